What follows belongs to an exercise in optimizing a design on an open flow for small area, a short achievable clock period and few clock cycles per item; a production flow would make more cautious choices.
At most, simulation tests tie the RTL to the original design; equivalence was not proved.
The runs stand in the order in which they began. Some may have run side by side, so a run need not build on the results above it, and the first need not be the original design.
Not every run is shown, and edits may drop behaviour that the tests do not exercise.
Only the layout flow was run in runs 2 to 5, 17 and 21; the RTL was not checked for function there.

==> flow/design.v <==
module dts_match (
    input  logic [31:0]  win_bytes,    
    input  logic [2:0]   win_count,
    input  logic [127:0] cfg_bytes,    
    input  logic [11:0]  cfg_lens,
    input  logic [2:0]   cfg_count,
    output logic [3:0]   hit,          
    output logic [7:0]   hit_num,      
    output logic [11:0]  hit_len       
);
    localparam int WIN_BYTES = 4;
    localparam int SLOTS     = 4;
    logic [55:0] ext;
    assign ext = {24'h000000, win_bytes};
    always_comb begin
        logic [2:0] used;
        logic [2:0] avail;
        logic [2:0] dl;
        logic       ok;
        used    = (cfg_count > 3'd4) ? 3'd4 : cfg_count;
        avail   = '0;
        dl      = '0;
        ok      = 1'b0;
        hit     = '0;
        hit_num = '0;
        hit_len = '0;
        for (int i = 0; i < WIN_BYTES; i++) begin
            avail = win_count - 3'(i);
            for (int d = 0; d < SLOTS; d++) begin
                dl = cfg_lens[d*3 +: 3];
                if (dl > 3'd4) begin
                    dl = 3'd4;
                end
                ok = (3'(d) < used) && (dl != '0) && (3'(i) < win_count)
                     && ({1'b0, dl} <= {1'b0, avail});
                for (int j = 0; j < WIN_BYTES; j++) begin
                    if (3'(j) < dl && ext[8*(i+j) +: 8] != cfg_bytes[32*d + 8*j +: 8]) begin
                        ok = 1'b0;
                    end
                end
                if (ok && !hit[i]) begin
                    hit[i]           = 1'b1;
                    hit_num[2*i +: 2] = 2'(d);
                    hit_len[3*i +: 3] = dl;
                end
            end
        end
    end
endmodule
module delimiter_text_splitter_core (
    input  logic        aclk,
    input  logic        aresetn,
    input  logic        cfg_we,
    input  logic [2:0]  cfg_addr,
    input  logic [31:0] cfg_wdata,
    input  logic        s_tvalid,
    output logic        s_tready,
    input  logic [7:0]  s_tdata,    
    input  logic        s_tlast,
    output logic        m_tvalid,
    input  logic        m_tready,
    output logic [47:0] m_tdata,    
    output logic [3:0]  m_tuser,    
    output logic        m_tlast
);
    localparam int WIN_BYTES   = 4;
    localparam int NRES        = 4;
    localparam int OFFSET_BITS = 20;
    localparam int POS_W       = 21;
    localparam logic [POS_W-1:0]       POS_LIMIT = 21'h100000;
    localparam logic [OFFSET_BITS-1:0] OFF_MAX   = 20'hFFFFF;
    localparam int RW    = 46;
    localparam int R_LEN = 20;
    localparam int R_END = 41;
    localparam int R_NUM = 42;
    localparam int R_FIN = 44;
    localparam int R_TL  = 45;
    logic [127:0]              cfg_bytes;
    logic [11:0]               cfg_lens;
    logic [2:0]                cfg_count;
    logic [23:0]               win_reg;
    logic [1:0]                fill_reg;
    logic [POS_W-1:0]          pos_reg;
    logic [OFFSET_BITS-1:0]    start_reg;
    logic [1:0]                skip_reg;
    logic                      ovf_reg;
    logic [NRES*RW-1:0]        obuf_reg;
    logic [2:0]                ocnt_reg;
    logic [31:0]               buf_c;
    logic [2:0]                n_c;
    logic [POS_W-1:0]          pos_next;
    logic                      ovf_next;
    logic [3:0]                hit;
    logic [7:0]                hit_num;
    logic [11:0]               hit_len;
    logic [NRES*RW-1:0]        res_c;
    logic [2:0]                k_c;
    logic [OFFSET_BITS-1:0]    start_next;
    logic [1:0]                skip_next;
    logic                      s_acc;
    logic                      m_acc;
    assign s_acc = s_tvalid && s_tready;
    assign m_acc = m_tvalid && m_tready;
    assign ovf_next = ovf_reg | pos_reg[OFFSET_BITS];
    assign pos_next = pos_reg[OFFSET_BITS] ? pos_reg : pos_reg + 21'd1;
    assign n_c      = {1'b0, fill_reg} + 3'd1;
    always_comb begin
        for (int i = 0; i < WIN_BYTES; i++) begin
            if (i < WIN_BYTES - 1 && 2'(i) < fill_reg) begin
                buf_c[8*i +: 8] = win_reg[8*(i%3) +: 8];
            end else if (3'(i) == {1'b0, fill_reg}) begin
                buf_c[8*i +: 8] = s_tdata;
            end else begin
                buf_c[8*i +: 8] = 8'h00;
            end
        end
    end
    dts_match u_match (
        .win_bytes (buf_c),
        .win_count (n_c),
        .cfg_bytes (cfg_bytes),
        .cfg_lens  (cfg_lens),
        .cfg_count (cfg_count),
        .hit       (hit),
        .hit_num   (hit_num),
        .hit_len   (hit_len)
    );
    always_comb begin
        logic [POS_W-1:0]       base;
        logic [POS_W-1:0]       q;
        logic [POS_W:0]         sum;
        logic [POS_W-1:0]       cend;
        logic [OFFSET_BITS-1:0] st;
        logic [1:0]             sk;
        logic [2:0]             k;
        logic [2:0]             hl;
        logic                   act;
        logic [1:0]             kl;
        logic [RW-1:0]          rec;
        base  = pos_next - {18'd0, n_c};
        q     = '0;
        sum   = '0;
        cend  = '0;
        st    = start_reg;
        sk    = skip_reg;
        k     = '0;
        hl    = '0;
        act   = 1'b0;
        kl    = '0;
        rec   = '0;
        res_c = '0;
        for (int i = 0; i < WIN_BYTES; i++) begin
            act = s_tlast ? (3'(i) < n_c) : (i == 0 && n_c == 3'd4);
            q   = base + 21'(i);
            hl  = hit_len[3*i +: 3];
            if (act) begin
                if (sk != '0) begin
                    sk = sk - 2'd1;
                end else if (hit[i]) begin
                    sum  = {1'b0, q} + {19'd0, hl};
                    cend = (sum > {1'b0, POS_LIMIT}) ? POS_LIMIT : sum[POS_W-1:0];
                    rec = {ovf_next, 1'b0, hit_num[2*i +: 2], 1'b1,
                           (cend > {1'b0, st}) ? cend - {1'b0, st} : 21'd0, st};
                    for (int e = 0; e < NRES; e++) begin
                        if (k[1:0] == 2'(e)) res_c[RW*e +: RW] = rec;
                    end
                    k  = k + 3'd1;
                    st = (cend < {1'b0, OFF_MAX}) ? cend[OFFSET_BITS-1:0] : OFF_MAX;
                    sk = 2'(hl - 3'd1);
                end
            end
        end
        if (s_tlast) begin
            if (k < 3'd4) begin
                rec = {ovf_next, 1'b0, 2'd0, 1'b0,
                       (pos_next > {1'b0, st}) ? pos_next - {1'b0, st} : 21'd0, st};
                for (int e = 0; e < NRES; e++) begin
                    if (k[1:0] == 2'(e)) res_c[RW*e +: RW] = rec;
                end
                k = k + 3'd1;
            end
            kl = k[1:0] - 2'd1;
            for (int e = 0; e < NRES; e++) begin
                if (kl == 2'(e)) res_c[RW*e + R_FIN] = 1'b1;
            end
        end
        k_c        = k;
        start_next = st;
        skip_next  = sk;
    end
    assign s_tready = (ocnt_reg == 3'd0) || (ocnt_reg == 3'd1 && m_tready);
    always_ff @(posedge aclk) begin
        if (!aresetn) begin
            cfg_bytes <= {32'd8238, 32'd9, 32'd10, 32'd2570};
            cfg_lens  <= 12'd1098;
            cfg_count <= 3'd3;
        end else if (cfg_we) begin
            case (cfg_addr)
                3'd0: cfg_bytes[31:0]   <= cfg_wdata;
                3'd1: cfg_bytes[63:32]  <= cfg_wdata;
                3'd2: cfg_bytes[95:64]  <= cfg_wdata;
                3'd3: cfg_bytes[127:96] <= cfg_wdata;
                3'd4: cfg_lens          <= cfg_wdata[11:0];
                3'd5: cfg_count         <= cfg_wdata[2:0];
                default: begin
                end
            endcase
        end
    end
    always_ff @(posedge aclk) begin
        if (!aresetn) begin
            fill_reg  <= '0;
            pos_reg   <= '0;
            start_reg <= '0;
            skip_reg  <= '0;
            ovf_reg   <= 1'b0;
        end else if (s_acc) begin
            if (s_tlast) begin
                fill_reg  <= '0;
                pos_reg   <= '0;
                start_reg <= '0;
                skip_reg  <= '0;
                ovf_reg   <= 1'b0;
            end else begin
                fill_reg  <= (n_c == 3'd4) ? 2'd3 : n_c[1:0];
                pos_reg   <= pos_next;
                start_reg <= start_next;
                skip_reg  <= skip_next;
                ovf_reg   <= ovf_next;
            end
        end
    end
    always_ff @(posedge aclk) begin
        if (s_acc && !s_tlast) begin
            if (n_c == 3'd4) begin
                win_reg <= buf_c[31:8];
            end else begin
                case (fill_reg)
                    2'd0:    win_reg[7:0]   <= s_tdata;
                    2'd1:    win_reg[15:8]  <= s_tdata;
                    default: win_reg[23:16] <= s_tdata;
                endcase
            end
        end
    end
    always_ff @(posedge aclk) begin
        if (!aresetn) begin
            ocnt_reg <= '0;
        end else if (s_acc) begin
            ocnt_reg <= k_c;
        end else if (m_acc) begin
            ocnt_reg <= ocnt_reg - 3'd1;
        end
    end
    always_ff @(posedge aclk) begin
        if (s_acc) begin
            obuf_reg <= res_c;
        end else if (m_acc) begin
            obuf_reg <= {{RW{1'b0}}, obuf_reg[NRES*RW-1:RW]};
        end
    end
    assign m_tvalid = (ocnt_reg != 3'd0);
    assign m_tdata  = {7'b0, obuf_reg[R_LEN +: POS_W], obuf_reg[OFFSET_BITS-1:0]};
    assign m_tuser  = {obuf_reg[R_TL], obuf_reg[R_NUM +: 2], obuf_reg[R_END]};
    assign m_tlast  = obuf_reg[R_FIN];
endmodule
==> flow/run.sh <==
#!/bin/bash
# synth_recipe.tcl (not shown) runs the flow's synth.tcl, then flattens the netlist and writes it again
# the make line also repeats each setting of config.mk as NAME=value (left out here)
make -C /OpenROAD-flow-scripts/flow DESIGN_CONFIG=/design/flow/config.mk WORK_HOME=/design/flow/orfs CLKGATE_MAP_FILE= SYNTH_SCRIPT=/design/flow/synth_recipe.tcl finish
==> flow/config.mk <==
export PLATFORM = sky130hd
export DESIGN_NAME = delimiter_text_splitter_core
export DESIGN_NICKNAME = delimiter_text_splitter_core
export VERILOG_FILES = /design/flow/design.v
export SDC_FILE = /design/flow/constraint.sdc
export NUM_CORES = 4
export LEC_CHECK = 0
export CAP_MARGIN = 20
export CORE_MARGIN = 2
export CORE_UTILIZATION = 25
export SLEW_MARGIN = 20
==> flow/constraint.sdc <==
create_clock -name core_clock -period 16.0 [get_ports {aclk}]
set_input_delay 3.2000 -clock core_clock [delete_from_list [all_inputs] [get_ports {aclk}]]
set_output_delay 3.2000 -clock core_clock [all_outputs]
set_load 0.01 [all_outputs]
==> results.py, run 1 <==
metrics = {
    "clock_tree": {
        "root_buffer": "clkbuf_16",
        "cts_max_level": 2,
        "path_clk_slew_ns": 0.06,
        "cts.sinks": 400,
        "cts_resized": 0,
        "cts_buffers": 49,
        "cts_setup_buffers": 0,
        "cts_tree": "built",
        "clk_latency_ns": 0.69,
        "hold_buffers": 0,
        "clock_path_buffers": 3,
    },
    "finish": {
        "layout.nets": 6167,
        "area_delta_synth_final_pct": 14.8,
        "final_common_cell": "nand2_1",
        "layout_common_cells": "nand2_1 (696), nor2_1 (475), a21oi_1 (421)",
        "instances_no_fill": 8314,
        "layout-drive-gt1-share_pct": 11.4,
        "largest_reg_flops": 184,
    },
    "logic_synthesis": {
        "synth-warning-count": 2,
        "synth_flop_cell": "edfxtp_1",
        "yosys.cell_types.count": 137,
        "synth_area_um2": 44100,
        "ys_ff_latch": 400,
        "synth.top_cell.area_share_pct": 14.2,
        "synth_cells": 5900,
        "synthArstFlopShare_pct": 0,
        "yosys.area_share.simple_pct": 26.6,
        "synth_comb_area_leader": "compound AO/OA/AOI/OAI gates",
        "synth_edf_count": 208,
        "avgSynthCellArea_um2": 7.48,
        "seq_area_frac_synth_pct": 22.9,
        "synth_top_cell_by_area": "edfxtp_1",
        "synthAdderAreaFrac_pct": 5.44,
        "synth_compound_area_share_pct": 27.6,
        "synth_xor_area_share_pct": 9.52,
        "muxShareOfSynthArea_pct": 1.02,
        "synth_top_cells_by_area": "edfxtp_1 (14%), dfxtp_1 (8.7%), nand2_1 (5.9%)",
    },
    "worst_setup_path": {
        "critical_path_class": "primary input to register",
        "rr_worst_depth": 50,
        "reg2reg_slack_ns": 2.25,
        "end_kind": "register",
        "cpMaxStageDelayCell": "nor2b_1",
        "cp_data_required_time_ns": 16.51,
        "crit_buf_inv": 6,
        "cp.arrival_ns": 15.18,
        "r2r-start": "fill_reg[0]",
        "critical_path.top_delay_family": "compound AO/OA/AOI/OAI gates",
        "crit_fanout": 14,
        "crit_path_start_kind": "primary input",
        "regToRegEndpoint": "obuf_reg[177]",
        "critical_path_depth": 43,
        "cpPeakStageDelay_ns": 0.76,
    },
    "flow_run": {
        "drv_cap": 0,
    },
    "hold_path": {
        "hp-class": "register to register",
        "hp-start": "ovf_reg",
        "holdPathStages": 2,
        "whs_endpoint": "ovf_reg",
    },
    "placement": {
        "place_congestion": 1.07,
        "io_buffers": 96,
        "dp_hpwl_mm": 204,
        "place_inst": 8222,
    },
    "route": {
        "postRouteAntennaNets": 0,
        "drtPass1Iterations": 10,
        "vias_per_cell": 6.06,
        "wl_per_cell_um": 31.4,
        "route.vias.total": 50418,
        "drtIter0Drc": 7044,
        "wirelength_mm": 261,
        "drc": 0,
    },
    "global_routing": {
        "overflow": 0,
        "grt_max_degree": 112,
        "grt_antenna_before_repair": 16,
        "grt_usage_pct": 27.8,
        "grt_pass1_vias": 46136,
        "grt_pass1_wl_mm": 361,
    },
    "outcome": {
        "status": "finished clean",
    },
    "floorplanning": {
        "coreArea_um2": 176000,
        "pin_count": 104,
        "die_y_um": 424,
        "die_x_um": 424,
        "start_util_pct": 25.1,
        "die_area_um2": 180000,
        "rows": 154,
    },
    "timing": {
        "fin_skew_ns": 0.0528,
        "tightest_slew_ns": 1.32,
        "fmax_mhz": 68.2,
        "rsz0062_at_grt": "no",
        "fin_crit_sh_pct": 91.7,
        "drv_slew": 0,
        "setup_viol": 0,
        "hold_viol": 0,
        "fin_crit_ns": 14.67,
        "setup_tns_ns": 0,
        "slew_headroom_pct": 12.0,
    },
}
-- how the worst max path moves through the flow --
stage | startpoint | to | slack, ns
finish | s_tdata[5] | obuf_reg[22] | 1.33
global route | s_tdata[6] | obuf_reg[75] | 0.73
CTS | s_tdata[5] | obuf_reg[80] | 1.66
detailed placement | s_tdata[5] | obuf_reg[80] | 1.06
global placement | s_tdata[5] | obuf_reg[31] | 0.78
floorplan | s_tdata[6] | obuf_reg[84] | 2.86
-- layer usage --
| metal | global-route usage [%] | vias up | routed length (µm) |
|---|---|---|---|
| met2 | 41.7 | 3203 | 110000 |
| met1 | 35.7 | 24514 | 105000 |
| met3 | 6.23 | 787 | 24700 |
| met4 | 18.3 | 20 | 21200 |
| met5 | 0 | - | 132 |
| li1 | - | 21894 | - |
-- metrics by stage --
stage               util (%)  hold WS (ns)  instance area [µm²]  worst slack (ns)
floorplan                  -         0.431                44200              2.86
global placement        27.8         0.447                48900             0.776
detailed placement      27.8         0.462                48900              1.06
CTS                     28.8         0.478                50700              1.66
global route            28.8         0.511                50700             0.730
finish                  28.8         0.473                50700              1.33
-- cell families after synthesis --
group	count (synthesis)
and+or+nand+nor	2316
AOI/OAI and AO/OA	1763
buffers and inverters	724
xor gates and xnor gates	468
DFF	400
adders and majority gates	187
muxes	41
other	1
-- final cells by class --
cell class              instances  area (µm²)
diodes                          2        5.00
clock buffers                  62        1360
clock inverters                27         389
fillers                     19070      125000
inverters                     231         882
multi-input cells            4783       31200
flip-flops and latches        400       10100
well taps                    2340        2930
repair buffers                469        3790
-- synthesized netlist by cell type, types with 62 or more instances --
cell type    n
dfxtp_1    192
a21oi_1    422
inv_1      209
nand4_1    109
nand3_1    218
clkbuf_1   310
a211oi_1    67
buf_4       63
ha_1       175
buf_2       62
and3_1      79
a22oi_1    121
nor4_1      98
a21o_1      69
and2_1      76
xor2_1     163
nand2_1    698
o211ai_1    90
nor2_1     485
edfxtp_1   208
nor3_1     121
o21ai_0    243
xnor2_1    295
a31oi_1    112
o22ai_1     82
nand2b_1    65
nor2b_1     63
-- worst reg2reg max path, delay by kind of cell, from the launching register on --
kind | cells | cell delay, ns
XOR/XNOR | 2 | 0.82
buffers and inverters | 8 | 1.27
adder cells (fa/ha/maj) | 5 | 1.68
AO/OA/AOI/OAI | 20 | 4.49
flip-flops | 1 | 0.78
AND/OR/NAND/NOR | 15 | 4.50
Testbench counts, summed over its fixed seeds: cycles 167,792, bytes 166,651.
Power of run 1 is not shown: the default activity estimate is doubtful for this run.
==> run 2: changes to the inputs <==
==> flow/design.v (replaced) <==
module dts_match (
    input  logic [31:0]  w,
    input  logic [3:0]   avail_ge,     
    input  logic [127:0] cfg_bytes,    
    input  logic [11:0]  leff,         
    output logic         match,
    output logic [1:0]   num,
    output logic [2:0]   len
);
    logic [3:0] m;
    always_comb begin
        for (int d = 0; d < 4; d++) begin
            m[d] = (leff[3*d +: 3] != 3'd0);
            for (int j = 0; j < 4; j++) begin
                if (leff[3*d +: 3] > 3'(j) &&
                    (!avail_ge[j] || w[8*j +: 8] != cfg_bytes[32*d + 8*j +: 8])) begin
                    m[d] = 1'b0;
                end
            end
        end
    end
    always_comb begin
        match = |m;
        num   = m[0] ? 2'd0 : m[1] ? 2'd1 : m[2] ? 2'd2 : 2'd3;
        len   = leff[3*num +: 3];
    end
endmodule
module delimiter_text_splitter_core (
    input  logic        aclk,
    input  logic        aresetn,
    input  logic        cfg_we,
    input  logic [2:0]  cfg_addr,
    input  logic [31:0] cfg_wdata,
    input  logic        s_tvalid,
    output logic        s_tready,
    input  logic [7:0]  s_tdata,    
    input  logic        s_tlast,
    output logic        m_tvalid,
    input  logic        m_tready,
    output logic [47:0] m_tdata,    
    output logic [3:0]  m_tuser,    
    output logic        m_tlast
);
    localparam logic [20:0] TOP = 21'h100000;
    logic [127:0] cfg_bytes;
    logic [11:0]  cfg_lens;
    logic [2:0]   cfg_count;
    logic [11:0]  leff;
    always_ff @(posedge aclk) begin
        if (!aresetn) begin
            cfg_bytes <= {32'h0000_202E, 32'h0000_0009, 32'h0000_000A, 32'h0000_0A0A};
            cfg_lens  <= 12'o2112;
            cfg_count <= 3'd3;
        end else if (cfg_we) begin
            case (cfg_addr)
                3'd0: cfg_bytes[31:0]   <= cfg_wdata;
                3'd1: cfg_bytes[63:32]  <= cfg_wdata;
                3'd2: cfg_bytes[95:64]  <= cfg_wdata;
                3'd3: cfg_bytes[127:96] <= cfg_wdata;
                3'd4: cfg_lens          <= cfg_wdata[11:0];
                3'd5: cfg_count         <= cfg_wdata[2:0];
                default: begin
                end
            endcase
        end
    end
    always_comb begin
        for (int d = 0; d < 4; d++) begin
            logic [2:0] c;
            c = cfg_lens[3*d +: 3];
            if (c > 3'd4) c = 3'd4;
            if (cfg_count <= 3'(d)) c = 3'd0;
            leff[3*d +: 3] = c;
        end
    end
    logic        rdy_q;                  
    logic        in_v, in_l;
    logic [7:0]  in_d;
    logic [23:0] rb;                     
    logic [2:0]  rv, rl;                 
    logic [20:0] pos;                    
    logic [1:0]  skip;
    logic [1:0]  hrun;                   
    logic        e_v;                    
    logic [20:0] e_end;
    logic        e_hit, e_tl, e_fin, e_dbl;
    logic [1:0]  e_num;
    logic        o_v;
    logic [19:0] o_off;
    logic [20:0] o_len;
    logic        o_hit, o_tl, o_fin, o_dbl, o_top;
    logic [1:0]  o_num;
    logic [19:0] nstart;
    logic        flush, adv, step;
    logic [3:0]  avail_ge;
    logic        match;
    logic [1:0]  mnum;
    logic [2:0]  mlen;
    logic        hit, produce;
    logic [2:0]  a;
    logic [20:0] q, t_end;
    logic        t_tl;
    assign flush = !in_v && (rv[2] ? rl[2] : rv[1] ? rl[1] : rv[0] && rl[0]);
    assign adv   = !e_v || !o_v;
    assign step  = adv && (in_v || flush);
    assign avail_ge = {!(rl[0] || rl[1] || rl[2]), !(rl[0] || rl[1]), !rl[0], 1'b1};
    assign a        = rl[0] ? 3'd1 : rl[1] ? 3'd2 : rl[2] ? 3'd3 : 3'd4;
    dts_match u_match (
        .w         ({in_d, rb}),
        .avail_ge  (avail_ge),
        .cfg_bytes (cfg_bytes),
        .leff      (leff),
        .match     (match),
        .num       (mnum),
        .len       (mlen)
    );
    assign hit     = rv[0] && skip == 2'd0 && match;
    assign produce = rv[0] && (match && skip == 2'd0 || rl[0]);
    always_comb begin
        q     = (pos > TOP - 21'(a)) ? TOP - 21'(a) : pos;
        t_end = q + 21'(hit ? mlen : 3'd1);
        t_tl  = (pos + 21'(a) > TOP);
    end
    always_ff @(posedge aclk) begin
        if (!aresetn) begin
            rv   <= '0;
            rl   <= '0;
            pos  <= '0;
            skip <= '0;
            hrun <= '0;
        end else if (step) begin
            rv <= {in_v, rv[2:1]};
            rl <= {in_v && in_l, rl[2:1]};
            if (rv[0] && !rl[0]) begin
                pos <= pos[20] ? pos : pos + 21'd1;
            end else begin
                pos <= '0;
            end
            if (rv[0]) begin
                if (skip != 2'd0) begin
                    skip <= skip - 2'd1;
                end else if (match) begin
                    skip <= 2'(mlen - 3'd1);
                end
            end
            if (!rv[0] || rl[0] || !hit) begin
                hrun <= '0;
            end else if (hrun != 2'd3) begin
                hrun <= hrun + 2'd1;
            end
        end
    end
    always_ff @(posedge aclk) begin
        if (step) begin
            rb <= {in_d, rb[23:8]};
        end
    end
    logic in_v_nx, e_v_nx, o_v_nx, e_move, m_acc;
    assign in_v_nx = rdy_q ? s_tvalid : (in_v && !step);
    always_ff @(posedge aclk) begin
        if (!aresetn) begin
            in_v  <= 1'b0;
            rdy_q <= 1'b1;
        end else begin
            in_v  <= in_v_nx;
            rdy_q <= !in_v_nx || !e_v_nx || !o_v_nx;
        end
    end
    always_ff @(posedge aclk) begin
        if (rdy_q) begin
            in_d <= s_tdata;
            in_l <= s_tlast;
        end
    end
    assign m_acc  = o_v && m_tready;
    assign e_move = e_v && (!o_v || (m_tready && !o_dbl));
    assign e_v_nx = (step && produce) || (e_v && !e_move);
    assign o_v_nx = e_move || (o_v && !(m_tready && !o_dbl));
    always_ff @(posedge aclk) begin
        if (!aresetn) begin
            e_v <= 1'b0;
        end else begin
            e_v <= e_v_nx;
        end
    end
    always_ff @(posedge aclk) begin
        if (step && produce) begin
            e_end <= t_end;
            e_hit <= hit;
            e_num <= hit ? mnum : 2'd0;
            e_tl  <= t_tl;
            e_fin <= rl[0] && !(hit && hrun != 2'd3);
            e_dbl <= rl[0] && hit && hrun != 2'd3;
        end
    end
    always_ff @(posedge aclk) begin
        if (!aresetn) begin
            o_v    <= 1'b0;
            o_dbl  <= 1'b0;
            nstart <= '0;
        end else begin
            o_v <= o_v_nx;
            if (e_move) begin
                o_off  <= nstart;
                o_len  <= (e_end > {1'b0, nstart}) ? e_end - {1'b0, nstart} : 21'd0;
                o_hit  <= e_hit;
                o_num  <= e_num;
                o_tl   <= e_tl;
                o_fin  <= e_fin;
                o_dbl  <= e_dbl;
                o_top  <= e_end[20];
                nstart <= e_fin ? 20'd0 : (e_end[20] ? 20'hFFFFF : e_end[19:0]);
            end else if (m_acc && o_dbl) begin
                o_off  <= nstart;
                o_len  <= {20'd0, o_top};
                o_hit  <= 1'b0;
                o_num  <= 2'd0;
                o_fin  <= 1'b1;
                o_dbl  <= 1'b0;
                nstart <= '0;
            end
        end
    end
    assign s_tready = rdy_q;
    assign m_tvalid = o_v;
    assign m_tdata  = {7'd0, o_len, o_off};
    assign m_tuser  = {o_tl, o_num, o_hit};
    assign m_tlast  = o_fin;
endmodule
==> run 2 against run 1 <==
  * Still clean on timing, DRC and antenna
  * Design area is 64% lower
  * Global-route usage fell by 15 points
  * Worst hold slack lost 0.026 ns
  * Clock skew down 0.026 ns
  * Sequential share of layout area is 20 points higher
  * Core utilization is 1.1 points higher
  * Synthesized cell count decreased by 71%
  * Area after synthesis fell by 65%
  * Final cell count is 69% lower
  * Routed wire length fell by 85%
  * Die area decreased by 65%
  * Critical path type is now register to register
==> results.py, run 2 <==
metrics = {
    "placement": {
        "io_buffers": 96,
        "place_congestion": 0.866,
        "dp_hpwl_mm": 28.7,
    },
    "worst_setup_path": {
        "crit_path_start_kind": "register",
        "critical_path_class": "register to register",
        "cp_data_required_time_ns": 16.27,
        "cpPeakStageDelay_ns": 0.78,
        "crit_buf_inv": 1,
        "r2r-start": "rl[0]",
        "regToRegEndpoint": "e_end[20]",
        "cpMaxStageDelayCell": "dfxtp_1",
        "rr_worst_depth": 21,
        "crit_chain": "a21o_1, inv_1, ha_1, ha_1, ha_1, a21oi_1, o21bai_1, a31oi_1, a21oi_1, o21bai_1, a21oi_1, o21ai_2, mux2i_1, ha_1, fa_1, a21oi_1, nor2_1, nand4_1, nor2_1, xor2_1, mux2_1",
        "reg2reg_slack_ns": 10.63,
        "end_kind": "register",
        "critical_path.top_delay_family": "compound AO/OA/AOI/OAI gates",
        "crit_fanout": 20,
        "cp.arrival_ns": 5.65,
    },
    "logic_synthesis": {
        "avgSynthCellArea_um2": 8.87,
        "synth-warning-count": 2,
        "ys_ff_latch": 306,
        "synth_edf_count": 107,
        "synth_flop_cell": "dfxtp_1",
        "synth_top_cells_by_area": "dfxtp_1 (26%), edfxtp_1 (21%), nand2_1 (9.1%)",
        "synth_common_cells": "nand2_1 (369), dfxtp_1 (199), a21oi_1 (187)",
        "seq_area_frac_synth_pct": 47.2,
        "synth_cells": 1717,
        "yosysMostFrequentCell": "nand2_1",
        "synth.top_cell.area_share_pct": 26.2,
        "yosys.cell_types.count": 76,
        "synth_area_um2": 15200,
        "synth_top_cell_by_area": "dfxtp_1",
        "synthArstFlopShare_pct": 0,
    },
    "clock_tree": {
        "path_clk_slew_ns": 0.06,
        "cts_setup_buffers": 0,
        "hold_buffers": 0,
        "root_buffer": "clkbuf_16",
        "clock_path_buffers": 3,
        "cts_max_level": 2,
        "cts_resized": 0,
        "clk_latency_ns": 0.55,
        "cts_buffers": 35,
        "cts_tree": "built",
        "cts.sinks": 306,
    },
    "finish": {
        "utilization_pct": 29.9,
        "final_common_cell": "nand2_1",
        "n_fill_cell": 6283,
        "layout.nets": 1864,
        "multiInputGateArea_um2": 7410,
        "area_delta_synth_final_pct": 18.3,
        "seq_area_um2": 7200,
        "layout_common_cells": "nand2_1 (369), dfxtp_1 (199), a21oi_1 (187)",
        "largest_reg_flops": 128,
        "layout-drive-gt1-share_pct": 5.35,
        "n_antenna_cell": 0,
    },
    "floorplanning": {
        "die_y_um": 251,
        "rows": 90,
        "start_util_pct": 25.3,
        "pin_count": 104,
        "coreArea_um2": 60200,
        "die_x_um": 251,
        "die_area_um2": 62900,
    },
    "timing": {
        "rsz0062_at_grt": "no",
        "fin_crit_ns": 5.37,
        "slew_headroom_pct": 25.1,
        "setup_tns_ns": 0,
        "fin_skew_ns": 0.0266,
        "hold_viol": 0,
        "setup_viol": 0,
        "fin_crit_sh_pct": 33.6,
        "fmax_mhz": 186,
        "drv_slew": 0,
        "tightest_slew_ns": 1.12,
    },
    "hold_path": {
        "holdPathStages": 0,
        "hp-class": "register to register",
        "hp-start": "e_tl",
        "whs_endpoint": "o_tl",
    },
    "route": {
        "drtIter0Drc": 906,
        "postRouteAntennaNets": 0,
        "route.vias.total": 12160,
        "wirelength_mm": 40.3,
        "drc": 0,
        "wl_per_cell_um": 15.6,
        "vias_per_cell": 4.72,
        "drtPass1Iterations": 7,
    },
    "outcome": {
        "status": "finished clean",
    },
    "global_routing": {
        "grt_pass1_vias": 11844,
        "grt_pass1_wl_mm": 64.2,
        "overflow": 0,
        "grt_antenna_before_repair": 0,
        "grt_max_degree": 90,
        "grt_usage_pct": 12.6,
    },
    "flow_run": {
        "drv_cap": 0,
    },
}
[run 2: cell count changes after synthesis, sizes merged, moves of 105 or more]
cell | previous run | this run
ha | 175 | 42
clkbuf | 313 | 78
nand2 | 701 | 369
o21ai | 265 | 52
nor2 | 488 | 85
a22oi | 122 | 3
inv | 222 | 57
nand3 | 224 | 51
buf | 180 | 22
a31oi | 116 | 11
xnor2 | 304 | 61
a21oi | 424 | 190
[run 2: final cells by class]
type | count | area share (%)
Timing Repair Buffer | 110 | 6.00
Inverter | 58 | 1.22
Tap cell | 782 | 5.43
Sequential cell | 306 | 39.9
Multi-Input combinational cell | 1259 | 41.1
Clock inverter | 12 | 0.833
Clock buffer | 51 | 5.48
[run 2: cells by family (layout without fill, tap and decap cells)]
kind of cell    count (synthesis)  in the layout  share of synthesized area (%)
xor+xnor                      176            176                           10.1
buf+inv                       158            231                           4.39
mux                            23             23                           1.53
compound gates                330            330                           12.8
simple gates                  678            678                           20.1
fa+ha+maj                      45             45                           3.84
flops                         306            306                           47.2
other cells                     1              7                         0.0246
[run 2: through the flow]
stage	std cells	area, µm²	setup slack, ns	hold slack [ns]
after floorplan	1723	15300	9.99	0.400
after global placement	2513	16900	10.10	0.416
after detailed placement	2514	16900	10.05	0.435
after CTS	2577	18000	10.58	0.452
after global routing	2578	18000	10.10	0.468
final	2578	18000	10.63	0.448
[run 2: metal layers]
layer	up-vias	track usage (%)	part of all wire (%)
met3	69	2.41	6.1
li1	5992	-	-
met5	-	0	0
met2	375	20.3	45
met4	0	3.93	2.3
met1	5724	17.2	47
[run 2: worst max path at each step]
stage	from	to	slack, ns	cells after the start
detailed placement	aresetn	o_off[17]	10.05	4
floorplan	aresetn	o_fin	9.99	4
global placement	aresetn	o_fin	10.10	4
finish	rl[0]	e_end[20]	10.63	21
CTS	rl[0]	e_end[13]	10.58	22
global route	rl[0]	e_end[13]	10.10	22
[run 2: worst reg2reg max path, delay by kind of cell (launching register included)]
family | cells | cell delay, ns
multiplexers | 2 | 0.47
XOR/XNOR | 1 | 0.14
buffers and inverters | 1 | 0.07
adder cells (fa/ha/maj) | 5 | 1.43
flip-flops | 1 | 0.78
AND/OR/NAND/NOR | 3 | 0.41
AO/OA/AOI/OAI | 9 | 1.80
Power of run 2 is not shown: the default activity estimate is doubtful for this run.
==> run 3: changes to the inputs <==
==> flow/design.v (replaced) <==
module dts_match (
    input  logic [31:0]  w,
    input  logic [3:0]   avail_ge,     
    input  logic [127:0] cfg_bytes,    
    input  logic [11:0]  leff,         
    output logic         match,
    output logic [1:0]   num,
    output logic [2:0]   len
);
    logic [3:0] m;
    always_comb begin
        for (int d = 0; d < 4; d++) begin
            m[d] = (leff[3*d +: 3] != 3'd0);
            for (int j = 0; j < 4; j++) begin
                if (leff[3*d +: 3] > 3'(j) &&
                    (!avail_ge[j] || w[8*j +: 8] != cfg_bytes[32*d + 8*j +: 8])) begin
                    m[d] = 1'b0;
                end
            end
        end
    end
    always_comb begin
        match = |m;
        num   = m[0] ? 2'd0 : m[1] ? 2'd1 : m[2] ? 2'd2 : 2'd3;
        len   = leff[3*num +: 3];
    end
endmodule
module delimiter_text_splitter_core (
    input  logic        aclk,
    input  logic        aresetn,
    input  logic        cfg_we,
    input  logic [2:0]  cfg_addr,
    input  logic [31:0] cfg_wdata,
    input  logic        s_tvalid,
    output logic        s_tready,
    input  logic [7:0]  s_tdata,    
    input  logic        s_tlast,
    output logic        m_tvalid,
    input  logic        m_tready,
    output logic [47:0] m_tdata,    
    output logic [3:0]  m_tuser,    
    output logic        m_tlast
);
    logic [127:0] cfg_bytes;
    logic [11:0]  cfg_lens;
    logic [2:0]   cfg_count;
    logic [11:0]  leff;
    logic [5:0]   cfg_en;
    logic [31:0]  cfg_d0, cfg_d1, cfg_d2, cfg_d3;
    logic [11:0]  cfg_d4;
    logic [2:0]   cfg_d5;
    always_comb begin
        for (int k = 0; k < 6; k++) begin
            cfg_en[k] = !aresetn || (cfg_we && cfg_addr == 3'(k));
        end
        cfg_d0 = aresetn ? cfg_wdata : 32'h0000_0A0A;
        cfg_d1 = aresetn ? cfg_wdata : 32'h0000_000A;
        cfg_d2 = aresetn ? cfg_wdata : 32'h0000_0009;
        cfg_d3 = aresetn ? cfg_wdata : 32'h0000_202E;
        cfg_d4 = aresetn ? cfg_wdata[11:0] : 12'o2112;
        cfg_d5 = aresetn ? cfg_wdata[2:0] : 3'd3;
    end
    always_ff @(posedge aclk) begin
        if (cfg_en[0]) cfg_bytes[31:0]   <= cfg_d0;
        if (cfg_en[1]) cfg_bytes[63:32]  <= cfg_d1;
        if (cfg_en[2]) cfg_bytes[95:64]  <= cfg_d2;
        if (cfg_en[3]) cfg_bytes[127:96] <= cfg_d3;
        if (cfg_en[4]) cfg_lens          <= cfg_d4;
        if (cfg_en[5]) cfg_count         <= cfg_d5;
    end
    always_comb begin
        for (int d = 0; d < 4; d++) begin
            logic [2:0] c;
            c = cfg_lens[3*d +: 3];
            if (c > 3'd4) c = 3'd4;
            if (cfg_count <= 3'(d)) c = 3'd0;
            leff[3*d +: 3] = c;
        end
    end
    logic        rdy_q;                  
    logic        in_v, in_l, sk_l;
    logic [7:0]  in_d, sk_d;
    logic [23:0] rb;                     
    logic [2:0]  rv, rl;                 
    logic [20:0] pos;                    
    logic [1:0]  skip;
    logic [1:0]  hrun;                   
    logic        o_v;
    logic [19:0] o_off;
    logic [20:0] o_len;
    logic        o_hit, o_tl, o_fin, o_dbl, o_top;
    logic [1:0]  o_num;
    logic [19:0] nstart;                 
    logic        flush, ok, step, main_free;
    logic [3:0]  avail_ge;
    logic        match;
    logic [1:0]  mnum;
    logic [2:0]  mlen;
    logic        hit, produce, fin, dbl;
    logic        near;
    logic [2:0]  pr, qlo;
    logic [20:0] q;
    logic [2:0]  lx;
    logic        t_tl;
    logic [20:0] t_end;
    logic [21:0] d0, len_raw;
    logic [20:0] t_len;
    assign flush = !in_v && (rv[2] ? rl[2] : rv[1] ? rl[1] : rv[0] && rl[0]);
    assign avail_ge = {!(rl[0] || rl[1] || rl[2]), !(rl[0] || rl[1]), !rl[0], 1'b1};
    dts_match u_match (
        .w         ({in_d, rb}),
        .avail_ge  (avail_ge),
        .cfg_bytes (cfg_bytes),
        .leff      (leff),
        .match     (match),
        .num       (mnum),
        .len       (mlen)
    );
    assign hit     = rv[0] && skip == 2'd0 && match;
    assign produce = rv[0] && (skip == 2'd0 && match || rl[0]);
    assign fin     = rl[0] && !(hit && hrun != 2'd3);
    assign dbl     = rl[0] && hit && hrun != 2'd3;
    assign ok        = !produce || !o_v || (m_tready && !o_dbl);
    assign step      = (in_v || flush) && ok;
    assign main_free = !in_v || ok;
    always_comb begin
        logic [2:0] a4;                  
        a4   = rl[0] ? 3'd3 : rl[1] ? 3'd2 : rl[2] ? 3'd1 : 3'd0;
        near = pos[20] || (&pos[19:2]);
        pr   = pos[20] ? 3'd4 : {1'b0, pos[1:0]};
        qlo  = (pr > a4) ? a4 : pr;
        q    = near ? {19'h3FFFF, qlo[1:0]} : pos;
        t_tl = near && (pr > a4);
        lx   = hit ? mlen : 3'd1;
    end
    always_comb begin
        logic [2:0] s3;
        logic [2:0] t3;
        d0    = {1'b0, q} - {2'b00, nstart};
        s3    = {1'b0, d0[1:0]} + lx;
        len_raw = {s3[2] ? d0[21:2] + 20'd1 : d0[21:2], s3[1:0]};
        t_len = len_raw[21] ? 21'd0 : len_raw[20:0];
        t3    = {1'b0, q[1:0]} + lx;
        t_end = {t3[2] ? q[20:2] + 19'd1 : q[20:2], t3[1:0]};
    end
    always_ff @(posedge aclk) begin
        if (!aresetn) begin
            rv   <= '0;
            rl   <= '0;
            pos  <= '0;
            skip <= '0;
            hrun <= '0;
        end else if (step) begin
            rv <= {in_v, rv[2:1]};
            rl <= {in_v && in_l, rl[2:1]};
            if (rv[0] && !rl[0]) begin
                pos <= pos[20] ? pos : pos + 21'd1;
            end else begin
                pos <= '0;
            end
            if (rv[0]) begin
                if (skip != 2'd0) begin
                    skip <= skip - 2'd1;
                end else if (match) begin
                    skip <= 2'(mlen - 3'd1);
                end
            end
            if (!rv[0] || rl[0] || !hit) begin
                hrun <= '0;
            end else if (hrun != 2'd3) begin
                hrun <= hrun + 2'd1;
            end
        end
    end
    always_ff @(posedge aclk) begin
        if (step) begin
            rb <= {in_d, rb[23:8]};
        end
    end
    always_ff @(posedge aclk) begin
        if (!aresetn) begin
            in_v  <= 1'b0;
            rdy_q <= 1'b1;
        end else begin
            in_v  <= !main_free || !rdy_q || s_tvalid;
            rdy_q <= main_free || (rdy_q && !s_tvalid);
        end
    end
    always_ff @(posedge aclk) begin
        if (main_free) begin
            in_d <= rdy_q ? s_tdata : sk_d;
            in_l <= rdy_q ? s_tlast : sk_l;
        end
        if (rdy_q) begin
            sk_d <= s_tdata;
            sk_l <= s_tlast;
        end
    end
    logic load;
    assign load = step && produce;
    always_ff @(posedge aclk) begin
        if (!aresetn) begin
            o_v    <= 1'b0;
            o_dbl  <= 1'b0;
            nstart <= '0;
        end else begin
            if (load) begin
                o_v    <= 1'b1;
                o_off  <= nstart;
                o_len  <= t_len;
                o_hit  <= hit;
                o_num  <= hit ? mnum : 2'd0;
                o_tl   <= t_tl;
                o_fin  <= fin;
                o_dbl  <= dbl;
                o_top  <= t_end[20];
                nstart <= fin ? 20'd0 : (t_end[20] ? 20'hFFFFF : t_end[19:0]);
            end else if (o_v && m_tready) begin
                if (o_dbl) begin
                    o_off  <= nstart;
                    o_len  <= {20'd0, o_top};
                    o_hit  <= 1'b0;
                    o_num  <= 2'd0;
                    o_fin  <= 1'b1;
                    o_dbl  <= 1'b0;
                    nstart <= '0;
                end else begin
                    o_v <= 1'b0;
                end
            end
        end
    end
    assign s_tready = rdy_q;
    assign m_tvalid = o_v;
    assign m_tdata  = {7'd0, o_len, o_off};
    assign m_tuser  = {o_tl, o_num, o_hit};
    assign m_tlast  = o_fin;
endmodule
==> run 3 against run 2 <==
  * Worst hold slack gained 0.025 ns
  * Synthesized cell count is 26% lower
  * Clock skew is 0.0040 ns higher
  * Critical endpoint is now o_len[0]
  * Routed wire length shrank 10%
  * Final cell count is 17% lower
  * Flip-flop and latch count is 19 lower
  * Fmax is 13% lower
  * Highest routed layer is now met5
  * Design area is 4.0% lower
  * Core utilization up 0.70 points
  * Die area shrank 5.8%
  * Critical path type unchanged
==> results.py, run 3 <==
metrics = {
    "logic_synthesis": {
        "seq_area_frac_synth_pct": 55.6,
        "synth_area_um2": 14300,
        "synth-warning-count": 2,
        "synth_flop_cell": "edfxtp_1",
        "synth.top_cell.area_share_pct": 46.7,
        "ys_ff_latch": 287,
        "synth_top_cell_by_area": "edfxtp_1",
        "avgSynthCellArea_um2": 11.4,
        "synth_cells": 1262,
        "synth_common_cells": "edfxtp_1 (223), xor2_1 (116), nor2_1 (101)",
        "synthArstFlopShare_pct": 0,
        "synth_edf_count": 223,
        "synth_top_cells_by_area": "edfxtp_1 (47%), dfxtp_1 (8.9%), xor2_1 (7.1%)",
        "yosysMostFrequentCell": "edfxtp_1",
        "yosys.cell_types.count": 83,
    },
    "worst_setup_path": {
        "crit_chain": "nor2_4, ha_1, a21oi_1, a21oi_1, o21ai_0, mux2i_1, ha_1, inv_1, fa_1, a21o_1, a221o_1, a41o_1, xnor2_1, nor4_2, nand4_1, nor3_2, nor4b_1, and4_1, maj3_1, a31o_1",
        "cp_data_required_time_ns": 16.41,
        "crit_fanout": 16,
        "crit_buf_inv": 1,
        "critical_path_class": "register to register",
        "cp.arrival_ns": 6.60,
        "cpPeakStageDelay_ns": 0.71,
        "critical_path.top_delay_family": "simple AND/OR/NAND/NOR gates",
        "crit_path_start_kind": "register",
        "cpMaxStageDelayCell": "dfxtp_1",
        "end_kind": "register",
    },
    "timing": {
        "setup_viol": 0,
        "fmax_mhz": 162,
        "fin_crit_sh_pct": 38.7,
        "drv_slew": 0,
        "hold_ws_ns": 0.473,
        "hold_viol": 0,
        "setup_tns_ns": 0,
        "slew_headroom_pct": 34.2,
        "fin_crit_ns": 6.19,
        "tightest_slew_ns": 0.974,
        "rsz0062_at_grt": "no",
        "fin_skew_ns": 0.0305,
    },
    "floorplanning": {
        "die_x_um": 243,
        "start_util_pct": 25.4,
        "die_y_um": 243,
        "rows": 87,
        "coreArea_um2": 56500,
        "pin_count": 104,
        "die_area_um2": 59300,
    },
    "global_routing": {
        "grt_pass1_wl_mm": 56.9,
        "grt_use_met2_pct": 20.1,
        "met3_usage_pct": 2.37,
        "grt_max_degree": 68,
        "overflow": 0,
        "grt_pass1_vias": 10017,
        "grt_antenna_before_repair": 1,
        "busiest_layer": "met2",
        "grt_usage_pct": 12.2,
        "use_met1_pct": 16.0,
    },
    "finish": {
        "layout-drive-gt1-share_pct": 8.42,
        "utilization_pct": 30.6,
        "n_antenna_cell": 0,
        "layout_common_cells": "edfxtp_1 (223), xor2_1 (116), nor2_1 (100)",
        "final_common_cell": "edfxtp_1",
        "n_fill_cell": 5737,
        "seq_area_um2": 7980,
        "area_delta_synth_final_pct": 20.7,
        "largest_reg_flops": 128,
        "design_area_um2": 17300,
        "layout.nets": 1442,
        "multiInputGateArea_um2": 5990,
    },
    "placement": {
        "place_area_um2": 16100,
        "dp_hpwl_mm": 26.9,
        "place_congestion": 0.865,
        "io_buffers": 96,
    },
    "clock_tree": {
        "cts_setup_buffers": 0,
        "cts_resized": 0,
        "cts_tree": "built",
        "cts_max_level": 2,
        "root_buffer": "clkbuf_16",
        "hold_buffers": 0,
        "cts.sinks": 287,
        "clk_latency_ns": 0.56,
        "cts_buffers": 35,
        "clock_path_buffers": 3,
        "path_clk_slew_ns": 0.06,
    },
    "route": {
        "postRouteAntennaNets": 0,
        "wl_per_cell_um": 16.8,
        "wirelength_mm": 36.1,
        "drtIter0Drc": 680,
        "drc": 0,
        "vias_per_cell": 4.57,
        "route.vias.total": 9808,
        "drtPass1Iterations": 5,
    },
    "flow_run": {
        "drv_cap": 0,
    },
    "hold_path": {
        "hp-class": "register to register",
    },
    "outcome": {
        "status": "finished clean",
    },
}
==> run 3: cell count changes after synthesis, moves of 11 or more <==
cell	delta
dfxtp_1	-135
mux2i_1	-16
and2_1	+32
a31oi_1	+11
edfxtp_1	+116
nand3_1	-24
nor3_1	-23
a21oi_1	-126
nor2_1	+18
clkbuf_1	-45
nand2_1	-295
nand2b_1	+30
ha_1	-14
==> run 3: final timing paths <==
kind         cells after the start        to  slack, ns    start
min reg2reg                      2   skip[0]       0.47  skip[0]
min                              2   skip[0]       0.47  skip[0]
max                             20  o_len[0]       9.81    rl[0]
max reg2reg                     20  o_len[0]       9.81    rl[0]
==> run 3: through the flow <==
| stage | std cells | setup WS (ns) |
|---|---|---|
| global placement | 2081 | 9.96 |
| CTS | 2145 | 9.86 |
| finish | 2145 | 9.81 |
| detailed placement | 2081 | 9.81 |
| global route | 2145 | 9.37 |
| floorplan | 1268 | 9.75 |
==> run 3: routing by layer <==
layer | wire length, µm | vias to the layer above
li1 | - | 4797
met1 | 16600 | 4702
met2 | 17000 | 253
met3 | 1670 | 54
met4 | 888 | 2
met5 | 16 | -
==> run 3: cell families after synthesis <==
group                      Yosys count  synth area share [%]
adders and majority gates           32                  2.93
muxes                               15                  1.13
and+or+nand+nor                    426                  15.8
other                                1                0.0262
DFF                                287                  55.6
xor gates and xnor gates           180                  11.0
buffers and inverters              100                  3.07
AOI/OAI and AO/OA                  221                  10.4
==> run 3: worst min-delay path, cell delays in order, from the launching register on <==
cell and delay, ns:
dfxtp_1 0.30, nand2_1 0.06, a21oi_1 0.06
==> run 3: cell type report <==
type / instances / share of cell area [%]
timing repair buffer: 110 / 6.13
inverter: 47 / 1.02
tap: 756 / 5.47
clock buffer: 43 / 5.29
clock inverter: 21 / 1.37
multi-input combinational: 881 / 34.6
sequential: 287 / 46.1
Power of run 3 is not shown: the default activity estimate is doubtful for this run.
==> run 4: changes to the inputs <==
--- a/flow/config.mk
+++ b/flow/config.mk
@@ -8,4 +8,5 @@
 export CAP_MARGIN = 20
 export CORE_MARGIN = 2
 export CORE_UTILIZATION = 25
+export CTS_BUF_LIST = sky130_fd_sc_hd__clkbuf_4 sky130_fd_sc_hd__clkbuf_8
 export SLEW_MARGIN = 20
==> run 4 against run 3 <==
  * Core utilization down 0.095 points
  * Non-clock buffer count did not move
  * Fmax increased by 0.47%
  * Synthesized cell count stayed put
  * Area after synthesis unchanged
  * Critical path depth did not move
  * Routed wire length increased by 1.2%
  * Critical path type unchanged
  * Highest routed layer unchanged
==> results.py, run 4 <==
metrics = {
    "logic_synthesis": {
        "ys_ff_latch": 287,
        "synth_edf_count": 223,
        "seq_area_frac_synth_pct": 55.6,
        "avgSynthCellArea_um2": 11.4,
        "synth_cells": 1262,
        "synth_area_um2": 14300,
        "synth-warning-count": 2,
        "synth_common_cells": "edfxtp_1 (223), xor2_1 (116), nor2_1 (101)",
        "yosys.cell_types.count": 83,
        "synth_flop_cell": "edfxtp_1",
        "synth.top_cell.area_share_pct": 46.7,
        "synth_top_cells_by_area": "edfxtp_1 (47%), dfxtp_1 (8.9%), xor2_1 (7.1%)",
        "synthArstFlopShare_pct": 0,
        "synth_top_cell_by_area": "edfxtp_1",
        "yosysMostFrequentCell": "edfxtp_1",
    },
    "placement": {
        "io_buffers": 96,
        "pre_cts_slack_ns": 9.81,
        "dp_hpwl_mm": 26.9,
        "place_inst": 2081,
        "place_congestion": 0.865,
        "place_area_um2": 16100,
    },
    "worst_setup_path": {
        "critical_path.top_delay_family": "simple AND/OR/NAND/NOR gates",
        "cpPeakStageDelay_ns": 0.71,
        "crit_path_start_kind": "register",
        "reg2reg_slack_ns": 9.84,
        "crit_path_start": "rl[0]",
        "cpMaxStageDelayCell": "dfxtp_1",
        "rr_worst_depth": 20,
        "cp_data_required_time_ns": 16.50,
        "r2r-start": "rl[0]",
        "crit_chain": "nor2_4, ha_1, a21oi_1, a21oi_1, o21ai_0, mux2i_1, ha_1, inv_1, fa_1, a21o_1, a221o_1, a41o_1, xnor2_1, nor4_2, nand4_1, nor3_2, nor4b_1, and4_1, maj3_1, a31o_1",
        "crit_fanout": 16,
        "crit_buf_inv": 1,
        "cp.arrival_ns": 6.65,
        "regToRegEndpoint": "o_len[0]",
        "end_kind": "register",
        "critical_path_class": "register to register",
    },
    "global_routing": {
        "grt_usage_pct": 12.3,
        "grt_antenna_before_repair": 2,
        "grt_pass1_wl_mm": 57.4,
        "overflow": 0,
        "grt_max_degree": 68,
        "grt_pass1_vias": 10184,
    },
    "finish": {
        "final_common_cell": "edfxtp_1",
        "instances_no_fill": 2172,
        "layout_common_cells": "edfxtp_1 (223), xor2_1 (116), nor2_1 (100)",
        "area_delta_synth_final_pct": 20.3,
        "layout.nets": 1457,
        "largest_reg_flops": 128,
        "layout-drive-gt1-share_pct": 10.6,
        "design_area_um2": 17200,
    },
    "clock_tree": {
        "root_buffer": "clkbuf_8",
        "hold_buffers": 0,
        "cts.sinks": 287,
        "cts_buffers": 50,
        "cts_tree": "built",
        "cts_resized": 0,
        "clk_latency_ns": 0.63,
        "clock_path_buffers": 3,
        "cts_setup_buffers": 0,
        "cts_max_level": 2,
        "path_clk_slew_ns": 0.06,
    },
    "timing": {
        "fin_crit_ns": 6.16,
        "hold_viol": 0,
        "fmax_mhz": 162,
        "setup_tns_ns": 0,
        "drv_slew": 0,
        "tightest_slew_ns": 0.949,
        "fin_skew_ns": 0.0276,
        "setup_viol": 0,
        "rsz0062_at_grt": "no",
        "slew_headroom_pct": 35.9,
        "fin_ws_ns": 9.84,
        "fin_crit_sh_pct": 38.5,
    },
    "route": {
        "wl_per_cell_um": 16.8,
        "wirelength_mm": 36.6,
        "vias_per_cell": 4.58,
        "route.vias.total": 9942,
        "drc": 0,
        "postRouteAntennaNets": 0,
        "drtPass1Iterations": 6,
        "drtIter0Drc": 681,
    },
    "hold_path": {
        "hp-class": "register to register",
        "holdPathStages": 2,
        "whs_endpoint": "skip[0]",
        "hp-start": "skip[0]",
    },
    "floorplanning": {
        "rows": 87,
        "coreArea_um2": 56500,
        "die_y_um": 243,
        "die_area_um2": 59300,
        "die_x_um": 243,
        "start_util_pct": 25.4,
        "pin_count": 104,
    },
    "flow_run": {
        "drv_cap": 0,
    },
    "outcome": {
        "status": "finished clean",
    },
}
run 4: through the flow:
stage | utilization, % | hold WS (ns)
floorplan | - | 0.421
finish | 30.5 | 0.472
detailed placement | 28.6 | 0.446
global route | 30.5 | 0.488
CTS | 30.5 | 0.463
global placement | 28.6 | 0.453
run 4: cells by family after synthesis:
kind of cell             Yosys count  share of synthesized area (%)
other                              1                         0.0262
buffers and inverters            100                           3.07
multiplexers                      15                           1.13
XOR/XNOR                         180                           11.0
AO/OA/AOI/OAI                    221                           10.4
adder cells (fa/ha/maj)           32                           2.93
flip-flops                       287                           55.6
AND/OR/NAND/NOR                  426                           15.8
run 4: cell type report:
type,instances,area (µm²)
tap,756,946
sequential,287,7980
antenna,1,2.50
timing repair buffer,110,1060
inverter,47,176
clock inverter,12,130
fill,5779,39200
clock buffer,78,967
multi-input combinational,881,5990
run 4: worst max path at each step:
stage / endpoint / slack [ns] / cells past startpoint
floorplan: cfg_bytes[0] / 9.75 / 2
finish: o_len[0] / 9.84 / 20
global route: o_len[0] / 9.38 / 20
detailed placement: hrun[1] / 9.81 / 9
global placement: rl[1] / 9.96 / 8
CTS: o_len[0] / 9.86 / 20
run 4: tightest hold or removal path: stages, from the launching register on:
cell	delay, ns
dfxtp_1	0.30
nand2_1	0.06
a21oi_1	0.06
run 4: routing by layer:
| metal | wire length (µm) | GRT usage, % | up-vias |
|---|---|---|---|
| li1 | - | - | 4822 |
| met1 | 16500 | 15.6 | 4754 |
| met2 | 16700 | 20.0 | 277 |
| met3 | 1980 | 2.71 | 87 |
| met4 | 1380 | 5.56 | 2 |
| met5 | 16 | 0 | - |
Power of run 4 is not shown: the default activity estimate is doubtful for this run.
==> run 5: changes to the inputs <==
==> flow/flow/run.sh (new file) <==
#!/bin/bash
# The standard layout, with buf_2 cells as the port buffers instead of the default choice.
set -euo pipefail
bash standard.sh BUFFER_PORTS_ARGS="-buffer_cell sky130_fd_sc_hd__buf_2" finish > standard_flow.log 2>&1
==> flow/standard.sh (new file) <==
#!/bin/bash
# synth_recipe.tcl (not shown) runs the flow's synth.tcl, then flattens the netlist and writes it again
# the make line also repeats each setting of config.mk as NAME=value (left out here)
make -C /OpenROAD-flow-scripts/flow DESIGN_CONFIG=/design/flow/config.mk WORK_HOME=/design/flow/orfs CLKGATE_MAP_FILE= SYNTH_SCRIPT=/design/flow/synth_recipe.tcl "${@:-finish}"
--- a/flow/config.mk
+++ b/flow/config.mk
@@ -8,5 +8,4 @@
 export CAP_MARGIN = 20
 export CORE_MARGIN = 2
 export CORE_UTILIZATION = 25
-export CTS_BUF_LIST = sky130_fd_sc_hd__clkbuf_4 sky130_fd_sc_hd__clkbuf_8
 export SLEW_MARGIN = 20
removed: flow/run.sh
==> run 5 against run 4 <==
  * Still clean on timing, DRC and antenna
  * Flip-flop and latch count did not move
  * Fmax rose by 2.2%
  * Die area did not move
  * Design area fell by 2.7%
  * Highest routed layer unchanged
==> results.py, run 5 <==
metrics = {
    "finish": {
        "layout_common_cells": "edfxtp_1 (223), xor2_1 (116), nor2_1 (100)",
        "final_common_cell": "edfxtp_1",
        "multiInputGateArea_um2": 5990,
        "n_fill_cell": 5764,
        "n_antenna_cell": 0,
        "layout-drive-gt1-share_pct": 15.3,
        "design_area_um2": 16800,
        "largest_reg_flops": 128,
        "area_delta_synth_final_pct": 17.0,
        "seq_area_um2": 7980,
        "layout.nets": 1439,
    },
    "timing": {
        "hold_ws_ns": 0.466,
        "hold_viol": 0,
        "tightest_slew_ns": 0.982,
        "rsz0062_at_grt": "no",
        "setup_viol": 0,
        "fin_crit_sh_pct": 37.6,
        "setup_tns_ns": 0,
        "fin_crit_ns": 6.02,
        "fmax_mhz": 166,
        "slew_headroom_pct": 33.7,
        "fin_skew_ns": 0.0194,
        "drv_slew": 0,
        "fin_ws_ns": 9.98,
    },
    "logic_synthesis": {
        "avgSynthCellArea_um2": 11.4,
        "synth_cells": 1262,
        "synth_top_cells_by_area": "edfxtp_1 (47%), dfxtp_1 (8.9%), xor2_1 (7.1%)",
        "yosys.cell_types.count": 83,
        "ys_ff_latch": 287,
        "synth_top_cell_by_area": "edfxtp_1",
        "synth_edf_count": 223,
        "synth.top_cell.area_share_pct": 46.7,
        "synth_flop_cell": "edfxtp_1",
        "synth_area_um2": 14300,
        "synth-warning-count": 2,
        "yosysMostFrequentCell": "edfxtp_1",
        "synth_common_cells": "edfxtp_1 (223), xor2_1 (116), nor2_1 (101)",
        "synthArstFlopShare_pct": 0,
        "seq_area_frac_synth_pct": 55.6,
    },
    "worst_setup_path": {
        "crit_fanout": 16,
        "cp.arrival_ns": 6.44,
        "cp_data_required_time_ns": 16.42,
        "rr_worst_depth": 20,
        "crit_chain": "nor2_4, ha_1, a21oi_1, a21oi_1, o21ai_0, mux2i_1, ha_1, inv_1, fa_1, a21o_1, a221o_1, a41o_1, xnor2_1, nor4_2, nand4_1, nor3_2, nor4b_1, and4_1, maj3_1, a31o_1",
        "regToRegEndpoint": "o_len[0]",
        "critical_path_class": "register to register",
        "end_kind": "register",
        "cpMaxStageDelayCell": "dfxtp_1",
        "crit_path_start": "rl[0]",
        "reg2reg_slack_ns": 9.98,
        "crit_path_start_kind": "register",
        "r2r-start": "rl[0]",
        "cpPeakStageDelay_ns": 0.71,
    },
    "floorplanning": {
        "die_y_um": 243,
        "start_util_pct": 25.4,
        "coreArea_um2": 56500,
        "rows": 87,
        "die_x_um": 243,
        "die_area_um2": 59300,
        "pin_count": 104,
    },
    "route": {
        "postRouteAntennaNets": 0,
        "drtIter0Drc": 722,
        "route.vias.total": 9910,
        "drc": 0,
        "drtPass1Iterations": 5,
        "wirelength_mm": 36.3,
        "vias_per_cell": 4.63,
        "wl_per_cell_um": 17.0,
    },
    "global_routing": {
        "overflow": 0,
        "grt_max_degree": 68,
        "grt_pass1_vias": 10008,
        "grt_antenna_before_repair": 1,
        "grt_pass1_wl_mm": 57.0,
        "grt_usage_pct": 12.2,
    },
    "clock_tree": {
        "cts_setup_buffers": 0,
        "cts_tree": "built",
        "cts.sinks": 287,
        "root_buffer": "clkbuf_16",
        "hold_buffers": 0,
        "cts_resized": 0,
        "clk_latency_ns": 0.55,
        "cts_buffers": 34,
        "cts_max_level": 2,
        "clock_path_buffers": 3,
        "path_clk_slew_ns": 0.06,
    },
    "placement": {
        "place_area_um2": 15700,
        "dp_hpwl_mm": 26.6,
        "pre_cts_slack_ns": 9.89,
        "io_buffers": 96,
        "place_congestion": 0.883,
    },
    "hold_path": {
        "holdPathStages": 2,
        "hp-start": "skip[0]",
        "hp-class": "register to register",
        "whs_endpoint": "skip[0]",
    },
    "flow_run": {
        "drv_cap": 0,
    },
    "outcome": {
        "status": "finished clean",
    },
}
## run 5: stage by stage
stage          utilization (%)  instances
2_1_floorplan                -       1268
3_3_place_gp              27.7       2079
3_5_place_dp              27.7       2079
4_1_cts                   29.7       2141
5_1_grt                   29.7       2141
6_report                  29.7       2141
## run 5: cells by family (layout without fill, tap and decap cells)
logic type / after synthesis / count (layout) / synth area share (%)
AOI/OAI and AO/OA: 221 / 221 / 10.4
xor gates and xnor gates: 180 / 180 / 11.0
adders and majority gates: 32 / 32 / 2.93
buffers and inverters: 100 / 217 / 3.07
DFF: 287 / 287 / 55.6
muxes: 15 / 15 / 1.13
other: 1 / 7 / 0.0262
and+or+nand+nor: 426 / 426 / 15.8
## run 5: worst max-delay path, delay by kind of cell, from the launching register on
family / cells / cell delay (ns)
adder cells (fa/ha/maj): 4 / 1.18
flip-flops: 1 / 0.71
AO/OA/AOI/OAI: 7 / 1.59
multiplexers: 1 / 0.36
AND/OR/NAND/NOR: 6 / 1.84
buffers and inverters: 1 / 0.05
XOR/XNOR: 1 / 0.16
## run 5: how the worst max path moves through the flow
stage,slack [ns],to
after global placement,9.99,nstart[18]
final,9.98,o_len[0]
after global routing,9.53,o_len[0]
after floorplan,9.75,cfg_bytes[0]
after CTS,9.97,o_len[0]
after detailed placement,9.89,nstart[18]
## run 5: metal layers
metal	vias to the layer above	global-route usage, %	part of all wire (%)
met5	-	0	0.036
met4	2	3.91	2.2
met3	55	2.23	4.8
met2	275	20.0	47
met1	4800	16.1	46
li1	4778	-	-
## run 5: layout make-up
| class | count | area share, % |
|---|---|---|
| Timing Repair Buffer | 108 | 3.40 |
| Sequential cell | 287 | 47.6 |
| Clock buffer | 40 | 5.39 |
| Clock inverter | 22 | 1.22 |
| Inverter | 47 | 1.05 |
| Multi-Input combinational cell | 881 | 35.7 |
| Tap cell | 756 | 5.64 |
Power of run 5 is not shown: the default activity estimate is doubtful for this run.
==> run 6: changes to the inputs <==
--- a/flow/design.v
+++ b/flow/design.v
@@ -80,9 +80,14 @@
     logic        rdy_q;                  
     logic        in_v, in_l, sk_l;
     logic [7:0]  in_d, sk_d;
-    logic [23:0] rb;                     
-    logic [2:0]  rv, rl;                 
-    logic [20:0] pos;                    
+    logic [31:0] rb;                     
+    logic [3:0]  rv, rl;                 
+    logic        mr_match;               
+    logic [1:0]  mr_num;
+    logic [2:0]  mr_len;
+    logic [20:0] qr;
+    logic        near;
+    logic [2:0]  pr;
     logic [1:0]  skip;
     logic [1:0]  hrun;                   
     logic        o_v;
@@ -97,18 +102,15 @@
     logic [1:0]  mnum;
     logic [2:0]  mlen;
     logic        hit, produce, fin, dbl;
-    logic        near;
-    logic [2:0]  pr, qlo;
-    logic [20:0] q;
     logic [2:0]  lx;
     logic        t_tl;
     logic [20:0] t_end;
     logic [21:0] d0, len_raw;
     logic [20:0] t_len;
-    assign flush = !in_v && (rv[2] ? rl[2] : rv[1] ? rl[1] : rv[0] && rl[0]);
-    assign avail_ge = {!(rl[0] || rl[1] || rl[2]), !(rl[0] || rl[1]), !rl[0], 1'b1};
+    assign flush = !in_v && (rv[3] ? rl[3] : rv[2] ? rl[2] : rv[1] ? rl[1] : rv[0] && rl[0]);
+    assign avail_ge = {!(rl[1] || rl[2] || rl[3]), !(rl[1] || rl[2]), !rl[1], 1'b1};
     dts_match u_match (
-        .w         ({in_d, rb}),
+        .w         ({in_d, rb[31:8]}),
         .avail_ge  (avail_ge),
         .cfg_bytes (cfg_bytes),
         .leff      (leff),
@@ -116,8 +118,8 @@
         .num       (mnum),
         .len       (mlen)
     );
-    assign hit     = rv[0] && skip == 2'd0 && match;
-    assign produce = rv[0] && (skip == 2'd0 && match || rl[0]);
+    assign hit     = rv[0] && skip == 2'd0 && mr_match;
+    assign produce = rv[0] && (skip == 2'd0 && mr_match || rl[0]);
     assign fin     = rl[0] && !(hit && hrun != 2'd3);
     assign dbl     = rl[0] && hit && hrun != 2'd3;
     assign ok        = !produce || !o_v || (m_tready && !o_dbl);
@@ -125,56 +127,70 @@
     assign main_free = !in_v || ok;
     always_comb begin
         logic [2:0] a4;                  
-        a4   = rl[0] ? 3'd3 : rl[1] ? 3'd2 : rl[2] ? 3'd1 : 3'd0;
-        near = pos[20] || (&pos[19:2]);
-        pr   = pos[20] ? 3'd4 : {1'b0, pos[1:0]};
-        qlo  = (pr > a4) ? a4 : pr;
-        q    = near ? {19'h3FFFF, qlo[1:0]} : pos;
-        t_tl = near && (pr > a4);
-        lx   = hit ? mlen : 3'd1;
-    end
-    always_comb begin
         logic [2:0] s3;
         logic [2:0] t3;
-        d0    = {1'b0, q} - {2'b00, nstart};
-        s3    = {1'b0, d0[1:0]} + lx;
+        a4      = rl[0] ? 3'd3 : rl[1] ? 3'd2 : rl[2] ? 3'd1 : 3'd0;
+        t_tl    = near && (pr > a4);
+        lx      = hit ? mr_len : 3'd1;
+        d0      = {1'b0, qr} - {2'b00, nstart};
+        s3      = {1'b0, d0[1:0]} + lx;
         len_raw = {s3[2] ? d0[21:2] + 20'd1 : d0[21:2], s3[1:0]};
-        t_len = len_raw[21] ? 21'd0 : len_raw[20:0];
-        t3    = {1'b0, q[1:0]} + lx;
-        t_end = {t3[2] ? q[20:2] + 19'd1 : q[20:2], t3[1:0]};
+        t_len   = len_raw[21] ? 21'd0 : len_raw[20:0];
+        t3      = {1'b0, qr[1:0]} + lx;
+        t_end   = {t3[2] ? qr[20:2] + 19'd1 : qr[20:2], t3[1:0]};
+    end
+    logic [20:0] qr_nx;
+    logic        near_nx;
+    logic [2:0]  pr_nx;
+    always_comb begin
+        logic [2:0] a4n;
+        logic [2:0] qlo;
+        a4n = rl[1] ? 3'd3 : rl[2] ? 3'd2 : rl[3] ? 3'd1 : 3'd0;
+        if (rv[0] && !rl[0]) begin
+            near_nx = near || qr == 21'h0FFFFB;
+            pr_nx   = !near ? 3'd0 : (pr == 3'd4) ? 3'd4 : pr + 3'd1;
+        end else begin
+            near_nx = 1'b0;
+            pr_nx   = 3'd0;
+        end
+        qlo = (pr_nx > a4n) ? a4n : pr_nx;
+        if (near_nx) begin
+            qr_nx = {19'h3FFFF, qlo[1:0]};
+        end else if (rv[0] && !rl[0]) begin
+            qr_nx = qr + 21'd1;
+        end else begin
+            qr_nx = '0;
+        end
     end
     always_ff @(posedge aclk) begin
         if (!aresetn) begin
-            rv   <= '0;
-            rl   <= '0;
-            pos  <= '0;
-            skip <= '0;
-            hrun <= '0;
+            rv <= '0;
         end else if (step) begin
-            rv <= {in_v, rv[2:1]};
-            rl <= {in_v && in_l, rl[2:1]};
-            if (rv[0] && !rl[0]) begin
-                pos <= pos[20] ? pos : pos + 21'd1;
-            end else begin
-                pos <= '0;
-            end
-            if (rv[0]) begin
-                if (skip != 2'd0) begin
-                    skip <= skip - 2'd1;
-                end else if (match) begin
-                    skip <= 2'(mlen - 3'd1);
-                end
+            rv <= {in_v, rv[3:1]};
+        end
+    end
+    always_ff @(posedge aclk) begin
+        if (step) begin
+            rb   <= {in_d, rb[31:8]};
+            rl   <= {in_v && in_l, rl[3:1]};
+            mr_match <= match;
+            mr_num   <= mnum;
+            mr_len   <= mlen;
+            qr   <= qr_nx;
+            near <= near_nx;
+            pr   <= pr_nx;
+            if (!rv[0]) begin
+                skip <= '0;
+            end else if (skip != 2'd0) begin
+                skip <= skip - 2'd1;
+            end else if (mr_match) begin
+                skip <= 2'(mr_len - 3'd1);
             end
             if (!rv[0] || rl[0] || !hit) begin
                 hrun <= '0;
             end else if (hrun != 2'd3) begin
                 hrun <= hrun + 2'd1;
             end
-        end
-    end
-    always_ff @(posedge aclk) begin
-        if (step) begin
-            rb <= {in_d, rb[23:8]};
         end
     end
     always_ff @(posedge aclk) begin
@@ -209,7 +225,7 @@
                 o_off  <= nstart;
                 o_len  <= t_len;
                 o_hit  <= hit;
-                o_num  <= hit ? mnum : 2'd0;
+                o_num  <= hit ? mr_num : 2'd0;
                 o_tl   <= t_tl;
                 o_fin  <= fin;
                 o_dbl  <= dbl;
==> flow/run.sh (new file) <==
#!/bin/bash
# synth_recipe.tcl (not shown) runs the flow's synth.tcl, then flattens the netlist and writes it again
# the make line also repeats each setting of config.mk as NAME=value (left out here)
make -C /OpenROAD-flow-scripts/flow DESIGN_CONFIG=/design/flow/config.mk WORK_HOME=/design/flow/orfs CLKGATE_MAP_FILE= SYNTH_SCRIPT=/design/flow/synth_recipe.tcl finish
--- a/flow/config.mk
+++ b/flow/config.mk
@@ -8,4 +8,4 @@
 export CAP_MARGIN = 20
 export CORE_MARGIN = 2
 export CORE_UTILIZATION = 25
-export SLEW_MARGIN = 20
+export SLEW_MARGIN = 70
removed: flow/flow/run.sh
removed: flow/standard.sh
==> run 6 against run 5 <==
  * Routed wire length down 5.3%
  * Critical endpoint is now s_tready
  * Clock skew grew 0.0043 ns
  * Worst hold slack improved by 0.0059 ns
  * Design area rose by 7.5%
  * Still clean
==> results.py, run 6 <==
metrics = {
    "logic_synthesis": {
        "muxShareOfSynthArea_pct": 0.956,
        "synth_cells": 1204,
        "synth_comb_area_leader": "simple AND/OR/NAND/NOR gates",
        "yosys.cell_types.count": 85,
        "synth_compound_area_share_pct": 9.16,
        "synthAdderAreaFrac_pct": 3.20,
        "yosysMostFrequentCell": "edfxtp_1",
        "synth_xor_area_share_pct": 11.5,
        "synth_flop_cell": "edfxtp_1",
        "synth_top_cells_by_area": "edfxtp_1 (53%), xor2_1 (7.6%), dfxtp_1 (5.0%)",
        "yosys.area_share.simple_pct": 14.3,
        "synthArstFlopShare_pct": 0,
        "ys_ff_latch": 299,
        "synth.top_cell.area_share_pct": 53.2,
        "synth-warning-count": 2,
        "synth_edf_count": 262,
        "synth_top_cell_by_area": "edfxtp_1",
        "synth_area_um2": 14800,
        "seq_area_frac_synth_pct": 58.2,
        "avgSynthCellArea_um2": 12.3,
        "synth_common_cells": "edfxtp_1 (262), xor2_1 (128), a21oi_1 (72)",
    },
    "timing": {
        "setup_viol": 0,
        "fin_skew_ns": 0.0237,
        "rsz0062_at_grt": "no",
        "hold_viol": 0,
        "fmax_mhz": 205,
        "fin_crit_ns": 4.89,
        "setup_tns_ns": 0,
        "fin_crit_sh_pct": 30.5,
        "drv_slew": 0,
    },
    "global_routing": {
        "met3_usage_pct": 2.01,
        "grt_pass1_wl_mm": 53.3,
        "overflow": 0,
        "use_met1_pct": 15.8,
        "grt_max_degree": 51,
        "grt_use_met2_pct": 17.5,
        "grt_pass1_vias": 9194,
        "grt_usage_pct": 11.1,
        "grt_antenna_before_repair": 0,
        "busiest_layer": "met2",
    },
    "hold_path": {
        "hp-class": "register to register",
        "hp-start": "nstart[12]",
        "holdPathStages": 0,
        "whs_endpoint": "o_off[12]",
    },
    "worst_setup_path": {
        "cpPeakStageDelay_ns": 0.57,
        "cpMaxStageDelayCell": "clkdlybuf4s50_1",
        "cp_data_required_time_ns": 12.80,
        "critical_path.top_delay_family": "buffers and inverters",
        "regToRegEndpoint": "o_len[2]",
        "end_kind": "output port",
        "crit_chain": "buf_4, clkdlybuf4s50_1",
        "cp.arrival_ns": 1.69,
        "critical_path_class": "register to output port",
        "crit_buf_inv": 2,
        "crit_path_start_kind": "register",
        "reg2reg_slack_ns": 11.83,
        "crit_fanout": 12,
        "rr_worst_depth": 13,
        "r2r-start": "qr[0]",
    },
    "floorplanning": {
        "start_util_pct": 25.2,
        "die_x_um": 247,
        "coreArea_um2": 58800,
        "die_area_um2": 61100,
        "rows": 89,
        "die_y_um": 247,
        "pin_count": 104,
    },
    "finish": {
        "area_delta_synth_final_pct": 21.8,
        "n_fill_cell": 5984,
        "layout.nets": 1396,
        "seq_area_um2": 8610,
        "multiInputGateArea_um2": 6020,
        "layout_common_cells": "edfxtp_1 (262), xor2_1 (127), clkdlybuf4s50_1 (95)",
        "n_antenna_cell": 0,
        "layout-drive-gt1-share_pct": 12.3,
        "largest_reg_flops": 128,
        "final_common_cell": "edfxtp_1",
    },
    "placement": {
        "io_buffers": 96,
        "place_congestion": 0.847,
        "dp_hpwl_mm": 25.4,
    },
    "clock_tree": {
        "root_buffer": "clkbuf_16",
        "clock_path_buffers": 3,
        "cts_buffers": 31,
        "cts_max_level": 1,
        "cts_tree": "built",
        "path_clk_slew_ns": 0.06,
        "cts.sinks": 299,
        "cts_resized": 0,
        "cts_setup_buffers": 0,
        "hold_buffers": 0,
        "clk_latency_ns": 0.59,
    },
    "route": {
        "drtPass1Iterations": 5,
        "wirelength_mm": 34.4,
        "drc": 0,
        "drtIter0Drc": 797,
        "postRouteAntennaNets": 0,
        "route.vias.total": 9520,
        "wl_per_cell_um": 16.3,
        "vias_per_cell": 4.51,
    },
    "outcome": {
        "status": "finished clean",
    },
    "flow_run": {
        "drv_cap": 0,
    },
}
## run 6: cell count changes after synthesis, sizes merged, moves of 12 or more
cell / delta
nor3: +21
xor2: +14
dfxtp: -27
nand2: -12
a21oi: +12
a31oi: -13
o21ai: -16
nand2b: -15
a21o: +18
edfxtp: +39
nor2: -40
## run 6: worst max-delay path by stage
| stage | start | to | slack, ns | depth (start not counted) |
|---|---|---|---|---|
| floorplan | m_tready | o_fin | 9.65 | 7 |
| global placement | m_tready | nstart[17] | 10.11 | 9 |
| detailed placement | m_tready | o_off[19] | 10.54 | 9 |
| CTS | rdy_q | s_tready | 11.05 | 2 |
| global route | m_tready | o_len[5] | 10.98 | 9 |
| finish | rdy_q | s_tready | 11.11 | 2 |
## run 6: logic make-up after synthesis
group / Yosys count
buffers and inverters: 90
multiplexers: 13
AND/OR/NAND/NOR: 371
adder cells (fa/ha/maj): 36
other: 1
XOR/XNOR: 193
flip-flops: 299
AO/OA/AOI/OAI: 201
## run 6: through the flow
step | instances | utilization [%] | cell area, µm² | hold WS [ns] | setup slack (ns)
floorplan | 1210 | - | 14800 | 0.431 | 9.65
global placement | 2044 | 28.3 | 16600 | 0.460 | 10.11
detailed placement | 2049 | 28.6 | 16800 | 0.457 | 10.54
CTS | 2107 | 30.6 | 18000 | 0.472 | 11.05
global route | 2109 | 30.7 | 18000 | 0.489 | 10.98
finish | 2109 | 30.7 | 18000 | 0.472 | 11.11
## run 6: cell type report
type | instances | area share, %
Tap cell | 773 | 5.37
Sequential cell | 299 | 47.8
Timing Repair Buffer | 116 | 6.32
Multi-Input combinational cell | 821 | 33.4
Inverter | 42 | 0.875
Clock inverter | 22 | 1.82
Clock buffer | 36 | 4.46
## run 6: layer usage
metal / routed length (µm) / up-vias / part of all wire [%]
met5: 0 / - / 0
met4: 744 / 0 / 2.2
met3: 1940 / 46 / 5.7
met2: 15300 / 282 / 45
met1: 16400 / 4596 / 48
li1: - / 4596 / -
Testbench counts for the RTL of run 6, summed over its fixed seeds: cycles 167,081, bytes 166,651.
Power of run 6 is not shown: the default activity estimate is doubtful for this run.
==> run 7: changes to the inputs <==
==> flow/flow/run.sh (new file) <==
#!/bin/bash
# The standard layout, with buf_2 cells as the port buffers instead of the default choice.
set -euo pipefail
bash standard.sh BUFFER_PORTS_ARGS="-buffer_cell sky130_fd_sc_hd__buf_2" finish > standard_flow.log 2>&1
==> flow/standard.sh (new file) <==
#!/bin/bash
# synth_recipe.tcl (not shown) runs the flow's synth.tcl, then flattens the netlist and writes it again
# the make line also repeats each setting of config.mk as NAME=value (left out here)
make -C /OpenROAD-flow-scripts/flow DESIGN_CONFIG=/design/flow/config.mk WORK_HOME=/design/flow/orfs CLKGATE_MAP_FILE= SYNTH_SCRIPT=/design/flow/synth_recipe.tcl "${@:-finish}"
--- a/flow/config.mk
+++ b/flow/config.mk
@@ -8,4 +8,4 @@
 export CAP_MARGIN = 20
 export CORE_MARGIN = 2
 export CORE_UTILIZATION = 25
-export SLEW_MARGIN = 70
+export SLEW_MARGIN = 20
removed: flow/run.sh
==> run 7 against run 6 <==
  * Still clean
  * Non-clock buffer count decreased by 7
  * Worst hold slack got worse by 0.00067 ns
  * Final cell count decreased by 0.19%
  * Sequential share of layout area increased by 2.1 points
  * Critical endpoint is now nstart[12]
==> results.py, run 7 <==
metrics = {
    "outcome": {
        "status": "finished clean",
    },
    "worst_setup_path": {
        "end_kind": "register",
        "crit_fanout": 20,
        "r2r-start": "qr[0]",
        "critical_path_class": "primary input to register",
        "cpMaxStageDelayCell": "and2_1",
        "cp_data_required_time_ns": 16.46,
        "crit_path_start": "m_tready",
        "crit_chain": "buf_2, inv_1, o21ai_0, or2_2, o21ai_1, nor2_1, a31oi_1, and2_1, a21o_1",
        "crit_path_start_kind": "primary input",
        "cpPeakStageDelay_ns": 0.66,
        "cp.arrival_ns": 5.55,
    },
    "floorplanning": {
        "coreArea_um2": 58800,
        "die_x_um": 247,
        "die_y_um": 247,
        "start_util_pct": 25.2,
        "die_area_um2": 61100,
        "pin_count": 104,
        "rows": 89,
    },
    "finish": {
        "layout.nets": 1392,
        "n_antenna_cell": 0,
        "area_delta_synth_final_pct": 16.6,
        "largest_reg_flops": 128,
        "n_fill_cell": 6055,
        "layout_common_cells": "edfxtp_1 (262), xor2_1 (128), buf_2 (96)",
        "final_common_cell": "edfxtp_1",
        "layout-drive-gt1-share_pct": 16.8,
    },
    "logic_synthesis": {
        "synth.top_cell.area_share_pct": 53.2,
        "yosys.cell_types.count": 85,
        "synthArstFlopShare_pct": 0,
        "synth_top_cell_by_area": "edfxtp_1",
        "yosysMostFrequentCell": "edfxtp_1",
        "synth_area_um2": 14800,
        "avgSynthCellArea_um2": 12.3,
        "seq_area_frac_synth_pct": 58.2,
        "synth_top_cells_by_area": "edfxtp_1 (53%), xor2_1 (7.6%), dfxtp_1 (5.0%)",
        "synth-warning-count": 2,
        "synth_flop_cell": "edfxtp_1",
        "synth_edf_count": 262,
        "synth_cells": 1204,
        "ys_ff_latch": 299,
        "synth_common_cells": "edfxtp_1 (262), xor2_1 (128), a21oi_1 (72)",
    },
    "global_routing": {
        "grt_pass1_vias": 9195,
        "grt_usage_pct": 11.2,
        "overflow": 0,
        "grt_max_degree": 62,
        "grt_pass1_wl_mm": 53.3,
        "grt_antenna_before_repair": 0,
    },
    "timing": {
        "fmax_mhz": 196,
        "fin_crit_ns": 5.09,
        "fin_skew_ns": 0.0229,
        "drv_slew": 0,
        "hold_viol": 0,
        "setup_viol": 0,
        "tightest_slew_ns": 0.977,
        "fin_ws_ns": 10.91,
        "slew_headroom_pct": 34.9,
        "setup_tns_ns": 0,
        "rsz0062_at_grt": "no",
        "fin_crit_sh_pct": 31.8,
    },
    "route": {
        "drtIter0Drc": 855,
        "wl_per_cell_um": 16.1,
        "vias_per_cell": 4.49,
        "drc": 0,
        "wirelength_mm": 34.0,
        "postRouteAntennaNets": 0,
        "drtPass1Iterations": 5,
        "route.vias.total": 9442,
    },
    "clock_tree": {
        "cts_resized": 0,
        "clock_path_buffers": 3,
        "cts_setup_buffers": 0,
        "hold_buffers": 0,
        "path_clk_slew_ns": 0.05,
        "cts.sinks": 299,
        "cts_tree": "built",
        "root_buffer": "clkbuf_16",
        "cts_max_level": 2,
        "cts_buffers": 34,
        "clk_latency_ns": 0.53,
    },
    "flow_run": {
        "drv_cap": 0,
    },
    "hold_path": {
        "hp-class": "register to register",
        "hp-start": "sk_d[3]",
    },
    "placement": {
        "dp_hpwl_mm": 25.2,
        "place_congestion": 0.877,
        "pre_cts_slack_ns": 10.41,
        "io_buffers": 96,
    },
}
[run 7: cell types whose count changed in the layout (fill, tap and decap cells not counted), moves of 4 or more]
cell,previous run,this run
clkdlybuf4s50_1,95,0
buf_2,4,96
nor4_1,17,26
nor4_2,11,2
buf_4,7,13
clkbuf_1,5,11
bufinv_16,8,3
nor3_1,27,32
nor3_2,22,17
buf_6,4,0
[run 7: per-stage QoR]
| stage | std cells | cell area (µm²) | utilization (%) | hold slack [ns] |
|---|---|---|---|---|
| floorplan | 1210 | 14800 | - | 0.431 |
| global placement | 2044 | 16200 | 27.5 | 0.458 |
| detailed placement | 2044 | 16200 | 27.5 | 0.463 |
| CTS | 2105 | 17300 | 29.3 | 0.477 |
| global route | 2105 | 17300 | 29.3 | 0.488 |
| finish | 2105 | 17300 | 29.3 | 0.472 |
[run 7: cells by family after synthesis]
kind of cell	Yosys count	share of synthesized area (%)
AO/OA/AOI/OAI	201	9.16
XOR/XNOR	193	11.5
adder cells (fa/ha/maj)	36	3.20
buffers and inverters	90	2.71
flip-flops	299	58.2
multiplexers	13	0.956
other	1	0.0253
AND/OR/NAND/NOR	371	14.3
[run 7: cell type report]
type                            instances  area, µm²  share of cell area (%)
Inverter                               42        158                   0.914
Clock inverter                         15        176                    1.02
Timing Repair Buffer                  109        578                    3.35
Sequential cell                       299       8610                    49.9
Tap cell                              773        967                    5.61
Multi-Input combinational cell        821       5860                    34.0
Clock buffer                           46        906                    5.25
[run 7: final timing paths]
| check | end | slack [ns] | depth (start not counted) |
|---|---|---|---|
| setup / recovery | nstart[12] | 10.91 | 9 |
| hold / removal | sk_d[3] | 0.47 | 1 |
| setup reg to reg | o_len[2] | 11.86 | 13 |
| hold reg to reg | sk_d[3] | 0.47 | 1 |
[run 7: layer usage]
metal,vias up,track usage (%),wire length (µm)
met4,0,2.40,456
met3,36,1.96,1910
li1,4598,-,-
met1,4552,15.7,16100
met2,256,18.0,15500
met5,-,0,0
[run 7: worst max-delay path, delay by kind of cell]
kind	cells	cell delay, ns
AOI/OAI and AO/OA	4	1.05
and+or+nand+nor	3	1.13
buffers and inverters	2	0.16
Power of run 7 is not shown: the default activity estimate is doubtful for this run.
==> run 8: changes to the inputs <==
==> flow/flow/run.sh (replaced) <==
#!/bin/bash
# The standard layout with buf_2 port buffers, and timing repair aimed at a
# setup slack well above zero so that the layout's paths get sized for speed.
set -euo pipefail
bash standard.sh BUFFER_PORTS_ARGS="-buffer_cell sky130_fd_sc_hd__buf_2" SETUP_SLACK_MARGIN=12.0 TNS_END_PERCENT=100 finish > standard_flow.log 2>&1
==> run 8 against run 7 <==
  * Clock skew rose by 0.015 ns
  * Routed wire length grew 13%
  * Sequential share of layout area fell by 3.3 points
  * Fmax rose by 15%
==> results.py, run 8 <==
metrics = {
    "worst_setup_path": {
        "crit_buf_inv": 1,
        "cp_data_required_time_ns": 12.80,
        "reg2reg_slack_ns": 12.21,
        "cpMaxStageDelayCell": "edfxtp_1",
        "crit_path_start_kind": "register",
        "end_kind": "output port",
        "cpPeakStageDelay_ns": 0.47,
        "crit_path_end": "m_tuser[1]",
        "rr_worst_depth": 14,
        "critical_path_class": "register to output port",
        "regToRegEndpoint": "o_len[1]",
        "crit_fanout": 1,
        "crit_chain": "buf_2",
        "critical_path.top_delay_family": "flip-flops",
        "cp.arrival_ns": 1.22,
        "crit_path_start": "o_num[0]",
        "r2r-start": "qr[0]",
        "critical_path_depth": 1,
    },
    "logic_synthesis": {
        "synth_top_cells_by_area": "edfxtp_1 (53%), xor2_1 (7.6%), dfxtp_1 (5.0%)",
        "seq_area_frac_synth_pct": 58.2,
        "ys_ff_latch": 299,
        "yosys.cell_types.count": 85,
        "synthArstFlopShare_pct": 0,
        "synth_flop_cell": "edfxtp_1",
        "synth.top_cell.area_share_pct": 53.2,
        "synth_cells": 1204,
        "synth_edf_count": 262,
        "avgSynthCellArea_um2": 12.3,
        "synth_common_cells": "edfxtp_1 (262), xor2_1 (128), a21oi_1 (72)",
        "synth-warning-count": 2,
        "synth_top_cell_by_area": "edfxtp_1",
        "yosysMostFrequentCell": "edfxtp_1",
        "synth_area_um2": 14800,
    },
    "finish": {
        "layout_common_cells": "edfxtp_1 (262), xor2_1 (128), buf_2 (92)",
        "largest_reg_flops": 128,
        "layout.nets": 1450,
        "layout-drive-gt1-share_pct": 23.5,
        "n_antenna_cell": 0,
        "final_common_cell": "edfxtp_1",
        "area_delta_synth_final_pct": 24.8,
        "instances_no_fill": 2162,
        "n_fill_cell": 5943,
    },
    "clock_tree": {
        "cts_max_level": 1,
        "cts_buffers": 30,
        "clock_path_buffers": 3,
        "cts.sinks": 299,
        "cts_tree": "built",
        "hold_buffers": 0,
        "root_buffer": "clkbuf_16",
        "clk_latency_ns": 0.60,
        "path_clk_slew_ns": 0.06,
    },
    "floorplanning": {
        "die_area_um2": 61100,
        "rows": 89,
        "pin_count": 104,
        "start_util_pct": 25.2,
        "coreArea_um2": 58800,
        "die_x_um": 247,
        "die_y_um": 247,
    },
    "global_routing": {
        "grt_pass1_vias": 9799,
        "overflow": 0,
        "grt_pass1_wl_mm": 57.1,
        "grt_antenna_before_repair": 0,
        "grt_max_degree": 62,
        "grt_usage_pct": 12.0,
    },
    "hold_path": {
        "hp-class": "register to register",
    },
    "timing": {
        "setup_tns_ns": 0,
        "hold_viol": 0,
        "fin_crit_sh_pct": 27.6,
        "fin_skew_ns": 0.0381,
        "fmax_mhz": 226,
        "rsz0062_at_grt": "yes",
        "setup_viol": 0,
        "fin_crit_ns": 4.42,
        "fin_ws_ns": 11.58,
        "drv_slew": 0,
        "slew_headroom_pct": 33.7,
        "tightest_slew_ns": 0.995,
    },
    "route": {
        "vias_per_cell": 4.58,
        "drtPass1Iterations": 5,
        "route.vias.total": 9897,
        "drc": 0,
        "drtIter0Drc": 697,
        "postRouteAntennaNets": 0,
        "wirelength_mm": 38.3,
        "wl_per_cell_um": 17.7,
    },
    "placement": {
        "pre_cts_slack_ns": 10.60,
        "io_buffers": 96,
        "place_inst": 2042,
        "dp_hpwl_mm": 24.9,
        "place_congestion": 0.847,
    },
    "flow_run": {
        "drv_cap": 0,
    },
    "outcome": {
        "status": "finished clean",
    },
}
## run 8: area by class of cell
class | count | area (µm²) | share of cell area, %
inverter | 42 | 179 | 0.969
timing repair buffer | 161 | 1410 | 7.63
clock buffer | 40 | 798 | 4.32
sequential | 299 | 8610 | 46.6
clock inverter | 16 | 218 | 1.18
tap | 773 | 967 | 5.24
multi-input combinational | 831 | 6280 | 34.0
## run 8: stage by stage
stage	instance area (µm²)	hold slack, ns	util (%)
floorplan	15100	0.431	-
global placement	16300	0.457	27.7
detailed placement	16300	0.461	27.7
CTS	18100	0.476	30.7
global route	18500	0.486	31.4
finish	18500	0.473	31.4
## run 8: how the worst min path moves through the flow
stage / cells past startpoint / start / slack [ns] / to
finish: 1 / sk_d[7] / 0.47 / sk_d[7]
global route: 1 / sk_d[7] / 0.49 / sk_d[7]
detailed placement: 1 / sk_d[7] / 0.46 / sk_d[7]
floorplan: 0 / nstart[10] / 0.43 / o_off[10]
global placement: 1 / sk_d[6] / 0.46 / sk_d[6]
CTS: 1 / sk_d[7] / 0.48 / sk_d[7]
## run 8: kinds of logic after synthesis
group	Yosys count	share of synthesized area, %
AO/OA/AOI/OAI	201	9.16
XOR/XNOR	193	11.5
adder cells (fa/ha/maj)	36	3.20
buffers and inverters	90	2.71
flip-flops	299	58.2
multiplexers	13	0.956
other	1	0.0253
AND/OR/NAND/NOR	371	14.3
## run 8: repair_timing
action,4_1_cts,5_1_grt
endpoints found under the hold margin,0,0
gates cloned,12,10
resized for setup,69,39
setup buffers,33,9
endpoints found under the setup margin,201,202
pin swaps,9,12
## run 8: per-layer routing
metal	vias to the layer above	wire length (µm)	track usage (%)
li1	4724	-	-
met1	4839	17100	16.3
met2	276	18300	20.1
met3	58	1890	1.78
met4	0	970	2.78
met5	-	0	0
Power of run 8 is not shown: the default activity estimate is doubtful for this run.
==> run 9: changes to the inputs <==
==> flow/design.v (replaced) <==
module dts_match (
    input  logic [31:0]  w,
    input  logic [3:0]   avail_ge,     
    input  logic [127:0] cfg_bytes,    
    input  logic [11:0]  leff,         
    output logic         match,
    output logic [1:0]   num,
    output logic [2:0]   len
);
    logic [3:0] m;
    always_comb begin
        for (int d = 0; d < 4; d++) begin
            m[d] = (leff[3*d +: 3] != 3'd0);
            for (int j = 0; j < 4; j++) begin
                if (leff[3*d +: 3] > 3'(j) &&
                    (!avail_ge[j] || w[8*j +: 8] != cfg_bytes[32*d + 8*j +: 8])) begin
                    m[d] = 1'b0;
                end
            end
        end
    end
    always_comb begin
        match = |m;
        num   = m[0] ? 2'd0 : m[1] ? 2'd1 : m[2] ? 2'd2 : 2'd3;
        len   = leff[3*num +: 3];
    end
endmodule
module delimiter_text_splitter_core (
    input  logic        aclk,
    input  logic        aresetn,
    input  logic        cfg_we,
    input  logic [2:0]  cfg_addr,
    input  logic [31:0] cfg_wdata,
    input  logic        s_tvalid,
    output logic        s_tready,
    input  logic [7:0]  s_tdata,    
    input  logic        s_tlast,
    output logic        m_tvalid,
    input  logic        m_tready,
    output logic [47:0] m_tdata,    
    output logic [3:0]  m_tuser,    
    output logic        m_tlast
);
    logic [127:0] cfg_bytes;
    logic [11:0]  cfg_lens;
    logic [2:0]   cfg_count;
    logic [11:0]  leff;
    logic [5:0]   cfg_en;
    logic [31:0]  cfg_d0, cfg_d1, cfg_d2, cfg_d3;
    logic [11:0]  cfg_d4;
    logic [2:0]   cfg_d5;
    always_comb begin
        for (int k = 0; k < 6; k++) begin
            cfg_en[k] = !aresetn || (cfg_we && cfg_addr == 3'(k));
        end
        cfg_d0 = aresetn ? cfg_wdata : 32'h0000_0A0A;
        cfg_d1 = aresetn ? cfg_wdata : 32'h0000_000A;
        cfg_d2 = aresetn ? cfg_wdata : 32'h0000_0009;
        cfg_d3 = aresetn ? cfg_wdata : 32'h0000_202E;
        cfg_d4 = aresetn ? cfg_wdata[11:0] : 12'o2112;
        cfg_d5 = aresetn ? cfg_wdata[2:0] : 3'd3;
    end
    always_ff @(posedge aclk) begin
        if (cfg_en[0]) cfg_bytes[31:0]   <= cfg_d0;
        if (cfg_en[1]) cfg_bytes[63:32]  <= cfg_d1;
        if (cfg_en[2]) cfg_bytes[95:64]  <= cfg_d2;
        if (cfg_en[3]) cfg_bytes[127:96] <= cfg_d3;
        if (cfg_en[4]) cfg_lens          <= cfg_d4;
        if (cfg_en[5]) cfg_count         <= cfg_d5;
    end
    always_comb begin
        for (int d = 0; d < 4; d++) begin
            logic [2:0] c;
            c = cfg_lens[3*d +: 3];
            if (c > 3'd4) c = 3'd4;
            if (cfg_count <= 3'(d)) c = 3'd0;
            leff[3*d +: 3] = c;
        end
    end
    logic        rdy_q;                  
    logic        in_v, in_l;
    logic [7:0]  in_d;
    logic [31:0] rb;                     
    logic [3:0]  rv, rl;                 
    logic        mr_match;               
    logic [1:0]  mr_num;
    logic [2:0]  mr_len;
    logic [1:0]  skip;
    logic [1:0]  hrun;                   
    logic        phase;                  
    logic [20:0] qr;
    logic        near;
    logic [2:0]  pr;
    logic        o_v;
    logic [19:0] o_off;
    logic [20:0] o_len;
    logic        o_hit, o_tl, o_fin;
    logic [1:0]  o_num;
    logic [19:0] nstart;                 
    logic [21:0] d0;                     
    function automatic logic [2:0] head_yield(input logic v0, input logic l0,
                                              input logic m, input logic [1:0] sk,
                                              input logic [1:0] hr, input logic ph);
        logic h;
        h = v0 && sk == 2'd0 && m && !ph;
        head_yield = {h, v0 && (h || l0), l0 && h && hr != 2'd3};
    endfunction
    logic        flush, shift, load, hit, produce, split, fin;
    logic [3:0]  avail_ge;
    logic        match;
    logic [1:0]  mnum;
    logic [2:0]  mlen;
    logic [2:0]  lx;
    logic        t_tl;
    logic [20:0] t_end;
    logic [21:0] len_raw;
    logic [20:0] t_len;
    assign flush = !in_v && (rv[3] ? rl[3] : rv[2] ? rl[2] : rv[1] ? rl[1] : rv[0] && rl[0]);
    assign {hit, produce, split} = head_yield(rv[0], rl[0], mr_match, skip, hrun, phase);
    assign fin   = rl[0] && !split;
    assign load  = (in_v || flush) && produce && !o_v;
    assign shift = (in_v || flush) && (!produce || !o_v) && !split;
    assign avail_ge = {!(rl[1] || rl[2] || rl[3]), !(rl[1] || rl[2]), !rl[1], 1'b1};
    dts_match u_match (
        .w         ({in_d, rb[31:8]}),
        .avail_ge  (avail_ge),
        .cfg_bytes (cfg_bytes),
        .leff      (leff),
        .match     (match),
        .num       (mnum),
        .len       (mlen)
    );
    always_comb begin
        logic [2:0] a4;                  
        logic [2:0] s3;
        logic [2:0] t3;
        a4      = rl[0] ? 3'd3 : rl[1] ? 3'd2 : rl[2] ? 3'd1 : 3'd0;
        t_tl    = near && (pr > a4);
        lx      = hit ? mr_len : 3'd1;
        s3      = {1'b0, d0[1:0]} + lx;
        len_raw = {s3[2] ? d0[21:2] + 20'd1 : d0[21:2], s3[1:0]};
        t_len   = len_raw[21] ? 21'd0 : len_raw[20:0];
        t3      = {1'b0, qr[1:0]} + lx;
        t_end   = {t3[2] ? qr[20:2] + 19'd1 : qr[20:2], t3[1:0]};
    end
    logic [3:0]  rv_nx, rl_nx;
    logic        mr_match_nx;
    logic [1:0]  skip_nx, hrun_nx;
    logic        phase_nx;
    logic [20:0] qr_nx;
    logic        near_nx;
    logic [2:0]  pr_nx;
    always_comb begin
        logic [2:0] a4n;
        logic [2:0] qlo;
        logic       adv;                 
        a4n         = '0;
        qlo         = '0;
        adv         = 1'b0;
        rv_nx       = rv;
        rl_nx       = rl;
        mr_match_nx = mr_match;
        skip_nx     = skip;
        hrun_nx     = hrun;
        phase_nx    = phase;
        qr_nx       = qr;
        near_nx     = near;
        pr_nx       = pr;
        if (load && split) begin
            phase_nx = 1'b1;
        end
        if (shift) begin
            rv_nx       = {in_v, rv[3:1]};
            rl_nx       = {in_v && in_l, rl[3:1]};
            mr_match_nx = match;
            phase_nx    = 1'b0;
            if (!rv[0]) begin
                skip_nx = '0;
            end else if (skip != 2'd0) begin
                skip_nx = skip - 2'd1;
            end else if (mr_match) begin
                skip_nx = 2'(mr_len - 3'd1);
            end
            if (!rv[0] || rl[0] || !hit) begin
                hrun_nx = '0;
            end else if (hrun != 2'd3) begin
                hrun_nx = hrun + 2'd1;
            end
            adv = rv[0] && !rl[0];
            a4n = rl[1] ? 3'd3 : rl[2] ? 3'd2 : rl[3] ? 3'd1 : 3'd0;
            if (adv) begin
                near_nx = near || qr == 21'h0FFFFB;
                pr_nx   = !near ? 3'd0 : (pr == 3'd4) ? 3'd4 : pr + 3'd1;
            end else begin
                near_nx = 1'b0;
                pr_nx   = 3'd0;
            end
            qlo = (pr_nx > a4n) ? a4n : pr_nx;
            if (near_nx) begin
                qr_nx = {19'h3FFFF, qlo[1:0]};
            end else if (adv) begin
                qr_nx = qr + 21'd1;
            end else begin
                qr_nx = '0;
            end
        end
        if (!aresetn) begin
            rv_nx    = '0;
            phase_nx = 1'b0;
        end
    end
    always_ff @(posedge aclk) begin
        rv    <= rv_nx;
        phase <= phase_nx;
    end
    always_ff @(posedge aclk) begin
        if (shift) begin
            rb       <= {in_d, rb[31:8]};
            mr_num   <= mnum;
            mr_len   <= mlen;
        end
        rl       <= rl_nx;
        mr_match <= mr_match_nx;
        skip     <= skip_nx;
        hrun     <= hrun_nx;
        qr       <= qr_nx;
        d0       <= {1'b0, qr_nx} - {2'b00, nstart};
        near     <= near_nx;
        pr       <= pr_nx;
    end
    logic in_v_nx, o_v_nx;
    logic [2:0] y_nx;
    assign in_v_nx = rdy_q ? s_tvalid : in_v;
    assign o_v_nx  = load || (o_v && !m_tready);
    assign y_nx    = head_yield(rv_nx[0], rl_nx[0], mr_match_nx, skip_nx, hrun_nx, phase_nx);
    always_ff @(posedge aclk) begin
        if (!aresetn) begin
            in_v  <= 1'b0;
            rdy_q <= 1'b1;
        end else begin
            in_v  <= in_v_nx;
            rdy_q <= !in_v_nx || ((!y_nx[1] || !o_v_nx) && !y_nx[0]);
        end
    end
    always_ff @(posedge aclk) begin
        if (rdy_q) begin
            in_d <= s_tdata;
            in_l <= s_tlast;
        end
    end
    always_ff @(posedge aclk) begin
        if (!aresetn) begin
            o_v    <= 1'b0;
            nstart <= '0;
        end else begin
            o_v <= o_v_nx;
            if (load) begin
                nstart <= fin ? 20'd0 : (t_end[20] ? 20'hFFFFF : t_end[19:0]);
            end
        end
    end
    always_ff @(posedge aclk) begin
        o_off <= ({20{load}} & nstart) | ({20{!load}} & o_off);
        o_len <= ({21{load}} & t_len) | ({21{!load}} & o_len);
        o_hit <= (load & hit) | (!load & o_hit);
        o_num <= ({2{load & hit}} & mr_num) | ({2{!load}} & o_num);
        o_tl  <= (load & t_tl) | (!load & o_tl);
        o_fin <= (load & fin) | (!load & o_fin);
    end
    assign s_tready = rdy_q;
    assign m_tvalid = o_v;
    assign m_tdata  = {7'd0, o_len, o_off};
    assign m_tuser  = {o_tl, o_num, o_hit};
    assign m_tlast  = o_fin;
endmodule
==> flow/flow/run.sh (replaced) <==
#!/bin/bash
# The standard layout with buf_2 port buffers, and timing repair aimed at a
# setup slack well above zero so that the layout's paths get sized for speed.
set -euo pipefail
bash standard.sh BUFFER_PORTS_ARGS="-buffer_cell sky130_fd_sc_hd__buf_2" SETUP_SLACK_MARGIN=11.9 TNS_END_PERCENT=100 finish > standard_flow.log 2>&1
--- a/flow/config.mk
+++ b/flow/config.mk
@@ -8,4 +8,6 @@
 export CAP_MARGIN = 20
 export CORE_MARGIN = 2
 export CORE_UTILIZATION = 25
+export CTS_CLUSTER_DIAMETER = 80
+export CTS_CLUSTER_SIZE = 30
 export SLEW_MARGIN = 20
==> run 9 against run 8 <==
  * Fmax is 2.9% higher
  * Sequential share of layout area increased by 4.2 points
  * Final cell count is 2.9% lower
  * First-iteration DRC count rose by 8.6%
  * Routed wire length shrank 13%
  * Non-clock buffer count fell by 12
  * Design area decreased by 8.7%
  * Die area decreased by 3.3%
  * Synthesized cell count hardly changed
  * Area after synthesis decreased by 3.3%
  * Via count shrank 5.7%
  * Register-to-register slack worse by 0.32 ns
  * Critical endpoint is now m_tdata[21]
==> results.py, run 9 <==
metrics = {
    "timing": {
        "setup_viol": 0,
        "hold_viol": 0,
        "setup_tns_ns": 0,
        "rsz0062_at_grt": "yes",
        "fmax_mhz": 233,
        "slew_headroom_pct": 35.6,
        "fin_ws_ns": 11.70,
        "fin_crit_sh_pct": 26.9,
        "drv_slew": 0,
        "fin_crit_ns": 4.30,
        "fin_skew_ns": 0.0192,
        "tightest_slew_ns": 0.961,
    },
    "clock_tree": {
        "path_clk_slew_ns": 0.12,
        "cts.sinks": 311,
        "clock_path_buffers": 3,
        "cts_buffers": 15,
        "root_buffer": "clkbuf_16",
        "clk_latency_ns": 0.52,
        "cts_tree": "built",
        "cts_max_level": 1,
    },
    "floorplanning": {
        "die_y_um": 243,
        "coreArea_um2": 56500,
        "die_x_um": 243,
        "pin_count": 104,
        "rows": 87,
        "start_util_pct": 25.3,
        "die_area_um2": 59200,
    },
    "placement": {
        "pre_cts_slack_ns": 10.91,
        "io_buffers": 96,
        "dp_hpwl_mm": 23.5,
        "place_congestion": 0.830,
    },
    "route": {
        "wl_per_cell_um": 15.8,
        "drtPass1Iterations": 5,
        "wirelength_mm": 33.2,
        "drc": 0,
        "vias_per_cell": 4.45,
        "drtIter0Drc": 757,
        "route.vias.total": 9337,
        "postRouteAntennaNets": 0,
    },
    "worst_setup_path": {
        "end_kind": "output port",
        "crit_path_start_kind": "register",
        "cpMaxStageDelayCell": "edfxtp_1",
        "critical_path.top_delay_family": "flip-flops",
        "cpPeakStageDelay_ns": 0.42,
        "critical_path_class": "register to output port",
        "reg2reg_slack_ns": 11.89,
        "cp_data_required_time_ns": 12.80,
        "crit_chain": "buf_2",
        "crit_fanout": 1,
        "cp.arrival_ns": 1.10,
        "crit_buf_inv": 1,
    },
    "finish": {
        "area_delta_synth_final_pct": 17.8,
        "n_antenna_cell": 0,
        "utilization_pct": 29.8,
        "final_common_cell": "edfxtp_1",
        "layout_common_cells": "edfxtp_1 (232), xor2_1 (95), buf_2 (91)",
        "layout.nets": 1418,
        "layout-drive-gt1-share_pct": 18.2,
    },
    "logic_synthesis": {
        "synth_top_cells_by_area": "edfxtp_1 (49%), dfxtp_1 (11%), xor2_1 (5.8%)",
        "avgSynthCellArea_um2": 11.9,
        "synth_flop_cell": "edfxtp_1",
        "yosys.cell_types.count": 69,
        "yosysMostFrequentCell": "edfxtp_1",
        "seq_area_frac_synth_pct": 59.7,
        "synth_area_um2": 14300,
        "synth_top_cell_by_area": "edfxtp_1",
        "synth-warning-count": 2,
        "synth_cells": 1205,
        "ys_ff_latch": 311,
        "synthArstFlopShare_pct": 0,
        "synth_edf_count": 232,
        "synth.top_cell.area_share_pct": 48.7,
        "synth_common_cells": "edfxtp_1 (232), xor2_1 (95), nor2_1 (91)",
    },
    "global_routing": {
        "grt_antenna_before_repair": 0,
        "grt_pass1_vias": 9096,
        "overflow": 0,
        "grt_pass1_wl_mm": 51.1,
        "grt_usage_pct": 10.8,
        "grt_max_degree": 59,
    },
    "outcome": {
        "status": "finished clean",
    },
    "hold_path": {
        "hp-class": "register to register",
    },
    "flow_run": {
        "drv_cap": 0,
    },
}
run 9: cell count changes in the layout (fill, tap and decap cells not counted), sizes merged, moves of 12 or more:
cell	previous run	this run
a21oi	74	62
clkbuf	43	21
dfxtp	37	79
edfxtp	262	232
inv	40	60
nor2	66	92
nor3	50	32
o21ai	27	57
xnor2	63	88
xor2	130	95
run 9: repair_timing:
| item | 4_1_cts | 5_1_grt |
|---|---|---|
| hold buffers | 0 | 0 |
| endpoints found under the setup margin | 110 | 58 |
| resized for setup | 46 | 38 |
| setup buffers | 22 | 17 |
| hold endpoints to repair | 0 | 0 |
| gates cloned | 0 | 1 |
| pin swaps | 13 | 26 |
run 9: stage by stage:
step / instances / hold slack (ns) / instance area [µm²]
final: 2099 / 0.477 / 16900
after global routing: 2099 / 0.509 / 16900
after floorplan: 1211 / 0.429 / 14500
after CTS: 2081 / 0.479 / 16600
after detailed placement: 2033 / 0.453 / 15800
after global placement: 2033 / 0.450 / 15800
run 9: layout make-up:
| class | instances | area [µm²] |
|---|---|---|
| inverter | 57 | 220 |
| clock buffer | 20 | 394 |
| timing repair buffer | 149 | 996 |
| clock inverter | 6 | 67.6 |
| sequential | 311 | 8560 |
| multi-input combinational | 800 | 5670 |
| fill | 5742 | 39600 |
| tap | 756 | 946 |
run 9: worst register-to-register path, stage by stage (launching register included):
cell       delay (ns)
dfxtp_4          0.37
nor2b_1          0.13
buf_4            0.15
nand2_4          0.05
a211oi_2         0.25
inv_1            0.12
ha_4             0.28
a21oi_2          0.04
or2_4            0.27
nand2_2          0.06
o21ai_2          0.06
a21oi_2          0.15
o21a_1           0.14
ha_2             0.20
inv_2            0.04
fa_2             0.37
a21oi_4          0.17
o2111ai_2        0.17
o21ai_2          0.24
a31oi_4          0.15
a31oi_4          0.24
o21ai_2          0.10
a21oi_2          0.16
xor2_1           0.14
run 9: worst paths after layout:
check	start	to	depth (start not counted)
setup reg to reg	rv[0]	d0[20]	23
hold / removal	mr_num[0]	o_num[0]	1
hold reg to reg	mr_num[0]	o_num[0]	1
setup / recovery	register	m_tdata[21]	1
run 9: cells by family (layout without fill, tap and decap cells):
kind of cell	count (synthesis)	after routing	share of synthesized area [%]
and+or+nand+nor	356	356	12.7
DFF	311	311	59.7
AOI/OAI and AO/OA	212	212	9.31
xor gates and xnor gates	183	183	11.5
buffers and inverters	100	232	2.96
adders and majority gates	35	35	3.22
muxes	7	7	0.507
other	1	7	0.0262
run 9: metal layers:
layer | vias to the layer above | wire length (µm) | GRT usage, %
li1 | 4548 | - | -
met1 | 4506 | 15300 | 15.1
met2 | 252 | 15900 | 18.3
met3 | 31 | 1640 | 1.46
met4 | 0 | 380 | 1.37
met5 | - | 0 | 0
Testbench counts for the RTL of run 9, summed over its fixed seeds: cycles 169,958, bytes 166,651.
Power of run 9 is not shown: the default activity estimate is doubtful for this run.
==> run 10: changes to the inputs <==
--- a/flow/config.mk
+++ b/flow/config.mk
@@ -8,6 +8,4 @@
 export CAP_MARGIN = 20
 export CORE_MARGIN = 2
 export CORE_UTILIZATION = 25
-export CTS_CLUSTER_DIAMETER = 80
-export CTS_CLUSTER_SIZE = 30
 export SLEW_MARGIN = 20
==> run 10 against run 9 <==
  * Still clean on timing, DRC and antenna
  * Final cell count up 1.2%
  * Non-clock buffer count is 5 lower
  * Synthesized cell count is the same
  * Sequential share of layout area fell by 1.4 points
  * Critical path type unchanged
==> results.py, run 10 <==
metrics = {
    "logic_synthesis": {
        "synth_top_cell_by_area": "edfxtp_1",
        "seq_area_frac_synth_pct": 59.7,
        "synth_cells": 1205,
        "avgSynthCellArea_um2": 11.9,
        "synth.top_cell.area_share_pct": 48.7,
        "synth_area_um2": 14300,
        "synth_top_cells_by_area": "edfxtp_1 (49%), dfxtp_1 (11%), xor2_1 (5.8%)",
        "synthArstFlopShare_pct": 0,
        "yosys.cell_types.count": 69,
        "synth_edf_count": 232,
        "synth_flop_cell": "edfxtp_1",
        "synth-warning-count": 2,
        "yosysMostFrequentCell": "edfxtp_1",
        "synth_common_cells": "edfxtp_1 (232), xor2_1 (95), nor2_1 (91)",
        "ys_ff_latch": 311,
    },
    "route": {
        "route.vias.total": 9425,
        "postRouteAntennaNets": 0,
        "wirelength_mm": 33.6,
        "drtPass1Iterations": 5,
        "drc": 0,
        "wl_per_cell_um": 15.8,
        "drtIter0Drc": 680,
        "vias_per_cell": 4.44,
    },
    "floorplanning": {
        "die_y_um": 243,
        "pin_count": 104,
        "die_x_um": 243,
        "die_area_um2": 59200,
        "coreArea_um2": 56500,
        "rows": 87,
        "start_util_pct": 25.3,
    },
    "placement": {
        "dp_hpwl_mm": 23.5,
        "place_area_um2": 15800,
        "io_buffers": 96,
        "place_congestion": 0.830,
    },
    "clock_tree": {
        "path_clk_slew_ns": 0.07,
        "clock_path_buffers": 3,
        "cts_buffers": 30,
        "clk_latency_ns": 0.59,
        "cts_max_level": 1,
        "cts_tree": "built",
        "root_buffer": "clkbuf_16",
        "cts.sinks": 311,
    },
    "timing": {
        "slew_headroom_pct": 36.3,
        "fmax_mhz": 230,
        "fin_crit_sh_pct": 27.2,
        "tightest_slew_ns": 0.951,
        "fin_skew_ns": 0.0195,
        "setup_viol": 0,
        "fin_crit_ns": 4.35,
        "drv_slew": 0,
        "setup_tns_ns": 0,
        "rsz0062_at_grt": "yes",
        "hold_viol": 0,
    },
    "worst_setup_path": {
        "crit_path_start_kind": "register",
        "critical_path_class": "register to output port",
        "crit_fanout": 2,
        "end_kind": "output port",
        "cp.arrival_ns": 1.15,
        "cp_data_required_time_ns": 12.80,
    },
    "finish": {
        "design_area_um2": 17300,
        "multiInputGateArea_um2": 5660,
        "final_common_cell": "edfxtp_1",
        "layout_common_cells": "edfxtp_1 (232), xor2_1 (95), buf_2 (91)",
        "n_antenna_cell": 0,
        "seq_area_um2": 8560,
        "area_delta_synth_final_pct": 21.1,
        "layout.nets": 1428,
        "layout-drive-gt1-share_pct": 18.9,
        "n_fill_cell": 5706,
    },
    "global_routing": {
        "grt_pass1_wl_mm": 52.0,
        "grt_pass1_vias": 9214,
        "grt_usage_pct": 11.0,
        "overflow": 0,
        "grt_max_degree": 59,
        "grt_antenna_before_repair": 0,
    },
    "outcome": {
        "status": "finished clean",
    },
    "flow_run": {
        "drv_cap": 0,
    },
    "hold_path": {
        "hp-class": "register to register",
    },
}
==> run 10: cell count changes in the layout (fill, tap and decap cells not counted), sizes merged <==
cell,change
buf,-5
bufinv,+1
clkbuf,+26
clkinv,+6
inv,-3
==> run 10: what timing repair did <==
| item | in CTS | in global routing |
|---|---|---|
| pin swaps | 13 | 24 |
| endpoints found under the hold margin | 0 | 0 |
| hold buffers | 0 | 0 |
| setup buffers | 24 | 10 |
| resized for setup | 46 | 31 |
| gates cloned | 0 | 1 |
| setup endpoints to repair | 106 | 82 |
==> run 10: kinds of logic after synthesis <==
logic type	Yosys count	synth area share, %
AOI/OAI and AO/OA	212	9.31
other	1	0.0262
and+or+nand+nor	356	12.7
adders and majority gates	35	3.22
buffers and inverters	100	2.96
xor gates and xnor gates	183	11.5
DFF	311	59.7
muxes	7	0.507
==> run 10: routing by layer <==
metal	vias up	global-route usage [%]	part of all wire [%]
met5	-	0	0
met4	0	1.97	1.5
met3	43	1.80	5.9
met2	319	18.2	47
met1	4480	15.3	46
li1	4583	-	-
==> run 10: path summary, 6_finish.rpt <==
| path | startpoint | to | slack, ns | cells after the start |
|---|---|---|---|---|
| max | rdy_q | s_tready | 11.65 | 2 |
| min | nstart[4] | register | 0.47 | 0 |
| max reg2reg | rv[0] | d0[19] | 11.84 | 20 |
| min reg2reg | nstart[4] | register | 0.47 | 0 |
==> run 10: worst max-delay path: stages, from the launching register on <==
cell	delay, ns
dfxtp_2	0.33
buf_8	0.13
buf_6	0.11
==> run 10: layout make-up <==
cell class                 instances  area share [%]
clock buffer                      46            5.14
clock inverter                    10           0.606
inverter                          57            1.27
multi-input combinational        800            32.6
sequential                       311            49.4
tap                              756            5.46
timing repair buffer             144            5.48
==> run 10: stage by stage <==
stage                     util [%]  worst slack, ns  instances  hold WS [ns]
after floorplan                  -            11.32       1211         0.429
after global placement        27.9            11.01       2033         0.450
after detailed placement      27.9            10.91       2033         0.453
after CTS                     30.3            11.59       2113         0.469
after global routing          30.7            11.59       2124         0.498
final                         30.7            11.65       2124         0.470
Power of run 10 is not shown: the default activity estimate is doubtful for this run.
==> run 11: changes to the inputs <==
==> flow/design.v: back to that of run 6 <==
==> flow/flow/run.sh (replaced) <==
#!/bin/bash
# The standard layout with buf_2 port buffers, and timing repair aimed at a
# setup slack well above zero so that the layout's paths get sized for speed.
set -euo pipefail
bash standard.sh BUFFER_PORTS_ARGS="-buffer_cell sky130_fd_sc_hd__buf_2" SETUP_SLACK_MARGIN=11.5 TNS_END_PERCENT=100 finish > standard_flow.log 2>&1
==> run 11 against run 10 <==
  * Flip-flop and latch count is 12 lower
  * Still clean on timing, DRC and antenna
  * Final cell count is 1.0% lower
  * Highest routed layer unchanged
  * Critical path type unchanged
  * Synthesized cell count about the same
==> results.py, run 11 <==
metrics = {
    "floorplanning": {
        "die_x_um": 247,
        "pin_count": 104,
        "die_y_um": 247,
        "start_util_pct": 25.2,
        "coreArea_um2": 58800,
        "die_area_um2": 61100,
        "rows": 89,
    },
    "logic_synthesis": {
        "synth_flop_cell": "edfxtp_1",
        "avgSynthCellArea_um2": 12.3,
        "synth-warning-count": 2,
        "synth_edf_count": 262,
        "synth_top_cells_by_area": "edfxtp_1 (53%), xor2_1 (7.6%), dfxtp_1 (5.0%)",
        "synth_area_um2": 14800,
        "synth_common_cells": "edfxtp_1 (262), xor2_1 (128), a21oi_1 (72)",
        "yosysMostFrequentCell": "edfxtp_1",
        "seq_area_frac_synth_pct": 58.2,
        "synth.top_cell.area_share_pct": 53.2,
        "synthArstFlopShare_pct": 0,
        "ys_ff_latch": 299,
        "yosys.cell_types.count": 85,
        "synth_top_cell_by_area": "edfxtp_1",
        "synth_cells": 1204,
    },
    "finish": {
        "n_antenna_cell": 0,
        "area_delta_synth_final_pct": 17.9,
        "layout-drive-gt1-share_pct": 18.1,
        "design_area_um2": 17400,
        "final_common_cell": "edfxtp_1",
        "multiInputGateArea_um2": 5990,
        "largest_reg_flops": 128,
        "n_fill_cell": 5999,
        "layout_common_cells": "edfxtp_1 (262), xor2_1 (128), buf_2 (96)",
        "seq_area_um2": 8610,
        "layout.nets": 1389,
    },
    "global_routing": {
        "grt_pass1_wl_mm": 52.9,
        "grt_antenna_before_repair": 0,
        "use_met1_pct": 15.2,
        "grt_max_degree": 62,
        "met3_usage_pct": 1.96,
        "busiest_layer": "met2",
        "grt_pass1_vias": 9252,
        "overflow": 0,
        "grt_usage_pct": 11.0,
        "grt_use_met2_pct": 17.9,
    },
    "clock_tree": {
        "path_clk_slew_ns": 0.06,
        "cts_max_level": 1,
        "cts.sinks": 299,
        "cts_tree": "built",
        "cts_buffers": 31,
        "clk_latency_ns": 0.58,
        "clock_path_buffers": 3,
        "root_buffer": "clkbuf_16",
    },
    "worst_setup_path": {
        "r2r-start": "qr[0]",
        "regToRegEndpoint": "o_len[17]",
        "critical_path_class": "register to output port",
        "rr_worst_depth": 12,
        "crit_path_start": "rdy_q",
        "crit_fanout": 12,
        "reg2reg_slack_ns": 11.75,
        "crit_path_end": "s_tready",
        "cp.arrival_ns": 1.22,
        "cp_data_required_time_ns": 12.80,
        "crit_path_start_kind": "register",
        "end_kind": "output port",
    },
    "timing": {
        "fmax_mhz": 226,
        "fin_crit_ns": 4.42,
        "hold_viol": 0,
        "fin_skew_ns": 0.0112,
        "hold_ws_ns": 0.468,
        "rsz0062_at_grt": "no",
        "setup_tns_ns": 0,
        "fin_crit_sh_pct": 27.6,
        "slew_headroom_pct": 45.5,
        "setup_viol": 0,
        "tightest_slew_ns": 0.817,
        "drv_slew": 0,
    },
    "route": {
        "wirelength_mm": 33.7,
        "drtIter0Drc": 596,
        "route.vias.total": 9394,
        "vias_per_cell": 4.47,
        "wl_per_cell_um": 16.0,
        "drtPass1Iterations": 5,
        "postRouteAntennaNets": 0,
        "drc": 0,
    },
    "hold_path": {
        "hp-class": "register to register",
    },
    "flow_run": {
        "drv_cap": 0,
    },
    "outcome": {
        "status": "finished clean",
    },
    "placement": {
        "io_buffers": 96,
        "dp_hpwl_mm": 24.7,
        "place_congestion": 0.846,
        "place_area_um2": 16300,
    },
}
-- run 11: logic make-up (layout without fill, tap and decap cells) --
| logic type | count (synthesis) | count (layout) | synth area share, % |
|---|---|---|---|
| XOR/XNOR | 193 | 193 | 11.5 |
| multiplexers | 13 | 14 | 0.956 |
| AND/OR/NAND/NOR | 371 | 371 | 14.3 |
| other | 1 | 7 | 0.0253 |
| AO/OA/AOI/OAI | 201 | 201 | 9.16 |
| adder cells (fa/ha/maj) | 36 | 36 | 3.20 |
| buffers and inverters | 90 | 208 | 2.71 |
| flip-flops | 299 | 299 | 58.2 |
-- run 11: per-stage QoR --
step,cells,util [%],worst slack (ns)
final,2102,29.7,11.58
after global routing,2102,29.7,11.51
after CTS,2100,29.5,11.44
after detailed placement,2042,27.6,10.65
after global placement,2042,27.6,10.73
after floorplan,1210,-,11.00
-- run 11: per-layer routing --
metal	up-vias	routed length [µm]
met3	39	1550
met1	4536	16000
met2	237	15600
met4	0	498
met5	-	0
li1	4582	-
-- run 11: critical path: stages, from the launching register on --
cell	delay (ns)
dfxtp_2	0.34
buf_12	0.14
buf_2	0.14
-- run 11: how the worst min path moves through the flow --
stage | start | endpoint | slack, ns | depth (start not counted)
after detailed placement | nstart[19] | o_off[19] | 0.46 | 0
after CTS | nstart[18] | o_off[18] | 0.47 | 0
after global placement | nstart[19] | o_off[19] | 0.46 | 0
after global routing | sk_d[5] | sk_d[5] | 0.48 | 1
final | nstart[18] | o_off[18] | 0.47 | 0
after floorplan | nstart[10] | o_off[10] | 0.43 | 0
-- run 11: area by class of cell --
class	instances	share of cell area [%]
clock buffer	41	4.89
clock inverter	17	1.38
inverter	42	1.00
multi-input combinational	822	34.3
sequential	299	49.4
tap	773	5.54
timing repair buffer	108	3.49
-- run 11: repair_timing --
action,CTS,global route
setup buffers,0,1
gates resized for setup,5,11
hold buffers,0,0
setup endpoints to repair,67,87
cloned,0,1
Testbench counts for the RTL of run 11, summed over its fixed seeds: cycles 167,081, bytes 166,651.
Power of run 11 is not shown: the default activity estimate is doubtful for this run.
==> run 12: changes to the inputs <==
==> flow/design.v: back to that of run 9 <==
==> flow/flow/run.sh (replaced) <==
#!/bin/bash
# The standard layout with buf_2 port buffers, and timing repair aimed at a
# setup slack well above zero so that the layout's paths get sized for speed.
set -euo pipefail
bash standard.sh BUFFER_PORTS_ARGS="-buffer_cell sky130_fd_sc_hd__buf_2" SETUP_SLACK_MARGIN=11.9 TNS_END_PERCENT=100 finish > standard_flow.log 2>&1
--- a/flow/config.mk
+++ b/flow/config.mk
@@ -8,4 +8,6 @@
 export CAP_MARGIN = 20
 export CORE_MARGIN = 2
 export CORE_UTILIZATION = 25
+export CTS_CLUSTER_DIAMETER = 80
+export CTS_CLUSTER_SIZE = 24
 export SLEW_MARGIN = 20
==> run 12 against run 11 <==
  * Die area fell by 3.3%
  * Register-to-register slack gained 0.18 ns
  * Global-route usage down 0.084 points
  * Area after synthesis is 3.3% lower
  * Final cell count fell by 0.33%
  * Design area shrank 3.4%
  * Worst hold slack improved by 0.0079 ns
  * Largest cell class unchanged
  * Non-clock buffer count is 37 higher
  * Core utilization is 0.17 points higher
  * First-iteration DRC count increased by 11%
==> results.py, run 12 <==
metrics = {
    "global_routing": {
        "grt_antenna_before_repair": 0,
        "grt_max_degree": 59,
        "overflow": 0,
        "grt_pass1_vias": 9067,
        "grt_usage_pct": 10.9,
        "grt_pass1_wl_mm": 51.1,
    },
    "route": {
        "met1Wirelength_mm": 15.1,
        "wl_per_cell_um": 15.7,
        "vias_per_cell": 4.45,
        "route.vias.total": 9328,
        "routed.top_layer": "met4",
        "wirelength_mm": 33.0,
        "drtPass1Iterations": 5,
        "wl_met2_mm": 15.8,
        "postRouteAntennaNets": 0,
        "drtIter0Drc": 660,
        "drc": 0,
        "wl_met3_mm": 1.69,
    },
    "worst_setup_path": {
        "crit_path_start_kind": "register",
        "crit_buf_inv": 1,
        "critical_path_class": "register to output port",
        "cp_data_required_time_ns": 12.80,
        "cpMaxStageDelayCell": "edfxtp_1",
        "crit_fanout": 1,
        "cp.arrival_ns": 1.11,
        "critical_path.top_delay_family": "flip-flops",
        "end_kind": "output port",
        "crit_chain": "buf_2",
        "cpPeakStageDelay_ns": 0.42,
    },
    "logic_synthesis": {
        "synth_top_cell_by_area": "edfxtp_1",
        "synth_area_um2": 14300,
        "muxShareOfSynthArea_pct": 0.507,
        "synth_xor_area_share_pct": 11.5,
        "synth_comb_area_leader": "simple AND/OR/NAND/NOR gates",
        "yosysMostFrequentCell": "edfxtp_1",
        "synth-warning-count": 2,
        "ys_ff_latch": 311,
        "synthArstFlopShare_pct": 0,
        "synth_common_cells": "edfxtp_1 (232), xor2_1 (95), nor2_1 (91)",
        "synth_flop_cell": "edfxtp_1",
        "synth_compound_area_share_pct": 9.31,
        "seq_area_frac_synth_pct": 59.7,
        "yosys.cell_types.count": 69,
        "synth_top_cells_by_area": "edfxtp_1 (49%), dfxtp_1 (11%), xor2_1 (5.8%)",
        "avgSynthCellArea_um2": 11.9,
        "synthAdderAreaFrac_pct": 3.22,
        "yosys.area_share.simple_pct": 12.7,
        "synth_cells": 1205,
        "synth_edf_count": 232,
        "synth.top_cell.area_share_pct": 48.7,
    },
    "floorplanning": {
        "start_util_pct": 25.3,
        "rows": 87,
        "coreArea_um2": 56500,
        "pin_count": 104,
        "die_x_um": 243,
        "die_area_um2": 59200,
        "die_y_um": 243,
    },
    "timing": {
        "tightest_slew_ns": 0.951,
        "fmax_mhz": 232,
        "fin_crit_ns": 4.31,
        "hold_viol": 0,
        "drv_slew": 0,
        "setup_tns_ns": 0,
        "fin_skew_ns": 0.0182,
        "fin_crit_sh_pct": 26.9,
        "slew_headroom_pct": 36.3,
        "rsz0062_at_grt": "yes",
        "setup_viol": 0,
    },
    "finish": {
        "n_antenna_cell": 0,
        "layout_common_cells": "edfxtp_1 (232), xor2_1 (95), buf_2 (91)",
        "instances_no_fill": 2095,
        "design_area_um2": 16900,
        "layout-drive-gt1-share_pct": 18.0,
        "area_delta_synth_final_pct": 17.8,
        "final_common_cell": "edfxtp_1",
        "utilization_pct": 29.8,
        "layout.nets": 1416,
    },
    "hold_path": {
        "hp-class": "register to register",
    },
    "flow_run": {
        "drv_cap": 0,
    },
    "clock_tree": {
        "clk_latency_ns": 0.53,
        "cts_tree": "built",
        "clock_path_buffers": 3,
        "hold_buffers": 0,
        "cts_max_level": 1,
        "cts.sinks": 311,
        "root_buffer": "clkbuf_16",
        "path_clk_slew_ns": 0.09,
        "cts_buffers": 17,
    },
    "placement": {
        "place_inst": 2033,
        "dp_hpwl_mm": 23.5,
        "place_congestion": 0.830,
        "place_area_um2": 15800,
        "io_buffers": 96,
    },
    "outcome": {
        "status": "finished clean",
    },
}
-- run 12: cell types whose count changed after synthesis, moves of 14 or more --
cell | before | now
dfxtp_1 | 37 | 79
edfxtp_1 | 262 | 232
inv_1 | 41 | 55
nor2_1 | 66 | 91
nor3_2 | 17 | 0
o21ai_0 | 21 | 56
xnor2_1 | 63 | 85
xor2_1 | 128 | 95
-- run 12: layout make-up --
type / count / area (µm²)
clock buffers: 21 / 440
fillers: 5755 / 39600
inverters: 57 / 220
clock inverters: 5 / 38.8
flip-flops and latches: 311 / 8560
multi-input cells: 800 / 5710
well taps: 756 / 946
repair buffers: 145 / 940
-- run 12: cell families after synthesis --
family                   Yosys count
AO/OA/AOI/OAI                    212
XOR/XNOR                         183
adder cells (fa/ha/maj)           35
buffers and inverters            100
flip-flops                       311
multiplexers                       7
other                              1
AND/OR/NAND/NOR                  356
-- run 12: metrics by stage --
stage	hold WS [ns]	setup slack, ns
final	0.476	11.69
after global routing	0.502	11.64
after floorplan	0.429	11.32
after detailed placement	0.453	10.91
after global placement	0.450	11.01
after CTS	0.477	11.64
-- run 12: worst paths after layout --
check,startpoint,to,slack (ns),depth (start not counted)
max,register,m_tdata[2],11.69,1
min,mr_num[0],o_num[0],0.48,1
max reg2reg,rv[0],d0[20],11.93,23
min reg2reg,mr_num[0],o_num[0],0.48,1
-- run 12: routing by layer --
| layer | GRT usage [%] | vias to the layer above |
|---|---|---|
| met5 | 0 | - |
| met3 | 1.59 | 33 |
| li1 | - | 4541 |
| met2 | 18.2 | 262 |
| met4 | 1.84 | 0 |
| met1 | 15.1 | 4492 |
-- run 12: what timing repair did --
item                       in CTS  in global routing
setup buffers                  22                 14
pin swaps                      13                 26
resized for setup              46                 41
gates cloned                    0                  0
setup endpoints to repair     108                 58
Testbench counts for the RTL of run 12, summed over its fixed seeds: cycles 169,958, bytes 166,651.
Power of run 12 is not shown: the default activity estimate is doubtful for this run.
==> run 13: changes to the inputs <==
--- a/flow/config.mk
+++ b/flow/config.mk
@@ -7,7 +7,8 @@
 export LEC_CHECK = 0
 export CAP_MARGIN = 20
 export CORE_MARGIN = 2
-export CORE_UTILIZATION = 25
+export CORE_UTILIZATION = 50
 export CTS_CLUSTER_DIAMETER = 80
 export CTS_CLUSTER_SIZE = 24
+export PLACE_DENSITY = 0.75
 export SLEW_MARGIN = 20
==> run 13 against run 12 <==
  * Area after synthesis unchanged
  * Critical path depth unchanged
  * Largest cell class unchanged
  * Via count grew 0.63%
  * Worst setup slack worse by 0.014 ns
  * Sequential share of layout area grew 1.8 points
  * Final cell count decreased by 18%
  * Clock skew shrank 0.0060 ns
==> results.py, run 13 <==
metrics = {
    "outcome": {
        "status": "finished clean",
    },
    "clock_tree": {
        "clk_latency_ns": 0.51,
        "cts_max_level": 1,
        "cts_buffers": 16,
        "hold_buffers": 0,
        "cts_tree": "built",
        "cts.sinks": 311,
        "root_buffer": "clkbuf_16",
        "clock_path_buffers": 3,
        "path_clk_slew_ns": 0.10,
    },
    "logic_synthesis": {
        "yosysMostFrequentCell": "edfxtp_1",
        "synth_top_cells_by_area": "edfxtp_1 (49%), dfxtp_1 (11%), xor2_1 (5.8%)",
        "ys_ff_latch": 311,
        "synth_cells": 1205,
        "seq_area_frac_synth_pct": 59.7,
        "synth_common_cells": "edfxtp_1 (232), xor2_1 (95), nor2_1 (91)",
        "synth-warning-count": 2,
        "synth_flop_cell": "edfxtp_1",
        "yosys.cell_types.count": 69,
        "synth.top_cell.area_share_pct": 48.7,
        "synth_area_um2": 14300,
        "avgSynthCellArea_um2": 11.9,
        "synth_edf_count": 232,
        "synthArstFlopShare_pct": 0,
        "synth_top_cell_by_area": "edfxtp_1",
    },
    "finish": {
        "n_antenna_cell": 0,
        "final_common_cell": "edfxtp_1",
        "layout-drive-gt1-share_pct": 17.1,
        "layout.nets": 1405,
        "area_delta_synth_final_pct": 13.7,
        "layout_common_cells": "edfxtp_1 (232), xor2_1 (95), buf_2 (92)",
    },
    "route": {
        "drc": 0,
        "route.vias.total": 9387,
        "wirelength_mm": 29.7,
        "vias_per_cell": 5.50,
        "drtPass1Iterations": 5,
        "drtIter0Drc": 582,
        "wl_per_cell_um": 17.4,
        "postRouteAntennaNets": 0,
    },
    "timing": {
        "rsz0062_at_grt": "yes",
        "tightest_slew_ns": 0.966,
        "setup_viol": 0,
        "slew_headroom_pct": 35.3,
        "drv_slew": 0,
        "hold_viol": 0,
        "fmax_mhz": 231,
        "fin_crit_ns": 4.33,
        "fin_crit_sh_pct": 27.0,
        "setup_tns_ns": 0,
        "fin_skew_ns": 0.0122,
    },
    "floorplanning": {
        "die_x_um": 173,
        "rows": 61,
        "die_y_um": 173,
        "die_area_um2": 30000,
        "coreArea_um2": 28000,
        "pin_count": 104,
        "start_util_pct": 51.1,
    },
    "worst_setup_path": {
        "crit_path_start_kind": "register",
        "crit_buf_inv": 1,
        "cpPeakStageDelay_ns": 0.45,
        "crit_chain": "buf_2",
        "crit_fanout": 1,
        "r2r-start": "rv[0]",
        "cp_data_required_time_ns": 12.80,
        "cp.arrival_ns": 1.13,
        "critical_path.top_delay_family": "flip-flops",
        "cpMaxStageDelayCell": "edfxtp_1",
        "critical_path_class": "register to output port",
        "end_kind": "output port",
    },
    "global_routing": {
        "grt_usage_pct": 19.5,
        "grt_antenna_before_repair": 0,
        "overflow": 0,
        "grt_max_degree": 54,
        "grt_pass1_wl_mm": 47.1,
        "grt_pass1_vias": 9034,
    },
    "flow_run": {
        "drv_cap": 0,
    },
    "placement": {
        "dp_hpwl_mm": 20.9,
        "io_buffers": 96,
        "place_congestion": 0.903,
    },
    "hold_path": {
        "hp-start": "mr_num[1]",
        "hp-class": "register to register",
    },
}
-- run 13: area by class of cell --
type                       instances  area [µm²]
tap                              378         473
sequential                       311        8560
inverter                          57         220
clock buffer                      27         463
fill                            2184       11700
timing repair buffer             135         846
multi-input combinational        800        5710
-- run 13: through the flow --
step / instances / setup WS [ns] / cell area, µm² / hold slack, ns / utilization (%)
after floorplan: 1211 / 11.32 / 14500 / 0.429 / -
after global placement: 1652 / 11.08 / 15300 / 0.437 / 54.5
after detailed placement: 1652 / 10.95 / 15300 / 0.448 / 54.5
after CTS: 1691 / 11.66 / 16000 / 0.471 / 57.0
after global routing: 1708 / 11.60 / 16300 / 0.492 / 58.1
final: 1708 / 11.67 / 16300 / 0.468 / 58.1
-- run 13: repair_timing --
item | 4_1_cts | 5_1_grt
setup buffers | 12 | 17
resized for setup | 37 | 43
pin swaps | 13 | 31
endpoints found under the setup margin | 138 | 59
gates cloned | 0 | 0
-- run 13: cells by family after synthesis --
logic type               synth area share (%)
buffers and inverters                    2.96
multiplexers                            0.507
XOR/XNOR                                 11.5
AO/OA/AOI/OAI                            9.31
AND/OR/NAND/NOR                          12.7
adder cells (fa/ha/maj)                  3.22
flip-flops                               59.7
other                                  0.0262
-- run 13: final timing paths --
check | end | slack, ns | depth (start not counted)
hold reg to reg | o_num[1] | 0.47 | 1
setup reg to reg | d0[20] | 11.77 | 23
hold / removal | o_num[1] | 0.47 | 1
setup / recovery | m_tuser[0] | 11.67 | 1
-- run 13: layer usage --
| layer | track usage, % | wire [µm] | up-vias |
|---|---|---|---|
| met5 | 0 | 0 | - |
| met3 | 2.48 | 1590 | 52 |
| li1 | - | - | 4528 |
| met1 | 25.6 | 12800 | 4520 |
| met2 | 33.7 | 14500 | 287 |
| met4 | 5.90 | 828 | 0 |
Power of run 13 is not shown: the default activity estimate is doubtful for this run.
==> run 14: changes to the inputs <==
--- a/flow/config.mk
+++ b/flow/config.mk
@@ -7,8 +7,7 @@
 export LEC_CHECK = 0
 export CAP_MARGIN = 20
 export CORE_MARGIN = 2
-export CORE_UTILIZATION = 50
+export CORE_UTILIZATION = 65
 export CTS_CLUSTER_DIAMETER = 80
 export CTS_CLUSTER_SIZE = 24
-export PLACE_DENSITY = 0.75
 export SLEW_MARGIN = 20
==> run 14 against run 13 <==
  * First-iteration DRC count is 27% higher
  * Fmax is 1.4% higher
  * Design area is 0.91% lower
  * Critical endpoint unchanged
==> results.py, run 14 <==
metrics = {
    "route": {
        "vias_per_cell": 5.82,
        "drtIter0Drc": 737,
        "wirelength_mm": 30.3,
        "postRouteAntennaNets": 0,
        "drtPass1Iterations": 5,
        "route.vias.total": 9351,
        "drc": 0,
        "wl_per_cell_um": 18.9,
    },
    "timing": {
        "setup_viol": 0,
        "hold_ws_ns": 0.479,
        "fmax_mhz": 234,
        "setup_tns_ns": 0,
        "fin_crit_sh_pct": 26.7,
        "fin_skew_ns": 0.0261,
        "drv_slew": 0,
        "tightest_slew_ns": 1.04,
        "slew_headroom_pct": 30.4,
        "fin_crit_ns": 4.27,
        "hold_viol": 0,
        "rsz0062_at_grt": "yes",
    },
    "clock_tree": {
        "clock_path_buffers": 3,
        "cts_max_level": 1,
        "cts_tree": "built",
        "root_buffer": "clkbuf_16",
        "clk_latency_ns": 0.51,
        "cts_buffers": 17,
        "path_clk_slew_ns": 0.09,
        "hold_buffers": 0,
        "cts.sinks": 311,
    },
    "logic_synthesis": {
        "synth_top_cell_by_area": "edfxtp_1",
        "synth.top_cell.area_share_pct": 48.7,
        "synth_flop_cell": "edfxtp_1",
        "synth_area_um2": 14300,
        "yosys.cell_types.count": 69,
        "synthArstFlopShare_pct": 0,
        "yosysMostFrequentCell": "edfxtp_1",
        "synth-warning-count": 2,
        "ys_ff_latch": 311,
        "synth_edf_count": 232,
        "seq_area_frac_synth_pct": 59.7,
        "synth_top_cells_by_area": "edfxtp_1 (49%), dfxtp_1 (11%), xor2_1 (5.8%)",
        "synth_common_cells": "edfxtp_1 (232), xor2_1 (95), nor2_1 (91)",
        "synth_cells": 1205,
        "avgSynthCellArea_um2": 11.9,
    },
    "placement": {
        "place_congestion": 0.919,
        "io_buffers": 96,
        "dp_hpwl_mm": 21.4,
    },
    "worst_setup_path": {
        "cp.arrival_ns": 1.07,
        "cpPeakStageDelay_ns": 0.41,
        "crit_buf_inv": 1,
        "critical_path.top_delay_family": "flip-flops",
        "cp_data_required_time_ns": 12.80,
        "crit_path_start_kind": "register",
        "crit_fanout": 1,
        "end_kind": "output port",
        "critical_path_class": "register to output port",
        "cpMaxStageDelayCell": "edfxtp_1",
        "crit_chain": "buf_2",
    },
    "finish": {
        "utilization_pct": 74.4,
        "final_common_cell": "edfxtp_1",
        "area_delta_synth_final_pct": 12.7,
        "layout_common_cells": "edfxtp_1 (232), xor2_1 (95), buf_2 (91)",
        "n_antenna_cell": 0,
        "layout.nets": 1399,
        "layout-drive-gt1-share_pct": 16.8,
    },
    "floorplanning": {
        "rows": 54,
        "start_util_pct": 66.0,
        "die_y_um": 152,
        "pin_count": 104,
        "die_area_um2": 23200,
        "coreArea_um2": 21700,
        "die_x_um": 152,
    },
    "global_routing": {
        "grt_pass1_vias": 9355,
        "grt_pass1_wl_mm": 47.8,
        "grt_antenna_before_repair": 0,
        "overflow": 0,
        "grt_usage_pct": 25.8,
        "grt_max_degree": 54,
    },
    "flow_run": {
        "drv_cap": 0,
    },
    "outcome": {
        "status": "finished clean",
    },
    "hold_path": {
        "hp-class": "register to register",
    },
}
run 14: changes by cell type in the layout (fill, tap and decap cells not counted), sizes merged:
cell    change
inv         +1
buf         -7
clkinv      +2
run 14: timing repair:
item	CTS	global route
endpoints found under the setup margin	228	83
setup buffers	15	10
gates resized for setup	42	33
pin swaps	11	25
run 14: final timing paths:
path              start    endpoint  slack (ns)  depth (start not counted)
min reg2reg  nstart[19]    register        0.48                          0
max            register  m_tuser[0]       11.73                          1
min          nstart[19]    register        0.48                          0
max reg2reg       pr[0]      d0[20]       11.87                         20
run 14: layout make-up:
class,instances,area (µm²)
multi-input cells,800,5700
fillers,1475,5560
repair buffers,128,783
well taps,280,350
clock buffers,27,473
clock inverters,3,33.8
flip-flops and latches,311,8570
inverters,57,219
run 14: metrics by stage:
step	area, µm²	cells	setup WS (ns)
after floorplan	14500	1211	11.32
after global placement	15100	1551	10.49
after detailed placement	15100	1551	10.35
after CTS	15900	1596	11.72
after global routing	16100	1606	11.69
final	16100	1606	11.73
run 14: kinds of logic after synthesis:
kind of cell,count (synthesis),synth area share (%)
other cells,1,0.0262
buf+inv,100,2.96
simple gates,356,12.7
xor+xnor,183,11.5
flops,311,59.7
mux,7,0.507
compound gates,212,9.31
fa+ha+maj,35,3.22
run 14: metal layers:
layer	global-route usage, %	up-vias	wire length, µm
li1	-	4513	-
met1	31.3	4502	12000
met2	47.0	267	15900
met3	2.90	69	1290
met4	10.5	0	1130
met5	0	-	0
Power of run 14 is not shown: the default activity estimate is doubtful for this run.
==> run 15: changes to the inputs <==
--- a/flow/config.mk
+++ b/flow/config.mk
@@ -7,7 +7,7 @@
 export LEC_CHECK = 0
 export CAP_MARGIN = 20
 export CORE_MARGIN = 2
-export CORE_UTILIZATION = 65
+export CORE_UTILIZATION = 50
 export CTS_CLUSTER_DIAMETER = 80
 export CTS_CLUSTER_SIZE = 24
 export SLEW_MARGIN = 20
==> run 15 against run 14 <==
  * Still clean
  * Global-route usage is 5.5 points lower
  * Die area is 29% higher
  * Flip-flop and latch count stayed put
  * Core utilization is 16 points lower
  * Register-to-register slack hardly changed
  * Final cell count is 6.3% higher
  * Critical path type unchanged
==> results.py, run 15 <==
metrics = {
    "hold_path": {
        "hp-class": "register to register",
        "holdPathStages": 1,
    },
    "clock_tree": {
        "cts_buffers": 17,
        "clk_latency_ns": 0.52,
        "cts.sinks": 311,
        "clock_path_buffers": 3,
        "cts_tree": "built",
        "cts_max_level": 1,
        "root_buffer": "clkbuf_16",
        "path_clk_slew_ns": 0.11,
    },
    "worst_setup_path": {
        "end_kind": "output port",
        "critical_path.top_delay_family": "flip-flops",
        "crit_path_start_kind": "register",
        "cp_data_required_time_ns": 12.80,
        "cpPeakStageDelay_ns": 0.37,
        "crit_chain": "buf_2",
        "critical_path_depth": 1,
        "cp.arrival_ns": 1.04,
        "crit_fanout": 1,
        "crit_buf_inv": 1,
        "critical_path_class": "register to output port",
        "rr_worst_depth": 23,
        "cpMaxStageDelayCell": "edfxtp_1",
    },
    "global_routing": {
        "grt_pass1_vias": 8976,
        "overflow": 0,
        "grt_max_degree": 51,
        "grt_usage_pct": 20.3,
        "grt_pass1_wl_mm": 48.4,
        "grt_antenna_before_repair": 0,
    },
    "logic_synthesis": {
        "yosys.cell_types.count": 69,
        "avgSynthCellArea_um2": 11.9,
        "synth_top_cells_by_area": "edfxtp_1 (49%), dfxtp_1 (11%), xor2_1 (5.8%)",
        "synth_top_cell_by_area": "edfxtp_1",
        "synth_area_um2": 14300,
        "synth_common_cells": "edfxtp_1 (232), xor2_1 (95), nor2_1 (91)",
        "synth_edf_count": 232,
        "ys_ff_latch": 311,
        "synth-warning-count": 2,
        "synth.top_cell.area_share_pct": 48.7,
        "yosysMostFrequentCell": "edfxtp_1",
        "synth_flop_cell": "edfxtp_1",
        "synth_cells": 1205,
        "synthArstFlopShare_pct": 0,
        "seq_area_frac_synth_pct": 59.7,
    },
    "route": {
        "drc": 0,
        "wl_per_cell_um": 17.9,
        "wirelength_mm": 30.5,
        "route.vias.total": 9101,
        "postRouteAntennaNets": 0,
        "vias_per_cell": 5.33,
        "drtPass1Iterations": 5,
        "drtIter0Drc": 520,
    },
    "floorplanning": {
        "die_area_um2": 30000,
        "die_y_um": 173,
        "start_util_pct": 51.1,
        "coreArea_um2": 28000,
        "die_x_um": 173,
        "pin_count": 104,
        "rows": 61,
    },
    "timing": {
        "fin_crit_ns": 4.24,
        "rsz0062_at_grt": "yes",
        "tightest_slew_ns": 0.997,
        "drv_slew": 0,
        "hold_viol": 0,
        "fmax_mhz": 236,
        "setup_viol": 0,
        "slew_headroom_pct": 33.2,
        "fin_skew_ns": 0.0184,
        "setup_tns_ns": 0,
        "fin_crit_sh_pct": 26.5,
    },
    "placement": {
        "place_congestion": 0.854,
        "dp_hpwl_mm": 21.4,
        "io_buffers": 96,
    },
    "finish": {
        "final_common_cell": "edfxtp_1",
        "area_delta_synth_final_pct": 13.9,
        "n_antenna_cell": 0,
        "layout_common_cells": "edfxtp_1 (232), xor2_1 (95), buf_2 (92)",
        "layout.nets": 1402,
        "layout-drive-gt1-share_pct": 16.9,
        "n_fill_cell": 2364,
    },
    "flow_run": {
        "drv_cap": 0,
    },
    "outcome": {
        "status": "finished clean",
    },
}
[run 15: changes by cell type in the layout (fill, tap and decap cells not counted), moves of 2 or more]
cell | before | now
dfxtp_2 | 3 | 0
buf_12 | 1 | 3
o21ai_1 | 2 | 6
a211oi_2 | 2 | 0
o21ai_2 | 4 | 2
dfxtp_4 | 4 | 6
o21ai_0 | 49 | 46
[run 15: cells by family after synthesis]
family | after synthesis | share of synthesized area (%)
AND/OR/NAND/NOR | 356 | 12.7
buffers and inverters | 100 | 2.96
other | 1 | 0.0262
multiplexers | 7 | 0.507
AO/OA/AOI/OAI | 212 | 9.31
adder cells (fa/ha/maj) | 35 | 3.22
XOR/XNOR | 183 | 11.5
flip-flops | 311 | 59.7
[run 15: path summary, 6_finish.rpt]
path              from  slack (ns)           to
max reg2reg      pr[0]       11.88       d0[16]
max           register       11.76  m_tdata[30]
min          mr_num[0]        0.46     o_num[0]
min reg2reg  mr_num[0]        0.46     o_num[0]
[run 15: cell type report]
class / count / area [µm²] / area share (%)
Inverter: 57 / 221 / 1.36
Multi-Input combinational cell: 800 / 5700 / 35.0
Clock inverter: 4 / 38.8 / 0.238
Tap cell: 378 / 473 / 2.90
Sequential cell: 311 / 8570 / 52.6
Clock buffer: 26 / 469 / 2.88
Timing Repair Buffer: 131 / 825 / 5.06
[run 15: repair_timing]
| action | CTS | global route |
|---|---|---|
| setup buffers | 22 | 6 |
| hold buffers | 0 | 0 |
| pin swaps | 15 | 20 |
| gates resized for setup | 47 | 35 |
| setup endpoints to repair | 112 | 58 |
[run 15: per-stage QoR]
step	util, %	cells	setup slack (ns)	hold WS, ns	cell area (µm²)
floorplan	-	1211	11.32	0.429	14500
global placement	54.4	1649	10.72	0.441	15200
detailed placement	54.4	1649	10.69	0.445	15200
CTS	57.5	1701	11.74	0.473	16100
global route	58.2	1707	11.68	0.482	16300
finish	58.2	1707	11.76	0.461	16300
[run 15: routing by layer]
layer,global-route usage [%],vias up,routed length [µm]
met5,0,-,0
met4,4.98,0,691
met3,2.13,39,805
met2,37.7,158,16100
met1,25.3,4383,12900
li1,-,4521,-
Power of run 15 is not shown: the default activity estimate is doubtful for this run.
==> run 16: changes to the inputs <==
==> flow/flow/run.sh (replaced) <==
#!/bin/bash
# The standard layout with buf_2 port buffers, and timing repair aimed at a
# setup slack well above zero so that the layout's paths get sized for speed.
set -euo pipefail
bash standard.sh BUFFER_PORTS_ARGS="-buffer_cell sky130_fd_sc_hd__buf_2" SETUP_SLACK_MARGIN=11.6 TNS_END_PERCENT=100 finish > standard_flow.log 2>&1
==> run 16 against run 15 <==
  * Die area is the same
  * Core utilization shrank 0.74 points
  * Non-clock buffer count shrank 9
  * Final cell count shrank 0.47%
  * Worst hold slack gained 0.00060 ns
  * Register-to-register slack lost 0.16 ns
==> results.py, run 16 <==
metrics = {
    "floorplanning": {
        "coreArea_um2": 28000,
        "die_x_um": 173,
        "rows": 61,
        "die_area_um2": 30000,
        "die_y_um": 173,
        "start_util_pct": 51.1,
        "pin_count": 104,
    },
    "logic_synthesis": {
        "yosys.cell_types.count": 69,
        "synth_top_cell_by_area": "edfxtp_1",
        "seq_area_frac_synth_pct": 59.7,
        "synth_top_cells_by_area": "edfxtp_1 (49%), dfxtp_1 (11%), xor2_1 (5.8%)",
        "ys_ff_latch": 311,
        "synthArstFlopShare_pct": 0,
        "yosys.area_share.simple_pct": 12.7,
        "muxShareOfSynthArea_pct": 0.507,
        "synth_comb_area_leader": "simple AND/OR/NAND/NOR gates",
        "synth-warning-count": 2,
        "synth_xor_area_share_pct": 11.5,
        "avgSynthCellArea_um2": 11.9,
        "synth_flop_cell": "edfxtp_1",
        "synth_edf_count": 232,
        "synth_common_cells": "edfxtp_1 (232), xor2_1 (95), nor2_1 (91)",
        "synthAdderAreaFrac_pct": 3.22,
        "synth_area_um2": 14300,
        "synth_cells": 1205,
        "synth_compound_area_share_pct": 9.31,
        "yosysMostFrequentCell": "edfxtp_1",
        "synth.top_cell.area_share_pct": 48.7,
    },
    "timing": {
        "fin_ws_ns": 11.68,
        "slew_headroom_pct": 48.9,
        "hold_ws_ns": 0.461,
        "setup_viol": 0,
        "fin_crit_sh_pct": 27.0,
        "setup_tns_ns": 0,
        "drv_slew": 0,
        "fin_skew_ns": 0.0148,
        "tightest_slew_ns": 0.760,
        "rsz0062_at_grt": "yes",
        "fmax_mhz": 232,
        "hold_viol": 0,
        "fin_crit_ns": 4.32,
    },
    "finish": {
        "n_fill_cell": 2358,
        "area_delta_synth_final_pct": 12.5,
        "final_common_cell": "edfxtp_1",
        "layout.nets": 1394,
        "layout-drive-gt1-share_pct": 15.0,
        "n_antenna_cell": 0,
        "multiInputGateArea_um2": 5620,
        "seq_area_um2": 8550,
        "instances_no_fill": 1699,
        "layout_common_cells": "edfxtp_1 (232), xor2_1 (95), buf_2 (95)",
    },
    "worst_setup_path": {
        "cp_data_required_time_ns": 12.80,
        "regToRegEndpoint": "d0[19]",
        "cp.arrival_ns": 1.12,
        "critical_path_class": "register to output port",
        "rr_worst_depth": 19,
        "end_kind": "output port",
        "reg2reg_slack_ns": 11.72,
        "r2r-start": "pr[0]",
        "crit_fanout": 2,
        "crit_path_start_kind": "register",
    },
    "outcome": {
        "status": "finished clean",
    },
    "clock_tree": {
        "cts_max_level": 1,
        "cts_buffers": 17,
        "root_buffer": "clkbuf_16",
        "hold_buffers": 0,
        "clk_latency_ns": 0.52,
        "clock_path_buffers": 3,
        "path_clk_slew_ns": 0.09,
        "cts_tree": "built",
        "cts.sinks": 311,
    },
    "route": {
        "wirelength_mm": 31.0,
        "drtPass1Iterations": 4,
        "drc": 0,
        "wl_per_cell_um": 18.3,
        "drtIter0Drc": 480,
        "route.vias.total": 9107,
        "vias_per_cell": 5.36,
        "postRouteAntennaNets": 0,
    },
    "global_routing": {
        "grt_max_degree": 50,
        "grt_antenna_before_repair": 0,
        "grt_usage_pct": 20.6,
        "overflow": 0,
        "grt_pass1_wl_mm": 49.0,
        "grt_pass1_vias": 8961,
    },
    "hold_path": {
        "whs_endpoint": "o_num[0]",
        "hp-class": "register to register",
        "hp-start": "mr_num[0]",
        "holdPathStages": 1,
    },
    "flow_run": {
        "drv_cap": 0,
    },
    "placement": {
        "io_buffers": 96,
        "pre_cts_slack_ns": 10.23,
        "place_congestion": 0.868,
        "place_inst": 1652,
        "dp_hpwl_mm": 21.5,
    },
}
run 16: cell counts after synthesis:
No cell type changed its count.
run 16: timing repair:
action	CTS	global route
setup buffers	9	7
resized for setup	23	23
gates cloned	1	0
setup endpoints to repair	37	12
pin swaps	4	15
run 16: cells by family after synthesis:
kind of cell               Yosys count
buffers and inverters              100
AOI/OAI and AO/OA                  212
xor gates and xnor gates           183
muxes                                7
other                                1
adders and majority gates           35
and+or+nand+nor                    356
DFF                                311
run 16: per-stage QoR:
stage	instance area (µm²)	utilization, %
floorplan	14400	-
global route	16100	57.4
detailed placement	15200	54.4
finish	16100	57.4
CTS	15900	56.8
global placement	15200	54.4
run 16: routing by layer:
layer / routed length (µm) / vias to the layer above / share of wire (%) / global-route usage, %
met4: 747 / 0 / 2.4 / 5.08
met3: 971 / 36 / 3.1 / 2.29
li1: - / 4502 / - / -
met1: 13500 / 4406 / 44 / 26.8
met2: 15800 / 163 / 51 / 36.9
met5: 0 / - / 0 / 0
run 16: layout make-up:
type	count	share of cell area [%]
tap	378	2.94
clock buffer	25	2.89
sequential	311	53.2
inverter	57	1.36
clock inverter	5	0.389
multi-input combinational	801	35.0
timing repair buffer	122	4.31
run 16: worst max-delay path: stages (launching register included):
cell     delay [ns]
dfxtp_1        0.35
buf_6          0.12
buf_2          0.12
run 16: how the worst max path moves through the flow:
stage | startpoint | to | slack, ns | cells after the start
global placement | aresetn | nstart[19] | 10.34 | 5
CTS | pr[1] | d0[20] | 11.52 | 19
detailed placement | aresetn | nstart[19] | 10.23 | 5
global route | rv[0] | d0[20] | 11.43 | 22
floorplan | cfg_addr[0] | cfg_bytes[0] | 11.32 | 2
finish | rdy_q | s_tready | 11.68 | 2
Power of run 16 is not shown: the default activity estimate is doubtful for this run.
==> run 17: changes to the inputs <==
--- a/flow/design.v
+++ b/flow/design.v
@@ -97,7 +97,6 @@
     logic        o_hit, o_tl, o_fin;
     logic [1:0]  o_num;
     logic [19:0] nstart;                 
-    logic [21:0] d0;                     
     function automatic logic [2:0] head_yield(input logic v0, input logic l0,
                                               input logic m, input logic [1:0] sk,
                                               input logic [1:0] hr, input logic ph);
@@ -113,7 +112,7 @@
     logic [2:0]  lx;
     logic        t_tl;
     logic [20:0] t_end;
-    logic [21:0] len_raw;
+    logic [21:0] d0, len_raw;
     logic [20:0] t_len;
     assign flush = !in_v && (rv[3] ? rl[3] : rv[2] ? rl[2] : rv[1] ? rl[1] : rv[0] && rl[0]);
     assign {hit, produce, split} = head_yield(rv[0], rl[0], mr_match, skip, hrun, phase);
@@ -137,6 +136,7 @@
         a4      = rl[0] ? 3'd3 : rl[1] ? 3'd2 : rl[2] ? 3'd1 : 3'd0;
         t_tl    = near && (pr > a4);
         lx      = hit ? mr_len : 3'd1;
+        d0      = {1'b0, qr} - {2'b00, nstart};
         s3      = {1'b0, d0[1:0]} + lx;
         len_raw = {s3[2] ? d0[21:2] + 20'd1 : d0[21:2], s3[1:0]};
         t_len   = len_raw[21] ? 21'd0 : len_raw[20:0];
@@ -224,7 +224,6 @@
         skip     <= skip_nx;
         hrun     <= hrun_nx;
         qr       <= qr_nx;
-        d0       <= {1'b0, qr_nx} - {2'b00, nstart};
         near     <= near_nx;
         pr       <= pr_nx;
     end
@@ -260,12 +259,14 @@
         end
     end
     always_ff @(posedge aclk) begin
-        o_off <= ({20{load}} & nstart) | ({20{!load}} & o_off);
-        o_len <= ({21{load}} & t_len) | ({21{!load}} & o_len);
-        o_hit <= (load & hit) | (!load & o_hit);
-        o_num <= ({2{load & hit}} & mr_num) | ({2{!load}} & o_num);
-        o_tl  <= (load & t_tl) | (!load & o_tl);
-        o_fin <= (load & fin) | (!load & o_fin);
+        if (load) begin
+            o_off <= nstart;
+            o_len <= t_len;
+            o_hit <= hit;
+            o_num <= hit ? mr_num : 2'd0;
+            o_tl  <= t_tl;
+            o_fin <= fin;
+        end
     end
     assign s_tready = rdy_q;
     assign m_tvalid = o_v;
==> flow/flow/run.sh (replaced) <==
#!/bin/bash
# The standard layout with buf_2 port buffers, and timing repair aimed at a
# setup slack well above zero so that the layout's paths get sized for speed.
set -euo pipefail
bash standard.sh BUFFER_PORTS_ARGS="-buffer_cell sky130_fd_sc_hd__buf_2" SETUP_SLACK_MARGIN=11.9 TNS_END_PERCENT=100 finish > standard_flow.log 2>&1
==> run 17 against run 16 <==
  * Still clean on timing, DRC and antenna
  * Synthesized cell count fell by 1.3%
  * Count of clock-buffer cells in the layout fell by 1
  * Critical path depth did not move
  * Worst setup slack improved by 0.035 ns
  * Worst hold slack improved by 0.0065 ns
  * Critical endpoint unchanged
==> results.py, run 17 <==
metrics = {
    "hold_path": {
        "whs_endpoint": "o_off[1]",
        "hp-start": "nstart[1]",
        "hp-class": "register to register",
        "holdPathStages": 0,
    },
    "clock_tree": {
        "cts_max_level": 1,
        "cts_buffers": 17,
        "clk_latency_ns": 0.52,
        "cts.sinks": 289,
        "hold_buffers": 0,
        "path_clk_slew_ns": 0.09,
        "clock_path_buffers": 3,
        "cts_tree": "built",
        "root_buffer": "clkbuf_16",
    },
    "global_routing": {
        "grt_usage_pct": 21.5,
        "grt_pass1_vias": 9102,
        "grt_max_degree": 63,
        "overflow": 0,
        "grt_antenna_before_repair": 0,
        "grt_pass1_wl_mm": 50.8,
    },
    "timing": {
        "hold_viol": 0,
        "setup_viol": 0,
        "fin_ws_ns": 11.72,
        "hold_ws_ns": 0.468,
        "slew_headroom_pct": 42.4,
        "fin_crit_ns": 4.28,
        "tightest_slew_ns": 0.864,
        "setup_tns_ns": 0,
        "fin_skew_ns": 0.0196,
        "rsz0062_at_grt": "yes",
        "fmax_mhz": 233,
        "fin_crit_sh_pct": 26.8,
        "drv_slew": 0,
    },
    "worst_setup_path": {
        "cp_data_required_time_ns": 12.80,
        "reg2reg_slack_ns": 12.01,
        "cpMaxStageDelayCell": "dfxtp_2",
        "regToRegEndpoint": "o_len[18]",
        "crit_fanout": 2,
        "path_common_cell": "buf_6",
        "cpPeakStageDelay_ns": 0.33,
        "crit_buf_inv": 2,
        "critical_path_class": "register to output port",
        "cp.arrival_ns": 1.08,
        "end_kind": "output port",
        "crit_chain": "buf_6, buf_6",
        "rr_worst_depth": 15,
        "critical_path.top_delay_family": "flip-flops",
        "r2r-start": "qr[0]",
        "crit_path_start_kind": "register",
    },
    "logic_synthesis": {
        "synthArstFlopShare_pct": 0,
        "synth_cells": 1189,
        "synth_edf_count": 255,
        "avgSynthCellArea_um2": 12.2,
        "ys_ff_latch": 289,
        "synth_flop_cell": "edfxtp_1",
        "synth_top_cell_by_area": "edfxtp_1",
        "synth.top_cell.area_share_pct": 52.9,
        "yosys.cell_types.count": 78,
        "synth-warning-count": 2,
        "synth_top_cells_by_area": "edfxtp_1 (53%), xor2_1 (6.6%), xnor2_1 (5.5%)",
        "yosysMostFrequentCell": "edfxtp_1",
        "seq_area_frac_synth_pct": 57.6,
        "synth_area_um2": 14500,
        "synth_common_cells": "edfxtp_1 (255), xor2_1 (109), xnor2_1 (91)",
    },
    "route": {
        "drtPass1Iterations": 5,
        "route.vias.total": 9238,
        "postRouteAntennaNets": 0,
        "wirelength_mm": 32.5,
        "drc": 0,
        "wl_per_cell_um": 19.1,
        "drtIter0Drc": 543,
        "vias_per_cell": 5.44,
    },
    "outcome": {
        "status": "finished clean",
    },
    "finish": {
        "design_area_um2": 16300,
        "largest_reg_flops": 128,
        "n_antenna_cell": 0,
        "final_common_cell": "edfxtp_1",
        "layout-drive-gt1-share_pct": 17.6,
        "area_delta_synth_final_pct": 12.9,
        "layout_common_cells": "edfxtp_1 (255), xor2_1 (108), buf_2 (94)",
        "layout.nets": 1388,
        "n_fill_cell": 2425,
    },
    "floorplanning": {
        "pin_count": 104,
        "start_util_pct": 50.5,
        "die_x_um": 174,
        "die_area_um2": 30300,
        "rows": 62,
        "coreArea_um2": 28600,
        "die_y_um": 174,
    },
    "placement": {
        "dp_hpwl_mm": 22.5,
        "io_buffers": 96,
        "pre_cts_slack_ns": 10.96,
        "place_area_um2": 15400,
        "place_congestion": 0.867,
    },
    "flow_run": {
        "drv_cap": 0,
    },
}
-- run 17: cell types whose count changed after synthesis, moves of 12 or more --
| cell | delta |
|---|---|
| nor3_1 | -13 |
| nor2_1 | -41 |
| dfxtp_1 | -45 |
| edfxtp_1 | +23 |
| a211oi_1 | +18 |
| nor3_2 | +16 |
| a21o_1 | -15 |
| xor2_1 | +14 |
| nor2b_1 | +22 |
| o21ai_0 | -24 |
| inv_1 | -12 |
| a21oi_1 | +12 |
-- run 17: worst max-delay path by stage --
stage | startpoint | end | slack (ns) | cells past startpoint
final | rdy_q | s_tready | 11.72 | 2
after global routing | rdy_q | s_tready | 11.67 | 2
after CTS | rdy_q | s_tready | 11.69 | 2
after detailed placement | aresetn | rdy_q | 10.96 | 5
after global placement | aresetn | cfg_bytes[125] | 10.98 | 4
after floorplan | cfg_addr[0] | cfg_bytes[0] | 11.32 | 2
-- run 17: cells by family (layout without fill, tap and decap cells) --
logic type	count (synthesis)	count (layout)	share of synthesized area, %
adder cells (fa/ha/maj)	35	35	3.18
other	1	7	0.0259
buffers and inverters	93	212	2.86
flip-flops	289	289	57.6
XOR/XNOR	200	200	12.1
multiplexers	5	5	0.346
AO/OA/AOI/OAI	201	202	9.37
AND/OR/NAND/NOR	365	365	14.5
-- run 17: layout make-up --
type | count | area, µm² | share of cell area, %
inverter | 45 | 169 | 1.03
clock inverter | 6 | 62.6 | 0.383
sequential | 289 | 8350 | 51.1
tap | 384 | 480 | 2.94
multi-input combinational | 814 | 5890 | 36.1
timing repair buffer | 137 | 905 | 5.54
clock buffer | 24 | 473 | 2.90
-- run 17: timing repair --
action | CTS | global route
pin swaps | 5 | 6
gates cloned | 3 | 0
endpoints found under the setup margin | 213 | 73
setup buffers | 9 | 17
gates resized for setup | 18 | 12
-- run 17: metrics by stage --
step	util, %	instances
2_1_floorplan	-	1195
3_3_place_gp	53.8	1640
3_5_place_dp	53.8	1640
4_1_cts	56.5	1682
5_1_grt	57.1	1699
6_report	57.1	1699
-- run 17: layer usage --
layer,vias to the layer above,wire length [µm],global-route usage (%),part of all wire [%]
met2,200,16400,38.3,50
met5,-,0,0,0
met4,0,949,6.93,2.9
li1,4542,-,-,-
met1,4445,13900,27.1,43
met3,51,1320,2.87,4.1
Power of run 17 is not shown: the default activity estimate is doubtful for this run.
==> run 18: changes to the inputs <==
--- a/flow/design.v
+++ b/flow/design.v
@@ -97,6 +97,7 @@
     logic        o_hit, o_tl, o_fin;
     logic [1:0]  o_num;
     logic [19:0] nstart;                 
+    logic [21:0] d0;                     
     function automatic logic [2:0] head_yield(input logic v0, input logic l0,
                                               input logic m, input logic [1:0] sk,
                                               input logic [1:0] hr, input logic ph);
@@ -112,7 +113,7 @@
     logic [2:0]  lx;
     logic        t_tl;
     logic [20:0] t_end;
-    logic [21:0] d0, len_raw;
+    logic [21:0] len_raw;
     logic [20:0] t_len;
     assign flush = !in_v && (rv[3] ? rl[3] : rv[2] ? rl[2] : rv[1] ? rl[1] : rv[0] && rl[0]);
     assign {hit, produce, split} = head_yield(rv[0], rl[0], mr_match, skip, hrun, phase);
@@ -136,7 +137,6 @@
         a4      = rl[0] ? 3'd3 : rl[1] ? 3'd2 : rl[2] ? 3'd1 : 3'd0;
         t_tl    = near && (pr > a4);
         lx      = hit ? mr_len : 3'd1;
-        d0      = {1'b0, qr} - {2'b00, nstart};
         s3      = {1'b0, d0[1:0]} + lx;
         len_raw = {s3[2] ? d0[21:2] + 20'd1 : d0[21:2], s3[1:0]};
         t_len   = len_raw[21] ? 21'd0 : len_raw[20:0];
@@ -224,6 +224,7 @@
         skip     <= skip_nx;
         hrun     <= hrun_nx;
         qr       <= qr_nx;
+        d0       <= {1'b0, qr_nx} - {2'b00, nstart};
         near     <= near_nx;
         pr       <= pr_nx;
     end
@@ -259,14 +260,12 @@
         end
     end
     always_ff @(posedge aclk) begin
-        if (load) begin
-            o_off <= nstart;
-            o_len <= t_len;
-            o_hit <= hit;
-            o_num <= hit ? mr_num : 2'd0;
-            o_tl  <= t_tl;
-            o_fin <= fin;
-        end
+        o_off <= ({20{load}} & nstart) | ({20{!load}} & o_off);
+        o_len <= ({21{load}} & t_len) | ({21{!load}} & o_len);
+        o_hit <= (load & hit) | (!load & o_hit);
+        o_num <= ({2{load & hit}} & mr_num) | ({2{!load}} & o_num);
+        o_tl  <= (load & t_tl) | (!load & o_tl);
+        o_fin <= (load & fin) | (!load & o_fin);
     end
     assign s_tready = rdy_q;
     assign m_tvalid = o_v;
--- a/flow/config.mk
+++ b/flow/config.mk
@@ -7,7 +7,7 @@
 export LEC_CHECK = 0
 export CAP_MARGIN = 20
 export CORE_MARGIN = 2
-export CORE_UTILIZATION = 50
+export CORE_UTILIZATION = 60
 export CTS_CLUSTER_DIAMETER = 80
-export CTS_CLUSTER_SIZE = 24
+export CTS_CLUSTER_SIZE = 28
 export SLEW_MARGIN = 20
==> run 18 against run 17 <==
  * Flip-flop and latch count is 22 higher
  * Final cell count is 3.1% lower
  * Worst hold slack improved by 0.0045 ns
  * Register-to-register slack lost 0.04 ns
  * Sequential share of layout area rose by 1.7 points
  * Core utilization up 12 points
  * Area after synthesis decreased by 1.1%
  * Non-clock buffer count decreased by 5
  * Global-route usage is 2.8 points higher
  * Worst setup slack better by 0.013 ns
  * Count of clock-buffer cells in the layout is 2 lower
  * Design area is 0.75% lower
==> results.py, run 18 <==
metrics = {
    "outcome": {
        "status": "finished clean",
    },
    "finish": {
        "area_delta_synth_final_pct": 13.3,
        "n_antenna_cell": 0,
        "layout-drive-gt1-share_pct": 17.2,
        "layout.nets": 1402,
        "final_common_cell": "edfxtp_1",
        "instances_no_fill": 1647,
        "layout_common_cells": "edfxtp_1 (232), xor2_1 (95), buf_2 (91)",
    },
    "timing": {
        "setup_tns_ns": 0,
        "tightest_slew_ns": 1.02,
        "fin_skew_ns": 0.0142,
        "fin_crit_ns": 4.27,
        "slew_headroom_pct": 31.9,
        "setup_viol": 0,
        "fin_crit_sh_pct": 26.7,
        "rsz0062_at_grt": "yes",
        "hold_viol": 0,
        "drv_slew": 0,
        "fmax_mhz": 234,
    },
    "worst_setup_path": {
        "crit_path_start_kind": "register",
        "end_kind": "output port",
        "cpPeakStageDelay_ns": 0.41,
        "critical_path.top_delay_family": "flip-flops",
        "crit_chain": "buf_2",
        "cp.arrival_ns": 1.07,
        "crit_buf_inv": 1,
        "cp_data_required_time_ns": 12.80,
        "cpMaxStageDelayCell": "edfxtp_1",
        "critical_path_class": "register to output port",
        "crit_fanout": 1,
    },
    "floorplanning": {
        "rows": 56,
        "start_util_pct": 61.0,
        "pin_count": 104,
        "coreArea_um2": 23500,
        "die_y_um": 158,
        "die_area_um2": 25100,
        "die_x_um": 158,
    },
    "clock_tree": {
        "clk_latency_ns": 0.52,
        "cts_tree": "built",
        "cts_max_level": 1,
        "root_buffer": "clkbuf_16",
        "path_clk_slew_ns": 0.10,
        "cts_buffers": 16,
        "clock_path_buffers": 3,
        "hold_buffers": 0,
        "cts.sinks": 311,
    },
    "placement": {
        "place_congestion": 0.890,
        "place_inst": 1590,
        "dp_hpwl_mm": 21.6,
        "io_buffers": 96,
    },
    "logic_synthesis": {
        "synthArstFlopShare_pct": 0,
        "synth-warning-count": 2,
        "synth_flop_cell": "edfxtp_1",
        "synth_top_cell_by_area": "edfxtp_1",
        "synth_cells": 1205,
        "avgSynthCellArea_um2": 11.9,
        "synth_area_um2": 14300,
        "synth_top_cells_by_area": "edfxtp_1 (49%), dfxtp_1 (11%), xor2_1 (5.8%)",
        "ys_ff_latch": 311,
        "seq_area_frac_synth_pct": 59.7,
        "yosysMostFrequentCell": "edfxtp_1",
        "synth_common_cells": "edfxtp_1 (232), xor2_1 (95), nor2_1 (91)",
        "synth.top_cell.area_share_pct": 48.7,
        "yosys.cell_types.count": 69,
        "synth_edf_count": 232,
    },
    "hold_path": {
        "hp-class": "register to register",
    },
    "global_routing": {
        "overflow": 0,
        "grt_pass1_vias": 8708,
        "grt_pass1_wl_mm": 46.5,
        "grt_antenna_before_repair": 0,
        "grt_max_degree": 54,
        "grt_usage_pct": 24.2,
    },
    "route": {
        "wl_per_cell_um": 18.2,
        "vias_per_cell": 5.61,
        "wirelength_mm": 30.0,
        "postRouteAntennaNets": 0,
        "route.vias.total": 9242,
        "drtPass1Iterations": 5,
        "drtIter0Drc": 670,
        "drc": 0,
    },
    "flow_run": {
        "drv_cap": 0,
    },
}
-- run 18: changes by cell type after synthesis, sizes merged, moves of 21 or more --
cell and change:
a211oi -21, dfxtp +45, edfxtp -23, nor2 +41, nor2b -22, o21ai +24
-- run 18: path summary, 6_finish.rpt --
kind               from          to  slack (ns)  depth (start not counted)
max            register  m_tuser[0]       11.73                          1
min          nstart[16]    register        0.47                          0
max reg2reg       rv[0]      d0[20]       11.97                         22
min reg2reg  nstart[16]    register        0.47                          0
-- run 18: cells by family (layout without fill, tap and decap cells) --
logic type,after synthesis,count (layout),synth area share [%]
other,1,7,0.0262
multiplexers,7,7,0.507
adder cells (fa/ha/maj),35,35,3.22
flip-flops,311,311,59.7
AO/OA/AOI/OAI,212,212,9.31
AND/OR/NAND/NOR,356,356,12.7
XOR/XNOR,183,183,11.5
buffers and inverters,100,217,2.96
-- run 18: final cells by class --
class / count / area [µm²]
Timing Repair Buffer: 132 / 851
Clock inverter: 6 / 65.1
Sequential cell: 311 / 8570
Tap cell: 319 / 399
Multi-Input combinational cell: 800 / 5650
Inverter: 57 / 220
Clock buffer: 22 / 454
Fill cell: 1756 / 7260
-- run 18: repair_timing --
item / in CTS / in global routing
gates resized for setup: 40 / 33
setup buffers: 16 / 12
gates cloned: 0 / 1
pin swaps: 13 / 19
endpoints found under the setup margin: 210 / 60
-- run 18: metrics by stage --
step	hold slack, ns	setup slack, ns	area (µm²)	util, %
4_1_cts	0.477	11.70	16000	68.1
3_3_place_gp	0.443	10.46	15200	64.6
2_1_floorplan	0.429	11.32	14500	-
6_report	0.472	11.73	16200	69.1
5_1_grt	0.493	11.69	16200	69.1
3_5_place_dp	0.453	10.39	15200	64.7
-- run 18: metal layers --
layer / global-route usage [%] / vias to the layer above / routed length (µm)
met3: 2.91 / 66 / 1230
met1: 30.5 / 4406 / 12200
li1: - / 4531 / -
met4: 9.44 / 0 / 1190
met5: 0 / - / 0
met2: 43.0 / 239 / 15400
Testbench counts for the RTL of run 18, summed over its fixed seeds: cycles 169,958, bytes 166,651.
Power of run 18 is not shown: the default activity estimate is doubtful for this run.
==> run 19: changes to the inputs <==
--- a/flow/config.mk
+++ b/flow/config.mk
@@ -7,7 +7,8 @@
 export LEC_CHECK = 0
 export CAP_MARGIN = 20
 export CORE_MARGIN = 2
-export CORE_UTILIZATION = 60
+export CORE_UTILIZATION = 50
+export CTS_BUF_LIST = sky130_fd_sc_hd__clkbuf_16
 export CTS_CLUSTER_DIAMETER = 80
-export CTS_CLUSTER_SIZE = 28
+export CTS_CLUSTER_SIZE = 24
 export SLEW_MARGIN = 20
==> run 19 against run 18 <==
  * Largest cell class unchanged
  * First-iteration DRC count shrank 27%
  * Worst setup slack gained 0.034 ns
  * Core utilization shrank 11 points
  * Final cell count grew 3.7%
  * Register-to-register slack worse by 0.10 ns
  * Worst hold slack worse by 0.011 ns
  * Still clean
  * Die area grew 19%
  * Critical endpoint is now m_tdata[30]
==> results.py, run 19 <==
metrics = {
    "hold_path": {
        "holdPathStages": 1,
        "hp-class": "register to register",
    },
    "worst_setup_path": {
        "crit_path_start_kind": "register",
        "end_kind": "output port",
        "rr_worst_depth": 23,
        "crit_fanout": 1,
        "cp.arrival_ns": 1.04,
        "cpMaxStageDelayCell": "edfxtp_1",
        "cp_data_required_time_ns": 12.80,
        "critical_path.top_delay_family": "flip-flops",
        "cpPeakStageDelay_ns": 0.37,
        "critical_path_class": "register to output port",
        "crit_buf_inv": 1,
        "critical_path_depth": 1,
        "crit_chain": "buf_2",
    },
    "logic_synthesis": {
        "synth_edf_count": 232,
        "avgSynthCellArea_um2": 11.9,
        "yosys.cell_types.count": 69,
        "ys_ff_latch": 311,
        "synth_top_cells_by_area": "edfxtp_1 (49%), dfxtp_1 (11%), xor2_1 (5.8%)",
        "synthArstFlopShare_pct": 0,
        "synth_area_um2": 14300,
        "synth_flop_cell": "edfxtp_1",
        "yosysMostFrequentCell": "edfxtp_1",
        "synth_cells": 1205,
        "synth_common_cells": "edfxtp_1 (232), xor2_1 (95), nor2_1 (91)",
        "synth-warning-count": 2,
        "synth_top_cell_by_area": "edfxtp_1",
        "synth.top_cell.area_share_pct": 48.7,
        "seq_area_frac_synth_pct": 59.7,
    },
    "route": {
        "vias_per_cell": 5.34,
        "routed.top_layer": "met4",
        "wl_met3_um": 968,
        "drtPass1Iterations": 5,
        "route.vias.total": 9120,
        "wl_met2_mm": 16.1,
        "postRouteAntennaNets": 0,
        "drc": 0,
        "met1Wirelength_mm": 12.8,
        "drtIter0Drc": 489,
        "wirelength_mm": 30.5,
        "wl_per_cell_um": 17.9,
    },
    "global_routing": {
        "grt_pass1_vias": 8988,
        "grt_max_degree": 51,
        "grt_pass1_wl_mm": 48.4,
        "grt_antenna_before_repair": 0,
        "grt_usage_pct": 20.3,
        "overflow": 0,
    },
    "timing": {
        "drv_slew": 0,
        "tightest_slew_ns": 0.971,
        "setup_tns_ns": 0,
        "fin_crit_ns": 4.24,
        "hold_ws_ns": 0.461,
        "setup_viol": 0,
        "slew_headroom_pct": 34.9,
        "fin_skew_ns": 0.0186,
        "rsz0062_at_grt": "yes",
        "fmax_mhz": 236,
        "fin_crit_sh_pct": 26.5,
        "hold_viol": 0,
    },
    "placement": {
        "dp_hpwl_mm": 21.4,
        "place_area_um2": 15200,
        "place_congestion": 0.854,
        "io_buffers": 96,
    },
    "clock_tree": {
        "path_clk_slew_ns": 0.10,
        "cts_buffers": 17,
        "hold_buffers": 0,
        "cts_tree": "built",
        "root_buffer": "clkbuf_16",
        "cts.sinks": 311,
        "cts_max_level": 1,
        "clock_path_buffers": 3,
        "clk_latency_ns": 0.52,
    },
    "finish": {
        "final_common_cell": "edfxtp_1",
        "design_area_um2": 16300,
        "n_antenna_cell": 0,
        "area_delta_synth_final_pct": 14.0,
        "layout-drive-gt1-share_pct": 16.9,
        "layout.nets": 1403,
        "layout_common_cells": "edfxtp_1 (232), xor2_1 (95), buf_2 (92)",
    },
    "floorplanning": {
        "rows": 61,
        "start_util_pct": 51.1,
        "die_x_um": 173,
        "die_area_um2": 30000,
        "coreArea_um2": 28000,
        "die_y_um": 173,
        "pin_count": 104,
    },
    "outcome": {
        "status": "finished clean",
    },
    "flow_run": {
        "drv_cap": 0,
    },
}
run 19: cell counts after synthesis:
No cell type changed its count.
run 19: per-layer routing:
metal,up-vias,GRT usage (%)
met2,195,37.7
met1,4365,25.3
li1,4519,-
met3,41,2.13
met5,-,0
met4,0,4.98
run 19: kinds of logic after synthesis:
kind of cell    count (synthesis)  synth area share [%]
buf+inv                       100                  2.96
compound gates                212                  9.31
fa+ha+maj                      35                  3.22
simple gates                  356                  12.7
flops                         311                  59.7
mux                             7                 0.507
xor+xnor                      183                  11.5
other cells                     1                0.0262
run 19: final timing paths:
kind,slack (ns),to,start
max,11.76,m_tdata[30],register
min,0.46,o_num[0],mr_num[0]
max reg2reg,11.87,d0[16],pr[0]
min reg2reg,0.46,o_num[0],mr_num[0]
run 19: through the flow:
step / utilization [%] / setup slack [ns] / instances
CTS: 57.5 / 11.74 / 1701
floorplan: - / 11.32 / 1211
global route: 58.2 / 11.68 / 1708
detailed placement: 54.4 / 10.69 / 1649
finish: 58.2 / 11.76 / 1708
global placement: 54.4 / 10.72 / 1649
run 19: final cells by class:
type                       count  area (µm²)
multi-input combinational    800        5710
clock inverter                13        72.6
clock buffer                  17         425
sequential                   311        8570
timing repair buffer         132         832
tap                          378         473
inverter                      57         221
fill                        2363       11700
run 19: repair_timing:
item / in CTS / in global routing
pin swaps: 15 / 20
setup buffers: 22 / 7
endpoints found under the setup margin: 112 / 58
hold endpoints to repair: 0 / 0
gates resized for setup: 47 / 37
Power of run 19 is not shown: the default activity estimate is doubtful for this run.
==> run 20: changes to the inputs <==
==> flow/flow/run.sh (replaced) <==
#!/bin/bash
# The standard layout with buf_2 port buffers, and timing repair aimed at a
# setup slack well above zero so that the layout's paths get sized for speed.
set -euo pipefail
bash standard.sh BUFFER_PORTS_ARGS="-buffer_cell sky130_fd_sc_hd__buf_2" SETUP_SLACK_MARGIN=12.05 TNS_END_PERCENT=100 finish > standard_flow.log 2>&1
--- a/flow/config.mk
+++ b/flow/config.mk
@@ -8,7 +8,6 @@
 export CAP_MARGIN = 20
 export CORE_MARGIN = 2
 export CORE_UTILIZATION = 50
-export CTS_BUF_LIST = sky130_fd_sc_hd__clkbuf_16
 export CTS_CLUSTER_DIAMETER = 80
 export CTS_CLUSTER_SIZE = 24
 export SLEW_MARGIN = 20
==> run 20 against run 19 <==
  * Flip-flop and latch count did not move
  * Via count rose by 0.55%
  * Design area rose by 1.8%
  * Critical endpoint is now s_tready
  * Largest cell class unchanged
==> results.py, run 20 <==
metrics = {
    "timing": {
        "setup_tns_ns": 0,
        "rsz0062_at_grt": "yes",
        "fin_ws_ns": 11.71,
        "setup_viol": 0,
        "tightest_slew_ns": 0.785,
        "fin_crit_ns": 4.29,
        "hold_viol": 0,
        "fin_crit_sh_pct": 26.8,
        "fmax_mhz": 233,
        "drv_slew": 0,
        "fin_skew_ns": 0.0184,
        "hold_ws_ns": 0.466,
        "slew_headroom_pct": 47.2,
    },
    "clock_tree": {
        "path_clk_slew_ns": 0.10,
        "cts_buffers": 17,
        "root_buffer": "clkbuf_16",
        "cts_tree": "built",
        "clock_path_buffers": 3,
        "clk_latency_ns": 0.51,
        "hold_buffers": 0,
        "cts_max_level": 1,
        "cts.sinks": 311,
    },
    "route": {
        "route.vias.total": 9170,
        "drtIter0Drc": 473,
        "postRouteAntennaNets": 0,
        "drtPass1Iterations": 5,
        "wirelength_mm": 31.7,
        "drc": 0,
        "wl_per_cell_um": 18.3,
        "vias_per_cell": 5.30,
    },
    "logic_synthesis": {
        "ys_ff_latch": 311,
        "yosysMostFrequentCell": "edfxtp_1",
        "avgSynthCellArea_um2": 11.9,
        "synth_top_cells_by_area": "edfxtp_1 (49%), dfxtp_1 (11%), xor2_1 (5.8%)",
        "synth.top_cell.area_share_pct": 48.7,
        "synth_flop_cell": "edfxtp_1",
        "synth_common_cells": "edfxtp_1 (232), xor2_1 (95), nor2_1 (91)",
        "synth_area_um2": 14300,
        "synthArstFlopShare_pct": 0,
        "synth_top_cell_by_area": "edfxtp_1",
        "yosys.cell_types.count": 69,
        "seq_area_frac_synth_pct": 59.7,
        "synth_cells": 1205,
        "synth-warning-count": 2,
        "synth_edf_count": 232,
    },
    "worst_setup_path": {
        "path_common_cell": "buf_6",
        "cp.arrival_ns": 1.09,
        "r2r-start": "pr[0]",
        "crit_chain": "buf_6, buf_6",
        "regToRegEndpoint": "d0[20]",
        "cpPeakStageDelay_ns": 0.33,
        "rr_worst_depth": 22,
        "cpMaxStageDelayCell": "dfxtp_2",
        "end_kind": "output port",
        "reg2reg_slack_ns": 11.94,
        "critical_path_class": "register to output port",
        "cp_data_required_time_ns": 12.80,
        "crit_fanout": 2,
        "crit_buf_inv": 2,
        "crit_path_start": "rdy_q",
        "critical_path.top_delay_family": "flip-flops",
        "crit_path_start_kind": "register",
    },
    "finish": {
        "layout.nets": 1425,
        "final_common_cell": "edfxtp_1",
        "n_antenna_cell": 0,
        "layout-drive-gt1-share_pct": 18.7,
        "layout_common_cells": "edfxtp_1 (232), xor2_1 (95), buf_2 (92)",
        "area_delta_synth_final_pct": 16.0,
        "instances_no_fill": 1729,
        "n_fill_cell": 2356,
    },
    "global_routing": {
        "grt_usage_pct": 21.2,
        "grt_pass1_wl_mm": 50.3,
        "grt_max_degree": 49,
        "grt_pass1_vias": 9113,
        "overflow": 0,
        "grt_antenna_before_repair": 0,
    },
    "floorplanning": {
        "die_x_um": 173,
        "die_y_um": 173,
        "start_util_pct": 51.1,
        "pin_count": 104,
        "rows": 61,
        "coreArea_um2": 28000,
        "die_area_um2": 30000,
    },
    "placement": {
        "place_inst": 1652,
        "dp_hpwl_mm": 21.7,
        "pre_cts_slack_ns": 11.03,
        "place_congestion": 0.831,
        "io_buffers": 96,
    },
    "hold_path": {
        "holdPathStages": 0,
        "hp-start": "nstart[13]",
        "hp-class": "register to register",
    },
    "flow_run": {
        "drv_cap": 0,
    },
    "outcome": {
        "status": "finished clean",
    },
}
[run 20: area by class of cell]
type / instances / area [µm²] / area share (%)
Clock inverter: 3 / 23.8 / 0.143
Multi-Input combinational cell: 800 / 5770 / 34.7
Tap cell: 378 / 473 / 2.85
Timing Repair Buffer: 154 / 1070 / 6.45
Clock buffer: 26 / 480 / 2.89
Inverter: 57 / 223 / 1.34
Sequential cell: 311 / 8560 / 51.6
[run 20: per-stage QoR]
stage | util, % | cell area, µm²
final | 59.3 | 16600
after global routing | 59.3 | 16600
after CTS | 58.0 | 16200
after detailed placement | 54.5 | 15300
after global placement | 54.5 | 15300
after floorplan | - | 14500
[run 20: repair_timing]
item,4_1_cts,5_1_grt
resized for setup,56,37
pin swaps,21,27
setup buffers,24,22
gates cloned,1,1
endpoints found under the setup margin,210,70
[run 20: worst max-delay path by stage]
stage | to | slack (ns) | cells past startpoint
2_1_floorplan | cfg_bytes[0] | 11.32 | 2
3_3_place_gp | nstart[19] | 11.10 | 6
3_5_place_dp | nstart[19] | 11.03 | 6
4_1_cts | s_tready | 11.70 | 2
5_1_grt | s_tready | 11.69 | 2
6_report | s_tready | 11.71 | 2
[run 20: layer usage]
metal / track usage [%] / up-vias / wire [µm]
met3: 2.29 / 33 / 1120
met2: 37.6 / 169 / 16000
met1: 27.9 / 4408 / 14100
met5: 0 / - / 0
li1: - / 4560 / -
met4: 5.01 / 0 / 556
[run 20: logic make-up (layout without fill, tap and decap cells)]
kind of cell | Yosys count | count (layout) | synth area share [%]
adder cells (fa/ha/maj) | 35 | 35 | 3.22
XOR/XNOR | 183 | 183 | 11.5
other | 1 | 7 | 0.0262
AO/OA/AOI/OAI | 212 | 212 | 9.31
flip-flops | 311 | 311 | 59.7
AND/OR/NAND/NOR | 356 | 356 | 12.7
multiplexers | 7 | 7 | 0.507
buffers and inverters | 100 | 240 | 2.96
[run 20: worst register-to-register path: stages, from the launching register on]
cell and delay, ns:
edfxtp_1 0.46, inv_2 0.11, ha_4 0.20, and3_4 0.16, ha_4 0.24, a21oi_2 0.13
a21oi_1 0.05, or2_4 0.25, nand2_2 0.07, o21ai_2 0.06, a21oi_2 0.13, o21a_1 0.16
ha_2 0.19, inv_2 0.04, fa_2 0.39, a21oi_4 0.20, o2111ai_4 0.15, o21ai_4 0.23
a31oi_4 0.15, a31oi_4 0.25, o21ai_1 0.08, a21oi_1 0.16, xor2_1 0.15
Power of run 20 is not shown: the default activity estimate is doubtful for this run.
==> run 21: changes to the inputs <==
--- a/flow/design.v
+++ b/flow/design.v
@@ -96,8 +96,7 @@
     logic [20:0] o_len;
     logic        o_hit, o_tl, o_fin;
     logic [1:0]  o_num;
-    logic [19:0] nstart;                 
-    logic [21:0] d0;                     
+    logic [21:0] d0;
     function automatic logic [2:0] head_yield(input logic v0, input logic l0,
                                               input logic m, input logic [1:0] sk,
                                               input logic [1:0] hr, input logic ph);
@@ -112,7 +111,7 @@
     logic [2:0]  mlen;
     logic [2:0]  lx;
     logic        t_tl;
-    logic [20:0] t_end;
+    logic        te_top;                
     logic [21:0] len_raw;
     logic [20:0] t_len;
     assign flush = !in_v && (rv[3] ? rl[3] : rv[2] ? rl[2] : rv[1] ? rl[1] : rv[0] && rl[0]);
@@ -133,15 +132,13 @@
     always_comb begin
         logic [2:0] a4;                  
         logic [2:0] s3;
-        logic [2:0] t3;
         a4      = rl[0] ? 3'd3 : rl[1] ? 3'd2 : rl[2] ? 3'd1 : 3'd0;
         t_tl    = near && (pr > a4);
         lx      = hit ? mr_len : 3'd1;
         s3      = {1'b0, d0[1:0]} + lx;
         len_raw = {s3[2] ? d0[21:2] + 20'd1 : d0[21:2], s3[1:0]};
         t_len   = len_raw[21] ? 21'd0 : len_raw[20:0];
-        t3      = {1'b0, qr[1:0]} + lx;
-        t_end   = {t3[2] ? qr[20:2] + 19'd1 : qr[20:2], t3[1:0]};
+        te_top  = near && ({1'b0, qr[1:0]} + mr_len == 3'd4);
     end
     logic [3:0]  rv_nx, rl_nx;
     logic        mr_match_nx;
@@ -209,6 +206,20 @@
             phase_nx = 1'b0;
         end
     end
+    logic [21:0] d0_nx;
+    always_comb begin
+        logic dq;
+        dq = !near || (qr_nx[1:0] != qr[1:0]);
+        if (load && fin) begin
+            d0_nx = '0;
+        end else if (load) begin
+            d0_nx = {21'd0, shift && dq} - {19'd0, mr_len} + {21'd0, te_top};
+        end else if (shift) begin
+            d0_nx = !(rv[0] && !rl[0]) ? 22'd0 : dq ? d0 + 22'd1 : d0;
+        end else begin
+            d0_nx = d0;
+        end
+    end
     always_ff @(posedge aclk) begin
         rv    <= rv_nx;
         phase <= phase_nx;
@@ -224,7 +235,7 @@
         skip     <= skip_nx;
         hrun     <= hrun_nx;
         qr       <= qr_nx;
-        d0       <= {1'b0, qr_nx} - {2'b00, nstart};
+        d0       <= d0_nx;
         near     <= near_nx;
         pr       <= pr_nx;
     end
@@ -250,17 +261,15 @@
     end
     always_ff @(posedge aclk) begin
         if (!aresetn) begin
-            o_v    <= 1'b0;
-            nstart <= '0;
+            o_v <= 1'b0;
         end else begin
             o_v <= o_v_nx;
-            if (load) begin
-                nstart <= fin ? 20'd0 : (t_end[20] ? 20'hFFFFF : t_end[19:0]);
-            end
-        end
-    end
-    always_ff @(posedge aclk) begin
-        o_off <= ({20{load}} & nstart) | ({20{!load}} & o_off);
+        end
+    end
+    logic [21:0] t_off;
+    assign t_off = {1'b0, qr} - d0;
+    always_ff @(posedge aclk) begin
+        o_off <= ({20{load}} & t_off[19:0]) | ({20{!load}} & o_off);
         o_len <= ({21{load}} & t_len) | ({21{!load}} & o_len);
         o_hit <= (load & hit) | (!load & o_hit);
         o_num <= ({2{load & hit}} & mr_num) | ({2{!load}} & o_num);
==> flow/flow/run.sh (replaced) <==
#!/bin/bash
# The standard layout with buf_2 port buffers, and timing repair aimed at a
# setup slack well above zero so that the layout's paths get sized for speed.
set -euo pipefail
bash standard.sh BUFFER_PORTS_ARGS="-buffer_cell sky130_fd_sc_hd__buf_2" SETUP_SLACK_MARGIN=11.9 TNS_END_PERCENT=100 finish > standard_flow.log 2>&1
==> run 21 against run 20 <==
  * Area after synthesis rose by 0.50%
  * Critical path type unchanged
  * First-iteration DRC count increased by 64%
  * Critical path depth fell by 1
  * Largest cell class unchanged
  * Critical endpoint is now m_tdata[2]
  * Routed wire length grew 3.8%
  * Worst setup slack worse by 0.0064 ns
  * Worst hold slack improved by 0.0024 ns
  * Sequential share of layout area shrank 0.28 points
  * Fmax shrank 0.15%
  * Non-clock buffer count down 23
  * Register-to-register slack better by 0.08 ns
  * Global-route usage is 0.16 points lower
==> results.py, run 21 <==
metrics = {
    "logic_synthesis": {
        "yosysMostFrequentCell": "edfxtp_1",
        "synth_top_cells_by_area": "edfxtp_1 (52%), xnor2_1 (6.0%), dfxtp_1 (5.6%)",
        "seq_area_frac_synth_pct": 58.0,
        "avgSynthCellArea_um2": 11.8,
        "synth_edf_count": 251,
        "synth_top_cell_by_area": "edfxtp_1",
        "synth-warning-count": 2,
        "synth_flop_cell": "edfxtp_1",
        "yosys.cell_types.count": 76,
        "ys_ff_latch": 291,
        "synthArstFlopShare_pct": 0,
        "synth_cells": 1222,
        "synth_common_cells": "edfxtp_1 (251), xnor2_1 (99), nand2_1 (91)",
        "synth_area_um2": 14400,
        "synth.top_cell.area_share_pct": 52.4,
    },
    "timing": {
        "fmax_mhz": 233,
        "hold_viol": 0,
        "drv_slew": 0,
        "setup_tns_ns": 0,
        "tightest_slew_ns": 1.20,
        "fin_crit_sh_pct": 26.8,
        "rsz0062_at_grt": "yes",
        "slew_headroom_pct": 19.5,
        "fin_crit_ns": 4.29,
        "hold_ws_ns": 0.469,
        "setup_viol": 0,
        "fin_skew_ns": 0.0188,
    },
    "placement": {
        "io_buffers": 96,
        "dp_hpwl_mm": 22.6,
        "place_congestion": 0.845,
    },
    "floorplanning": {
        "coreArea_um2": 28500,
        "pin_count": 104,
        "start_util_pct": 50.4,
        "die_area_um2": 30100,
        "rows": 62,
        "die_x_um": 174,
        "die_y_um": 174,
    },
    "route": {
        "vias_per_cell": 5.54,
        "route.vias.total": 9520,
        "drc": 0,
        "wl_per_cell_um": 19.1,
        "wirelength_mm": 32.9,
        "postRouteAntennaNets": 0,
        "drtPass1Iterations": 5,
        "drtIter0Drc": 777,
    },
    "outcome": {
        "status": "finished clean",
    },
    "global_routing": {
        "grt_pass1_vias": 9114,
        "overflow": 0,
        "grt_antenna_before_repair": 0,
        "grt_usage_pct": 21.0,
        "grt_max_degree": 67,
        "grt_pass1_wl_mm": 50.4,
    },
    "worst_setup_path": {
        "cpMaxStageDelayCell": "edfxtp_1",
        "rr_worst_depth": 21,
        "crit_path_start_kind": "register",
        "critical_path.top_delay_family": "flip-flops",
        "critical_path_depth": 1,
        "critical_path_class": "register to output port",
        "crit_buf_inv": 1,
        "crit_chain": "buf_2",
        "cp_data_required_time_ns": 12.80,
        "cp.arrival_ns": 1.09,
        "r2r-start": "pr[0]",
        "cpPeakStageDelay_ns": 0.41,
        "end_kind": "output port",
        "reg2reg_slack_ns": 12.02,
        "crit_fanout": 1,
        "regToRegEndpoint": "d0[8]",
    },
    "finish": {
        "final_common_cell": "edfxtp_1",
        "layout-drive-gt1-share_pct": 16.5,
        "n_antenna_cell": 0,
        "layout.nets": 1415,
        "layout_common_cells": "edfxtp_1 (251), xnor2_1 (97), buf_2 (92)",
        "area_delta_synth_final_pct": 13.3,
        "multiInputGateArea_um2": 5920,
        "seq_area_um2": 8360,
        "n_fill_cell": 2485,
    },
    "hold_path": {
        "holdPathStages": 1,
        "whs_endpoint": "o_num[0]",
        "hp-start": "mr_num[0]",
        "hp-class": "register to register",
    },
    "clock_tree": {
        "cts_max_level": 1,
        "cts_buffers": 17,
        "clock_path_buffers": 3,
        "hold_buffers": 0,
        "cts_tree": "built",
        "path_clk_slew_ns": 0.10,
        "clk_latency_ns": 0.52,
        "root_buffer": "clkbuf_16",
        "cts.sinks": 291,
    },
    "flow_run": {
        "drv_cap": 0,
    },
}
==> run 21: final cells by class <==
type | count | area share [%]
sequential | 291 | 51.3
inverter | 51 | 1.18
clock buffer | 19 | 2.66
tap | 384 | 2.95
timing repair buffer | 131 | 5.18
clock inverter | 6 | 0.376
multi-input combinational | 837 | 36.4
==> run 21: worst max-delay path by stage <==
stage               slack, ns             to         from
finish                  11.71     m_tdata[2]     register
detailed placement      11.06  cfg_bytes[29]  cfg_addr[0]
floorplan               11.32   cfg_bytes[0]  cfg_addr[0]
global route            11.69     m_tdata[2]     register
CTS                     11.70     m_tdata[2]     register
global placement        11.11  cfg_bytes[25]  cfg_addr[0]
==> run 21: logic make-up after synthesis <==
kind of cell	count (synthesis)	synth area share, %
AO/OA/AOI/OAI	215	9.92
XOR/XNOR	188	11.5
adder cells (fa/ha/maj)	37	3.38
buffers and inverters	100	2.97
flip-flops	291	58.0
multiplexers	7	0.496
other	1	0.0261
AND/OR/NAND/NOR	383	13.7
==> run 21: routing by layer <==
layer  vias up  GRT usage [%]  wire (µm)
met5         -              0          0
met4         0           5.32        745
met3        48           2.06       1070
met2       225           37.7      16800
met1      4608           27.5      14300
li1       4639              -          -
==> run 21: what timing repair did <==
action,4_1_cts,5_1_grt
setup buffers,10,12
gates cloned,1,2
endpoints found under the setup margin,126,86
resized for setup,22,40
pin swaps,3,19
==> run 21: through the flow <==
step / util [%] / area, µm² / cells / setup slack, ns
after floorplan: - / 14500 / 1228 / 11.32
after global placement: 53.6 / 15300 / 1669 / 11.11
after detailed placement: 53.6 / 15300 / 1669 / 11.06
after CTS: 55.8 / 15900 / 1705 / 11.70
after global routing: 57.1 / 16300 / 1719 / 11.69
final: 57.1 / 16300 / 1719 / 11.71
Power of run 21 is not shown: the default activity estimate is doubtful for this run.
==> run 22: changes to the inputs <==
==> flow/design.v: back to that of run 9 <==
--- a/flow/config.mk
+++ b/flow/config.mk
@@ -10,4 +10,5 @@
 export CORE_UTILIZATION = 50
 export CTS_CLUSTER_DIAMETER = 80
 export CTS_CLUSTER_SIZE = 24
+export GPL_TIMING_DRIVEN = 1
 export SLEW_MARGIN = 20
==> run 22 against run 21 <==
  * Highest routed layer unchanged
  * Register-to-register slack got worse by 0.14 ns
  * Via count down 4.4%
  * Largest cell class unchanged
  * Routed wire length fell by 7.4%
  * Final cell count down 0.70%
  * Flip-flop and latch count increased by 20
  * Worst hold slack lost 0.0083 ns
  * Area after synthesis is 0.50% lower
  * Critical path depth did not move
==> results.py, run 22 <==
metrics = {
    "outcome": {
        "status": "finished clean",
    },
    "finish": {
        "layout.nets": 1402,
        "n_fill_cell": 2364,
        "final_common_cell": "edfxtp_1",
        "instances_no_fill": 1707,
        "layout_common_cells": "edfxtp_1 (232), xor2_1 (95), buf_2 (92)",
        "n_antenna_cell": 0,
        "area_delta_synth_final_pct": 13.9,
        "layout-drive-gt1-share_pct": 16.9,
    },
    "timing": {
        "fin_crit_sh_pct": 26.5,
        "drv_slew": 0,
        "fin_skew_ns": 0.0184,
        "hold_viol": 0,
        "setup_tns_ns": 0,
        "tightest_slew_ns": 0.997,
        "slew_headroom_pct": 33.2,
        "rsz0062_at_grt": "yes",
        "setup_viol": 0,
        "fin_ws_ns": 11.76,
        "fmax_mhz": 236,
        "fin_crit_ns": 4.24,
    },
    "logic_synthesis": {
        "synth_cells": 1205,
        "yosys.cell_types.count": 69,
        "seq_area_frac_synth_pct": 59.7,
        "synth-warning-count": 2,
        "synth.top_cell.area_share_pct": 48.7,
        "synth_flop_cell": "edfxtp_1",
        "synth_top_cells_by_area": "edfxtp_1 (49%), dfxtp_1 (11%), xor2_1 (5.8%)",
        "ys_ff_latch": 311,
        "yosysMostFrequentCell": "edfxtp_1",
        "avgSynthCellArea_um2": 11.9,
        "synth_edf_count": 232,
        "synth_area_um2": 14300,
        "synth_top_cell_by_area": "edfxtp_1",
        "synth_common_cells": "edfxtp_1 (232), xor2_1 (95), nor2_1 (91)",
        "synthArstFlopShare_pct": 0,
    },
    "placement": {
        "place_inst": 1649,
        "dp_hpwl_mm": 21.4,
        "io_buffers": 96,
        "pre_cts_slack_ns": 10.69,
        "place_congestion": 0.854,
    },
    "worst_setup_path": {
        "critical_path_class": "register to output port",
        "crit_fanout": 1,
        "cpPeakStageDelay_ns": 0.37,
        "end_kind": "output port",
        "crit_path_start_kind": "register",
        "regToRegEndpoint": "d0[16]",
        "crit_chain": "buf_2",
        "cp.arrival_ns": 1.04,
        "critical_path.top_delay_family": "flip-flops",
        "rr_worst_depth": 23,
        "critical_path_depth": 1,
        "cpMaxStageDelayCell": "edfxtp_1",
        "reg2reg_slack_ns": 11.88,
        "cp_data_required_time_ns": 12.80,
        "crit_buf_inv": 1,
        "r2r-start": "pr[0]",
    },
    "global_routing": {
        "grt_pass1_wl_mm": 48.4,
        "overflow": 0,
        "grt_max_degree": 51,
        "grt_usage_pct": 20.3,
        "grt_antenna_before_repair": 0,
        "grt_pass1_vias": 8976,
    },
    "floorplanning": {
        "coreArea_um2": 28000,
        "die_y_um": 173,
        "start_util_pct": 51.1,
        "die_x_um": 173,
        "rows": 61,
        "die_area_um2": 30000,
        "pin_count": 104,
    },
    "clock_tree": {
        "clock_path_buffers": 3,
        "hold_buffers": 0,
        "path_clk_slew_ns": 0.11,
        "cts_buffers": 17,
        "cts_tree": "built",
        "root_buffer": "clkbuf_16",
        "cts.sinks": 311,
        "cts_max_level": 1,
        "clk_latency_ns": 0.52,
    },
    "route": {
        "postRouteAntennaNets": 0,
        "route.vias.total": 9101,
        "drtIter0Drc": 520,
        "drtPass1Iterations": 5,
        "drc": 0,
        "vias_per_cell": 5.33,
        "wirelength_mm": 30.5,
        "wl_per_cell_um": 17.9,
    },
    "flow_run": {
        "drv_cap": 0,
    },
    "hold_path": {
        "hp-class": "register to register",
        "whs_endpoint": "o_num[0]",
        "hp-start": "mr_num[0]",
        "holdPathStages": 1,
    },
}
run 22: layout make-up:
| class | count | area [µm²] | share of cell area, % |
|---|---|---|---|
| clock buffer | 26 | 469 | 2.88 |
| tap | 378 | 473 | 2.90 |
| multi-input combinational | 800 | 5700 | 35.0 |
| inverter | 57 | 221 | 1.36 |
| sequential | 311 | 8570 | 52.6 |
| timing repair buffer | 131 | 825 | 5.06 |
| clock inverter | 4 | 38.8 | 0.238 |
run 22: worst max-delay path by stage:
stage | slack [ns] | to | startpoint
after global routing | 11.68 | d0[16] | pr[0]
after detailed placement | 10.69 | nstart[17] | aresetn
after CTS | 11.74 | m_tdata[1] | register
final | 11.76 | m_tdata[30] | register
after global placement | 10.72 | nstart[17] | aresetn
after floorplan | 11.32 | cfg_bytes[0] | cfg_addr[0]
run 22: what timing repair did:
item | in CTS | in global routing
gates resized for setup | 47 | 35
setup buffers | 22 | 6
setup endpoints to repair | 112 | 58
pin swaps | 15 | 20
run 22: layer usage:
metal  share of wire [%]  global-route usage, %  wire [µm]  vias up
li1                    -                      -          -     4521
met1                  42                   25.3      12900     4383
met2                  53                   37.7      16100      158
met3                 2.6                   2.13        805       39
met4                 2.3                   4.98        691        0
met5                   0                      0          0        -
run 22: kinds of logic after synthesis:
logic type	Yosys count	synth area share (%)
xor+xnor	183	11.5
fa+ha+maj	35	3.22
other cells	1	0.0262
flops	311	59.7
simple gates	356	12.7
compound gates	212	9.31
mux	7	0.507
buf+inv	100	2.96
run 22: metrics by stage:
stage	cell area [µm²]	utilization [%]	hold WS, ns
floorplan	14500	-	0.429
global placement	15200	54.4	0.441
global route	16300	58.2	0.482
finish	16300	58.2	0.461
detailed placement	15200	54.4	0.445
CTS	16100	57.5	0.473
Testbench counts for the RTL of run 22, summed over its fixed seeds: cycles 169,958, bytes 166,651.
Power of run 22 is not shown: the default activity estimate is doubtful for this run.
==> run 23: changes to the inputs <==
--- a/flow/config.mk
+++ b/flow/config.mk
@@ -7,8 +7,7 @@
 export LEC_CHECK = 0
 export CAP_MARGIN = 20
 export CORE_MARGIN = 2
-export CORE_UTILIZATION = 50
+export CORE_UTILIZATION = 40
 export CTS_CLUSTER_DIAMETER = 80
 export CTS_CLUSTER_SIZE = 24
-export GPL_TIMING_DRIVEN = 1
 export SLEW_MARGIN = 20
==> run 23 against run 22 <==
  * Non-clock buffer count is 11 higher
  * Routed wire length up 5.2%
  * Critical path depth is 1 higher
  * Clock skew rose by 0.0095 ns
  * Critical path type unchanged
==> results.py, run 23 <==
metrics = {
    "timing": {
        "tightest_slew_ns": 1.01,
        "fin_crit_ns": 4.29,
        "setup_tns_ns": 0,
        "slew_headroom_pct": 32.4,
        "hold_ws_ns": 0.480,
        "setup_viol": 0,
        "rsz0062_at_grt": "yes",
        "fin_crit_sh_pct": 26.8,
        "fmax_mhz": 233,
        "drv_slew": 0,
        "hold_viol": 0,
        "fin_skew_ns": 0.0279,
    },
    "clock_tree": {
        "cts.sinks": 311,
        "cts_buffers": 19,
        "clock_path_buffers": 3,
        "root_buffer": "clkbuf_16",
        "clk_latency_ns": 0.53,
        "path_clk_slew_ns": 0.10,
        "cts_tree": "built",
        "cts_max_level": 1,
    },
    "route": {
        "route.vias.total": 9259,
        "wl_per_cell_um": 17.8,
        "wirelength_mm": 32.1,
        "drtIter0Drc": 437,
        "drtPass1Iterations": 5,
        "drc": 0,
        "postRouteAntennaNets": 0,
        "vias_per_cell": 5.13,
    },
    "logic_synthesis": {
        "synth_area_um2": 14300,
        "synth_flop_cell": "edfxtp_1",
        "synth-warning-count": 2,
        "synth_top_cells_by_area": "edfxtp_1 (49%), dfxtp_1 (11%), xor2_1 (5.8%)",
        "avgSynthCellArea_um2": 11.9,
        "yosysMostFrequentCell": "edfxtp_1",
        "synth_edf_count": 232,
        "ys_ff_latch": 311,
        "synth_cells": 1205,
        "synth_top_cell_by_area": "edfxtp_1",
        "synth.top_cell.area_share_pct": 48.7,
        "synthArstFlopShare_pct": 0,
        "synth_common_cells": "edfxtp_1 (232), xor2_1 (95), nor2_1 (91)",
        "seq_area_frac_synth_pct": 59.7,
        "yosys.cell_types.count": 69,
    },
    "global_routing": {
        "grt_pass1_vias": 9281,
        "grt_antenna_before_repair": 0,
        "grt_usage_pct": 17.4,
        "grt_use_met2_pct": 31.1,
        "met3_usage_pct": 2.01,
        "use_met1_pct": 22.5,
        "overflow": 0,
        "grt_pass1_wl_mm": 50.4,
        "busiest_layer": "met2",
        "grt_max_degree": 50,
    },
    "finish": {
        "n_fill_cell": 3266,
        "layout.nets": 1415,
        "seq_area_um2": 8570,
        "multiInputGateArea_um2": 5710,
        "layout_common_cells": "edfxtp_1 (232), xor2_1 (95), buf_2 (92)",
        "utilization_pct": 46.9,
        "layout-drive-gt1-share_pct": 18.4,
        "area_delta_synth_final_pct": 16.0,
        "final_common_cell": "edfxtp_1",
        "n_antenna_cell": 0,
    },
    "placement": {
        "dp_hpwl_mm": 22.6,
        "io_buffers": 96,
        "place_congestion": 0.845,
    },
    "worst_setup_path": {
        "crit_fanout": 2,
        "cp.arrival_ns": 1.09,
        "r2r-start": "rv[0]",
        "reg2reg_slack_ns": 11.84,
        "cp_data_required_time_ns": 12.80,
        "critical_path_class": "register to output port",
        "rr_worst_depth": 23,
        "crit_path_end": "s_tready",
        "end_kind": "output port",
        "regToRegEndpoint": "d0[20]",
        "crit_path_start": "rdy_q",
        "crit_path_start_kind": "register",
    },
    "floorplanning": {
        "rows": 69,
        "die_y_um": 193,
        "die_area_um2": 37300,
        "coreArea_um2": 35400,
        "pin_count": 104,
        "die_x_um": 193,
        "start_util_pct": 40.4,
    },
    "flow_run": {
        "drv_cap": 0,
    },
    "hold_path": {
        "hp-class": "register to register",
    },
    "outcome": {
        "status": "finished clean",
    },
}
[run 23: changes by cell type in the layout (fill, tap and decap cells not counted), sizes merged]
cell / change
clkinv: -2
clkinvlp: +1
inv: +6
buf: +10
[run 23: repair_timing]
action / 4_1_cts / 5_1_grt
endpoints found under the setup margin: 151 / 61
resized for setup: 48 / 43
hold buffers: 0 / 0
pin swaps: 15 / 29
setup buffers: 20 / 14
gates cloned: 0 / 0
[run 23: through the flow]
step	setup WS, ns	cells	instance area, µm²
floorplan	11.32	1211	14500
global placement	10.80	1737	15400
finish	11.71	1805	16600
detailed placement	10.75	1737	15400
CTS	11.67	1791	16300
global route	11.63	1805	16600
[run 23: kinds of logic (layout without fill, tap and decap cells)]
family	after synthesis	count (layout)	share of synthesized area [%]
AND/OR/NAND/NOR	356	356	12.7
multiplexers	7	7	0.507
adder cells (fa/ha/maj)	35	35	3.22
other	1	7	0.0262
buffers and inverters	100	233	2.96
AO/OA/AOI/OAI	212	212	9.31
XOR/XNOR	183	183	11.5
flip-flops	311	311	59.7
[run 23: critical path, stage by stage (launching register included)]
cell,delay [ns]
dfxtp_2,0.32
buf_6,0.12
buf_6,0.11
[run 23: cell type report]
type	count	share of cell area [%]
Clock buffer	25	3.06
Clock inverter	9	0.573
Inverter	57	1.33
Multi-Input combinational cell	800	34.4
Sequential cell	311	51.6
Tap cell	461	3.48
Timing Repair Buffer	142	5.53
[run 23: worst min-delay path by stage]
stage / start / end / slack (ns) / cells after the start
final: mr_num[0] / o_num[0] / 0.48 / 1
after detailed placement: mr_num[0] / o_num[0] / 0.45 / 1
after floorplan: nstart[11] / register / 0.43 / 0
after CTS: mr_num[0] / o_num[0] / 0.48 / 1
after global placement: mr_num[0] / o_num[0] / 0.44 / 1
after global routing: nstart[7] / register / 0.49 / 0
[run 23: routing by layer]
metal  part of all wire, %  up-vias
met2                    50      203
met1                    44     4463
met3                   3.6       49
li1                      -     4544
met5                     0        -
met4                   2.5        0
Power of run 23 is not shown: the default activity estimate is doubtful for this run.
==> run 24: changes to the inputs <==
==> flow/run.sh (new file) <==
#!/bin/bash
# synth_recipe.tcl (not shown) runs the flow's synth.tcl, then flattens the netlist and writes it again
# the make line also repeats each setting of config.mk as NAME=value (left out here)
make -C /OpenROAD-flow-scripts/flow DESIGN_CONFIG=/design/flow/config.mk WORK_HOME=/design/flow/orfs CLKGATE_MAP_FILE= SYNTH_SCRIPT=/design/flow/synth_recipe.tcl finish
--- a/flow/config.mk
+++ b/flow/config.mk
@@ -5,9 +5,10 @@
 export SDC_FILE = /design/flow/constraint.sdc
 export NUM_CORES = 4
 export LEC_CHECK = 0
-export CAP_MARGIN = 20
+export CAP_MARGIN = 40
 export CORE_MARGIN = 2
-export CORE_UTILIZATION = 40
+export CORE_UTILIZATION = 50
 export CTS_CLUSTER_DIAMETER = 80
 export CTS_CLUSTER_SIZE = 24
-export SLEW_MARGIN = 20
+export SETUP_SLACK_MARGIN = 5
+export SLEW_MARGIN = 60
removed: flow/flow/run.sh
removed: flow/standard.sh
==> run 24 against run 23 <==
  * Sequential share of layout area is 0.97 points higher
  * Via count is 2.5% lower
  * Critical path depth is 20 higher
  * Routed wire length is 3.6% lower
  * Design area is 2.1% lower
  * Area after synthesis stayed put
  * Critical path type is now register to register
  * Largest cell class unchanged
==> results.py, run 24 <==
metrics = {
    "global_routing": {
        "grt_max_degree": 51,
        "overflow": 0,
        "grt_pass1_wl_mm": 49.9,
        "grt_antenna_before_repair": 0,
        "grt_pass1_vias": 9046,
        "grt_usage_pct": 21.0,
    },
    "clock_tree": {
        "cts.sinks": 311,
        "clock_path_buffers": 3,
        "path_clk_slew_ns": 0.10,
        "cts_setup_buffers": 0,
        "clk_latency_ns": 0.51,
        "hold_buffers": 0,
        "cts_resized": 0,
        "root_buffer": "clkbuf_16",
        "cts_tree": "built",
        "cts_buffers": 17,
        "cts_max_level": 1,
    },
    "logic_synthesis": {
        "synth_top_cells_by_area": "edfxtp_1 (49%), dfxtp_1 (11%), xor2_1 (5.8%)",
        "synth_flop_cell": "edfxtp_1",
        "avgSynthCellArea_um2": 11.9,
        "synth_top_cell_by_area": "edfxtp_1",
        "synth-warning-count": 2,
        "synthArstFlopShare_pct": 0,
        "synth.top_cell.area_share_pct": 48.7,
        "synth_edf_count": 232,
        "synth_cells": 1205,
        "synth_common_cells": "edfxtp_1 (232), xor2_1 (95), nor2_1 (91)",
        "yosys.cell_types.count": 69,
        "ys_ff_latch": 311,
        "yosysMostFrequentCell": "edfxtp_1",
        "synth_area_um2": 14300,
        "seq_area_frac_synth_pct": 59.7,
    },
    "route": {
        "drtIter0Drc": 570,
        "vias_per_cell": 5.36,
        "route.vias.total": 9029,
        "drtPass1Iterations": 5,
        "wirelength_mm": 30.9,
        "postRouteAntennaNets": 0,
        "wl_met3_mm": 1.33,
        "wl_per_cell_um": 18.4,
        "routed.top_layer": "met4",
        "wl_met2_mm": 15.3,
        "drc": 0,
        "met1Wirelength_mm": 13.4,
    },
    "placement": {
        "dp_hpwl_mm": 22.4,
        "io_buffers": 96,
        "place_inst": 1654,
        "place_congestion": 0.873,
    },
    "worst_setup_path": {
        "rr_worst_depth": 22,
        "r2r-start": "rv[0]",
        "cp_data_required_time_ns": 16.44,
        "crit_path_start_kind": "register",
        "reg2reg_slack_ns": 10.76,
        "cp.arrival_ns": 5.68,
        "critical_path_class": "register to register",
        "crit_path_start": "rv[0]",
        "regToRegEndpoint": "d0[20]",
        "crit_path_end": "d0[20]",
        "crit_fanout": 11,
        "end_kind": "register",
    },
    "finish": {
        "layout.nets": 1380,
        "n_fill_cell": 2394,
        "layout-drive-gt1-share_pct": 5.21,
        "utilization_pct": 58.0,
        "final_common_cell": "edfxtp_1",
        "layout_common_cells": "edfxtp_1 (232), xor2_1 (95), clkdlybuf4s50_1 (95)",
        "area_delta_synth_final_pct": 13.6,
        "instances_no_fill": 1684,
        "n_antenna_cell": 0,
    },
    "floorplanning": {
        "die_y_um": 173,
        "coreArea_um2": 28000,
        "pin_count": 104,
        "rows": 61,
        "die_area_um2": 30000,
        "die_x_um": 173,
        "start_util_pct": 51.1,
    },
    "timing": {
        "setup_tns_ns": 0,
        "drv_slew": 0,
        "rsz0062_at_grt": "no",
        "fin_crit_sh_pct": 32.8,
        "fin_skew_ns": 0.0159,
        "fin_crit_ns": 5.24,
        "slew_headroom_pct": 64.2,
        "tightest_slew_ns": 0.532,
        "hold_viol": 0,
        "fmax_mhz": 191,
        "setup_viol": 0,
    },
    "hold_path": {
        "hp-start": "nstart[8]",
        "hp-class": "register to register",
    },
    "flow_run": {
        "drv_cap": 0,
    },
    "outcome": {
        "status": "finished clean",
    },
}
run 24: layout make-up:
cell class | instances | area [µm²] | share of cell area (%)
multi-input combinational | 800 | 5460 | 33.6
sequential | 311 | 8550 | 52.6
clock inverter | 3 | 28.8 | 0.177
clock buffer | 26 | 459 | 2.82
timing repair buffer | 109 | 1080 | 6.62
inverter | 57 | 214 | 1.32
tap | 378 | 473 | 2.91
run 24: cell families after synthesis:
family | after synthesis | share of synthesized area (%)
and+or+nand+nor | 356 | 12.7
DFF | 311 | 59.7
AOI/OAI and AO/OA | 212 | 9.31
xor gates and xnor gates | 183 | 11.5
buffers and inverters | 100 | 2.96
adders and majority gates | 35 | 3.22
muxes | 7 | 0.507
other | 1 | 0.0262
run 24: through the flow:
step | area, µm² | hold slack [ns] | worst slack [ns]
final | 16300 | 0.465 | 10.76
after global routing | 16300 | 0.482 | 10.17
after CTS | 16200 | 0.471 | 10.72
after detailed placement | 15700 | 0.449 | 10.76
after global placement | 15700 | 0.437 | 10.54
after floorplan | 14300 | 0.429 | 9.75
run 24: worst min-delay path by stage:
stage / end / cells past startpoint
6_report: register / 0
3_3_place_gp: o_num[0] / 1
3_5_place_dp: register / 0
5_1_grt: register / 0
4_1_cts: register / 0
2_1_floorplan: register / 0
run 24: worst max-delay path, stage by stage (launching register included):
cell and delay, ns:
dfxtp_1 0.47, nor2b_2 0.48, nand2_1 0.15, a211oi_1 0.29, inv_1 0.10, ha_1 0.29, a21oi_1 0.05, or2_2 0.30
nand2_1 0.06, o21ai_0 0.13, a21oi_1 0.22, o21a_1 0.16, ha_1 0.16, inv_1 0.05, fa_1 0.40, a21oi_1 0.21
o2111ai_1 0.23, o21ai_0 0.39, a31oi_1 0.26, a31oi_1 0.30, o21ai_0 0.11, a21oi_1 0.19, xor2_1 0.15
run 24: per-layer routing:
| layer | vias to the layer above | track usage (%) |
|---|---|---|
| li1 | 4480 | - |
| met3 | 47 | 3.10 |
| met4 | 0 | 6.96 |
| met1 | 4304 | 27.3 |
| met2 | 198 | 36.4 |
| met5 | - | 0 |
Power of run 24 is not shown: the default activity estimate is doubtful for this run.
==> run 25: changes to the inputs <==
==> flow/flow/run.sh (new file) <==
#!/bin/bash
# The standard layout with buf_2 port buffers, and timing repair aimed at a
# setup slack well above zero so that the layout's paths get sized for speed.
set -euo pipefail
bash standard.sh BUFFER_PORTS_ARGS="-buffer_cell sky130_fd_sc_hd__buf_2" SETUP_SLACK_MARGIN=11.9 TNS_END_PERCENT=100 finish > standard_flow.log 2>&1
==> flow/standard.sh (new file) <==
#!/bin/bash
# synth_recipe.tcl (not shown) runs the flow's synth.tcl, then flattens the netlist and writes it again
# the make line also repeats each setting of config.mk as NAME=value (left out here)
make -C /OpenROAD-flow-scripts/flow DESIGN_CONFIG=/design/flow/config.mk WORK_HOME=/design/flow/orfs CLKGATE_MAP_FILE= SYNTH_SCRIPT=/design/flow/synth_recipe.tcl "${@:-finish}"
==> flow/config.mk (replaced) <==
export PLATFORM = sky130hd
export DESIGN_NAME = delimiter_text_splitter_core
export DESIGN_NICKNAME = delimiter_text_splitter_core
export VERILOG_FILES = /design/flow/design.v
export SDC_FILE = /design/flow/constraint.sdc
export NUM_CORES = 4
export LEC_CHECK = 0
export CAP_MARGIN = 20
export CORE_MARGIN = 2
export CORE_UTILIZATION = 65
export CTS_CLUSTER_DIAMETER = 60
export CTS_CLUSTER_SIZE = 40
export SLEW_MARGIN = 20
removed: flow/run.sh
==> run 25 against run 24 <==
  * Still clean
  * Non-clock buffer count grew 21
  * First-iteration DRC count grew 24%
  * Area after synthesis is the same
  * Worst hold slack gained 0.012 ns
  * Worst setup slack gained 0.93 ns
  * Core utilization grew 18 points
  * Count of clock-buffer cells in the layout shrank 3
  * Sequential share of layout area shrank 0.58 points
  * Critical endpoint is now m_tuser[0]
==> results.py, run 25 <==
metrics = {
    "outcome": {
        "status": "finished clean",
    },
    "placement": {
        "place_congestion": 0.919,
        "io_buffers": 96,
        "dp_hpwl_mm": 21.4,
    },
    "hold_path": {
        "hp-class": "register to register",
        "holdPathStages": 0,
        "hp-start": "nstart[19]",
    },
    "clock_tree": {
        "cts.sinks": 311,
        "path_clk_slew_ns": 0.08,
        "cts_max_level": 1,
        "cts_tree": "built",
        "clock_path_buffers": 3,
        "cts_buffers": 23,
        "clk_latency_ns": 0.55,
        "root_buffer": "clkbuf_16",
    },
    "worst_setup_path": {
        "cpMaxStageDelayCell": "edfxtp_1",
        "reg2reg_slack_ns": 11.82,
        "crit_path_start_kind": "register",
        "end_kind": "output port",
        "crit_chain": "buf_2",
        "crit_buf_inv": 1,
        "r2r-start": "pr[0]",
        "critical_path_class": "register to output port",
        "crit_fanout": 1,
        "rr_worst_depth": 20,
        "cp.arrival_ns": 1.11,
        "cpPeakStageDelay_ns": 0.41,
        "cp_data_required_time_ns": 12.80,
        "critical_path.top_delay_family": "flip-flops",
        "regToRegEndpoint": "d0[20]",
    },
    "finish": {
        "n_antenna_cell": 0,
        "seq_area_um2": 8570,
        "final_common_cell": "edfxtp_1",
        "area_delta_synth_final_pct": 15.1,
        "n_fill_cell": 1431,
        "layout_common_cells": "edfxtp_1 (232), xor2_1 (95), buf_2 (91)",
        "multiInputGateArea_um2": 5710,
        "layout-drive-gt1-share_pct": 18.3,
        "layout.nets": 1407,
    },
    "logic_synthesis": {
        "synth_top_cell_by_area": "edfxtp_1",
        "synth_area_um2": 14300,
        "synth_top_cells_by_area": "edfxtp_1 (49%), dfxtp_1 (11%), xor2_1 (5.8%)",
        "synth-warning-count": 2,
        "synth_cells": 1205,
        "synthArstFlopShare_pct": 0,
        "synth.top_cell.area_share_pct": 48.7,
        "ys_ff_latch": 311,
        "yosysMostFrequentCell": "edfxtp_1",
        "synth_flop_cell": "edfxtp_1",
        "synth_common_cells": "edfxtp_1 (232), xor2_1 (95), nor2_1 (91)",
        "avgSynthCellArea_um2": 11.9,
        "synth_edf_count": 232,
        "seq_area_frac_synth_pct": 59.7,
        "yosys.cell_types.count": 69,
    },
    "global_routing": {
        "grt_max_degree": 54,
        "grt_pass1_wl_mm": 48.2,
        "grt_antenna_before_repair": 0,
        "grt_usage_pct": 26.1,
        "grt_pass1_vias": 9390,
        "overflow": 0,
    },
    "timing": {
        "rsz0062_at_grt": "yes",
        "hold_viol": 0,
        "setup_tns_ns": 0,
        "drv_slew": 0,
        "fin_skew_ns": 0.0268,
        "fin_crit_sh_pct": 26.9,
        "fmax_mhz": 232,
        "slew_headroom_pct": 31.8,
        "tightest_slew_ns": 1.02,
        "setup_viol": 0,
        "fin_crit_ns": 4.31,
    },
    "route": {
        "drtIter0Drc": 707,
        "drc": 0,
        "postRouteAntennaNets": 0,
        "wl_per_cell_um": 19.1,
        "vias_per_cell": 5.85,
        "drtPass1Iterations": 5,
        "route.vias.total": 9470,
        "wirelength_mm": 30.9,
    },
    "floorplanning": {
        "die_x_um": 152,
        "die_y_um": 152,
        "rows": 54,
        "die_area_um2": 23200,
        "coreArea_um2": 21700,
        "start_util_pct": 66.0,
        "pin_count": 104,
    },
    "flow_run": {
        "drv_cap": 0,
    },
}
-- run 25: cell counts after synthesis --
No cell type changed its count.
-- run 25: cell families after synthesis --
kind of cell | after synthesis | synth area share [%]
compound gates | 212 | 9.31
xor+xnor | 183 | 11.5
fa+ha+maj | 35 | 3.22
buf+inv | 100 | 2.96
flops | 311 | 59.7
mux | 7 | 0.507
other cells | 1 | 0.0262
simple gates | 356 | 12.7
-- run 25: layout make-up --
| type | count | share of cell area [%] |
|---|---|---|
| Clock buffer | 23 | 3.49 |
| Clock inverter | 19 | 1.48 |
| Inverter | 57 | 1.33 |
| Multi-Input combinational cell | 800 | 34.7 |
| Sequential cell | 311 | 52.0 |
| Tap cell | 280 | 2.13 |
| Timing Repair Buffer | 130 | 4.90 |
-- run 25: what timing repair did --
action                                  CTS  global route
resized for setup                        41            37
pin swaps                                11            30
setup buffers                            15            12
cloned                                    0             0
hold buffers                              0             0
endpoints found under the setup margin  190            69
-- run 25: metal layers --
| metal | track usage, % | share of wire (%) | vias up |
|---|---|---|---|
| li1 | - | - | 4543 |
| met5 | 0 | 0 | - |
| met1 | 31.6 | 39 | 4563 |
| met2 | 47.9 | 53 | 290 |
| met3 | 2.67 | 4.2 | 74 |
| met4 | 10.3 | 3.8 | 0 |
-- run 25: worst max-delay path by stage --
stage | to | slack, ns | cells after the start
after floorplan | cfg_bytes[0] | 11.32 | 2
after global placement | nstart[17] | 10.49 | 4
after detailed placement | nstart[17] | 10.35 | 4
after CTS | m_tuser[0] | 11.69 | 1
after global routing | m_tuser[0] | 11.67 | 1
final | m_tuser[0] | 11.69 | 1
-- run 25: per-stage QoR --
| stage | instance area, µm² | hold slack, ns | util [%] | std cells | worst slack (ns) |
|---|---|---|---|---|---|
| global route | 16500 | 0.486 | 75.9 | 1620 | 11.67 |
| CTS | 16200 | 0.474 | 74.7 | 1608 | 11.69 |
| floorplan | 14500 | 0.429 | - | 1211 | 11.32 |
| global placement | 15100 | 0.448 | 69.7 | 1551 | 10.49 |
| finish | 16500 | 0.478 | 75.9 | 1620 | 11.69 |
| detailed placement | 15100 | 0.462 | 69.7 | 1551 | 10.35 |
Power of run 25 is not shown: the default activity estimate is doubtful for this run.
==> run 26: changes to the inputs <==
--- a/flow/config.mk
+++ b/flow/config.mk
@@ -7,7 +7,7 @@
 export LEC_CHECK = 0
 export CAP_MARGIN = 20
 export CORE_MARGIN = 2
-export CORE_UTILIZATION = 65
+export CORE_UTILIZATION = 50
 export CTS_CLUSTER_DIAMETER = 60
-export CTS_CLUSTER_SIZE = 40
+export CTS_CLUSTER_SIZE = 32
 export SLEW_MARGIN = 20
==> run 26 against run 25 <==
  * Still clean
  * Design area is 2.3% higher
  * Worst setup slack better by 0.056 ns
  * Worst hold slack worse by 0.011 ns
  * Count of clock-buffer cells in the layout up 9
  * Final cell count is 7.1% higher
==> results.py, run 26 <==
metrics = {
    "logic_synthesis": {
        "synth_area_um2": 14300,
        "yosysMostFrequentCell": "edfxtp_1",
        "synth.top_cell.area_share_pct": 48.7,
        "yosys.cell_types.count": 69,
        "synth_top_cell_by_area": "edfxtp_1",
        "avgSynthCellArea_um2": 11.9,
        "synth_flop_cell": "edfxtp_1",
        "seq_area_frac_synth_pct": 59.7,
        "synth_common_cells": "edfxtp_1 (232), xor2_1 (95), nor2_1 (91)",
        "ys_ff_latch": 311,
        "synthArstFlopShare_pct": 0,
        "synth-warning-count": 2,
        "synth_cells": 1205,
        "synth_edf_count": 232,
        "synth_top_cells_by_area": "edfxtp_1 (49%), dfxtp_1 (11%), xor2_1 (5.8%)",
    },
    "route": {
        "wirelength_mm": 30.8,
        "vias_per_cell": 5.33,
        "drtIter0Drc": 559,
        "wl_per_cell_um": 17.8,
        "postRouteAntennaNets": 0,
        "drc": 0,
        "drtPass1Iterations": 6,
        "route.vias.total": 9248,
    },
    "finish": {
        "layout-drive-gt1-share_pct": 18.9,
        "n_antenna_cell": 0,
        "area_delta_synth_final_pct": 17.7,
        "layout_common_cells": "edfxtp_1 (232), xor2_1 (95), buf_2 (92)",
        "n_fill_cell": 2317,
        "final_common_cell": "edfxtp_1",
        "utilization_pct": 60.1,
        "layout.nets": 1419,
    },
    "global_routing": {
        "grt_use_met2_pct": 37.8,
        "met3_usage_pct": 2.33,
        "grt_pass1_vias": 9095,
        "grt_pass1_wl_mm": 48.8,
        "grt_usage_pct": 20.5,
        "use_met1_pct": 25.7,
        "grt_max_degree": 51,
        "busiest_layer": "met2",
        "overflow": 0,
        "grt_antenna_before_repair": 0,
    },
    "timing": {
        "setup_tns_ns": 0,
        "rsz0062_at_grt": "yes",
        "fin_crit_ns": 4.25,
        "fin_crit_sh_pct": 26.6,
        "drv_slew": 0,
        "fmax_mhz": 235,
        "setup_viol": 0,
        "tightest_slew_ns": 0.958,
        "hold_viol": 0,
        "slew_headroom_pct": 35.8,
        "fin_skew_ns": 0.0245,
    },
    "hold_path": {
        "holdPathStages": 0,
        "hp-class": "register to register",
    },
    "clock_tree": {
        "clock_path_buffers": 3,
        "clk_latency_ns": 0.56,
        "cts_max_level": 1,
        "path_clk_slew_ns": 0.07,
        "cts_buffers": 29,
        "cts_tree": "built",
        "cts.sinks": 311,
        "root_buffer": "clkbuf_16",
    },
    "worst_setup_path": {
        "cpPeakStageDelay_ns": 0.37,
        "crit_path_start_kind": "register",
        "rr_worst_depth": 22,
        "cpMaxStageDelayCell": "edfxtp_1",
        "regToRegEndpoint": "d0[20]",
        "r2r-start": "pr[0]",
        "cp.arrival_ns": 1.05,
        "critical_path.top_delay_family": "flip-flops",
        "reg2reg_slack_ns": 11.93,
        "end_kind": "output port",
        "crit_chain": "buf_2",
        "crit_path_end": "m_tdata[1]",
        "critical_path_class": "register to output port",
        "cp_data_required_time_ns": 12.80,
        "crit_fanout": 1,
        "crit_buf_inv": 1,
        "critical_path_depth": 1,
    },
    "placement": {
        "io_buffers": 96,
        "dp_hpwl_mm": 21.4,
        "place_congestion": 0.854,
    },
    "outcome": {
        "status": "finished clean",
    },
    "floorplanning": {
        "rows": 61,
        "die_x_um": 173,
        "start_util_pct": 51.1,
        "die_area_um2": 30000,
        "coreArea_um2": 28000,
        "pin_count": 104,
        "die_y_um": 173,
    },
    "flow_run": {
        "drv_cap": 0,
    },
}
run 26: cell families (layout without fill, tap and decap cells):
group	after synthesis	count (layout)	share of synthesized area (%)
AO/OA/AOI/OAI	212	212	9.31
other	1	7	0.0262
AND/OR/NAND/NOR	356	356	12.7
XOR/XNOR	183	183	11.5
multiplexers	7	7	0.507
adder cells (fa/ha/maj)	35	35	3.22
buffers and inverters	100	246	2.96
flip-flops	311	311	59.7
run 26: how the worst min path moves through the flow:
stage          slack [ns]        from  endpoint
3_5_place_dp         0.45   mr_num[0]  o_num[0]
2_1_floorplan        0.43  nstart[11]  register
4_1_cts              0.47   nstart[7]  register
3_3_place_gp         0.44   mr_num[1]  o_num[1]
6_report             0.47   nstart[7]  register
5_1_grt              0.48  nstart[15]  register
run 26: metrics by stage:
step	instances	instance area [µm²]	hold slack, ns	setup WS (ns)
6_report	1735	16800	0.467	11.75
5_1_grt	1735	16800	0.478	11.69
4_1_cts	1721	16600	0.472	11.71
3_5_place_dp	1649	15200	0.445	10.69
3_3_place_gp	1649	15200	0.441	10.72
2_1_floorplan	1211	14500	0.429	11.32
run 26: routing by layer:
layer | part of all wire [%] | wire length, µm | vias to the layer above
li1 | - | - | 4585
met1 | 42 | 12900 | 4430
met2 | 53 | 16300 | 182
met3 | 3.3 | 1020 | 51
met4 | 2.1 | 663 | 0
met5 | 0 | 0 | -
run 26: final cells by class:
class	count	area [µm²]	area share, %
flip-flops and latches	311	8570	50.9
multi-input cells	800	5700	33.8
repair buffers	136	885	5.25
clock buffers	32	747	4.43
well taps	378	473	2.81
clock inverters	21	251	1.49
inverters	57	220	1.31
run 26: repair_timing:
action	CTS	global route
hold buffers	0	0
pin swaps	17	19
endpoints found under the setup margin	112	83
gates resized for setup	49	31
gates cloned	0	1
setup buffers	19	13
Power of run 26 is not shown: the default activity estimate is doubtful for this run.

[port drivers added, routing unchanged]
No port has a modelled driver above. Below, the same layouts with a new extraction and two added sets of constraints.
Step 1 sets driving cells, clkbuf_16 on the clock port and buf_2 on the other inputs (assumed; they add their load-dependent delay and slew).
Step 2 adds t to the input delays and takes it off the output delays; t is the mean of the earliest and latest rising clock arrival at the registers after step 1. Input paths then give back, and output paths get back, about the clock's delay inside the block.
Slacks: ideal ports / drivers / drivers and shift; pairs: ideal ports / drivers.
| run | t (ns) | slack for setup (ns) | slew at the worst register clock pin (ns) |
|---|---|---|---|
| run 1 | 0.739 | 1.331 / 1.370 / 0.631 | 0.07 / 0.07 |
| run 2 | 0.585 | 10.625 / 10.625 / 10.237 | 0.06 / 0.06 |
| run 3 | 0.595 | 9.813 / 9.813 / 9.813 | 0.06 / 0.06 |
| run 4 | 0.669 | 9.842 / 9.842 / 9.842 | 0.07 / 0.07 |
| run 5 | 0.597 | 9.977 / 9.977 / 9.879 | 0.06 / 0.06 |
| run 6 | 0.636 | 11.112 / 11.058 / 10.443 | 0.07 / 0.07 |
| run 7 | 0.569 | 10.910 / 10.898 / 10.329 | 0.06 / 0.06 |
| run 8 | 0.632 | 11.577 / 11.528 / 11.022 | 0.07 / 0.07 |
| run 9 | 0.560 | 11.701 / 11.653 / 11.473 | 0.12 / 0.12 |
| run 10 | 0.627 | 11.646 / 11.595 / 11.354 | 0.07 / 0.07 |
| run 11 | 0.631 | 11.577 / 11.525 / 10.948 | 0.06 / 0.06 |
| run 12 | 0.576 | 11.689 / 11.637 / 11.480 | 0.10 / 0.10 |
| run 13 | 0.550 | 11.675 / 11.626 / 11.434 | 0.10 / 0.10 |
| run 14 | 0.544 | 11.733 / 11.686 / 11.447 | 0.10 / 0.10 |
| run 15 | 0.562 | 11.763 / 11.713 / 11.446 | 0.11 / 0.11 |
| run 16 | 0.565 | 11.681 / 11.627 / 11.248 | 0.10 / 0.10 |
| run 17 | 0.558 | 11.715 / 11.666 / 11.416 | 0.10 / 0.10 |
| run 18 | 0.553 | 11.729 / 11.682 / 11.429 | 0.10 / 0.10 |
| run 19 | 0.562 | 11.763 / 11.713 / 11.448 | 0.10 / 0.10 |
| run 20 | 0.557 | 11.714 / 11.663 / 11.522 | 0.10 / 0.10 |
| run 21 | 0.560 | 11.708 / 11.656 / 11.378 | 0.10 / 0.10 |
| run 22 | 0.562 | 11.763 / 11.713 / 11.446 | 0.11 / 0.11 |
| run 23 | 0.561 | 11.711 / 11.663 / 11.464 | 0.10 / 0.10 |
| run 24 | 0.556 | 10.757 / 10.757 / 10.757 | 0.10 / 0.10 |
| run 25 | 0.589 | 11.692 / 11.645 / 11.430 | 0.10 / 0.10 |
| run 26 | 0.597 | 11.748 / 11.699 / 11.431 | 0.09 / 0.09 |
After both steps every run listed still meets setup and hold. For run 1, which loses most, drivers alone change the setup slack by +0.039 ns; drivers and shift together by -0.700 ns.
